Source: an optimization exercise on an open RTL-to-GDS flow (aim: small area, a short achievable clock period and few clock cycles). Production flows keep margins and buffers that such runs may drop. Only simulation tests tie the RTL to the original design; equivalence was not proved. Runs are listed by start time; runs that overlapped did not see each other's results, and the first one shown may already differ from the original design. Some runs may be left out. An edit can pass the tests and still lose a function that they never use. Power is estimated from default activity; no workload was simulated.

==> design.v <==
package scm_pkg;
    localparam int ACC_W = 40;
    localparam logic [ACC_W-1:0] ACC_MAX = {ACC_W{1'b1}};
    localparam int SQ_IN_W = 20;
    localparam int Q15_W = 16;
    localparam logic [Q15_W-1:0] Q15_ONE = 16'h8000;
    localparam int FRAC_STEPS = 15;
    localparam int CLUSTER_W = 4;
    localparam int DIM_W = 4;
    localparam int ALPHA_W = 16;
    localparam logic [ALPHA_W-1:0] ALPHA_RESET = 16'd256;
    localparam int PADDR_W = 3;
    localparam logic REG_ALPHA = 1'b0;
    typedef enum logic
    {
        OP_LOAD  = 1'b0,
        OP_POINT = 1'b1
    } op_t;
endpackage
import scm_pkg::*;
module scm_div
#(
    parameter int W = 49
)
(
    input  logic             clk,
    input  logic             rst_n,
    input  logic             start,
    input  logic [W-1:0]     num,
    input  logic [W-1:0]     den,
    output logic             done,
    output logic [Q15_W-1:0] quot
);
    typedef enum logic [1:0]
    {
        D_IDLE,
        D_RUN,
        D_DONE
    } dstate_t;
    dstate_t          state_reg;
    logic [W-1:0]     rem_reg;
    logic [W-1:0]     den_reg;
    logic [Q15_W-1:0] q_reg;
    logic [3:0]       cnt_reg;
    logic [W:0]       rem2;
    logic             ge;
    assign rem2 = {rem_reg, 1'b0};
    assign ge   = rem2 >= {1'b0, den_reg};
    always_ff @(posedge clk or negedge rst_n)
    begin
        if (!rst_n)
        begin
            state_reg <= D_IDLE;
            cnt_reg   <= '0;
        end
        else
        begin
            case (state_reg)
                D_IDLE:
                begin
                    if (start)
                    begin
                        den_reg <= den;
                        rem_reg <= num;
                        cnt_reg <= '0;
                        if (den == '0)
                        begin
                            q_reg     <= '0;
                            state_reg <= D_DONE;
                        end
                        else if (num >= den)
                        begin
                            q_reg     <= Q15_ONE;
                            state_reg <= D_DONE;
                        end
                        else
                        begin
                            q_reg     <= '0;
                            state_reg <= D_RUN;
                        end
                    end
                end
                D_RUN:
                begin
                    rem_reg <= ge ? W'(rem2 - {1'b0, den_reg}) : W'(rem2);
                    q_reg   <= {q_reg[Q15_W-2:0], ge};
                    cnt_reg <= 4'(cnt_reg + 1'b1);
                    if (cnt_reg == 4'(FRAC_STEPS - 1))
                    begin
                        state_reg <= D_DONE;
                    end
                end
                D_DONE:
                begin
                    state_reg <= D_IDLE;
                end
                default:
                begin
                    state_reg <= D_IDLE;
                end
            endcase
        end
    end
    assign done = state_reg == D_DONE;
    assign quot = q_reg;
endmodule
import scm_pkg::*;
module soft_cluster_membership
#(
    parameter int NUM_CLUSTERS = 16,
    parameter int NUM_DIMS = 16,
    parameter int COORD_BITS = 16
)
(
    input  logic                  clk,
    input  logic                  rst_n,
    input  logic                  psel,
    input  logic                  penable,
    input  logic                  pwrite,
    input  logic [PADDR_W-1:0]    paddr,
    input  logic [31:0]           pwdata,
    output logic [31:0]           prdata,
    output logic                  pready,
    input  logic                  start,
    output logic                  busy,
    input  logic                  operation,
    input  logic [CLUSTER_W-1:0]  cluster,
    input  logic [DIM_W-1:0]      dim_index,
    input  logic [COORD_BITS-1:0] coord_value,
    input  logic                  last_coord,
    output logic                  result_valid,
    output logic [CLUSTER_W-1:0]  cluster_index,
    output logic [Q15_W-1:0]      membership,
    output logic                  last
);
    localparam int CW = $clog2(NUM_CLUSTERS);
    localparam int AW = $clog2(NUM_CLUSTERS * NUM_DIMS);
    localparam int SW = ACC_W + CW;
    localparam int NW = SW + 3;
    localparam int DW = SW + CW + 1;
    localparam int XW = COORD_BITS + 1;
    typedef enum logic [3:0]
    {
        S_IDLE,
        S_ARD,
        S_AMUL,
        S_AADD,
        S_SRD,
        S_SADD,
        S_NMIN,
        S_DEN,
        S_MRD,
        S_MNUM,
        S_MDIV
    } state_t;
    state_t                  state_reg;
    logic [CW-1:0]           j_reg;
    logic [DIM_W-1:0]        dim_reg;
    logic [COORD_BITS-1:0]   x_reg;
    logic                    last_pend_reg;
    logic [ACC_W-1:0]        sq_reg;
    logic [SW-1:0]           sum_reg;
    logic [ACC_W-1:0]        dmax_reg;
    logic signed [NW-1:0]    nmin_reg;
    logic [DW-1:0]           den_reg;
    logic [DW-1:0]           num_reg;
    logic                    div_start_reg;
    logic [ALPHA_W-1:0]      alpha_reg;
    logic                    strobe_reg;
    logic [CLUSTER_W-1:0]    idx_reg;
    logic [Q15_W-1:0]        mem_reg;
    logic                    out_last_reg;
    logic [COORD_BITS-1:0]   cent_mem [NUM_CLUSTERS*NUM_DIMS];
    logic [COORD_BITS-1:0]   cent_q;
    logic [ACC_W-1:0]        acc_mem [NUM_CLUSTERS];
    logic [ACC_W-1:0]        acc_q;
    logic [NUM_CLUSTERS-1:0] acc_vld_reg;
    logic                    vld_q;
    logic                    accept;
    logic                    load_ok;
    logic                    dim_ok;
    logic [AW-1:0]           wr_addr;
    logic [AW-1:0]           rd_addr;
    logic [ACC_W-1:0]        acc_eff;
    logic signed [XW-1:0]    diff;
    logic [63:0]             ad64;
    logic [ACC_W-1:0]        sq_val;
    logic [ACC_W:0]          acc_sum;
    logic [ACC_W-1:0]        acc_new;
    logic signed [NW-1:0]    two_a;
    logic signed [NW-1:0]    n_max;
    logic signed [NW-1:0]    n_cur;
    logic signed [NW-1:0]    t_den;
    logic                    j_end;
    logic                    div_done;
    logic [Q15_W-1:0]        div_quot;
    assign accept  = start && !busy;
    assign load_ok = (int'(cluster) < NUM_CLUSTERS) && (int'(dim_index) < NUM_DIMS);
    assign dim_ok  = int'(dim_index) < NUM_DIMS;
    assign wr_addr = AW'(int'(cluster) * NUM_DIMS + int'(dim_index));
    assign rd_addr = AW'(int'(j_reg) * NUM_DIMS + int'(dim_reg));
    assign j_end   = j_reg == CW'(NUM_CLUSTERS - 1);
    assign acc_eff = vld_q ? acc_q : '0;
    assign diff    = $signed({x_reg[COORD_BITS-1], x_reg})
                   - $signed({cent_q[COORD_BITS-1], cent_q});
    assign ad64    = diff[XW-1] ? 64'(-diff) : 64'(diff);
    assign sq_val  = (ad64 >= (64'd1 << SQ_IN_W)) ? ACC_MAX
                   : ACC_W'(ad64[SQ_IN_W-1:0] * ad64[SQ_IN_W-1:0]);
    assign acc_sum = {1'b0, acc_eff} + {1'b0, sq_reg};
    assign acc_new = acc_sum[ACC_W] ? ACC_MAX : acc_sum[ACC_W-1:0];
    assign two_a = $signed(NW'({alpha_reg, 9'b0}));
    assign n_max = two_a + $signed(NW'(sum_reg))
                 - $signed(NW'(dmax_reg) * NW'(NUM_CLUSTERS));
    assign n_cur = two_a + $signed(NW'(sum_reg))
                 - $signed(NW'(acc_eff) * NW'(NUM_CLUSTERS)) - nmin_reg;
    assign t_den = two_a - nmin_reg;
    always_ff @(posedge clk)
    begin
        if (accept && operation == OP_LOAD && load_ok)
        begin
            cent_mem[wr_addr] <= coord_value;
        end
        cent_q <= cent_mem[rd_addr];
    end
    always_ff @(posedge clk)
    begin
        if (state_reg == S_AADD)
        begin
            acc_mem[j_reg] <= acc_new;
        end
        acc_q <= acc_mem[j_reg];
    end
    always_ff @(posedge clk or negedge rst_n)
    begin
        if (!rst_n)
        begin
            acc_vld_reg <= '0;
            vld_q       <= 1'b0;
        end
        else
        begin
            vld_q <= acc_vld_reg[j_reg];
            if (state_reg == S_AADD)
            begin
                acc_vld_reg[j_reg] <= 1'b1;
            end
            else if (state_reg == S_MDIV && div_done)
            begin
                acc_vld_reg[j_reg] <= 1'b0;
            end
        end
    end
    always_ff @(posedge clk or negedge rst_n)
    begin
        if (!rst_n)
        begin
            alpha_reg <= ALPHA_RESET;
        end
        else if (psel && penable && pwrite && paddr[2] == REG_ALPHA)
        begin
            alpha_reg <= pwdata[ALPHA_W-1:0];
        end
    end
    assign pready = 1'b1;
    assign prdata = (paddr[2] == REG_ALPHA) ? 32'(alpha_reg) : '0;
    always_ff @(posedge clk or negedge rst_n)
    begin
        if (!rst_n)
        begin
            state_reg     <= S_IDLE;
            j_reg         <= '0;
            last_pend_reg <= 1'b0;
            div_start_reg <= 1'b0;
            strobe_reg    <= 1'b0;
            out_last_reg  <= 1'b0;
        end
        else
        begin
            strobe_reg    <= 1'b0;
            div_start_reg <= 1'b0;
            case (state_reg)
                S_IDLE:
                begin
                    if (accept && operation == OP_POINT)
                    begin
                        j_reg         <= '0;
                        dim_reg       <= dim_index;
                        x_reg         <= coord_value;
                        last_pend_reg <= last_coord;
                        sum_reg       <= '0;
                        dmax_reg      <= '0;
                        if (dim_ok)
                        begin
                            state_reg <= S_ARD;
                        end
                        else if (last_coord)
                        begin
                            state_reg <= S_SRD;
                        end
                    end
                end
                S_ARD:
                begin
                    state_reg <= S_AMUL;
                end
                S_AMUL:
                begin
                    sq_reg    <= sq_val;
                    state_reg <= S_AADD;
                end
                S_AADD:
                begin
                    if (j_end)
                    begin
                        j_reg     <= '0;
                        state_reg <= last_pend_reg ? S_SRD : S_IDLE;
                    end
                    else
                    begin
                        j_reg     <= CW'(j_reg + 1'b1);
                        state_reg <= S_ARD;
                    end
                end
                S_SRD:
                begin
                    state_reg <= S_SADD;
                end
                S_SADD:
                begin
                    sum_reg <= SW'(sum_reg + SW'(acc_eff));
                    if (acc_eff > dmax_reg)
                    begin
                        dmax_reg <= acc_eff;
                    end
                    if (j_end)
                    begin
                        j_reg     <= '0;
                        state_reg <= S_NMIN;
                    end
                    else
                    begin
                        j_reg     <= CW'(j_reg + 1'b1);
                        state_reg <= S_SRD;
                    end
                end
                S_NMIN:
                begin
                    nmin_reg  <= (n_max < 0) ? n_max : '0;
                    state_reg <= S_DEN;
                end
                S_DEN:
                begin
                    den_reg   <= DW'($unsigned(t_den)) * DW'(NUM_CLUSTERS);
                    state_reg <= S_MRD;
                end
                S_MRD:
                begin
                    state_reg <= S_MNUM;
                end
                S_MNUM:
                begin
                    num_reg       <= DW'($unsigned(n_cur));
                    div_start_reg <= 1'b1;
                    state_reg     <= S_MDIV;
                end
                S_MDIV:
                begin
                    if (div_done)
                    begin
                        strobe_reg   <= 1'b1;
                        idx_reg      <= CLUSTER_W'(j_reg);
                        mem_reg      <= div_quot;
                        out_last_reg <= j_end;
                        if (j_end)
                        begin
                            j_reg     <= '0;
                            state_reg <= S_IDLE;
                        end
                        else
                        begin
                            j_reg     <= CW'(j_reg + 1'b1);
                            state_reg <= S_MRD;
                        end
                    end
                end
                default:
                begin
                    state_reg <= S_IDLE;
                end
            endcase
        end
    end
    scm_div #(
        .W(DW)
    ) u_div (
        .clk   (clk),
        .rst_n (rst_n),
        .start (div_start_reg),
        .num   (num_reg),
        .den   (den_reg),
        .done  (div_done),
        .quot  (div_quot)
    );
    assign busy          = state_reg != S_IDLE;
    assign result_valid  = strobe_reg;
    assign cluster_index = idx_reg;
    assign membership    = mem_reg;
    assign last          = out_last_reg;
endmodule
==> run.sh <==
#!/bin/bash
# synth_recipe.tcl (not shown) runs the flow's synth.tcl, then flattens the netlist and writes it again
# the make line also repeats each setting of config.mk as NAME=value (left out here)
make -C /OpenROAD-flow-scripts/flow DESIGN_CONFIG=/design/flow/config.mk WORK_HOME=/design/flow/orfs CLKGATE_MAP_FILE= SYNTH_SCRIPT=/design/flow/synth_recipe.tcl finish
==> config.mk <==
export PLATFORM = sky130hd
export DESIGN_NAME = soft_cluster_membership
export DESIGN_NICKNAME = soft_cluster_membership
export VERILOG_FILES = /design/flow/design.v
export SDC_FILE = /design/flow/constraint.sdc
export NUM_CORES = 4
export LEC_CHECK = 0
export CAP_MARGIN = 20
export CORE_MARGIN = 2
export CORE_UTILIZATION = 40
export SLEW_MARGIN = 20
==> constraint.sdc <==
create_clock -name core_clock -period 12.0 [get_ports {clk}]
set_input_delay 2.4000 -clock core_clock [delete_from_list [all_inputs] [get_ports {clk}]]
set_output_delay 2.4000 -clock core_clock [all_outputs]
set_load 0.01 [all_outputs]
==> flow_summary_export.csv, run 1 <==
group,metric,value,unit
critical_path,startpoint,"x_reg[0]",
clocking,cts_tree,"built",
synth,avgSynthCellArea,18.87,µm²
layout,final_common_cell,"edfxtp_1",
critical_path,critPathKind,"flop to flop",
detailed_routing,wire_per_inst,28.03,µm
critical_path,crit_arrival,11.18,ns
critical_path,reg2regPathDepth,35,
sta,max-slew-margin-rel,23.22,%
sta,hold-worst-slack,0.4243,ns
detailed_routing,viasPerCell,5.593,
clocking,numCtsBuffers,551,
placement,dpl-instance-area,0.2403,mm²
sta,period_share,86.88,%
hold_path,min-delay-start,"u_div.q_reg[15]",
hold_path,hold_class,"flop to flop",
synth,yosys_register_bits,5256,
sta,period_minus_slack,10.43,ns
layout,final_layout_size_suffix_gt1_share,22.78,%
floorplan,fp.dieArea,0.5753,mm²
layout,layout_common_cells,"edfxtp_1, mux4_2, inv_1",
detailed_routing,drtPass1Iterations,7,
detailed_routing,finalWirelength,579600,µm
placement,portBuffers,87,
sta,finalSetupTns,0,ns
clocking,cts_setup_buffers,0,
layout,final-seq-area,0.1570,mm²
layout,nFillCells,48100,
floorplan,start_util,40.08,%
synth,synth_edf_count,5149,
critical_path,slowest_delay,0.79,ns
global_route,overflow,0,
clocking,ctsResizeCount,0,
synth,synth_ff_type,"edfxtp_1",
placement,gp_congestion,0.8555,
detailed_routing,vias,115700,
clocking,cts_root_buf,"clkbuf_16",
clocking,clk_pin_slew_worst_paths,0.06,ns
layout,stdcell_count,20680,
floorplan,ios,123,
sta,hold_viol,0,
critical_path,cp_max_fo,10,
sta,finalMaxSlewViolations,0,
critical_path,cp.required,12.76,ns
critical_path,start_kind,"flop",
synth,seq_area_frac_synth,68.96,%
sta,rsz0062_at_grt,"false",
detailed_routing,drcViolationCount,0,
sta,setup_violations,0,
layout,largest_reg_flops,4096,
layout,multi_input_area,0.06724,mm²
detailed_routing,postRouteAntennaNets,0,
clocking,clk_latency,1.06,ns
critical_path,timing.rr.end,"sq_reg[28]",
synth,synthArstFlopShare,0.9703,%
clocking,cts-hold-fix-buffers,0,
status,status,"no timing/DRC/antenna violations",
global_route,antenna_found_initial,35,
sta,fin_skew,0.07938,ns
placement,post-place-cells,19690,
floorplan,fp-row-count,277,
critical_path,r2r_slack,1.57,ns
layout,stdcell_area,0.2578,mm²
detailed_routing,dr.first_iter.drc_count,12470,
hold_path,hold_depth,0,
clocking,cts.sinks,5256,
synth,synth_cell_type_count,95,
hold_path,min_to,"mem_reg[15]",
clocking,htree_num_levels,6,
layout,fin_nets,13600,
sta,worst_pin_slew,1.150,ns
global_route,grt_pass1_vias,116200,
synth,netlist_area,0.2277,mm²
floorplan,die_w,758.5,µm
floorplan,fp.coreArea,0.5680,mm²
global_route,grt_pass1_wl,837100,µm
critical_path,reg2reg_from,"x_reg[0]",
global_route,grt_max_degree,174,
global_route,track_usage,19.91,%
placement,dp.final_hpwl,357400,µm
critical_path,crit_top_cell,"fa_1",
run,cap_viol_max_count,0,
synth,synth-warning-count,2,
sta,fmax,0.09592,GHz
synth,synthCells,12060,
floorplan,dieHeight,758.5,µm
critical_path,worst_setup_path_end_kind,"flop",
critical_path,critPathSlowestCell,"xnor2_2",
clocking,clockBufferDepth,4,
layout,area.growth.synth_to_final,13.24,%
## through the flow
| stage | util (%) | setup slack [ns] |
|---|---|---|
| finish | 45.39 | 1.575 |
| global route | 45.38 | 1.006 |
| CTS | 45.37 | 1.570 |
| detailed placement | 42.30 | 1.607 |
| global placement | 42.29 | 1.703 |
| floorplan | - | 2.622 |
## metal layers
layer  share of wire, %  GRT usage (%)  vias to the layer above
met5              0.017              0                        -
met4                2.5          4.725                       16
met3                6.5          2.634                      737
met2                 49          33.23                     3885
met1                 42          27.92                    61640
li1                   -              -                    49400
## synthesized netlist by cell type (84+ instances only)
| cell type | n | area (µm²) |
|---|---|---|
| xnor2_1 | 245 | 2146 |
| nor2_1 | 641 | 2406 |
| a21oi_1 | 348 | 1742 |
| ha_1 | 542 | 6782 |
| nand2_1 | 470 | 1764 |
| fa_1 | 283 | 5665 |
| edfxtp_1 | 5149 | 154600 |
| buf_1 | 90 | 337.8 |
| nand3_1 | 84 | 420.4 |
| o21ai_0 | 237 | 1186 |
| inv_1 | 648 | 2432 |
| xor2_1 | 107 | 937.2 |
| a21o_1 | 193 | 1449 |
| nor2b_1 | 105 | 656.9 |
| mux4_2 | 1554 | 35000 |
| nor3_1 | 92 | 460.4 |
| clkbuf_1 | 328 | 1231 |
## cell families (layout without fill, tap and decap cells)
family	Yosys count	after routing	share of synthesized area (%)
mux	1583	1583	15.51
xor+xnor	354	354	1.368
other cells	2	130	0.003298
buf+inv	1168	2124	2.006
fa+ha+maj	825	825	5.467
flops	5256	5256	68.96
simple gates	1729	1729	3.487
compound gates	1147	1147	3.198
## layout make-up
type | count | area share (%)
multi-input cells | 5752 | 26.08
well taps | 7533 | 3.655
repair buffers | 489 | 1.633
clock inverters | 264 | 0.9851
diodes | 16 | 0.01553
clock buffers | 715 | 5.772
inverters | 656 | 0.9579
flip-flops and latches | 5256 | 60.90
## how the worst max path moves through the flow
stage	to	slack [ns]	depth (start not counted)
6_report	sq_reg[28]	1.57	35
5_1_grt	sq_reg[28]	1.01	37
4_1_cts	sq_reg[28]	1.57	35
3_5_place_dp	sq_reg[28]	1.61	36
3_3_place_gp	sq_reg[28]	1.70	36
2_1_floorplan	sq_reg[28]	2.62	36
## critical path, delay by kind of cell, from the launching register on
family / cells / cell delay (ns)
AOI/OAI and AO/OA: 11 / 2.44
xor gates and xnor gates: 3 / 0.98
adders and majority gates: 10 / 4.43
buffers and inverters: 6 / 0.58
DFF: 1 / 0.32
and+or+nand+nor: 5 / 1.38
Testbench counts, summed over its fixed seeds: cycles 107,720.
Power of run 1 is not shown: default switching activity piles up to over one toggle a cycle in this logic, so the estimate is an artifact.
==> run 2, diff against run 1 <==
==> design.v (replaced) <==
package scm_pkg;
    localparam int ACC_W = 40;
    localparam logic [ACC_W-1:0] ACC_MAX = {ACC_W{1'b1}};
    localparam int Q15_W = 16;
    localparam int CLUSTER_W = 4;
    localparam int DIM_W = 4;
    localparam int ALPHA_W = 16;
    localparam logic [ALPHA_W-1:0] ALPHA_RESET = 16'd256;
    localparam int PADDR_W = 3;
    localparam logic REG_ALPHA = 1'b0;
    localparam int RW = 49;
    typedef enum logic
    {
        OP_LOAD  = 1'b0,
        OP_POINT = 1'b1
    } op_t;
endpackage
import scm_pkg::*;
module scm_div
(
    input  logic             clk,
    input  logic             init,
    input  logic [ACC_W-1:0] snap,
    input  logic [RW-1:0]    ybase,
    output logic [Q15_W-1:0] quot
);
    logic [RW-1:0] rem_reg;
    logic [RW-1:0] xop;
    logic [RW-1:0] yop;
    logic          flip;
    logic [RW-1:0] sum;
    assign flip = !init && !rem_reg[RW-1];
    assign xop  = init ? {{(RW-ACC_W-4){1'b1}}, ~snap, 4'b1110}
                       : {rem_reg[RW-2:0], 1'b0};
    assign yop  = ybase ^ {RW{flip}};
    assign sum  = xop + yop + RW'(flip);
    always_ff @(posedge clk)
    begin
        rem_reg <= sum;
        quot    <= {quot[Q15_W-2:0], !sum[RW-1]};
    end
endmodule
import scm_pkg::*;
module soft_cluster_membership
#(
    parameter int NUM_CLUSTERS = 16,
    parameter int NUM_DIMS = 16,
    parameter int COORD_BITS = 16
)
(
    input  logic                  clk,
    input  logic                  rst_n,
    input  logic                  psel,
    input  logic                  penable,
    input  logic                  pwrite,
    input  logic [PADDR_W-1:0]    paddr,
    input  logic [31:0]           pwdata,
    output logic [31:0]           prdata,
    output logic                  pready,
    input  logic                  start,
    output logic                  busy,
    input  logic                  operation,
    input  logic [CLUSTER_W-1:0]  cluster,
    input  logic [DIM_W-1:0]      dim_index,
    input  logic [COORD_BITS-1:0] coord_value,
    input  logic                  last_coord,
    output logic                  result_valid,
    output logic [CLUSTER_W-1:0]  cluster_index,
    output logic [Q15_W-1:0]      membership,
    output logic                  last
);
    localparam int K = 16;
    logic [3:0]            ph_reg;
    logic                  busy_reg;
    logic                  go_reg;
    logic                  in_op;
    logic [3:0]            in_cl;
    logic [3:0]            in_dim;
    logic [15:0]           in_x;
    logic                  in_last;
    logic [4:0]            sl_reg;
    logic                  accept;
    logic                  occ_nx;
    logic                  op_nx;
    logic [3:0]            dim_nx;
    logic                  last_nx;
    logic                  fin_ok_nx;
    logic                  go_nx;
    logic                  go_lastpt;
    assign accept    = start && !busy_reg;
    assign occ_nx    = accept || busy_reg;
    assign op_nx     = accept ? operation   : in_op;
    assign dim_nx    = accept ? dim_index   : in_dim;
    assign last_nx   = accept ? last_coord  : in_last;
    assign go_lastpt = go_reg && in_op == OP_POINT && in_last;
    assign fin_ok_nx = !go_lastpt && sl_reg >= 5'd15;
    assign go_nx     = occ_nx && dim_nx == 4'(ph_reg + 1'b1)
                     && (op_nx == OP_LOAD || !last_nx || fin_ok_nx);
    always_ff @(posedge clk)
    begin
        if (accept)
        begin
            in_op   <= operation;
            in_cl   <= cluster;
            in_dim  <= dim_index;
            in_x    <= coord_value;
            in_last <= last_coord;
        end
    end
    always_ff @(posedge clk or negedge rst_n)
    begin
        if (!rst_n)
        begin
            ph_reg   <= '0;
            busy_reg <= 1'b0;
            go_reg   <= 1'b0;
            sl_reg   <= 5'd16;
        end
        else
        begin
            ph_reg   <= 4'(ph_reg + 1'b1);
            busy_reg <= occ_nx && !go_nx;
            go_reg   <= go_nx;
            if (go_lastpt)
            begin
                sl_reg <= 5'd1;
            end
            else if (sl_reg != 5'd16)
            begin
                sl_reg <= 5'(sl_reg + 1'b1);
            end
        end
    end
    logic pa_v, pa_last;
    logic pb_v, pb_last;
    logic fresh_reg;
    logic f0_v, f1_v, f2_v, f3_v;
    logic go_pt;
    assign go_pt = go_reg && in_op == OP_POINT;
    always_ff @(posedge clk or negedge rst_n)
    begin
        if (!rst_n)
        begin
            pa_v      <= 1'b0;
            pa_last   <= 1'b0;
            pb_v      <= 1'b0;
            pb_last   <= 1'b0;
            fresh_reg <= 1'b1;
            f0_v      <= 1'b0;
            f1_v      <= 1'b0;
            f2_v      <= 1'b0;
            f3_v      <= 1'b0;
        end
        else
        begin
            pa_v    <= go_pt;
            pa_last <= go_pt && in_last;
            pb_v    <= pa_v;
            pb_last <= pa_last;
            if (pb_v)
            begin
                fresh_reg <= pb_last;
            end
            f0_v <= pb_last;
            f1_v <= f0_v;
            f2_v <= f1_v;
            f3_v <= f2_v;
        end
    end
    logic [ACC_W-1:0] snap [K];
    for (genvar j = 0; j < K; j++)
    begin : g_lane
        logic [16*NUM_DIMS-1:0] ring;
        logic [15:0]            tap;
        logic                   we;
        logic [16:0]            d1;
        logic [16:0]            d2;
        logic [15:0]            ad_reg;
        logic [31:0]            sq_reg;
        logic [ACC_W-1:0]       acc_reg;
        logic [ACC_W:0]         acc_sum;
        logic [ACC_W-1:0]       acc_new;
        assign tap = ring[15:0];
        assign we  = go_reg && in_op == OP_LOAD && in_cl == 4'(j);
        assign d1  = {1'b0, in_x ^ 16'h8000} - {1'b0, tap ^ 16'h8000};
        assign d2  = {1'b0, tap ^ 16'h8000} - {1'b0, in_x ^ 16'h8000};
        always_ff @(posedge clk)
        begin
            ring   <= {we ? in_x : tap, ring[16*NUM_DIMS-1:16]};
            ad_reg <= !go_pt ? 16'd0 : d1[16] ? d2[15:0] : d1[15:0];
            sq_reg <= ad_reg * ad_reg;
        end
        assign acc_sum = {1'b0, fresh_reg ? {ACC_W{1'b0}} : acc_reg} + {9'd0, sq_reg};
        assign acc_new = acc_sum[ACC_W] ? ACC_MAX : acc_sum[ACC_W-1:0];
        always_ff @(posedge clk)
        begin
            acc_reg <= acc_new;
            if (pb_last)
            begin
                snap[j] <= acc_new;
            end
        end
    end
    logic [ACC_W+1:0] ps_reg [4];
    logic [ACC_W-1:0] pm_reg [4];
    logic [ACC_W+3:0] s_reg;
    logic [ACC_W-1:0] dmax_reg;
    function automatic logic [ACC_W-1:0] max2(input logic [ACC_W-1:0] a, input logic [ACC_W-1:0] b);
        max2 = (a > b) ? a : b;
    endfunction
    always_ff @(posedge clk)
    begin
        for (int g = 0; g < 4; g++)
        begin
            ps_reg[g] <= (ACC_W+2)'(snap[4*g]) + (ACC_W+2)'(snap[4*g+1])
                       + (ACC_W+2)'(snap[4*g+2]) + (ACC_W+2)'(snap[4*g+3]);
            pm_reg[g] <= max2(max2(snap[4*g], snap[4*g+1]), max2(snap[4*g+2], snap[4*g+3]));
        end
        s_reg    <= (ACC_W+4)'(ps_reg[0]) + (ACC_W+4)'(ps_reg[1])
                  + (ACC_W+4)'(ps_reg[2]) + (ACC_W+4)'(ps_reg[3]);
        dmax_reg <= max2(max2(pm_reg[0], pm_reg[1]), max2(pm_reg[2], pm_reg[3]));
    end
    logic [ALPHA_W-1:0] alpha_reg;
    logic [24:0]        a_val;
    logic [44:0]        p_val;
    logic [43:0]        q_val;
    logic               case_b;
    logic [RW-1:0]      t_a;
    logic [RW-1:0]      t_b;
    logic [RW-1:0]      yinit_reg;
    logic [43:0]        denp_reg;
    logic [RW-1:0]      den_reg;
    logic               dz_reg;
    assign a_val  = {alpha_reg, 9'b0};
    assign p_val  = 45'(a_val) + 45'(s_reg);
    assign q_val  = {dmax_reg, 4'b0};
    assign case_b = 45'(q_val) > p_val;
    assign t_a    = RW'(s_reg) + RW'(a_val) - RW'({a_val, 4'b0}) + RW'(2);
    assign t_b    = RW'({s_reg, 4'b0}) + RW'({dmax_reg, 4'b0}) - RW'({dmax_reg, 8'b0}) + RW'(2);
    always_ff @(posedge clk)
    begin
        yinit_reg <= case_b ? t_b : t_a;
        denp_reg  <= case_b ? 44'(q_val - 44'(s_reg)) : 44'(a_val);
        if (f3_v)
        begin
            den_reg <= {1'b0, denp_reg, 4'b0};
            dz_reg  <= denp_reg == '0;
        end
    end
    logic [RW-1:0]    ybase;
    logic [Q15_W-1:0] quot [K];
    assign ybase = f3_v ? yinit_reg : den_reg;
    for (genvar j = 0; j < K; j++)
    begin : g_div
        scm_div u_div (
            .clk   (clk),
            .init  (f3_v),
            .snap  (snap[j]),
            .ybase (ybase),
            .quot  (quot[j])
        );
    end
    logic [4:0]       dcnt_reg;
    logic [K*Q15_W-1:0] ob_reg;
    logic             ov_reg;
    logic [3:0]       oidx_reg;
    logic             olast_reg;
    logic             oload;
    assign oload = dcnt_reg == 5'd16;
    always_ff @(posedge clk or negedge rst_n)
    begin
        if (!rst_n)
        begin
            dcnt_reg  <= '0;
            ov_reg    <= 1'b0;
            oidx_reg  <= '0;
            olast_reg <= 1'b0;
        end
        else
        begin
            if (f3_v)
            begin
                dcnt_reg <= 5'd1;
            end
            else if (dcnt_reg != 5'd0)
            begin
                dcnt_reg <= (dcnt_reg == 5'd16) ? 5'd0 : 5'(dcnt_reg + 1'b1);
            end
            if (oload)
            begin
                ov_reg    <= 1'b1;
                oidx_reg  <= '0;
                olast_reg <= 1'b0;
            end
            else if (ov_reg)
            begin
                ov_reg    <= !olast_reg;
                oidx_reg  <= 4'(oidx_reg + 1'b1);
                olast_reg <= oidx_reg == 4'd14;
            end
        end
    end
    logic [K*Q15_W-1:0] qcat;
    for (genvar j = 0; j < K; j++)
    begin : g_qcat
        assign qcat[j*Q15_W +: Q15_W] = quot[j];
    end
    always_ff @(posedge clk)
    begin
        if (oload)
        begin
            ob_reg <= dz_reg ? '0 : qcat;
        end
        else
        begin
            ob_reg <= {{Q15_W{1'b0}}, ob_reg[K*Q15_W-1:Q15_W]};
        end
    end
    logic [15:0] prd_reg;
    always_ff @(posedge clk or negedge rst_n)
    begin
        if (!rst_n)
        begin
            alpha_reg <= ALPHA_RESET;
        end
        else if (psel && penable && pwrite && paddr[2] == REG_ALPHA)
        begin
            alpha_reg <= pwdata[ALPHA_W-1:0];
        end
    end
    always_ff @(posedge clk)
    begin
        prd_reg <= (paddr[2] == REG_ALPHA) ? alpha_reg : 16'd0;
    end
    assign pready        = 1'b1;
    assign prdata        = {16'd0, prd_reg};
    assign busy          = busy_reg;
    assign result_valid  = ov_reg;
    assign cluster_index = oidx_reg;
    assign membership    = ob_reg[Q15_W-1:0];
    assign last          = olast_reg;
endmodule
==> run 2 against run 1 <==
  * Global-route usage grew 4.1 points
  * Still clean on timing, DRC and antenna
  * Setup slack gained 1.5 ns
  * Flip-flop and latch count grew 2777
  * Synthesized area grew 93%
  * Register-to-register slack gained 1.5 ns
  * Critical path depth shrank 3
  * Critical path type unchanged
  * Via count grew to 2.7 times the previous value
  * Final cell count grew to 2.9 times the previous value
  * Worst hold slack lost 0.20 ns
  * Die area grew 93%
  * Highest routed layer unchanged
  * Core utilization shrank 0.97 points
  * First-iteration DRC count grew 120%
==> flow_summary_export.csv, run 2 <==
group,metric,value,unit
synth,synth_top_cell_area_share,33.10,%
clocking,clk_pin_slew_worst_paths,0.07,ns
placement,dpl-instance-area,0.4581,mm²
layout,fin_nets,51810,
clocking,clockBufferDepth,5,
global_route,grt_pass1_vias,308100,
synth,synth_edf_count,705,
floorplan,start_util,40.09,%
detailed_routing,drtPass1Iterations,7,
sta,rsz0062_at_grt,"false",
detailed_routing,postRouteAntennaNets,0,
critical_path,crit_arrival,9.88,ns
placement,gp_congestion,0.9695,
pwr,peakVddDrop,0.0003470,V
sta,hold_viol,0,
sta,finalMaxSlewViolations,0,
synth,ys_top_cells_by_count,"dfxtp_1, inv_1, ha_1",
synth,seq_area_frac_synth,38.18,%
pwr,power_leakage,235.7,nW
critical_path,slowest_delay,0.71,ns
floorplan,ios,123,
synth,synthCells,44220,
sta,hold-worst-slack,0.2292,ns
floorplan,die_w,1053,µm
global_route,overflow,0,
hold_path,hold_class,"flop to flop",
sta,worst_pin_slew,1.364,ns
placement,dp.final_hpwl,1050000,µm
layout,layout_common_cells,"dfxtp_1, inv_1, ha_1",
synth,synth_ff_type,"dfxtp_1",
floorplan,fp.dieArea,1.109,mm²
sta,period_share,74.04,%
critical_path,start_kind,"flop",
sta,max-slew-margin-rel,8.432,%
detailed_routing,viasPerCell,5.214,
detailed_routing,dr.first_iter.drc_count,27640,
clocking,cts_setup_buffers,0,
critical_path,critPathSlowestCell,"a31o_2",
synth,netlist_area,0.4403,mm²
global_route,grt_pass1_wl,1993000,µm
critical_path,worst_setup_path_end_kind,"flop",
synth,synth_cell_type_count,112,
detailed_routing,vias,310700,
clocking,cts_tree,"built",
sta,fmax,0.1126,GHz
sta,fin_skew,0.1362,ns
clocking,htree_num_levels,6,
critical_path,cp_max_fo,23,
global_route,track_usage,23.99,%
sta,period_minus_slack,8.885,ns
synth,post-synth-top-count-cell,"dfxtp_1",
floorplan,fp.coreArea,1.098,mm²
synth,yosys_register_bits,8033,
clocking,clk_latency,1.23,ns
clocking,numCtsBuffers,835,
layout,largest_reg_flops,4096,
sta,finalSetupTns,0,ns
critical_path,critPathKind,"flop to flop",
detailed_routing,finalWirelength,1361000,µm
critical_path,crit_top_cell,"a21o_1",
clocking,cts.sinks,8033,
layout,final_common_cell,"dfxtp_1",
detailed_routing,wire_per_inst,22.84,µm
floorplan,dieHeight,1053,µm
floorplan,fp-row-count,385,
clocking,cts_root_buf,"clkbuf_16",
layout,final_layout_size_suffix_gt1_share,5.680,%
critical_path,cp.required,13.00,ns
layout,area.growth.synth_to_final,10.80,%
run,cap_viol_max_count,0,
synth,yosys.area.top_type,"dfxtp_1",
clocking,cts-hold-fix-buffers,0,
layout,stdcell_area,0.4879,mm²
synth,synth-warning-count,9,
clocking,ctsResizeCount,0,
sta,setup_violations,0,
synth,synth.area.top_cells,"dfxtp_1, fa_1, ha_1",
detailed_routing,drcViolationCount,0,
placement,portBuffers,87,
pwr,p_per_area,228.2,mW/mm²
global_route,grt_max_degree,242,
synth,synthArstFlopShare,0.5851,%
global_route,antenna_found_initial,165,
status,status,"no timing/DRC/antenna violations",
synth,avgSynthCellArea,9.959,µm²
run 2: cell count changes after synthesis, moves of 2795 or more:
cell,change
dfxtp_1,+7225
ha_1,+3874
a21oi_1,+2798
nand2_1,+2795
fa_1,+2797
edfxtp_1,-4444
inv_1,+4916
run 2: worst max-delay path, delay by kind of cell, from the launching register on:
family / cells / cell delay, ns
flops: 1 / 0.63
compound gates: 18 / 4.54
mux: 2 / 0.97
simple gates: 5 / 0.37
buf+inv: 5 / 1.54
fa+ha+maj: 2 / 0.61
run 2: kinds of logic after synthesis:
logic type	share of synthesized area, %
compound gates	10.86
other cells	0.001706
fa+ha+maj	26.55
simple gates	11.69
buf+inv	5.898
xor+xnor	4.418
mux	2.398
flops	38.18
run 2: layout make-up:
type / instances / area, µm²
Fill cell: 103500 / 610400
Clock buffer: 1130 / 23700
Multi-Input combinational cell: 29330 / 246900
Clock inverter: 425 / 5719
Timing Repair Buffer: 481 / 4106
Antenna cell: 115 / 287.8
Sequential cell: 8033 / 168100
Inverter: 5566 / 20900
Tap cell: 14510 / 18160
run 2: path summary, 6_finish.rpt:
| path | from | endpoint | slack (ns) | depth (start not counted) |
|---|---|---|---|---|
| worst max register to register | snap[5][9] | pm_reg[1][12] | 3.12 | 32 |
| min in group asynchronous | rst_n | sl_reg[2] | 1.10 | 1 |
| worst min register to register | g_lane[0].ring[241] | g_lane[0].ring[225] | 0.23 | 0 |
| max in group asynchronous | rst_n | dcnt_reg[2] | 9.65 | 2 |
| worst max-delay path | snap[5][9] | pm_reg[1][12] | 3.12 | 32 |
| worst min-delay path | g_lane[0].ring[241] | g_lane[0].ring[225] | 0.23 | 0 |
run 2: stage by stage:
step                cells  total power, mW  util (%)  setup slack, ns
finish              59590            111.3     44.42            3.115
global route        59490            117.8     44.40            2.879
CTS                 59480            110.8     44.39            3.212
detailed placement  57920            83.06     41.71            3.268
global placement    57920            82.28     41.71            3.161
floorplan           44230            68.58         -            3.640
run 2: report_power, final:
part           switching [mW]  total, mW  internal, mW
clock                    11.4       27.3          15.9
sequential               3.48       35.5          32.0
combinational            29.4       48.5          19.1
total                    44.2        111          67.1
run 2: per-layer routing:
metal	wire, µm	vias to the layer above	share of wire, %	GRT usage, %
met5	244	-	0.018	0
met4	75230	38	5.5	11.50
met3	103200	2466	7.6	4.154
met1	616400	152000	45	33.87
met2	565800	10480	42	35.66
li1	-	145700	-	-
Testbench counts for the RTL of run 2, summed over its fixed seeds: cycles 1,936.
==> run 3, diff against run 2 <==
--- a/design.v
+++ b/design.v
@@ -41,4 +41,502 @@
     end
 endmodule
+module scm_sqtree
+(
+    input  logic [15:0] u,
+    input  logic        s,
+    output logic [31:0] r1,
+    output logic [31:0] r2
+);
+    logic fc3, fc5, fc7, fc8, fc10, fc11, fc13, fc14, fc15, fc16, fc17, fc19;
+    logic fc20, fc22, fc24, fc30, fc32, fc34, fc35, fc36, fc37, fc38, fc39, fc40;
+    logic fc41, fc42, fc43, fc44, fc45, fc46, fc47, fc48, fc49, fc50, fc51, fc52;
+    logic fc53, fc54, fc55, fc56, fc57, fc58, fc59, fc60, fc62, fc68, fc69, fc70;
+    logic fc71, fc72, fc73, fc74, fc75, fc76, fc77, fc78, fc79, fc80, fc81, fc82;
+    logic fc83, fc84, fc85, fc86, fc87, fc88, fc93, fc94, fc95, fc96, fc97, fc98;
+    logic fc99, fc100, fc101, fc102, fc103, fc104, fc105, fc106, fc107, fc108, fc109, fc110;
+    logic fc111, fc112, fc113, fc114, fc115, fc116, fc117, fs3, fs5, fs7, fs8, fs10;
+    logic fs11, fs13, fs14, fs15, fs16, fs17, fs19, fs20, fs22, fs24, fs30, fs32;
+    logic fs34, fs35, fs36, fs37, fs38, fs39, fs40, fs41, fs42, fs43, fs44, fs45;
+    logic fs46, fs47, fs48, fs49, fs50, fs51, fs52, fs53, fs54, fs55, fs56, fs57;
+    logic fs58, fs59, fs60, fs62, fs68, fs69, fs70, fs71, fs72, fs73, fs74, fs75;
+    logic fs76, fs77, fs78, fs79, fs80, fs81, fs82, fs83, fs84, fs85, fs86, fs87;
+    logic fs88, fs93, fs94, fs95, fs96, fs97, fs98, fs99, fs100, fs101, fs102, fs103;
+    logic fs104, fs105, fs106, fs107, fs108, fs109, fs110, fs111, fs112, fs113, fs114, fs115;
+    logic fs116, fs117, hc0, hc1, hc2, hc4, hc6, hc9, hc12, hc18, hc21, hc23;
+    logic hc25, hc26, hc27, hc28, hc29, hc31, hc33, hc61, hc63, hc64, hc65, hc66;
+    logic hc67, hc89, hc90, hc91, hc92, hc118, hc119, hs0, hs1, hs2, hs4, hs6;
+    logic hs9, hs12, hs18, hs21, hs23, hs25, hs26, hs27, hs28, hs29, hs31, hs33;
+    logic hs61, hs63, hs64, hs65, hs66, hs67, hs89, hs90, hs91, hs92, hs118, hs119;
+    logic p0, p1, p10, p11, p12, p13, p14, p15, p16, p17, p18, p19;
+    logic p100, p101, p102, p103, p104, p105, p106, p107, p108, p109, p110, p111;
+    logic p112, p113, p114, p115, p116, p117, p118, p119, p120, p121, p122, p123;
+    logic p124, p125, p126, p127, p128, p129, p130, p131, p132, p133, p134, p135;
+    logic p136, p137, p138, p139, p140, p141, p142, p143, p144, p145, p146, p147;
+    logic p148, p149, p150, p151, p152, p2, p20, p21, p22, p23, p24, p25;
+    logic p26, p27, p28, p29, p3, p30, p31, p32, p33, p34, p35, p36;
+    logic p37, p38, p39, p4, p40, p41, p42, p43, p44, p45, p46, p47;
+    logic p48, p49, p5, p50, p51, p52, p53, p54, p55, p56, p57, p58;
+    logic p59, p6, p60, p61, p62, p63, p64, p65, p66, p67, p68, p69;
+    logic p7, p70, p71, p72, p73, p74, p75, p76, p77, p78, p79, p8;
+    logic p80, p81, p82, p83, p84, p85, p86, p87, p88, p89, p9, p90;
+    logic p91, p92, p93, p94, p95, p96, p97, p98, p99;
+    assign p0 = u[0];
+    assign p1 = u[0] & u[1];
+    assign p2 = u[0] & u[2];
+    assign p3 = u[0] & u[3];
+    assign p4 = u[0] & u[4];
+    assign p5 = u[0] & u[5];
+    assign p6 = u[0] & u[6];
+    assign p7 = u[0] & u[7];
+    assign p8 = u[0] & u[8];
+    assign p9 = u[0] & u[9];
+    assign p10 = u[0] & u[10];
+    assign p11 = u[0] & u[11];
+    assign p12 = u[0] & u[12];
+    assign p13 = u[0] & u[13];
+    assign p14 = u[0] & u[14];
+    assign p15 = u[0] & u[15];
+    assign p16 = u[1];
+    assign p17 = u[1] & u[2];
+    assign p18 = u[1] & u[3];
+    assign p19 = u[1] & u[4];
+    assign p20 = u[1] & u[5];
+    assign p21 = u[1] & u[6];
+    assign p22 = u[1] & u[7];
+    assign p23 = u[1] & u[8];
+    assign p24 = u[1] & u[9];
+    assign p25 = u[1] & u[10];
+    assign p26 = u[1] & u[11];
+    assign p27 = u[1] & u[12];
+    assign p28 = u[1] & u[13];
+    assign p29 = u[1] & u[14];
+    assign p30 = u[1] & u[15];
+    assign p31 = u[2];
+    assign p32 = u[2] & u[3];
+    assign p33 = u[2] & u[4];
+    assign p34 = u[2] & u[5];
+    assign p35 = u[2] & u[6];
+    assign p36 = u[2] & u[7];
+    assign p37 = u[2] & u[8];
+    assign p38 = u[2] & u[9];
+    assign p39 = u[2] & u[10];
+    assign p40 = u[2] & u[11];
+    assign p41 = u[2] & u[12];
+    assign p42 = u[2] & u[13];
+    assign p43 = u[2] & u[14];
+    assign p44 = u[2] & u[15];
+    assign p45 = u[3];
+    assign p46 = u[3] & u[4];
+    assign p47 = u[3] & u[5];
+    assign p48 = u[3] & u[6];
+    assign p49 = u[3] & u[7];
+    assign p50 = u[3] & u[8];
+    assign p51 = u[3] & u[9];
+    assign p52 = u[3] & u[10];
+    assign p53 = u[3] & u[11];
+    assign p54 = u[3] & u[12];
+    assign p55 = u[3] & u[13];
+    assign p56 = u[3] & u[14];
+    assign p57 = u[3] & u[15];
+    assign p58 = u[4];
+    assign p59 = u[4] & u[5];
+    assign p60 = u[4] & u[6];
+    assign p61 = u[4] & u[7];
+    assign p62 = u[4] & u[8];
+    assign p63 = u[4] & u[9];
+    assign p64 = u[4] & u[10];
+    assign p65 = u[4] & u[11];
+    assign p66 = u[4] & u[12];
+    assign p67 = u[4] & u[13];
+    assign p68 = u[4] & u[14];
+    assign p69 = u[4] & u[15];
+    assign p70 = u[5];
+    assign p71 = u[5] & u[6];
+    assign p72 = u[5] & u[7];
+    assign p73 = u[5] & u[8];
+    assign p74 = u[5] & u[9];
+    assign p75 = u[5] & u[10];
+    assign p76 = u[5] & u[11];
+    assign p77 = u[5] & u[12];
+    assign p78 = u[5] & u[13];
+    assign p79 = u[5] & u[14];
+    assign p80 = u[5] & u[15];
+    assign p81 = u[6];
+    assign p82 = u[6] & u[7];
+    assign p83 = u[6] & u[8];
+    assign p84 = u[6] & u[9];
+    assign p85 = u[6] & u[10];
+    assign p86 = u[6] & u[11];
+    assign p87 = u[6] & u[12];
+    assign p88 = u[6] & u[13];
+    assign p89 = u[6] & u[14];
+    assign p90 = u[6] & u[15];
+    assign p91 = u[7];
+    assign p92 = u[7] & u[8];
+    assign p93 = u[7] & u[9];
+    assign p94 = u[7] & u[10];
+    assign p95 = u[7] & u[11];
+    assign p96 = u[7] & u[12];
+    assign p97 = u[7] & u[13];
+    assign p98 = u[7] & u[14];
+    assign p99 = u[7] & u[15];
+    assign p100 = u[8];
+    assign p101 = u[8] & u[9];
+    assign p102 = u[8] & u[10];
+    assign p103 = u[8] & u[11];
+    assign p104 = u[8] & u[12];
+    assign p105 = u[8] & u[13];
+    assign p106 = u[8] & u[14];
+    assign p107 = u[8] & u[15];
+    assign p108 = u[9];
+    assign p109 = u[9] & u[10];
+    assign p110 = u[9] & u[11];
+    assign p111 = u[9] & u[12];
+    assign p112 = u[9] & u[13];
+    assign p113 = u[9] & u[14];
+    assign p114 = u[9] & u[15];
+    assign p115 = u[10];
+    assign p116 = u[10] & u[11];
+    assign p117 = u[10] & u[12];
+    assign p118 = u[10] & u[13];
+    assign p119 = u[10] & u[14];
+    assign p120 = u[10] & u[15];
+    assign p121 = u[11];
+    assign p122 = u[11] & u[12];
+    assign p123 = u[11] & u[13];
+    assign p124 = u[11] & u[14];
+    assign p125 = u[11] & u[15];
+    assign p126 = u[12];
+    assign p127 = u[12] & u[13];
+    assign p128 = u[12] & u[14];
+    assign p129 = u[12] & u[15];
+    assign p130 = u[13];
+    assign p131 = u[13] & u[14];
+    assign p132 = u[13] & u[15];
+    assign p133 = u[14];
+    assign p134 = u[14] & u[15];
+    assign p135 = u[15];
+    assign p136 = s;
+    assign p137 = s & u[0];
+    assign p138 = s & u[1];
+    assign p139 = s & u[2];
+    assign p140 = s & u[3];
+    assign p141 = s & u[4];
+    assign p142 = s & u[5];
+    assign p143 = s & u[6];
+    assign p144 = s & u[7];
+    assign p145 = s & u[8];
+    assign p146 = s & u[9];
+    assign p147 = s & u[10];
+    assign p148 = s & u[11];
+    assign p149 = s & u[12];
+    assign p150 = s & u[13];
+    assign p151 = s & u[14];
+    assign p152 = s & u[15];
+    assign hs0 = p15 ^ p29;
+    assign hc0 = p15 & p29;
+    assign hs1 = p9 ^ p23;
+    assign hc1 = p9 & p23;
+    assign hs2 = p10 ^ p24;
+    assign hc2 = p10 & p24;
+    assign fs3 = p11 ^ p25 ^ p38;
+    assign fc3 = (p11 & p25) | (p11 & p38) | (p25 & p38);
+    assign hs4 = p50 ^ p61;
+    assign hc4 = p50 & p61;
+    assign fs5 = p12 ^ p26 ^ p39;
+    assign fc5 = (p12 & p26) | (p12 & p39) | (p26 & p39);
+    assign hs6 = p51 ^ p62;
+    assign hc6 = p51 & p62;
+    assign fs7 = p13 ^ p27 ^ p40;
+    assign fc7 = (p13 & p27) | (p13 & p40) | (p27 & p40);
+    assign fs8 = p52 ^ p63 ^ p73;
+    assign fc8 = (p52 & p63) | (p52 & p73) | (p63 & p73);
+    assign hs9 = p82 ^ p91;
+    assign hc9 = p82 & p91;
+    assign fs10 = p14 ^ p28 ^ p41;
+    assign fc10 = (p14 & p28) | (p14 & p41) | (p28 & p41);
+    assign fs11 = p53 ^ p64 ^ p74;
+    assign fc11 = (p53 & p64) | (p53 & p74) | (p64 & p74);
+    assign hs12 = p83 ^ p151;
+    assign hc12 = p83 & p151;
+    assign fs13 = p42 ^ p54 ^ p65;
+    assign fc13 = (p42 & p54) | (p42 & p65) | (p54 & p65);
+    assign fs14 = p75 ^ p84 ^ p92;
+    assign fc14 = (p75 & p84) | (p75 & p92) | (p84 & p92);
+    assign fs15 = p100 ^ p152 ^ hs0;
+    assign fc15 = (p100 & p152) | (p100 & hs0) | (p152 & hs0);
+    assign fs16 = hc0 ^ p30 ^ p43;
+    assign fc16 = (hc0 & p30) | (hc0 & p43) | (p30 & p43);
+    assign fs17 = p55 ^ p66 ^ p76;
+    assign fc17 = (p55 & p66) | (p55 & p76) | (p66 & p76);
+    assign hs18 = p85 ^ p93;
+    assign hc18 = p85 & p93;
+    assign fs19 = p44 ^ p56 ^ p67;
+    assign fc19 = (p44 & p56) | (p44 & p67) | (p56 & p67);
+    assign fs20 = p77 ^ p86 ^ p94;
+    assign fc20 = (p77 & p86) | (p77 & p94) | (p86 & p94);
+    assign hs21 = p101 ^ p108;
+    assign hc21 = p101 & p108;
+    assign fs22 = p57 ^ p68 ^ p78;
+    assign fc22 = (p57 & p68) | (p57 & p78) | (p68 & p78);
+    assign hs23 = p87 ^ p95;
+    assign hc23 = p87 & p95;
+    assign fs24 = p69 ^ p79 ^ p88;
+    assign fc24 = (p69 & p79) | (p69 & p88) | (p79 & p88);
+    assign hs25 = p96 ^ p103;
+    assign hc25 = p96 & p103;
+    assign hs26 = p80 ^ p89;
+    assign hc26 = p80 & p89;
+    assign hs27 = p90 ^ p98;
+    assign hc27 = p90 & p98;
+    assign hs28 = p5 ^ p19;
+    assign hc28 = p5 & p19;
+    assign hs29 = p6 ^ p20;
+    assign hc29 = p6 & p20;
+    assign fs30 = p7 ^ p21 ^ p34;
+    assign fc30 = (p7 & p21) | (p7 & p34) | (p21 & p34);
+    assign hs31 = p46 ^ p58;
+    assign hc31 = p46 & p58;
+    assign fs32 = p8 ^ p22 ^ p35;
+    assign fc32 = (p8 & p22) | (p8 & p35) | (p22 & p35);
+    assign hs33 = p47 ^ p145;
+    assign hc33 = p47 & p145;
+    assign fs34 = p36 ^ p48 ^ p59;
+    assign fc34 = (p36 & p48) | (p36 & p59) | (p48 & p59);
+    assign fs35 = p70 ^ p146 ^ hs1;
+    assign fc35 = (p70 & p146) | (p70 & hs1) | (p146 & hs1);
+    assign fs36 = hc1 ^ p37 ^ p49;
+    assign fc36 = (hc1 & p37) | (hc1 & p49) | (p37 & p49);
+    assign fs37 = p60 ^ p147 ^ hs2;
+    assign fc37 = (p60 & p147) | (p60 & hs2) | (p147 & hs2);
+    assign fs38 = hc2 ^ p71 ^ p81;
+    assign fc38 = (hc2 & p71) | (hc2 & p81) | (p71 & p81);
+    assign fs39 = p148 ^ fs3 ^ hs4;
+    assign fc39 = (p148 & fs3) | (p148 & hs4) | (fs3 & hs4);
+    assign fs40 = fc3 ^ hc4 ^ p72;
+    assign fc40 = (fc3 & hc4) | (fc3 & p72) | (hc4 & p72);
+    assign fs41 = p149 ^ fs5 ^ hs6;
+    assign fc41 = (p149 & fs5) | (p149 & hs6) | (fs5 & hs6);
+    assign fs42 = fc5 ^ hc6 ^ p150;
+    assign fc42 = (fc5 & hc6) | (fc5 & p150) | (hc6 & p150);
+    assign fs43 = fs7 ^ fs8 ^ hs9;
+    assign fc43 = (fs7 & fs8) | (fs7 & hs9) | (fs8 & hs9);
+    assign fs44 = fc7 ^ fc8 ^ hc9;
+    assign fc44 = (fc7 & fc8) | (fc7 & hc9) | (fc8 & hc9);
+    assign fs45 = fs10 ^ fs11 ^ hs12;
+    assign fc45 = (fs10 & fs11) | (fs10 & hs12) | (fs11 & hs12);
+    assign fs46 = fc10 ^ fc11 ^ hc12;
+    assign fc46 = (fc10 & fc11) | (fc10 & hc12) | (fc11 & hc12);
+    assign fs47 = fs13 ^ fs14 ^ fs15;
+    assign fc47 = (fs13 & fs14) | (fs13 & fs15) | (fs14 & fs15);
+    assign fs48 = fc13 ^ fc14 ^ fc15;
+    assign fc48 = (fc13 & fc14) | (fc13 & fc15) | (fc14 & fc15);
+    assign fs49 = fs16 ^ fs17 ^ hs18;
+    assign fc49 = (fs16 & fs17) | (fs16 & hs18) | (fs17 & hs18);
+    assign fs50 = fc16 ^ fc17 ^ hc18;
+    assign fc50 = (fc16 & fc17) | (fc16 & hc18) | (fc17 & hc18);
+    assign fs51 = fs19 ^ fs20 ^ hs21;
+    assign fc51 = (fs19 & fs20) | (fs19 & hs21) | (fs20 & hs21);
+    assign fs52 = fc19 ^ fc20 ^ hc21;
+    assign fc52 = (fc19 & fc20) | (fc19 & hc21) | (fc20 & hc21);
+    assign fs53 = p102 ^ fs22 ^ hs23;
+    assign fc53 = (p102 & fs22) | (p102 & hs23) | (fs22 & hs23);
+    assign fs54 = fc22 ^ hc23 ^ p109;
+    assign fc54 = (fc22 & hc23) | (fc22 & p109) | (hc23 & p109);
+    assign fs55 = p115 ^ fs24 ^ hs25;
+    assign fc55 = (p115 & fs24) | (p115 & hs25) | (fs24 & hs25);
+    assign fs56 = fc24 ^ hc25 ^ p97;
+    assign fc56 = (fc24 & hc25) | (fc24 & p97) | (hc25 & p97);
+    assign fs57 = p104 ^ p110 ^ hs26;
+    assign fc57 = (p104 & p110) | (p104 & hs26) | (p110 & hs26);
+    assign fs58 = hc26 ^ p105 ^ p111;
+    assign fc58 = (hc26 & p105) | (hc26 & p111) | (p105 & p111);
+    assign fs59 = p116 ^ p121 ^ hs27;
+    assign fc59 = (p116 & p121) | (p116 & hs27) | (p121 & hs27);
+    assign fs60 = hc27 ^ p99 ^ p106;
+    assign fc60 = (hc27 & p99) | (hc27 & p106) | (p99 & p106);
+    assign hs61 = p112 ^ p117;
+    assign hc61 = p112 & p117;
+    assign fs62 = p107 ^ p113 ^ p118;
+    assign fc62 = (p107 & p113) | (p107 & p118) | (p113 & p118);
+    assign hs63 = p122 ^ p126;
+    assign hc63 = p122 & p126;
+    assign hs64 = p114 ^ p119;
+    assign hc64 = p114 & p119;
+    assign hs65 = p120 ^ p124;
+    assign hc65 = p120 & p124;
+    assign hs66 = p3 ^ p17;
+    assign hc66 = p3 & p17;
+    assign hs67 = p4 ^ p18;
+    assign hc67 = p4 & p18;
+    assign fs68 = p32 ^ p45 ^ p142;
+    assign fc68 = (p32 & p45) | (p32 & p142) | (p45 & p142);
+    assign fs69 = hc28 ^ p33 ^ p143;
+    assign fc69 = (hc28 & p33) | (hc28 & p143) | (p33 & p143);
+    assign fs70 = hc29 ^ p144 ^ fs30;
+    assign fc70 = (hc29 & p144) | (hc29 & fs30) | (p144 & fs30);
+    assign fs71 = fc30 ^ hc31 ^ fs32;
+    assign fc71 = (fc30 & hc31) | (fc30 & fs32) | (hc31 & fs32);
+    assign fs72 = fc32 ^ hc33 ^ fs34;
+    assign fc72 = (fc32 & hc33) | (fc32 & fs34) | (hc33 & fs34);
+    assign fs73 = fc34 ^ fc35 ^ fs36;
+    assign fc73 = (fc34 & fc35) | (fc34 & fs36) | (fc35 & fs36);
+    assign fs74 = fc36 ^ fc37 ^ fs38;
+    assign fc74 = (fc36 & fc37) | (fc36 & fs38) | (fc37 & fs38);
+    assign fs75 = fc38 ^ fc39 ^ fs40;
+    assign fc75 = (fc38 & fc39) | (fc38 & fs40) | (fc39 & fs40);
+    assign fs76 = fc40 ^ fc41 ^ fs42;
+    assign fc76 = (fc40 & fc41) | (fc40 & fs42) | (fc41 & fs42);
+    assign fs77 = fc42 ^ fc43 ^ fs44;
+    assign fc77 = (fc42 & fc43) | (fc42 & fs44) | (fc43 & fs44);
+    assign fs78 = fc44 ^ fc45 ^ fs46;
+    assign fc78 = (fc44 & fc45) | (fc44 & fs46) | (fc45 & fs46);
+    assign fs79 = fc46 ^ fc47 ^ fs48;
+    assign fc79 = (fc46 & fc47) | (fc46 & fs48) | (fc47 & fs48);
+    assign fs80 = fc48 ^ fc49 ^ fs50;
+    assign fc80 = (fc48 & fc49) | (fc48 & fs50) | (fc49 & fs50);
+    assign fs81 = fc50 ^ fc51 ^ fs52;
+    assign fc81 = (fc50 & fc51) | (fc50 & fs52) | (fc51 & fs52);
+    assign fs82 = fc52 ^ fc53 ^ fs54;
+    assign fc82 = (fc52 & fc53) | (fc52 & fs54) | (fc53 & fs54);
+    assign fs83 = fc54 ^ fc55 ^ fs56;
+    assign fc83 = (fc54 & fc55) | (fc54 & fs56) | (fc55 & fs56);
+    assign fs84 = fc56 ^ fc57 ^ fs58;
+    assign fc84 = (fc56 & fc57) | (fc56 & fs58) | (fc57 & fs58);
+    assign fs85 = fc58 ^ fc59 ^ fs60;
+    assign fc85 = (fc58 & fc59) | (fc58 & fs60) | (fc59 & fs60);
+    assign fs86 = fc60 ^ hc61 ^ fs62;
+    assign fc86 = (fc60 & hc61) | (fc60 & fs62) | (hc61 & fs62);
+    assign fs87 = fc62 ^ hc63 ^ p123;
+    assign fc87 = (fc62 & hc63) | (fc62 & p123) | (hc63 & p123);
+    assign fs88 = hc64 ^ p127 ^ p130;
+    assign fc88 = (hc64 & p127) | (hc64 & p130) | (p127 & p130);
+    assign hs89 = hc65 ^ p125;
+    assign hc89 = hc65 & p125;
+    assign hs90 = p129 ^ p131;
+    assign hc90 = p129 & p131;
+    assign hs91 = p1 ^ p16;
+    assign hc91 = p1 & p16;
+    assign hs92 = p2 ^ p139;
+    assign hc92 = p2 & p139;
+    assign fs93 = p31 ^ p140 ^ hs66;
+    assign fc93 = (p31 & p140) | (p31 & hs66) | (p140 & hs66);
+    assign fs94 = hc66 ^ p141 ^ hs67;
+    assign fc94 = (hc66 & p141) | (hc66 & hs67) | (p141 & hs67);
+    assign fs95 = hc67 ^ hs28 ^ fs68;
+    assign fc95 = (hc67 & hs28) | (hc67 & fs68) | (hs28 & fs68);
+    assign fs96 = fc68 ^ hs29 ^ fs69;
+    assign fc96 = (fc68 & hs29) | (fc68 & fs69) | (hs29 & fs69);
+    assign fs97 = fc69 ^ hs31 ^ fs70;
+    assign fc97 = (fc69 & hs31) | (fc69 & fs70) | (hs31 & fs70);
+    assign fs98 = fc70 ^ hs33 ^ fs71;
+    assign fc98 = (fc70 & hs33) | (fc70 & fs71) | (hs33 & fs71);
+    assign fs99 = fc71 ^ fs35 ^ fs72;
+    assign fc99 = (fc71 & fs35) | (fc71 & fs72) | (fs35 & fs72);
+    assign fs100 = fc72 ^ fs37 ^ fs73;
+    assign fc100 = (fc72 & fs37) | (fc72 & fs73) | (fs37 & fs73);
+    assign fs101 = fc73 ^ fs39 ^ fs74;
+    assign fc101 = (fc73 & fs39) | (fc73 & fs74) | (fs39 & fs74);
+    assign fs102 = fc74 ^ fs41 ^ fs75;
+    assign fc102 = (fc74 & fs41) | (fc74 & fs75) | (fs41 & fs75);
+    assign fs103 = fc75 ^ fs43 ^ fs76;
+    assign fc103 = (fc75 & fs43) | (fc75 & fs76) | (fs43 & fs76);
+    assign fs104 = fc76 ^ fs45 ^ fs77;
+    assign fc104 = (fc76 & fs45) | (fc76 & fs77) | (fs45 & fs77);
+    assign fs105 = fc77 ^ fs47 ^ fs78;
+    assign fc105 = (fc77 & fs47) | (fc77 & fs78) | (fs47 & fs78);
+    assign fs106 = fc78 ^ fs49 ^ fs79;
+    assign fc106 = (fc78 & fs49) | (fc78 & fs79) | (fs49 & fs79);
+    assign fs107 = fc79 ^ fs51 ^ fs80;
+    assign fc107 = (fc79 & fs51) | (fc79 & fs80) | (fs51 & fs80);
+    assign fs108 = fc80 ^ fs53 ^ fs81;
+    assign fc108 = (fc80 & fs53) | (fc80 & fs81) | (fs53 & fs81);
+    assign fs109 = fc81 ^ fs55 ^ fs82;
+    assign fc109 = (fc81 & fs55) | (fc81 & fs82) | (fs55 & fs82);
+    assign fs110 = fc82 ^ fs57 ^ fs83;
+    assign fc110 = (fc82 & fs57) | (fc82 & fs83) | (fs57 & fs83);
+    assign fs111 = fc83 ^ fs59 ^ fs84;
+    assign fc111 = (fc83 & fs59) | (fc83 & fs84) | (fs59 & fs84);
+    assign fs112 = fc84 ^ hs61 ^ fs85;
+    assign fc112 = (fc84 & hs61) | (fc84 & fs85) | (hs61 & fs85);
+    assign fs113 = fc85 ^ hs63 ^ fs86;
+    assign fc113 = (fc85 & hs63) | (fc85 & fs86) | (hs63 & fs86);
+    assign fs114 = fc86 ^ hs64 ^ fs87;
+    assign fc114 = (fc86 & hs64) | (fc86 & fs87) | (hs64 & fs87);
+    assign fs115 = fc87 ^ hs65 ^ fs88;
+    assign fc115 = (fc87 & hs65) | (fc87 & fs88) | (hs65 & fs88);
+    assign fs116 = fc88 ^ p128 ^ hs89;
+    assign fc116 = (fc88 & p128) | (fc88 & hs89) | (p128 & hs89);
+    assign fs117 = hc89 ^ p133 ^ hs90;
+    assign fc117 = (hc89 & p133) | (hc89 & hs90) | (p133 & hs90);
+    assign hs118 = hc90 ^ p132;
+    assign hc118 = hc90 & p132;
+    assign hs119 = p134 ^ p135;
+    assign hc119 = p134 & p135;
+    assign r1[0] = p0;
+    assign r2[0] = p136;
+    assign r1[1] = p137;
+    assign r2[1] = 1'b0;
+    assign r1[2] = p138;
+    assign r2[2] = hs91;
+    assign r1[3] = hc91;
+    assign r2[3] = hs92;
+    assign r1[4] = hc92;
+    assign r2[4] = fs93;
+    assign r1[5] = fc93;
+    assign r2[5] = fs94;
+    assign r1[6] = fc94;
+    assign r2[6] = fs95;
+    assign r1[7] = fc95;
+    assign r2[7] = fs96;
+    assign r1[8] = fc96;
+    assign r2[8] = fs97;
+    assign r1[9] = fc97;
+    assign r2[9] = fs98;
+    assign r1[10] = fc98;
+    assign r2[10] = fs99;
+    assign r1[11] = fc99;
+    assign r2[11] = fs100;
+    assign r1[12] = fc100;
+    assign r2[12] = fs101;
+    assign r1[13] = fc101;
+    assign r2[13] = fs102;
+    assign r1[14] = fc102;
+    assign r2[14] = fs103;
+    assign r1[15] = fc103;
+    assign r2[15] = fs104;
+    assign r1[16] = fc104;
+    assign r2[16] = fs105;
+    assign r1[17] = fc105;
+    assign r2[17] = fs106;
+    assign r1[18] = fc106;
+    assign r2[18] = fs107;
+    assign r1[19] = fc107;
+    assign r2[19] = fs108;
+    assign r1[20] = fc108;
+    assign r2[20] = fs109;
+    assign r1[21] = fc109;
+    assign r2[21] = fs110;
+    assign r1[22] = fc110;
+    assign r2[22] = fs111;
+    assign r1[23] = fc111;
+    assign r2[23] = fs112;
+    assign r1[24] = fc112;
+    assign r2[24] = fs113;
+    assign r1[25] = fc113;
+    assign r2[25] = fs114;
+    assign r1[26] = fc114;
+    assign r2[26] = fs115;
+    assign r1[27] = fc115;
+    assign r2[27] = fs116;
+    assign r1[28] = fc116;
+    assign r2[28] = fs117;
+    assign r1[29] = fc117;
+    assign r2[29] = hs118;
+    assign r1[30] = hc118;
+    assign r2[30] = hs119;
+    assign r1[31] = hc119;
+    assign r2[31] = 1'b0;
+endmodule
 import scm_pkg::*;
 module soft_cluster_membership
@@ -135,7 +633,9 @@
     logic pb_v, pb_last;
     logic fresh_reg;
-    logic f0_v, f1_v, f2_v, f3_v;
+    logic [3:0] fc_reg;
+    logic init;
     logic go_pt;
     assign go_pt = go_reg && in_op == OP_POINT;
+    assign init  = fc_reg == 4'd10;
     always_ff @(posedge clk or negedge rst_n)
     begin
@@ -147,8 +647,5 @@
             pb_last   <= 1'b0;
             fresh_reg <= 1'b1;
-            f0_v      <= 1'b0;
-            f1_v      <= 1'b0;
-            f2_v      <= 1'b0;
-            f3_v      <= 1'b0;
+            fc_reg    <= '0;
         end
         else
@@ -162,11 +659,16 @@
                 fresh_reg <= pb_last;
             end
-            f0_v <= pb_last;
-            f1_v <= f0_v;
-            f2_v <= f1_v;
-            f3_v <= f2_v;
+            if (pb_last)
+            begin
+                fc_reg <= 4'd1;
+            end
+            else if (fc_reg != 4'd0)
+            begin
+                fc_reg <= init ? 4'd0 : 4'(fc_reg + 1'b1);
+            end
         end
     end
-    logic [ACC_W-1:0] snap [K];
+    logic [K*ACC_W-1:0] snap;
+    logic [K*ACC_W-1:0] acc_fin;
     for (genvar j = 0; j < K; j++)
     begin : g_lane
@@ -175,8 +677,14 @@
         logic                   we;
         logic [16:0]            d1;
-        logic [16:0]            d2;
-        logic [15:0]            ad_reg;
-        logic [31:0]            sq_reg;
+        logic [15:0]            u_reg;
+        logic                   s_reg;
+        logic [31:0]            r1;
+        logic [31:0]            r2;
+        logic [31:0]            r1_reg;
+        logic [31:0]            r2_reg;
         logic [ACC_W-1:0]       acc_reg;
+        logic [ACC_W-1:0]       acc_in;
+        logic [ACC_W:0]         cs_s;
+        logic [ACC_W:0]         cs_c;
         logic [ACC_W:0]         acc_sum;
         logic [ACC_W-1:0]       acc_new;
@@ -184,45 +692,54 @@
         assign we  = go_reg && in_op == OP_LOAD && in_cl == 4'(j);
         assign d1  = {1'b0, in_x ^ 16'h8000} - {1'b0, tap ^ 16'h8000};
-        assign d2  = {1'b0, tap ^ 16'h8000} - {1'b0, in_x ^ 16'h8000};
         always_ff @(posedge clk)
         begin
             ring   <= {we ? in_x : tap, ring[16*NUM_DIMS-1:16]};
-            ad_reg <= !go_pt ? 16'd0 : d1[16] ? d2[15:0] : d1[15:0];
-            sq_reg <= ad_reg * ad_reg;
+            u_reg  <= go_pt ? d1[15:0] ^ {16{d1[16]}} : 16'd0;
+            s_reg  <= go_pt && d1[16];
+            r1_reg <= r1;
+            r2_reg <= r2;
         end
-        assign acc_sum = {1'b0, fresh_reg ? {ACC_W{1'b0}} : acc_reg} + {9'd0, sq_reg};
+        scm_sqtree u_sq (
+            .u  (u_reg),
+            .s  (s_reg),
+            .r1 (r1),
+            .r2 (r2)
+        );
+        assign acc_in  = fresh_reg ? {ACC_W{1'b0}} : acc_reg;
+        assign cs_s    = {1'b0, acc_in ^ {8'd0, r1_reg ^ r2_reg}};
+        assign cs_c    = {(acc_in & {8'd0, r1_reg}) | (acc_in & {8'd0, r2_reg})
+                          | {8'd0, r1_reg & r2_reg}, 1'b0};
+        assign acc_sum = cs_s + cs_c;
         assign acc_new = acc_sum[ACC_W] ? ACC_MAX : acc_sum[ACC_W-1:0];
+        assign acc_fin[j*ACC_W +: ACC_W] = acc_new;
         always_ff @(posedge clk)
         begin
             acc_reg <= acc_new;
-            if (pb_last)
-            begin
-                snap[j] <= acc_new;
-            end
         end
     end
-    logic [ACC_W+1:0] ps_reg [4];
-    logic [ACC_W-1:0] pm_reg [4];
-    logic [ACC_W+3:0] s_reg;
+    always_ff @(posedge clk)
+    begin
+        snap <= pb_last ? acc_fin : {snap[ACC_W-1:0], snap[K*ACC_W-1:ACC_W]};
+    end
+    logic [ACC_W+3:0] sum_reg;
     logic [ACC_W-1:0] dmax_reg;
-    function automatic logic [ACC_W-1:0] max2(input logic [ACC_W-1:0] a, input logic [ACC_W-1:0] b);
-        max2 = (a > b) ? a : b;
-    endfunction
+    logic [ACC_W-1:0] sa;
+    logic [ACC_W-1:0] sb;
+    logic [ACC_W-1:0] m0;
+    logic [ACC_W-1:0] m1;
+    logic             scan_first;
+    assign sa = snap[0 +: ACC_W];
+    assign sb = snap[8*ACC_W +: ACC_W];
+    assign scan_first = fc_reg == 4'd1;
+    assign m0 = scan_first ? '0 : dmax_reg;
+    assign m1 = (sa > sb) ? sa : sb;
     always_ff @(posedge clk)
     begin
-        for (int g = 0; g < 4; g++)
-        begin
-            ps_reg[g] <= (ACC_W+2)'(snap[4*g]) + (ACC_W+2)'(snap[4*g+1])
-                       + (ACC_W+2)'(snap[4*g+2]) + (ACC_W+2)'(snap[4*g+3]);
-            pm_reg[g] <= max2(max2(snap[4*g], snap[4*g+1]), max2(snap[4*g+2], snap[4*g+3]));
-        end
-        s_reg    <= (ACC_W+4)'(ps_reg[0]) + (ACC_W+4)'(ps_reg[1])
-                  + (ACC_W+4)'(ps_reg[2]) + (ACC_W+4)'(ps_reg[3]);
-        dmax_reg <= max2(max2(pm_reg[0], pm_reg[1]), max2(pm_reg[2], pm_reg[3]));
+        sum_reg  <= (scan_first ? (ACC_W+4)'(0) : sum_reg) + (ACC_W+4)'(sa) + (ACC_W+4)'(sb);
+        dmax_reg <= (m1 > m0) ? m1 : m0;
     end
     logic [ALPHA_W-1:0] alpha_reg;
     logic [24:0]        a_val;
-    logic [44:0]        p_val;
-    logic [43:0]        q_val;
+    logic [RW-1:0]      x1;
     logic               case_b;
     logic [RW-1:0]      t_a;
@@ -233,14 +750,13 @@
     logic               dz_reg;
     assign a_val  = {alpha_reg, 9'b0};
-    assign p_val  = 45'(a_val) + 45'(s_reg);
-    assign q_val  = {dmax_reg, 4'b0};
-    assign case_b = 45'(q_val) > p_val;
-    assign t_a    = RW'(s_reg) + RW'(a_val) - RW'({a_val, 4'b0}) + RW'(2);
-    assign t_b    = RW'({s_reg, 4'b0}) + RW'({dmax_reg, 4'b0}) - RW'({dmax_reg, 8'b0}) + RW'(2);
+    assign x1     = RW'({dmax_reg, 4'b0}) - RW'(sum_reg);
+    assign case_b = $signed(x1) > $signed(RW'(a_val));
+    assign t_a    = RW'(sum_reg) + RW'(a_val) - RW'({a_val, 4'b0}) + RW'(2);
+    assign t_b    = RW'({sum_reg, 4'b0}) + RW'({dmax_reg, 4'b0}) - RW'({dmax_reg, 8'b0}) + RW'(2);
     always_ff @(posedge clk)
     begin
         yinit_reg <= case_b ? t_b : t_a;
-        denp_reg  <= case_b ? 44'(q_val - 44'(s_reg)) : 44'(a_val);
-        if (f3_v)
+        denp_reg  <= case_b ? x1[43:0] : 44'(a_val);
+        if (init)
         begin
             den_reg <= {1'b0, denp_reg, 4'b0};
@@ -250,11 +766,11 @@
     logic [RW-1:0]    ybase;
     logic [Q15_W-1:0] quot [K];
-    assign ybase = f3_v ? yinit_reg : den_reg;
+    assign ybase = init ? yinit_reg : den_reg;
     for (genvar j = 0; j < K; j++)
     begin : g_div
         scm_div u_div (
             .clk   (clk),
-            .init  (f3_v),
-            .snap  (snap[j]),
+            .init  (init),
+            .snap  (snap[((j + 7) % K)*ACC_W +: ACC_W]),
             .ybase (ybase),
             .quot  (quot[j])
@@ -279,5 +795,5 @@
         else
         begin
-            if (f3_v)
+            if (init)
             begin
                 dcnt_reg <= 5'd1;
--- a/config.mk
+++ b/config.mk
@@ -9,3 +9,4 @@
 export CORE_MARGIN = 2
 export CORE_UTILIZATION = 40
+export SETUP_SLACK_MARGIN = 5
 export SLEW_MARGIN = 20
==> run 3 against run 2 <==
  * Global-route usage decreased by 1.4 points
  * Synthesized cell count decreased by 20%
  * Final cell count decreased by 19%
  * Still clean
  * Sequential share of layout area increased by 6.5 points
  * Critical path type unchanged
==> flow_summary_export.csv, run 3 <==
group,metric,value,unit
hold_path,hold_class,"flop to flop",
layout,utilization,45.07,%
global_route,track_usage,22.55,%
synth,post-synth-top-count-cell,"dfxtp_1",
layout,multi_input_area,0.1811,mm²
global_route,overflow,0,
synth,synth.area.top_cells,"dfxtp_1, fa_1, ha_1",
detailed_routing,drcViolationCount,0,
sta,fin_skew,0.1330,ns
critical_path,critPathSlowestCell,"a211oi_1",
clocking,cts_root_buf,"clkbuf_16",
synth,synth-compound-area-share,10.72,%
pwr,power,113.6,mW
sta,fmax,0.1468,GHz
layout,layout_common_cells,"dfxtp_1, nand2_1, inv_1",
sta,setup_violations,0,
run,cap_viol_max_count,0,
clocking,cts-hold-fix-buffers,0,
synth,synth_ff_type,"dfxtp_1",
critical_path,worst_setup_path_end_kind,"flop",
global_route,grt_pass1_vias,243900,
detailed_routing,dr.first_iter.drc_count,23140,
global_route,grt_util_met1,30.50,%
clocking,numCtsBuffers,868,
placement,dp.final_hpwl,761300,µm
floorplan,die_w,953.5,µm
synth,synthAdderAreaFrac,18.95,%
synth,synth_top_cell_area_share,45.08,%
critical_path,start_kind,"flop",
floorplan,ios,123,
pwr,peakVddDrop,0.0001766,V
detailed_routing,drtPass1Iterations,8,
clocking,cts_tree,"built",
synth,synth-warning-count,3,
floorplan,fp-row-count,348,
sta,worst_pin_slew,1.214,ns
pwr,power_leakage,186.4,nW
floorplan,start_util,40.15,%
global_route,grt_max_degree,203,
placement,gp_congestion,0.9635,
critical_path,crit_arrival,7.83,ns
synth,yosys.area.top_type,"dfxtp_1",
synth,synth_edf_count,65,
layout,area.growth.synth_to_final,12.27,%
synth,yosys_register_bits,8232,
synth,synthMuxAreaShare,2.033,%
synth,avgSynthCellArea,10.19,µm²
layout,nFillCells,83430,
synth,synth_xor_area_share,4.583,%
global_route,grt_pass1_wl,1549000,µm
synth,ys_top_cells_by_count,"dfxtp_1, nand2_1, inv_1",
critical_path,slowest_delay,0.77,ns
critical_path,cp_max_fo,57,
critical_path,cp.required,13.02,ns
floorplan,dieHeight,953.5,µm
floorplan,fp.coreArea,0.8983,mm²
global_route,use_met3,4.494,%
synth,synth_comb_area_leader,"adder cells",
detailed_routing,wire_per_inst,21.92,µm
sta,max-slew-margin-rel,18.38,%
clocking,htree_num_levels,6,
detailed_routing,vias,248200,
sta,finalMaxSlewViolations,0,
detailed_routing,finalWirelength,1053000,µm
layout,final_common_cell,"dfxtp_1",
synth,yosys.area_share.simple,13.70,%
synth,netlist_area,0.3606,mm²
layout,fin_nets,39680,
layout,final-seq-area,0.1657,mm²
clocking,clockBufferDepth,5,
sta,period_minus_slack,6.812,ns
synth,synthCells,35380,
clocking,cts.sinks,8232,
global_route,grt.busiest_layer,"met2",
floorplan,fp.dieArea,0.9091,mm²
synth,seq_area_frac_synth,45.95,%
placement,portBuffers,87,
synth,synthArstFlopShare,0.5709,%
global_route,use_met2,34.08,%
critical_path,critPathKind,"flop to flop",
sta,rsz0062_at_grt,"true",
detailed_routing,postRouteAntennaNets,0,
sta,period_share,56.77,%
pwr,p_per_area,280.7,mW/mm²
clocking,clk_pin_slew_worst_paths,0.06,ns
sta,hold_viol,0,
sta,finalSetupTns,0,ns
critical_path,worstPathCellList,"nand4bb_4 -> inv_12 -> buf_8 -> nand2_2 -> buf_4 -> nand2_1 -> inv_1 -> fa_1 -> nor2b_1 -> o21ai_0 -> a21o_1 -> a211o_1 -> nand3_1 -> a221oi_1 -> a211oi_1 -> o21ai_0 -> a211o_1 -> o21a_1 -> o31ai_1 -> a21oi_1 -> xor2_1",
layout,largest_reg_flops,4096,
status,status,"no timing/DRC/antenna violations",
detailed_routing,viasPerCell,5.166,
layout,final_layout_size_suffix_gt1_share,7.237,%
global_route,antenna_found_initial,147,
synth,synth_cell_type_count,111,
clocking,clk_latency,1.16,ns
==> run 3: final cells by class <==
cell class | instances | share of cell area (%)
clock inverter | 376 | 1.266
multi-input combinational | 23330 | 44.73
clock buffer | 1186 | 6.090
timing repair buffer | 411 | 0.9166
antenna | 92 | 0.05686
sequential | 8232 | 40.93
inverter | 2516 | 2.339
tap | 11900 | 3.678
==> run 3: kinds of logic after synthesis <==
| family | Yosys count |
|---|---|
| other | 2 |
| AOI/OAI and AO/OA | 6384 |
| DFF | 8232 |
| adders and majority gates | 4255 |
| xor gates and xnor gates | 1887 |
| and+or+nand+nor | 10110 |
| muxes | 668 |
| buffers and inverters | 3846 |
==> run 3: worst paths after layout <==
kind | cells after the start | slack, ns | end | start
worst min-delay path | 0 | 0.21 | g_lane[4].ring[204] | g_lane[4].ring[220]
worst max-delay path | 21 | 5.19 | g_div[6].u_div.quot[0] | fc_reg[0]
min in group asynchronous | 1 | 1.25 | busy_reg | rst_n
worst min register to register | 0 | 0.21 | g_lane[4].ring[204] | g_lane[4].ring[220]
worst max register to register | 21 | 5.19 | g_div[6].u_div.quot[0] | fc_reg[0]
max in group asynchronous | 2 | 9.54 | ov_reg | rst_n
==> run 3: critical path: cells and delay by family, from the launching register on <==
family	cells	cell delay [ns]
buffers and inverters	4	1.16
adder cells (fa/ha/maj)	1	0.44
flip-flops	1	0.59
AND/OR/NAND/NOR	5	1.06
XOR/XNOR	1	0.16
AO/OA/AOI/OAI	10	3.08
==> run 3: metrics by stage <==
| stage | setup WS [ns] | std cells | hold WS, ns | cell area (µm²) |
|---|---|---|---|---|
| finish | 5.188 | 48040 | 0.2103 | 404900 |
| detailed placement | 3.567 | 46370 | 0.3121 | 374200 |
| CTS | 4.884 | 47940 | 0.2040 | 404300 |
| global placement | 3.325 | 46360 | 0.3095 | 374100 |
| global route | 4.979 | 47970 | 0.2234 | 404700 |
| floorplan | 5.073 | 35400 | 0.3096 | 360700 |
==> run 3: power by group <==
group	internal (mW)	leakage [nW]	switching, mW
Clock	16.6	14.6	11.3
Sequential	32.6	67.4	4.10
Combinational	19.9	104	29.1
Total	69.2	186	44.5
==> run 3: routing by layer <==
metal	vias to the layer above	routed length, µm
met5	-	37
li1	116700	-
met1	120400	455700
met2	8879	446600
met4	6	64220
met3	2227	86620
==> run 3: repair_timing <==
item	in CTS	in global routing
pin swaps	2	3
setup buffers	5	8
endpoints found under the setup margin	511	338
gates resized for setup	36	58
cloned	5	2
Testbench counts for the RTL of run 3, summed over its fixed seeds: cycles 1,984.
==> run 4, diff against run 3 <==
--- a/design.v
+++ b/design.v
@@ -20,5 +20,5 @@
 (
     input  logic             clk,
-    input  logic             init,
+    input  logic             preload,
     input  logic [ACC_W-1:0] snap,
     input  logic [RW-1:0]    ybase,
@@ -26,19 +26,58 @@
 );
     logic [RW-1:0] rem_reg;
-    logic [RW-1:0] xop;
-    logic [RW-1:0] yop;
     logic          flip;
     logic [RW-1:0] sum;
-    assign flip = !init && !rem_reg[RW-1];
-    assign xop  = init ? {{(RW-ACC_W-4){1'b1}}, ~snap, 4'b1110}
-                       : {rem_reg[RW-2:0], 1'b0};
-    assign yop  = ybase ^ {RW{flip}};
-    assign sum  = xop + yop + RW'(flip);
+    assign flip = !rem_reg[RW-1];
+    scm_add #(
+        .W(RW)
+    ) u_add (
+        .a  ({rem_reg[RW-2:0], 1'b0}),
+        .b  (ybase ^ {RW{flip}}),
+        .ci (flip),
+        .s  (sum)
+    );
     always_ff @(posedge clk)
     begin
-        rem_reg <= sum;
+        rem_reg <= preload ? {{(RW-ACC_W-3){1'b1}}, ~snap, 3'b111} : sum;
         quot    <= {quot[Q15_W-2:0], !sum[RW-1]};
     end
 endmodule
+module scm_add
+#(
+    parameter int W = 49
+)
+(
+    input  logic [W-1:0] a,
+    input  logic [W-1:0] b,
+    input  logic         ci,
+    output logic [W-1:0] s
+);
+    localparam int L = $clog2(W + 1);
+    always @(*)
+    begin : b_prefix
+        logic [W:0] g;
+        logic [W:0] p;
+        logic [W:0] gn;
+        logic [W:0] pn;
+        g = {a & b, ci};
+        p = {a ^ b, 1'b0};
+        for (int l = 0; l < L; l++)
+        begin
+            gn = g;
+            pn = p;
+            for (int i = 0; i <= W; i++)
+            begin
+                if (((i >> l) & 1) == 1)
+                begin
+                    gn[i] = g[i] | (p[i] & g[((i >> l) << l) - 1]);
+                    pn[i] = p[i] & p[((i >> l) << l) - 1];
+                end
+            end
+            g = gn;
+            p = pn;
+        end
+        s = a ^ b ^ g[W-1:0];
+    end
+endmodule
 module scm_sqtree
 (
@@ -586,4 +625,7 @@
     logic                  go_nx;
     logic                  go_lastpt;
+    logic                  at0_nx;
+    logic                  at8_nx;
+    logic                  tsel_reg;
     assign accept    = start && !busy_reg;
     assign occ_nx    = accept || busy_reg;
@@ -593,8 +635,11 @@
     assign go_lastpt = go_reg && in_op == OP_POINT && in_last;
     assign fin_ok_nx = !go_lastpt && sl_reg >= 5'd15;
-    assign go_nx     = occ_nx && dim_nx == 4'(ph_reg + 1'b1)
+    assign at0_nx    = dim_nx == 4'(ph_reg + 4'd1);
+    assign at8_nx    = dim_nx == 4'(ph_reg + 4'd9) && op_nx == OP_POINT;
+    assign go_nx     = occ_nx && (at0_nx || at8_nx)
                      && (op_nx == OP_LOAD || !last_nx || fin_ok_nx);
     always_ff @(posedge clk)
     begin
+        tsel_reg <= !at0_nx;
         if (accept)
         begin
@@ -634,8 +679,10 @@
     logic fresh_reg;
     logic [3:0] fc_reg;
-    logic init;
+    logic pre_reg;
+    logic init_reg;
+    logic scan_on;
     logic go_pt;
     assign go_pt = go_reg && in_op == OP_POINT;
-    assign init  = fc_reg == 4'd10;
+    assign scan_on = fc_reg != 4'd0 && fc_reg <= 4'd8;
     always_ff @(posedge clk or negedge rst_n)
     begin
@@ -648,4 +695,6 @@
             fresh_reg <= 1'b1;
             fc_reg    <= '0;
+            pre_reg   <= 1'b0;
+            init_reg  <= 1'b0;
         end
         else
@@ -665,6 +714,8 @@
             else if (fc_reg != 4'd0)
             begin
-                fc_reg <= init ? 4'd0 : 4'(fc_reg + 1'b1);
+                fc_reg <= (fc_reg == 4'd11) ? 4'd0 : 4'(fc_reg + 1'b1);
             end
+            pre_reg  <= fc_reg == 4'd9;
+            init_reg <= pre_reg;
         end
     end
@@ -689,10 +740,10 @@
         logic [ACC_W:0]         acc_sum;
         logic [ACC_W-1:0]       acc_new;
-        assign tap = ring[15:0];
+        assign tap = tsel_reg ? ring[8*16 +: 16] : ring[15:0];
         assign we  = go_reg && in_op == OP_LOAD && in_cl == 4'(j);
         assign d1  = {1'b0, in_x ^ 16'h8000} - {1'b0, tap ^ 16'h8000};
         always_ff @(posedge clk)
         begin
-            ring   <= {we ? in_x : tap, ring[16*NUM_DIMS-1:16]};
+            ring   <= {we ? in_x : ring[15:0], ring[16*NUM_DIMS-1:16]};
             u_reg  <= go_pt ? d1[15:0] ^ {16{d1[16]}} : 16'd0;
             s_reg  <= go_pt && d1[16];
@@ -710,5 +761,12 @@
         assign cs_c    = {(acc_in & {8'd0, r1_reg}) | (acc_in & {8'd0, r2_reg})
                           | {8'd0, r1_reg & r2_reg}, 1'b0};
-        assign acc_sum = cs_s + cs_c;
+        scm_add #(
+            .W(ACC_W+1)
+        ) u_acc (
+            .a  (cs_s),
+            .b  (cs_c),
+            .ci (1'b0),
+            .s  (acc_sum)
+        );
         assign acc_new = acc_sum[ACC_W] ? ACC_MAX : acc_sum[ACC_W-1:0];
         assign acc_fin[j*ACC_W +: ACC_W] = acc_new;
@@ -727,22 +785,27 @@
     logic [ACC_W-1:0] sb;
     logic [ACC_W-1:0] m0;
-    logic [ACC_W-1:0] m1;
+    logic [ACC_W+3:0] s0;
     logic             scan_first;
-    assign sa = snap[0 +: ACC_W];
-    assign sb = snap[8*ACC_W +: ACC_W];
+    logic             ab;
+    logic             am;
+    logic             bm;
     assign scan_first = fc_reg == 4'd1;
+    assign sa = scan_on ? snap[0 +: ACC_W] : '0;
+    assign sb = scan_on ? snap[8*ACC_W +: ACC_W] : '0;
     assign m0 = scan_first ? '0 : dmax_reg;
-    assign m1 = (sa > sb) ? sa : sb;
+    assign s0 = scan_first ? '0 : sum_reg;
+    assign ab = sa >= sb;
+    assign am = sa >= m0;
+    assign bm = sb >= m0;
     always_ff @(posedge clk)
     begin
-        sum_reg  <= (scan_first ? (ACC_W+4)'(0) : sum_reg) + (ACC_W+4)'(sa) + (ACC_W+4)'(sb);
-        dmax_reg <= (m1 > m0) ? m1 : m0;
+        sum_reg  <= s0 + (ACC_W+4)'(sa) + (ACC_W+4)'(sb);
+        dmax_reg <= (ab && am) ? sa : (!ab && bm) ? sb : m0;
     end
     logic [ALPHA_W-1:0] alpha_reg;
     logic [24:0]        a_val;
     logic [RW-1:0]      x1;
+    logic [RW-1:0]      x2;
     logic               case_b;
-    logic [RW-1:0]      t_a;
-    logic [RW-1:0]      t_b;
     logic [RW-1:0]      yinit_reg;
     logic [43:0]        denp_reg;
@@ -751,12 +814,11 @@
     assign a_val  = {alpha_reg, 9'b0};
     assign x1     = RW'({dmax_reg, 4'b0}) - RW'(sum_reg);
-    assign case_b = $signed(x1) > $signed(RW'(a_val));
-    assign t_a    = RW'(sum_reg) + RW'(a_val) - RW'({a_val, 4'b0}) + RW'(2);
-    assign t_b    = RW'({sum_reg, 4'b0}) + RW'({dmax_reg, 4'b0}) - RW'({dmax_reg, 8'b0}) + RW'(2);
+    assign x2     = RW'({dmax_reg, 4'b0}) - RW'(sum_reg) - RW'(a_val) - RW'(1);
+    assign case_b = !x2[RW-1];
     always_ff @(posedge clk)
     begin
-        yinit_reg <= case_b ? t_b : t_a;
         denp_reg  <= case_b ? x1[43:0] : 44'(a_val);
-        if (init)
+        yinit_reg <= RW'(sum_reg) + RW'(denp_reg) - RW'({denp_reg, 4'b0}) + RW'(2);
+        if (init_reg)
         begin
             den_reg <= {1'b0, denp_reg, 4'b0};
@@ -766,13 +828,13 @@
     logic [RW-1:0]    ybase;
     logic [Q15_W-1:0] quot [K];
-    assign ybase = init ? yinit_reg : den_reg;
+    assign ybase = init_reg ? yinit_reg : den_reg;
     for (genvar j = 0; j < K; j++)
     begin : g_div
         scm_div u_div (
-            .clk   (clk),
-            .init  (init),
-            .snap  (snap[((j + 7) % K)*ACC_W +: ACC_W]),
-            .ybase (ybase),
-            .quot  (quot[j])
+            .clk     (clk),
+            .preload (pre_reg),
+            .snap    (snap[((j + 7) % K)*ACC_W +: ACC_W]),
+            .ybase   (ybase),
+            .quot    (quot[j])
         );
     end
@@ -795,5 +857,5 @@
         else
         begin
-            if (init)
+            if (init_reg)
             begin
                 dcnt_reg <= 5'd1;
==> flow/run.sh (new file) <==
#!/bin/bash
# The standard layout, with timing repair aimed at 8 ns of setup slack
# (a 4 ns path budget at the design's 12 ns clock); constraints unchanged
set -euo pipefail
bash standard.sh SETUP_SLACK_MARGIN=8 finish > standard_flow.log 2>&1
==> standard.sh (new file) <==
#!/bin/bash
# synth_recipe.tcl (not shown) runs the flow's synth.tcl, then flattens the netlist and writes it again
# the make line also repeats each setting of config.mk as NAME=value (left out here)
make -C /OpenROAD-flow-scripts/flow DESIGN_CONFIG=/design/flow/config.mk WORK_HOME=/design/flow/orfs CLKGATE_MAP_FILE= SYNTH_SCRIPT=/design/flow/synth_recipe.tcl "${@:-finish}"
--- a/config.mk
+++ b/config.mk
@@ -9,4 +9,3 @@
 export CORE_MARGIN = 2
 export CORE_UTILIZATION = 40
-export SETUP_SLACK_MARGIN = 5
 export SLEW_MARGIN = 20
removed: run.sh
==> run 4 against run 3 <==
  * Fmax rose by 32%
  * Count of clock-buffer cells in the layout fell by 55
  * Via count fell by 4.0%
  * Critical endpoint is now snap[391]
  * Largest power group unchanged
  * Highest routed layer unchanged
==> flow_summary_export.csv, run 4 <==
group,metric,value,unit
detailed_routing,drcViolationCount,0,
floorplan,fp.dieArea,0.8839,mm²
sta,fin_skew,0.1660,ns
floorplan,start_util,40.16,%
layout,area.growth.synth_to_final,27.80,%
floorplan,ios,123,
global_route,grt_pass1_vias,240400,
layout,final_common_cell,"dfxtp_1",
synth,synth_ff_type,"dfxtp_1",
clocking,cts_tree,"built",
layout,nFillCells,74450,
critical_path,start_kind,"flop",
synth,ys_top_cells_by_count,"dfxtp_1, nand2_1, ha_1",
synth,netlist_area,0.3506,mm²
placement,post-place-cells,42730,
sta,setup_violations,0,
sta,finalSetupTns,0,ns
clocking,htree_num_levels,6,
synth,synth-warning-count,5,
pwr,power,128.3,mW
global_route,use_met3,4.466,%
sta,period_minus_slack,5.179,ns
status,status,"no timing/DRC/antenna violations",
global_route,track_usage,22.74,%
synth,avgSynthCellArea,10.96,µm²
detailed_routing,wire_per_inst,22.63,µm
synth,synthArstFlopShare,0.5950,%
critical_path,slowest_delay,0.65,ns
detailed_routing,finalWirelength,1054000,µm
global_route,overflow,0,
global_route,grt.busiest_layer,"met2",
layout,layout_common_cells,"dfxtp_1, inv_1, fa_1",
critical_path,timing.rr.end,"snap[391]",
placement,dp.final_hpwl,680600,µm
pwr,power_leakage,201.9,nW
critical_path,critPathKind,"flop to flop",
critical_path,worstPathCellList,"buf_12 -> buf_12 -> buf_16 -> buf_8 -> buf_8 -> buf_16 -> buf_6 -> buf_12 -> nor2b_4 -> fa_2 -> ha_4 -> fa_2 -> a21o_1 -> a21o_1 -> nand3_2 -> a31oi_4 -> o31ai_4 -> a211oi_4 -> o31ai_4 -> a21oi_2 -> o21a_1 -> nor2_2 -> fa_2 -> a31oi_2",
clocking,clockBufferDepth,4,
layout,final_layout_size_suffix_gt1_share,23.12,%
critical_path,startpoint,"fresh_reg",
sta,fmax,0.1931,GHz
sta,hold_viol,0,
layout,fin_nets,38720,
critical_path,worst_setup_path_end_kind,"flop",
critical_path,reg2regPathDepth,24,
global_route,grt_util_met1,30.37,%
placement,portBuffers,87,
critical_path,critPathSlowestCell,"dfstp_4",
sta,hold-worst-slack,0.2273,ns
detailed_routing,dr.first_iter.drc_count,17350,
clocking,clk_latency,1.26,ns
sta,rsz0062_at_grt,"true",
critical_path,crit_arrival,6.28,ns
sta,worst_pin_slew,1.448,ns
floorplan,dieHeight,940.2,µm
clocking,numCtsBuffers,833,
critical_path,r2r_slack,6.82,ns
critical_path,reg2reg_from,"fresh_reg",
run,cap_viol_max_count,0,
synth,seq_area_frac_synth,47.28,%
critical_path,cp.required,13.10,ns
clocking,cts-hold-fix-buffers,0,
global_route,grt_max_degree,242,
layout,largest_reg_flops,4096,
critical_path,cp_max_fo,7,
clocking,clk_pin_slew_worst_paths,0.06,ns
global_route,use_met2,35.32,%
synth,yosys.area.top_type,"dfxtp_1",
hold_path,hold_class,"flop to flop",
sta,finalMaxSlewViolations,0,
clocking,cts.sinks,8235,
sta,max-slew-margin-rel,3.465,%
detailed_routing,viasPerCell,5.119,
layout,stdcell_count,46550,
global_route,antenna_found_initial,76,
floorplan,die_w,940.2,µm
synth,synth.area.top_cells,"dfxtp_1, fa_1, ha_1",
critical_path,endpoint,"snap[391]",
detailed_routing,vias,238300,
floorplan,fp-row-count,343,
sta,period_share,43.15,%
pwr,peakVddDrop,0.0002267,V
hold_path,hold_depth,0,
synth,post-synth-top-count-cell,"dfxtp_1",
detailed_routing,postRouteAntennaNets,0,
placement,gp_congestion,0.9126,
floorplan,fp.coreArea,0.8729,mm²
pwr,p_per_area,286.3,mW/mm²
synth,synth_top_cell_area_share,46.38,%
global_route,grt_pass1_wl,1530000,µm
synth,yosys_register_bits,8235,
synth,synthCells,31980,
synth,synth_cell_type_count,102,
detailed_routing,drtPass1Iterations,8,
clocking,cts_root_buf,"clkbuf_16",
synth,synth_edf_count,65,
run 4: changes by cell type after synthesis, moves of 182 or more:
cell	change
a21oi_1	-773
a21o_1	-277
inv_1	-320
nand2_1	-971
xnor2_1	-359
nand2b_1	-182
nor2_1	-524
mux2i_1	+380
xor2_1	+806
o21ai_0	-962
run 4: repair_timing:
action,CTS,global route
setup buffers,1412,651
pin swaps,1182,1409
hold endpoints to repair,0,0
resized for setup,3549,2359
gates cloned,177,18
setup endpoints to repair,2442,2285
run 4: worst min-delay path by stage:
stage | from | to | slack (ns)
final | g_lane[6].ring[210] | g_lane[6].ring[194] | 0.23
after global routing | g_lane[6].ring[210] | g_lane[6].ring[194] | 0.22
after CTS | g_lane[6].ring[210] | g_lane[6].ring[194] | 0.22
after detailed placement | g_lane[11].ring[124] | g_lane[11].ring[108] | 0.31
after global placement | g_lane[2].ring[243] | g_lane[2].ring[227] | 0.31
after floorplan | g_lane[0].ring[16] | g_lane[0].ring[0] | 0.31
run 4: kinds of logic (layout without fill, tap and decap cells):
| group | count (synthesis) | after routing | synth area share [%] |
|---|---|---|---|
| and+or+nand+nor | 8329 | 8353 | 12.01 |
| xor gates and xnor gates | 2334 | 2334 | 5.831 |
| adders and majority gates | 4387 | 4387 | 20.22 |
| DFF | 8235 | 8235 | 47.28 |
| other | 2 | 42 | 0.002142 |
| muxes | 1073 | 1073 | 3.274 |
| AOI/OAI and AO/OA | 4249 | 4266 | 7.719 |
| buffers and inverters | 3371 | 6307 | 3.661 |
run 4: metal layers:
| metal | up-vias | part of all wire (%) |
|---|---|---|
| met5 | - | 0.0044 |
| met3 | 2322 | 7.4 |
| met2 | 7442 | 44 |
| met1 | 118800 | 43 |
| li1 | 109700 | - |
| met4 | 6 | 6.3 |
run 4: critical path: cells and delay by family, from the launching register on:
family / cells / cell delay (ns)
compound gates: 9 / 1.87
fa+ha+maj: 4 / 1.37
buf+inv: 8 / 0.90
flops: 1 / 0.65
simple gates: 3 / 0.30
run 4: area by class of cell:
type	instances	area, µm²	area share (%)
timing repair buffer	2569	30850	6.885
inverter	2195	8310	1.855
antenna	25	62.56	0.01396
clock buffer	1131	23630	5.274
clock inverter	412	6172	1.378
sequential	8235	165900	37.02
tap	11560	14460	3.228
multi-input combinational	20430	198700	44.35
run 4: through the flow:
step	utilization, %	setup slack (ns)	cell area, µm²
3_3_place_gp	42.11	5.109	367600
2_1_floorplan	-	7.197	355800
4_1_cts	49.25	6.752	429900
6_report	51.32	6.821	448000
3_5_place_dp	42.11	5.035	367600
5_1_grt	51.32	6.692	448000
run 4: power by group:
group	switching [mW]	internal (mW)	total [mW]
combinational	33.3	30.2	63.5
clock	11.6	16.0	27.6
sequential	4.51	32.7	37.2
total	49.3	78.9	128
Testbench counts for the RTL of run 4, summed over its fixed seeds: cycles 1,928.
==> run 5, diff against run 4 <==
--- a/design.v
+++ b/design.v
@@ -683,5 +683,7 @@
     logic scan_on;
     logic go_pt;
+    logic acc_clr;
     assign go_pt = go_reg && in_op == OP_POINT;
+    assign acc_clr = pb_last || (fresh_reg && !pb_v);
     assign scan_on = fc_reg != 4'd0 && fc_reg <= 4'd8;
     always_ff @(posedge clk or negedge rst_n)
@@ -742,5 +744,12 @@
         assign tap = tsel_reg ? ring[8*16 +: 16] : ring[15:0];
         assign we  = go_reg && in_op == OP_LOAD && in_cl == 4'(j);
-        assign d1  = {1'b0, in_x ^ 16'h8000} - {1'b0, tap ^ 16'h8000};
+        scm_add #(
+            .W(17)
+        ) u_sub (
+            .a  ({1'b0, in_x ^ 16'h8000}),
+            .b  ({1'b1, ~(tap ^ 16'h8000)}),
+            .ci (1'b1),
+            .s  (d1)
+        );
         always_ff @(posedge clk)
         begin
@@ -757,5 +766,5 @@
             .r2 (r2)
         );
-        assign acc_in  = fresh_reg ? {ACC_W{1'b0}} : acc_reg;
+        assign acc_in  = acc_reg;
         assign cs_s    = {1'b0, acc_in ^ {8'd0, r1_reg ^ r2_reg}};
         assign cs_c    = {(acc_in & {8'd0, r1_reg}) | (acc_in & {8'd0, r2_reg})
@@ -769,9 +778,9 @@
             .s  (acc_sum)
         );
-        assign acc_new = acc_sum[ACC_W] ? ACC_MAX : acc_sum[ACC_W-1:0];
+        assign acc_new = acc_sum[ACC_W-1:0] | {ACC_W{acc_sum[ACC_W]}};
         assign acc_fin[j*ACC_W +: ACC_W] = acc_new;
         always_ff @(posedge clk)
         begin
-            acc_reg <= acc_new;
+            acc_reg <= acc_clr ? '0 : acc_new;
         end
     end
@@ -795,10 +804,23 @@
     assign m0 = scan_first ? '0 : dmax_reg;
     assign s0 = scan_first ? '0 : sum_reg;
-    assign ab = sa >= sb;
-    assign am = sa >= m0;
-    assign bm = sb >= m0;
+    logic [ACC_W:0]   c_ab;
+    logic [ACC_W:0]   c_am;
+    logic [ACC_W:0]   c_bm;
+    logic [ACC_W+3:0] cs_s;
+    logic [ACC_W+3:0] cs_c;
+    logic [ACC_W+3:0] sum_nx;
+    scm_add #(.W(ACC_W+1)) u_ab (.a({1'b0, sa}), .b({1'b0, ~sb}), .ci(1'b1), .s(c_ab));
+    scm_add #(.W(ACC_W+1)) u_am (.a({1'b0, sa}), .b({1'b0, ~m0}), .ci(1'b1), .s(c_am));
+    scm_add #(.W(ACC_W+1)) u_bm (.a({1'b0, sb}), .b({1'b0, ~m0}), .ci(1'b1), .s(c_bm));
+    assign ab = c_ab[ACC_W];
+    assign am = c_am[ACC_W];
+    assign bm = c_bm[ACC_W];
+    assign cs_s = s0 ^ (ACC_W+4)'(sa) ^ (ACC_W+4)'(sb);
+    assign cs_c = {(s0[ACC_W+2:0] & (ACC_W+3)'(sa)) | (s0[ACC_W+2:0] & (ACC_W+3)'(sb))
+                   | (ACC_W+3)'(sa & sb), 1'b0};
+    scm_add #(.W(ACC_W+4)) u_sum (.a(cs_s), .b(cs_c), .ci(1'b0), .s(sum_nx));
     always_ff @(posedge clk)
     begin
-        sum_reg  <= s0 + (ACC_W+4)'(sa) + (ACC_W+4)'(sb);
+        sum_reg  <= sum_nx;
         dmax_reg <= (ab && am) ? sa : (!ab && bm) ? sb : m0;
     end
@@ -808,7 +830,9 @@
     logic [RW-1:0]      x2;
     logic               case_b;
-    logic [RW-1:0]      yinit_reg;
+    logic [RW-1:0]      ybase_reg;
     logic [43:0]        denp_reg;
-    logic [RW-1:0]      den_reg;
+    logic [43:0]        x1_reg;
+    logic               cb_reg;
+    logic [43:0]        denp;
     logic               dz_reg;
     assign a_val  = {alpha_reg, 9'b0};
@@ -816,17 +840,24 @@
     assign x2     = RW'({dmax_reg, 4'b0}) - RW'(sum_reg) - RW'(a_val) - RW'(1);
     assign case_b = !x2[RW-1];
+    assign denp   = cb_reg ? x1_reg : 44'(a_val);
     always_ff @(posedge clk)
     begin
-        denp_reg  <= case_b ? x1[43:0] : 44'(a_val);
-        yinit_reg <= RW'(sum_reg) + RW'(denp_reg) - RW'({denp_reg, 4'b0}) + RW'(2);
+        x1_reg   <= x1[43:0];
+        cb_reg   <= case_b;
+        denp_reg <= denp;
+        if (pre_reg)
+        begin
+            ybase_reg <= RW'(sum_reg) + RW'(denp) - RW'({denp, 4'b0}) + RW'(2);
+        end
+        else if (init_reg)
+        begin
+            ybase_reg <= {1'b0, denp_reg, 4'b0};
+        end
         if (init_reg)
         begin
-            den_reg <= {1'b0, denp_reg, 4'b0};
-            dz_reg  <= denp_reg == '0;
+            dz_reg <= denp_reg == '0;
         end
     end
-    logic [RW-1:0]    ybase;
     logic [Q15_W-1:0] quot [K];
-    assign ybase = init_reg ? yinit_reg : den_reg;
     for (genvar j = 0; j < K; j++)
     begin : g_div
@@ -835,5 +866,5 @@
             .preload (pre_reg),
             .snap    (snap[((j + 7) % K)*ACC_W +: ACC_W]),
-            .ybase   (ybase),
+            .ybase   (ybase_reg),
             .quot    (quot[j])
         );
==> run 5 against run 4 <==
  * Still clean on timing, DRC and antenna
  * Register-to-register slack better by 0.41 ns
  * Sequential power about the same
  * Synthesized cell count down 2.0%
  * Core utilization down 2.5 points
  * Final area down 6.6%
  * Fmax up 8.5%
  * Synthesized area down 1.9%
  * Total power down 3.8%
==> flow_summary_export.csv, run 5 <==
group,metric,value,unit
status,status,"no timing/DRC/antenna violations",
sta,fmax,0.2096,GHz
placement,dp.final_hpwl,654400,µm
global_route,grt_pass1_vias,228600,
clocking,htree_num_levels,6,
global_route,antenna_found_initial,63,
floorplan,fp-row-count,340,
synth,ys_top_cells_by_count,"dfxtp_1, nor2_1, ha_1",
pwr,clock_power_share,22.1,%
critical_path,crit_arrival,5.69,ns
synth,synthCells,31330,
placement,gp_congestion,0.9183,
synth,avgSynthCellArea,10.97,µm²
detailed_routing,drtPass1Iterations,12,
critical_path,slowest_delay,0.49,ns
clocking,numCtsBuffers,828,
clocking,clk_pin_slew_worst_paths,0.07,ns
layout,final_layout_size_suffix_gt1_share,17.54,%
placement,post-place-cells,41950,
sta,worst_pin_slew,1.263,ns
floorplan,start_util,40.13,%
global_route,use_met3,3.428,%
pwr,switching_share,38.18,%
clocking,clk_latency,1.24,ns
sta,period_share,39.76,%
sta,rsz0062_at_grt,"true",
sta,fin_skew,0.1273,ns
pwr,p_per_area,294.9,mW/mm²
synth,post-synth-top-count-cell,"dfxtp_1",
synth,synth-warning-count,7,
pwr,power_leakage,189.1,nW
synth,yosys.area.top_type,"dfxtp_1",
global_route,grt.busiest_layer,"met2",
placement,portBuffers,87,
run,cap_viol_max_count,0,
detailed_routing,dr.first_iter.drc_count,16260,
layout,largest_reg_flops,4096,
floorplan,dieHeight,931.1,µm
clocking,cts.sinks,8251,
global_route,grt_max_degree,204,
critical_path,cp.required,12.91,ns
sta,hold_viol,0,
clocking,cts_tree,"built",
floorplan,fp.dieArea,0.8669,mm²
detailed_routing,vias,224500,
pwr,p_sw,47.10,mW
clocking,cts_root_buf,"clkbuf_16",
synth,netlist_area,0.3438,mm²
sta,max-slew-margin-rel,15.79,%
sta,period_minus_slack,4.771,ns
layout,utilization,48.82,%
detailed_routing,viasPerCell,5.005,
synth,seq_area_frac_synth,48.32,%
pwr,comb_power_share,47.7,%
layout,stdcell_count,44840,
sta,hold-worst-slack,0.2333,ns
layout,fin_nets,37170,
critical_path,worst_setup_path_end_kind,"flop",
synth,synth_ff_type,"dfxtp_1",
sta,finalMaxSlewViolations,0,
synth,synth_cell_type_count,92,
critical_path,cp_max_fo,7,
hold_path,hold_class,"flop to flop",
floorplan,ios,123,
detailed_routing,drcViolationCount,0,
critical_path,worstPathCellList,"buf_12 -> nand2_1 -> o21a_1 -> buf_6 -> fa_1 -> inv_2 -> ha_4 -> ha_4 -> buf_6 -> nand4_1 -> nor3_4 -> a221oi_4 -> a31oi_4 -> o21bai_2 -> a31oi_2 -> a221o_1 -> a221oi_4 -> o21bai_1 -> xor2_1 -> mux2_4",
global_route,grt_util_met1,28.80,%
pwr,seqPwrFrac,30.2,%
synth,synth_top_cell_area_share,47.35,%
critical_path,start_kind,"flop",
detailed_routing,finalWirelength,961500,µm
clocking,cts-hold-fix-buffers,0,
detailed_routing,postRouteAntennaNets,0,
synth,yosys_register_bits,8251,
global_route,grt_pass1_wl,1414000,µm
global_route,overflow,0,
floorplan,die_w,931.1,µm
layout,layout_common_cells,"dfxtp_1, nor2_1, fa_1",
critical_path,critPathSlowestCell,"fa_1",
pwr,peakVddDrop,0.0003104,V
synth,synth.area.top_cells,"dfxtp_1, fa_1, ha_1",
critical_path,critPathKind,"flop to flop",
pwr,p_int,76.25,mW
clocking,clockBufferDepth,4,
synth,synth_edf_count,70,
sta,finalSetupTns,0,ns
detailed_routing,wire_per_inst,21.44,µm
layout,area.growth.synth_to_final,21.66,%
global_route,use_met2,33.57,%
floorplan,fp.coreArea,0.8568,mm²
synth,synthArstFlopShare,0.5939,%
global_route,track_usage,21.37,%
layout,final_common_cell,"dfxtp_1",
sta,setup_violations,0,
## run 5: cell count changes after synthesis, sizes merged, moves of 111 or more
cell	previous run	this run
xnor2	982	1686
xor2	1352	596
nor2b	857	262
o21ai	720	609
mux2	541	383
nor2	1692	2635
a21oi	1288	1791
a31oi	450	156
nand2	2319	1915
## run 5: area by class of cell
type	instances	area [µm²]
timing repair buffer	1700	19280
tap	11460	14340
antenna	16	40.04
clock buffer	1148	23820
fill	75380	438500
clock inverter	386	5638
inverter	2158	8127
sequential	8251	166200
multi-input combinational	19730	180800
## run 5: logic make-up (layout without fill, tap and decap cells)
kind of cell | after synthesis | count (layout) | share of synthesized area, %
flip-flops | 8251 | 8251 | 48.32
AND/OR/NAND/NOR | 7986 | 7988 | 11.22
buffers and inverters | 3370 | 5392 | 3.728
multiplexers | 838 | 838 | 2.579
AO/OA/AOI/OAI | 4168 | 4168 | 7.438
XOR/XNOR | 2282 | 2282 | 5.814
adder cells (fa/ha/maj) | 4433 | 4433 | 20.90
other | 2 | 33 | 0.002185
## run 5: per-layer routing
metal,vias to the layer above,routed length (µm)
li1,104500,-
met1,111200,416700
met2,6811,423400
met3,1914,66750
met4,0,54620
met5,-,0
## run 5: worst max-delay path: cells and delay by family, from the launching register on
kind / cells / cell delay (ns)
compound gates: 8 / 1.88
fa+ha+maj: 3 / 0.97
buf+inv: 4 / 0.45
flops: 1 / 0.39
simple gates: 3 / 0.31
mux: 1 / 0.27
xor+xnor: 1 / 0.15
## run 5: repair_timing
item / in CTS / in global routing
setup buffers: 839 / 423
gates resized for setup: 2798 / 1521
endpoints found under the setup margin: 2246 / 1799
pin swaps: 980 / 1268
cloned: 63 / 22
## run 5: final timing paths
| kind | from | to | slack (ns) | cells after the start |
|---|---|---|---|---|
| hold reg to reg | g_lane[5].ring[194] | g_lane[5].ring[178] | 0.23 | 0 |
| setup reg to reg | cb_reg | ybase_reg[45] | 7.23 | 20 |
| hold / removal | g_lane[5].ring[194] | g_lane[5].ring[178] | 0.23 | 0 |
| setup / recovery | cb_reg | ybase_reg[45] | 7.23 | 20 |
| max in group asynchronous | rst_n | pb_last | 9.61 | 2 |
| min in group asynchronous | rst_n | alpha_reg[5] | 1.07 | 1 |
## run 5: per-stage QoR
| step | setup WS [ns] | power (mW) | cell area, µm² |
|---|---|---|---|
| 6_report | 7.229 | 123.3 | 418200 |
| 5_1_grt | 6.987 | 130.6 | 418200 |
| 4_1_cts | 7.073 | 117.9 | 407100 |
| 3_5_place_dp | 5.712 | 82.30 | 357100 |
| 3_3_place_gp | 5.789 | 81.30 | 357100 |
| 2_1_floorplan | 7.522 | 70.09 | 344800 |
## run 5: power by group through the flow
stage	combinational, mW	clock, mW	sequential [mW]
finish	58.9	27.3	37.2
global route	64.2	28.9	37.5
CTS	53.1	27.8	37.0
detailed placement	44.7	0	37.6
global placement	43.7	0	37.6
floorplan	35.0	0	35.0
Testbench counts for the RTL of run 5, summed over its fixed seeds: cycles 1,928.
==> run 6, diff against run 5 <==
==> flow/run.sh (replaced) <==
#!/bin/bash
# The standard layout, with timing repair aimed at 7 ns of setup slack
# (a 5 ns path budget at the design's 12 ns clock); constraints unchanged
set -euo pipefail
bash standard.sh SETUP_SLACK_MARGIN=7 finish > standard_flow.log 2>&1
==> run 6 against run 5 <==
  * First-iteration DRC count shrank 8.2%
  * Combinational power shrank about 20%
  * Final area shrank 6.7%
  * Via count shrank 3.5%
  * Clock skew grew 0.0044 ns
  * Worst hold slack gained 0.030 ns
  * Synthesized area is the same
  * Final cell count shrank 2.6%
  * Non-clock buffer count shrank 1204
  * Count of clock-buffer cells in the layout grew 1
  * Setup slack lost 0.16 ns
  * Critical path type unchanged
  * Largest cell class unchanged
  * Highest routed layer is now met5
==> flow_summary_export.csv, run 6 <==
group,metric,value,unit
global_route,grt_max_degree,242,
synth,synthArstFlopShare,0.5939,%
clocking,clk_latency,1.23,ns
clocking,cts_root_buf,"clkbuf_16",
clocking,htree_num_levels,6,
placement,dp.final_hpwl,655900,µm
floorplan,dieHeight,931.1,µm
floorplan,start_util,40.13,%
clocking,cts-hold-fix-buffers,0,
sta,max-slew-margin-rel,18.46,%
synth,yosys_register_bits,8251,
sta,fmax,0.2030,GHz
synth,synth_top_cell_area_share,47.35,%
layout,fin_nets,35960,
synth,synth_ff_type,"dfxtp_1",
sta,setup_violations,0,
pwr,p_int,69.52,mW
detailed_routing,drcViolationCount,0,
global_route,grt_pass1_vias,219300,
detailed_routing,viasPerCell,4.960,
layout,utilization,45.57,%
critical_path,crit_arrival,5.91,ns
global_route,grt_pass1_wl,1357000,µm
status,status,"no timing/DRC/antenna violations",
detailed_routing,drtPass1Iterations,7,
clocking,numCtsBuffers,827,
global_route,overflow,0,
critical_path,crit_top_cell,"a21oi_1",
sta,hold-worst-slack,0.2630,ns
floorplan,fp.dieArea,0.8669,mm²
synth,synth_comb_area_leader,"adder cells",
synth,synthAdderAreaFrac,20.90,%
clocking,clockBufferDepth,4,
critical_path,worst_setup_path_end_kind,"flop",
layout,stdcell_area,0.3904,mm²
layout,layout_common_cells,"dfxtp_1, nor2_1, ha_1",
critical_path,critPathSlowestCell,"fa_1",
detailed_routing,dr.first_iter.drc_count,14930,
pwr,power,111.9,mW
clocking,cts_tree,"built",
critical_path,critPathKind,"flop to flop",
detailed_routing,wire_per_inst,20.83,µm
placement,dpl-instance-area,0.3567,mm²
floorplan,ios,123,
synth,synth_cell_type_count,92,
synth,synth.area.top_cells,"dfxtp_1, fa_1, ha_1",
critical_path,start_kind,"flop",
critical_path,cp_num_buf_inv,3,
synth,synthMuxAreaShare,2.579,%
synth,netlist_area,0.3438,mm²
synth,seq_area_frac_synth,48.32,%
clocking,cts.sinks,8251,
pwr,peakVddDrop,0.0002295,V
synth,synth_edf_count,70,
sta,finalMaxSlewViolations,0,
run,cap_viol_max_count,0,
critical_path,cp_top_family,"compound AO/OA/AOI/OAI gates",
placement,portBuffers,87,
pwr,comb_power_share,42.1,%
pwr,seqPwrFrac,33.4,%
synth,ys_top_cells_by_count,"dfxtp_1, nor2_1, ha_1",
floorplan,fp.coreArea,0.8568,mm²
layout,nFillCells,78440,
synth,yosys.area_share.simple,11.22,%
synth,synth-warning-count,7,
sta,rsz0062_at_grt,"true",
synth,avgSynthCellArea,10.97,µm²
layout,final_common_cell,"dfxtp_1",
sta,period_minus_slack,4.927,ns
synth,synth-compound-area-share,7.438,%
detailed_routing,vias,216600,
floorplan,die_w,931.1,µm
synth,post-synth-top-count-cell,"dfxtp_1",
pwr,p_sw,42.33,mW
hold_path,hold_class,"flop to flop",
sta,fin_skew,0.1317,ns
critical_path,worstPathCellList,"inv_1 -> fa_1 -> inv_1 -> ha_1 -> fa_1 -> a21o_1 -> a21oi_1 -> nor2b_1 -> a21oi_1 -> o21ai_0 -> a41o_1 -> a31oi_1 -> o21ai_0 -> and3_1 -> and3_1 -> buf_4 -> nor2_1 -> a21oi_1",
placement,gp_congestion,0.9290,
pwr,clock_power_share,24.5,%
sta,hold_viol,0,
pwr,power_leakage,178.4,nW
global_route,track_usage,20.46,%
synth,synth_xor_area_share,5.814,%
synth,synthCells,31330,
global_route,antenna_found_initial,60,
sta,worst_pin_slew,1.223,ns
layout,final_layout_size_suffix_gt1_share,8.254,%
detailed_routing,postRouteAntennaNets,0,
layout,largest_reg_flops,4096,
detailed_routing,finalWirelength,909500,µm
critical_path,cp_max_fo,25,
critical_path,cp.required,12.98,ns
sta,finalSetupTns,0,ns
critical_path,slowest_delay,0.49,ns
layout,area.growth.synth_to_final,13.56,%
synth,yosys.area.top_type,"dfxtp_1",
clocking,clk_pin_slew_worst_paths,0.07,ns
sta,period_share,41.06,%
pwr,switching_share,37.84,%
floorplan,fp-row-count,340,
pwr,p_per_area,286.5,mW/mm²
-- run 6: cell type report --
class                   count  area, µm²  area share, %
well taps               11460      14340          3.672
clock buffers            1149      23760          6.087
flip-flops and latches   8251     166200          42.57
multi-input cells       19730     166800          42.74
inverters                2158       8118          2.079
clock inverters           384       5934          1.520
repair buffers            496       5111          1.309
diodes                     43      107.6        0.02756
-- run 6: stage by stage --
step                std cells  setup slack [ns]
floorplan               31350             6.956
global placement        41940             5.787
detailed placement      41940             5.714
CTS                     43550             6.834
global route            43630             6.881
finish                  43670             7.073
-- run 6: logic make-up after synthesis --
group / count (synthesis)
AO/OA/AOI/OAI: 4168
XOR/XNOR: 2282
adder cells (fa/ha/maj): 4433
buffers and inverters: 3370
flip-flops: 8251
multiplexers: 838
other: 2
AND/OR/NAND/NOR: 7986
-- run 6: power groups by stage --
stage	logic [mW]	clock network [mW]	registers, mW
detailed placement	44.1	0	37.8
finish	47.0	27.4	37.4
floorplan	34.5	0	35.0
global route	52.4	29.1	37.7
CTS	45.3	28.0	37.3
global placement	43.0	0	37.8
-- run 6: worst paths after layout --
| kind | startpoint | end | slack [ns] | cells past startpoint |
|---|---|---|---|---|
| hold / removal | g_lane[11].ring[148] | g_lane[11].ring[132] | 0.26 | 0 |
| max in group asynchronous | rst_n | pb_last | 9.58 | 2 |
| setup / recovery | g_lane[4].r1_reg[0] | snap[162] | 7.07 | 18 |
| min in group asynchronous | rst_n | alpha_reg[10] | 1.03 | 1 |
| hold reg to reg | g_lane[11].ring[148] | g_lane[11].ring[132] | 0.26 | 0 |
| setup reg to reg | g_lane[4].r1_reg[0] | snap[162] | 7.07 | 18 |
-- run 6: layer usage --
layer | wire, µm | GRT usage [%] | share of wire [%] | up-vias
li1 | - | - | - | 102200
met1 | 405000 | 28.02 | 45 | 106500
met2 | 395000 | 31.91 | 43 | 6098
met3 | 60590 | 3.271 | 6.7 | 1757
met4 | 48750 | 9.344 | 5.4 | 18
met5 | 123 | 0 | 0.014 | -
-- run 6: repair_timing --
item / 4_1_cts / 5_1_grt
setup buffers: 69 / 71
gates cloned: 8 / 6
resized for setup: 225 / 300
setup endpoints to repair: 978 / 731
pin swaps: 34 / 81
==> run 7, diff against run 6 <==
--- a/design.v
+++ b/design.v
@@ -628,4 +628,5 @@
     logic                  at8_nx;
     logic                  tsel_reg;
+    logic                  tsel8_reg;
     assign accept    = start && !busy_reg;
     assign occ_nx    = accept || busy_reg;
@@ -642,4 +643,5 @@
     begin
         tsel_reg <= !at0_nx;
+        tsel8_reg <= at8_nx;
         if (accept)
         begin
@@ -682,9 +684,9 @@
     logic init_reg;
     logic scan_on;
+    logic scan_first;
     logic go_pt;
     logic acc_clr;
     assign go_pt = go_reg && in_op == OP_POINT;
     assign acc_clr = pb_last || (fresh_reg && !pb_v);
-    assign scan_on = fc_reg != 4'd0 && fc_reg <= 4'd8;
     always_ff @(posedge clk or negedge rst_n)
     begin
@@ -698,4 +700,6 @@
             fc_reg    <= '0;
             pre_reg   <= 1'b0;
+            scan_first <= 1'b0;
+            scan_on   <= 1'b0;
             init_reg  <= 1'b0;
         end
@@ -719,4 +723,6 @@
             end
             pre_reg  <= fc_reg == 4'd9;
+            scan_first <= pb_last;
+            scan_on    <= pb_last || (fc_reg != 4'd0 && fc_reg < 4'd8);
             init_reg <= pre_reg;
         end
@@ -742,5 +748,12 @@
         logic [ACC_W:0]         acc_sum;
         logic [ACC_W-1:0]       acc_new;
-        assign tap = tsel_reg ? ring[8*16 +: 16] : ring[15:0];
+        if (j < K / 2)
+        begin : g_t0
+            assign tap = tsel_reg ? ring[8*16 +: 16] : ring[15:0];
+        end
+        else
+        begin : g_t8
+            assign tap = tsel8_reg ? ring[8*16 +: 16] : ring[15:0];
+        end
         assign we  = go_reg && in_op == OP_LOAD && in_cl == 4'(j);
         scm_add #(
@@ -795,9 +808,7 @@
     logic [ACC_W-1:0] m0;
     logic [ACC_W+3:0] s0;
-    logic             scan_first;
     logic             ab;
     logic             am;
     logic             bm;
-    assign scan_first = fc_reg == 4'd1;
     assign sa = scan_on ? snap[0 +: ACC_W] : '0;
     assign sb = scan_on ? snap[8*ACC_W +: ACC_W] : '0;
==> run 7 against run 6 <==
  * Still clean on timing, DRC and antenna
  * Final cell count increased by 0.23%
  * Clock skew increased by 0.012 ns
  * Via count increased by 0.52%
  * Worst hold slack got worse by 0.030 ns
  * Sequential power decreased by 1%
  * Synthesized area increased by 0.64%
  * Total power decreased by 2.6%
  * Global-route usage decreased by 0.11 points
  * Flip-flop and latch count increased by 3
  * Critical path depth decreased by 3
  * Final area about the same
==> flow_summary_export.csv, run 7 <==
group,metric,value,unit
layout,multi_input_area,0.1676,mm²
critical_path,reg2reg_from,"ybase_reg[23]",
sta,fin_skew,0.1432,ns
clocking,cts_root_buf,"clkbuf_16",
critical_path,worst_setup_path_end_kind,"flop",
detailed_routing,postRouteAntennaNets,0,
synth,synth.area.top_cells,"dfxtp_1, fa_1, ha_1",
synth,synth_xor_area_share,5.921,%
synth,synthMuxAreaShare,2.576,%
sta,hold_viol,0,
synth,synthAdderAreaFrac,20.77,%
detailed_routing,viasPerCell,4.974,
sta,rsz0062_at_grt,"true",
detailed_routing,drcViolationCount,0,
placement,gp_congestion,0.9123,
clocking,cts.sinks,8254,
clocking,htree_num_levels,6,
critical_path,critPathSlowestCell,"o31ai_4",
synth,synth_edf_count,70,
floorplan,fp.dieArea,0.8724,mm²
global_route,track_usage,20.34,%
floorplan,start_util,40.12,%
synth,avgSynthCellArea,10.98,µm²
critical_path,slowest_delay,0.50,ns
layout,final_layout_size_suffix_gt1_share,7.649,%
synth,yosys.area.top_type,"dfxtp_1",
synth,ys_top_cells_by_count,"dfxtp_1, nor2_1, ha_1",
critical_path,startpoint,"ybase_reg[23]",
sta,max-slew-margin-rel,18.47,%
critical_path,worstPathCellList,"buf_4 -> buf_4 -> xnor2_1 -> ha_1 -> nand3_1 -> or3_1 -> a2111o_1 -> a21oi_1 -> o31ai_1 -> nand2_1 -> a21oi_2 -> o31ai_4 -> a31o_2 -> mux2i_1 -> or2_1",
synth,synth-compound-area-share,7.835,%
layout,fin_nets,36050,
critical_path,reg2regPathDepth,15,
sta,fmax,0.2014,GHz
sta,period_share,41.38,%
synth,post-synth-top-count-cell,"dfxtp_1",
sta,finalSetupTns,0,ns
critical_path,cp.required,13.03,ns
pwr,p_per_area,278.9,mW/mm²
synth,yosys.area_share.simple,11.11,%
pwr,peakVddDrop,0.0002047,V
critical_path,critPathKind,"flop to flop",
synth,synth_top_cell_area_share,47.06,%
critical_path,r2r_slack,7.03,ns
detailed_routing,finalWirelength,907600,µm
layout,final_common_cell,"dfxtp_1",
clocking,clk_pin_slew_worst_paths,0.06,ns
clocking,clk_latency,1.23,ns
critical_path,endpoint,"g_div[7].u_div.quot[0]",
critical_path,crit_arrival,5.99,ns
critical_path,crit_top_cell,"buf_4",
synth,synthArstFlopShare,0.6179,%
detailed_routing,dr.first_iter.drc_count,16110,
floorplan,fp.coreArea,0.8623,mm²
layout,largest_reg_flops,4096,
synth,synth-warning-count,7,
sta,worst_pin_slew,1.223,ns
synth,synth_cell_type_count,117,
global_route,overflow,0,
sta,finalMaxSlewViolations,0,
status,status,"no timing/DRC/antenna violations",
placement,dp.final_hpwl,655300,µm
synth,yosys_register_bits,8254,
run,cap_viol_max_count,0,
floorplan,fp-row-count,341,
detailed_routing,drtPass1Iterations,8,
layout,layout_common_cells,"dfxtp_1, nor2_1, ha_1",
detailed_routing,wire_per_inst,20.74,µm
global_route,grt_max_degree,242,
detailed_routing,vias,217700,
layout,final-seq-area,0.1662,mm²
global_route,grt_pass1_vias,222700,
layout,nFillCells,78810,
sta,setup_violations,0,
critical_path,start_kind,"flop",
critical_path,cp_max_fo,9,
pwr,power_leakage,177.7,nW
layout,area.growth.synth_to_final,12.90,%
synth,netlist_area,0.3460,mm²
critical_path,timing.rr.end,"g_div[7].u_div.quot[0]",
synth,synthCells,31500,
floorplan,ios,123,
placement,portBuffers,87,
floorplan,dieHeight,934.0,µm
clocking,clockBufferDepth,4,
synth,synth_ff_type,"dfxtp_1",
clocking,numCtsBuffers,831,
clocking,cts_tree,"built",
sta,period_minus_slack,4.965,ns
synth,seq_area_frac_synth,48.04,%
pwr,power,108.9,mW
global_route,grt_pass1_wl,1366000,µm
synth,synth_comb_area_leader,"adder cells",
global_route,antenna_found_initial,79,
hold_path,hold_class,"flop to flop",
floorplan,die_w,934.0,µm
==> run 7: cell types whose count changed after synthesis, moves of 45 or more <==
cell / before / now
nand2_1: 1915 / 1846
a31oi_1: 155 / 223
a21o_1: 601 / 646
and2_1: 1719 / 1661
nor2_1: 2635 / 2535
o21a_1: 322 / 240
==> run 7: kinds of logic (layout without fill, tap and decap cells) <==
family | Yosys count | in the layout
flip-flops | 8254 | 8254
AND/OR/NAND/NOR | 7882 | 7882
adder cells (fa/ha/maj) | 4433 | 4433
AO/OA/AOI/OAI | 4349 | 4349
buffers and inverters | 3393 | 4133
XOR/XNOR | 2339 | 2339
multiplexers | 846 | 846
other | 2 | 42
==> run 7: worst min path at each step <==
stage | slack (ns) | end | startpoint | depth (start not counted)
2_1_floorplan | 0.31 | g_lane[0].ring[0] | g_lane[0].ring[16] | 0
3_3_place_gp | 0.31 | g_lane[7].ring[101] | g_lane[7].ring[117] | 0
3_5_place_dp | 0.31 | g_lane[0].ring[159] | g_lane[0].ring[175] | 0
4_1_cts | 0.22 | g_lane[2].ring[201] | g_lane[2].ring[217] | 0
5_1_grt | 0.24 | g_lane[2].ring[107] | g_lane[2].ring[123] | 0
6_report | 0.23 | g_lane[2].ring[201] | g_lane[2].ring[217] | 0
==> run 7: layer usage <==
layer,routed length [µm],up-vias,track usage [%],share of wire (%)
met5,72,-,0,0.0079
met4,46530,10,9.011,5.1
met3,58720,1726,3.083,6.5
met2,401800,5801,32.42,44
met1,400400,107400,27.48,44
li1,-,102800,-,-
==> run 7: stage by stage <==
step / hold slack [ns] / utilization [%] / setup slack [ns] / instances / area (µm²)
6_report: 0.2330 / 45.30 / 7.035 / 43770 / 390600
5_1_grt: 0.2387 / 45.29 / 6.945 / 43750 / 390600
4_1_cts: 0.2207 / 45.18 / 7.000 / 43700 / 389600
3_5_place_dp: 0.3121 / 41.64 / 5.968 / 42140 / 359000
3_3_place_gp: 0.3096 / 41.64 / 5.845 / 42140 / 359000
2_1_floorplan: 0.3096 / - / 7.283 / 31510 / 346000
==> run 7: worst max-delay path, delay by kind of cell (launching register included) <==
family	cells	cell delay, ns
AOI/OAI and AO/OA	6	1.66
and+or+nand+nor	4	1.10
buffers and inverters	2	0.88
adders and majority gates	1	0.36
DFF	1	0.34
muxes	1	0.25
xor gates and xnor gates	1	0.14
==> run 7: power breakdown <==
group	total [mW]	internal (mW)	leakage, nW	switching [mW]
clock network	27.7	16.3	14.6	11.5
registers	36.9	32.9	67.6	4.00
logic	44.3	18.9	95.5	25.4
total	109	68.1	178	40.8
==> run 7: area by class of cell <==
| class | instances | share of cell area [%] |
|---|---|---|
| Clock buffer | 1140 | 6.091 |
| Tap cell | 11490 | 3.680 |
| Inverter | 2162 | 2.086 |
| Antenna cell | 25 | 0.01602 |
| Timing Repair Buffer | 436 | 1.060 |
| Sequential cell | 8254 | 42.56 |
| Clock inverter | 395 | 1.600 |
| Multi-Input combinational cell | 19870 | 42.91 |
==> run 7: what timing repair did <==
| action | 4_1_cts | 5_1_grt |
|---|---|---|
| pin swaps | 3 | 8 |
| gates resized for setup | 61 | 114 |
| setup endpoints to repair | 320 | 341 |
| setup buffers | 19 | 39 |
| hold buffers | 0 | 0 |
| cloned | 0 | 4 |
Testbench counts for the RTL of run 7, summed over its fixed seeds: cycles 1,928.
==> run 8, diff against run 7 <==
==> flow/run.sh (replaced) <==
#!/bin/bash
# The standard layout, with timing repair aimed at 7.5 ns of setup slack
# (a 4.5 ns path budget at the design's 12 ns clock); constraints unchanged
set -euo pipefail
bash standard.sh SETUP_SLACK_MARGIN=7.5 finish > standard_flow.log 2>&1
==> run 8 against run 7 <==
  * Still clean on timing, DRC and antenna
  * Critical endpoint is now ybase_reg[44]
  * Die area unchanged
  * Flip-flop and latch count is the same
  * Via count increased by 0.57%
  * Sequential power hardly changed
  * Sequential share of layout area is 0.33 points lower
  * Total power up 1.0%
  * Combinational power grew 4%
==> flow_summary_export.csv, run 8 <==
group,metric,value,unit
synth,avgSynthCellArea,10.98,µm²
synth,synth_edf_count,70,
floorplan,die_w,934.0,µm
run,cap_viol_max_count,0,
detailed_routing,drcViolationCount,0,
clocking,numCtsBuffers,823,
layout,final_common_cell,"dfxtp_1",
hold_path,hold_depth,0,
detailed_routing,drtPass1Iterations,6,
clocking,clk_pin_slew_worst_paths,0.07,ns
detailed_routing,route.met3.wl,61960,µm
detailed_routing,finalWirelength,917800,µm
clocking,clockBufferDepth,4,
pwr,p_sw,41.51,mW
detailed_routing,vias,218900,
sta,hold_viol,0,
global_route,grt_pass1_vias,223300,
synth,synthArstFlopShare,0.6179,%
critical_path,crit_arrival,5.50,ns
layout,utilization,45.66,%
synth,synth_cell_type_count,117,
placement,gp_congestion,0.9224,
layout,nFillCells,78850,
critical_path,start_kind,"flop",
detailed_routing,top_layer_used,"met5",
floorplan,fp.coreArea,0.8623,mm²
clocking,cts.sinks,8254,
detailed_routing,postRouteAntennaNets,0,
detailed_routing,m1WireLength,401400,µm
critical_path,cp_max_fo,6,
sta,rsz0062_at_grt,"true",
critical_path,worst_setup_path_end_kind,"flop",
floorplan,fp-row-count,341,
global_route,grt_max_degree,152,
synth,post-synth-top-count-cell,"dfxtp_1",
sta,period_minus_slack,4.614,ns
synth,synth_ff_type,"dfxtp_1",
sta,period_share,38.45,%
synth,synth-warning-count,7,
pwr,p_int,68.58,mW
critical_path,critPathKind,"flop to flop",
layout,stdcell_count,43890,
clocking,cts_tree,"built",
pwr,comb_power_share,41.7,%
sta,hold-worst-slack,0.2569,ns
pwr,seqPwrFrac,33.8,%
detailed_routing,wl_met2,402500,µm
placement,dp.final_hpwl,655000,µm
synth,yosys.area.top_type,"dfxtp_1",
global_route,grt_pass1_wl,1374000,µm
status,status,"no timing/DRC/antenna violations",
clocking,cts_root_buf,"clkbuf_16",
floorplan,ios,123,
sta,worst_pin_slew,1.173,ns
layout,area.growth.synth_to_final,13.81,%
floorplan,fp.dieArea,0.8724,mm²
synth,synthCells,31500,
pwr,peakVddDrop,0.0002040,V
clocking,cts-hold-fix-buffers,0,
global_route,overflow,0,
floorplan,dieHeight,934.0,µm
layout,largest_reg_flops,4096,
pwr,p_per_area,279.6,mW/mm²
detailed_routing,wire_per_inst,20.91,µm
layout,final_layout_size_suffix_gt1_share,8.943,%
critical_path,cp.required,12.88,ns
layout,layout_common_cells,"dfxtp_1, nor2_1, ha_1",
placement,portBuffers,87,
sta,finalSetupTns,0,ns
floorplan,start_util,40.12,%
hold_path,hold_class,"flop to flop",
synth,yosys_register_bits,8254,
sta,fin_skew,0.1405,ns
global_route,track_usage,20.51,%
pwr,power_leakage,178.6,nW
sta,fmax,0.2167,GHz
synth,netlist_area,0.3460,mm²
synth,synth.area.top_cells,"dfxtp_1, fa_1, ha_1",
synth,synth_top_cell_area_share,47.06,%
pwr,switching_share,37.70,%
layout,fin_nets,36170,
detailed_routing,viasPerCell,4.989,
sta,max-slew-margin-rel,21.70,%
clocking,clk_latency,1.21,ns
detailed_routing,dr.first_iter.drc_count,14900,
sta,finalMaxSlewViolations,0,
critical_path,reg2regPathDepth,21,
sta,setup_violations,0,
global_route,antenna_found_initial,56,
clocking,htree_num_levels,6,
pwr,clock_power_share,24.6,%
placement,post-place-cells,42140,
synth,ys_top_cells_by_count,"dfxtp_1, nor2_1, ha_1",
synth,seq_area_frac_synth,48.04,%
[run 8: timing repair]
item                        CTS  global route
gates resized for setup     407           394
pin swaps                    64            95
setup buffers               129            66
cloned                        6             2
setup endpoints to repair  1176          1052
[run 8: critical path, stage by stage, from the launching register on]
cell      delay (ns)
dfxtp_4         0.39
buf_6           0.14
buf_12          0.13
o21a_1          0.21
buf_4           0.14
fa_1            0.50
inv_2           0.05
ha_4            0.26
ha_4            0.20
a21o_1          0.16
a21o_1          0.17
a21o_1          0.19
a211oi_4        0.32
a211oi_4        0.12
o31ai_2         0.25
buf_4           0.18
o211ai_1        0.13
nand2_2         0.14
buf_4           0.14
o21ai_1         0.08
xor2_1          0.15
mux2_2          0.28
[run 8: path summary, 6_finish.rpt]
check / from / end / slack, ns
setup / recovery: cb_reg / ybase_reg[44] / 7.39
hold / removal: g_lane[6].ring[66] / g_lane[6].ring[50] / 0.26
setup reg to reg: cb_reg / ybase_reg[44] / 7.39
hold reg to reg: g_lane[6].ring[66] / g_lane[6].ring[50] / 0.26
max in group asynchronous: rst_n / go_reg / 9.64
min in group asynchronous: rst_n / oidx_reg[2] / 1.20
[run 8: power by group through the flow]
stage	clock network [mW]	logic [mW]	registers [mW]
global placement	0	41.9	37.6
global route	28.7	51.1	37.5
CTS	27.6	44.5	37.1
finish	27.1	45.9	37.2
detailed placement	0	42.9	37.7
floorplan	0	33.6	35.0
[run 8: cell families after synthesis]
| kind of cell | synth area share, % |
|---|---|
| AND/OR/NAND/NOR | 11.11 |
| buffers and inverters | 3.748 |
| XOR/XNOR | 5.921 |
| multiplexers | 2.576 |
| AO/OA/AOI/OAI | 7.835 |
| adder cells (fa/ha/maj) | 20.77 |
| other | 0.002171 |
| flip-flops | 48.04 |
[run 8: area by class of cell]
class                   count  area [µm²]  area share (%)
flip-flops and latches   8254      166300           42.23
repair buffers            566        5923           1.504
diodes                     23       57.56         0.01462
multi-input cells       19870      169800           43.13
clock buffers            1127       23380           5.939
clock inverters           397        5744           1.459
well taps               11490       14380           3.651
inverters                2162        8143           2.068
[run 8: per-stage QoR]
| step | setup slack, ns | instance area, µm² | power (mW) |
|---|---|---|---|
| floorplan | 7.333 | 346000 | 68.64 |
| global route | 7.278 | 393700 | 117.3 |
| CTS | 7.343 | 391200 | 109.2 |
| global placement | 5.797 | 358900 | 79.53 |
| detailed placement | 5.776 | 358900 | 80.52 |
| finish | 7.386 | 393700 | 110.1 |
[run 8: layer usage]
| metal | vias to the layer above | track usage [%] |
|---|---|---|
| met5 | - | 0 |
| met4 | 14 | 9.918 |
| met3 | 1850 | 3.533 |
| met2 | 5900 | 32.29 |
| met1 | 108200 | 27.45 |
| li1 | 103000 | - |
==> run 9, diff against run 8 <==
--- a/config.mk
+++ b/config.mk
@@ -8,4 +8,6 @@
 export CAP_MARGIN = 20
 export CORE_MARGIN = 2
-export CORE_UTILIZATION = 40
+export CORE_UTILIZATION = 55
+export CTS_CLUSTER_DIAMETER = 100
+export CTS_CLUSTER_SIZE = 20
 export SLEW_MARGIN = 20
==> run 9 against run 8 <==
  * Synthesized area is the same
  * Critical path depth fell by 1
  * Still clean
  * Setup slack got worse by 0.089 ns
  * Non-clock buffer count rose by 24
  * Clock power is 42% lower
  * Flip-flop and latch count did not move
  * Via count is 1.3% lower
  * Final cell count decreased by 9.3%
  * First-iteration DRC count grew 8.6%
  * Sequential share of layout area increased by 2.4 points
  * Die area down 27%
==> flow_summary_export.csv, run 9 <==
group,metric,value,unit
pwr,clock_power_share,15.9,%
status,status,"no timing/DRC/antenna violations",
synth,seq_area_frac_synth,48.04,%
critical_path,cp_top_family,"compound AO/OA/AOI/OAI gates",
synth,yosys.area.top_type,"dfxtp_1",
sta,finalSetupTns,0,ns
synth,netlist_area,0.3460,mm²
clocking,clk_pin_slew_worst_paths,0.09,ns
hold_path,hold_class,"flop to flop",
sta,period_share,39.19,%
synth,synth.area.top_cells,"dfxtp_1, fa_1, ha_1",
pwr,switching_share,39.64,%
layout,fin_nets,35830,
critical_path,worst_setup_path_end_kind,"flop",
clocking,cts_root_buf,"clkbuf_16",
floorplan,dieHeight,797.1,µm
synth,ys_top_cells_by_count,"dfxtp_1, nor2_1, ha_1",
layout,final_common_cell,"dfxtp_1",
critical_path,crit_arrival,5.52,ns
sta,finalMaxSlewViolations,0,
sta,max-slew-margin-rel,18.98,%
critical_path,cp_num_buf_inv,6,
layout,stdcell_area,0.3730,mm²
clocking,cts.sinks,8254,
detailed_routing,drcViolationCount,0,
detailed_routing,finalWirelength,915400,µm
pwr,p_per_area,266.3,mW/mm²
clocking,clockBufferDepth,4,
hold_path,min-delay-start,"g_lane[8].ring[174]",
critical_path,reg2regPathDepth,20,
floorplan,fp.dieArea,0.6354,mm²
pwr,power,99.33,mW
pwr,seqPwrFrac,37.5,%
sta,fmax,0.2127,GHz
sta,hold_viol,0,
hold_path,hold_depth,0,
critical_path,reg2reg_from,"alpha_reg[0]",
critical_path,critPathKind,"flop to flop",
floorplan,die_w,797.1,µm
sta,worst_pin_slew,1.215,ns
critical_path,worstPathCellList,"clkinvlp_4 -> o21a_1 -> buf_4 -> fa_1 -> inv_2 -> ha_4 -> ha_4 -> buf_6 -> nand4_1 -> nor2_1 -> nand3_2 -> a211oi_4 -> o31ai_1 -> buf_4 -> o211ai_1 -> nand2_2 -> buf_6 -> o31ai_4 -> a21oi_2 -> o31a_1",
synth,synth_top_cell_area_share,47.06,%
critical_path,r2r_slack,7.30,ns
layout,layout_common_cells,"dfxtp_1, nor2_1, ha_1",
floorplan,fp-row-count,291,
run,cap_viol_max_count,0,
sta,setup_violations,0,
sta,fin_skew,0.08553,ns
detailed_routing,viasPerCell,5.432,
critical_path,critPathSlowestCell,"fa_1",
clocking,htree_num_levels,5,
pwr,p_sw,39.37,mW
global_route,grt_pass1_vias,215900,
synth,synth_ff_type,"dfxtp_1",
synth,synth_cell_type_count,117,
synth,yosys_register_bits,8254,
pwr,p_int,59.95,mW
synth,post-synth-top-count-cell,"dfxtp_1",
layout,area.growth.synth_to_final,7.801,%
synth,synthArstFlopShare,0.6179,%
layout,final_layout_size_suffix_gt1_share,6.250,%
floorplan,start_util,55.15,%
sta,period_minus_slack,4.702,ns
pwr,comb_power_share,46.6,%
hold_path,min_to,"g_lane[8].ring[158]",
detailed_routing,dr.first_iter.drc_count,16170,
synth,synth_edf_count,70,
pwr,peakVddDrop,0.0002000,V
floorplan,fp.coreArea,0.6273,mm²
detailed_routing,vias,216200,
critical_path,cp_max_fo,4,
synth,synthCells,31500,
synth,synth-warning-count,7,
synth,avgSynthCellArea,10.98,µm²
detailed_routing,postRouteAntennaNets,0,
clocking,cts_tree,"built",
placement,dp.final_hpwl,657400,µm
layout,largest_reg_flops,4096,
clocking,clk_latency,1.12,ns
placement,gp_congestion,0.9359,
global_route,overflow,0,
critical_path,cp.required,12.81,ns
global_route,track_usage,28.38,%
floorplan,ios,123,
clocking,numCtsBuffers,453,
global_route,grt_pass1_wl,1360000,µm
critical_path,slowest_delay,0.51,ns
global_route,grt_max_degree,224,
detailed_routing,wire_per_inst,23.00,µm
detailed_routing,drtPass1Iterations,9,
placement,dpl-instance-area,0.3552,mm²
critical_path,start_kind,"flop",
pwr,power_leakage,170.5,nW
placement,portBuffers,87,
sta,rsz0062_at_grt,"true",
critical_path,timing.rr.end,"ybase_reg[48]",
global_route,antenna_found_initial,80,
## run 9: worst register-to-register path: cells and delay by family (launching register included)
family	cells	cell delay, ns
AO/OA/AOI/OAI	7	1.61
adder cells (fa/ha/maj)	3	1.01
buffers and inverters	6	0.85
AND/OR/NAND/NOR	4	0.61
flip-flops	1	0.39
## run 9: layer usage
metal | GRT usage, % | share of wire [%]
met1 | 41.13 | 46
met2 | 42.90 | 43
met3 | 4.995 | 7.9
met4 | 9.851 | 4.0
met5 | 0 | 0.012
## run 9: final cells by class
type,count,area [µm²]
fill,52540,254400
multi-input combinational,19870,169500
sequential,8254,166300
clock buffer,483,11470
tap,8350,10450
inverter,2162,8155
timing repair buffer,590,6296
clock inverter,36,720.7
antenna,52,130.1
## run 9: worst max path at each step
stage               depth (start not counted)         start  slack, ns                   end
floorplan                                  20     tsel8_reg       7.33   g_lane[8].u_reg[13]
global placement                           19     tsel8_reg       6.16  g_lane[12].u_reg[10]
detailed placement                         19     tsel8_reg       6.16   g_lane[12].u_reg[9]
CTS                                        20  alpha_reg[0]       7.41         ybase_reg[48]
global route                               20  alpha_reg[0]       7.17         ybase_reg[48]
finish                                     20  alpha_reg[0]       7.30         ybase_reg[48]
## run 9: cells by family after synthesis
family	after synthesis	share of synthesized area [%]
flops	8254	48.04
mux	846	2.576
simple gates	7882	11.11
fa+ha+maj	4433	20.77
buf+inv	3393	3.748
xor+xnor	2339	5.921
compound gates	4349	7.835
other cells	2	0.002171
## run 9: per-stage QoR
stage	hold WS, ns	util [%]	setup slack, ns	instances
5_1_grt	0.2808	59.44	7.172	39760
3_5_place_dp	0.3121	56.62	6.163	39010
4_1_cts	0.2825	59.02	7.405	39640
2_1_floorplan	0.3096	-	7.333	31510
3_3_place_gp	0.3095	56.62	6.162	39010
6_report	0.2873	59.45	7.298	39790
## run 9: power by group through the flow
| stage | registers, mW | logic [mW] | clock network (mW) |
|---|---|---|---|
| 2_1_floorplan | 35.0 | 33.6 | 0 |
| 3_3_place_gp | 37.7 | 42.2 | 0 |
| 3_5_place_dp | 37.7 | 42.9 | 0 |
| 4_1_cts | 37.1 | 44.7 | 16.2 |
| 5_1_grt | 37.5 | 51.5 | 17.2 |
| 6_report | 37.2 | 46.3 | 15.8 |
## run 9: what timing repair did
item | 4_1_cts | 5_1_grt
resized for setup | 352 | 338
endpoints found under the setup margin | 845 | 1007
setup buffers | 103 | 96
hold buffers | 0 | 0
cloned | 7 | 6
pin swaps | 64 | 110
==> run 10, diff against run 9 <==
--- a/config.mk
+++ b/config.mk
@@ -9,5 +9,3 @@
 export CORE_MARGIN = 2
 export CORE_UTILIZATION = 55
-export CTS_CLUSTER_DIAMETER = 100
-export CTS_CLUSTER_SIZE = 20
 export SLEW_MARGIN = 20
==> run 10 against run 9 <==
  * The layout now fails its checks (antenna violations)
  * Clock power is 72% higher
  * Sequential share of layout area is 2.0 points lower
  * Highest routed layer unchanged
  * Combinational power is 0.9% higher
  * Worst hold slack better by 0.0015 ns
  * Largest power group unchanged
  * Critical path depth is 1 higher
  * Sequential power hardly changed
  * Total power is 12% higher
  * Core utilization is 2.8 points higher
==> flow_summary_export.csv, run 10 <==
group,metric,value,unit
detailed_routing,wire_per_inst,22.70,µm
detailed_routing,drtPass1Iterations,6,
pwr,p_int,69.31,mW
detailed_routing,dr.first_iter.drc_count,17030,
floorplan,die_w,797.1,µm
critical_path,critPathKind,"flop to flop",
run,cap_viol_max_count,0,
status,status,"finished with violations",
floorplan,ios,123,
synth,synth_edf_count,70,
clocking,clockBufferDepth,4,
synth,synth_cell_type_count,117,
detailed_routing,drcViolationCount,0,
critical_path,crit_top_cell,"buf_4",
detailed_routing,finalWirelength,926300,µm
synth,synthArstFlopShare,0.6179,%
critical_path,r2r_slack,7.33,ns
status,so_faults,"antenna violations",
layout,utilization,62.21,%
layout,layout_common_cells,"dfxtp_1, nor2_1, ha_1",
critical_path,cp.required,12.87,ns
detailed_routing,vias,220000,
pwr,p_per_area,284.9,mW/mm²
hold_path,min_to,"g_lane[6].ring[204]",
synth,seq_area_frac_synth,48.04,%
pwr,peakVddDrop,0.0002166,V
sta,finalSetupTns,0,ns
placement,portBuffers,87,
synth,yosys.area.top_type,"dfxtp_1",
global_route,antenna_found_initial,76,
critical_path,reg2regPathDepth,21,
synth,netlist_area,0.3460,mm²
synth,synth_ff_type,"dfxtp_1",
critical_path,cp_max_fo,8,
placement,gp_congestion,0.9359,
critical_path,reg2reg_from,"cb_reg",
global_route,overflow,0,
critical_path,slowest_delay,0.48,ns
sta,fmax,0.2141,GHz
detailed_routing,postRouteAntennaNets,1,
global_route,grt_pass1_wl,1379000,µm
layout,largest_reg_flops,4096,
clocking,cts_root_buf,"clkbuf_16",
clocking,cts.sinks,8254,
pwr,power_leakage,178.8,nW
layout,final_layout_size_suffix_gt1_share,8.845,%
floorplan,start_util,55.15,%
pwr,switching_share,37.66,%
clocking,numCtsBuffers,816,
synth,synth_top_cell_area_share,47.06,%
pwr,comb_power_share,42.0,%
floorplan,fp-row-count,291,
hold_path,hold_depth,0,
global_route,grt_max_degree,224,
layout,final_common_cell,"dfxtp_1",
placement,dp.final_hpwl,657400,µm
global_route,grt_pass1_vias,220800,
pwr,p_sw,41.87,mW
synth,ys_top_cells_by_count,"dfxtp_1, nor2_1, ha_1",
critical_path,worstPathCellList,"buf_12 -> buf_16 -> buf_4 -> o21a_4 -> buf_4 -> fa_1 -> inv_1 -> ha_4 -> ha_4 -> nand4_1 -> or2_4 -> a211oi_4 -> o31ai_2 -> buf_4 -> o211ai_1 -> buf_4 -> buf_4 -> a31oi_4 -> buf_4 -> buf_4 -> a211o_1",
clocking,cts_tree,"built",
critical_path,start_kind,"flop",
synth,yosys_register_bits,8254,
sta,period_minus_slack,4.670,ns
detailed_routing,viasPerCell,5.392,
hold_path,min-delay-start,"g_lane[6].ring[220]",
sta,worst_pin_slew,1.269,ns
layout,fin_nets,36200,
sta,fin_skew,0.06385,ns
floorplan,fp.coreArea,0.6273,mm²
floorplan,fp.dieArea,0.6354,mm²
sta,hold_viol,0,
pwr,clock_power_share,24.5,%
critical_path,critPathSlowestCell,"fa_1",
critical_path,timing.rr.end,"ybase_reg[38]",
synth,post-synth-top-count-cell,"dfxtp_1",
clocking,htree_num_levels,6,
hold_path,hold_class,"flop to flop",
layout,area.growth.synth_to_final,12.80,%
pwr,seqPwrFrac,33.5,%
synth,synth.area.top_cells,"dfxtp_1, fa_1, ha_1",
clocking,clk_latency,1.18,ns
synth,synth-warning-count,7,
floorplan,dieHeight,797.1,µm
sta,max-slew-margin-rel,15.40,%
sta,period_share,38.92,%
sta,finalMaxSlewViolations,0,
synth,synthCells,31500,
sta,setup_violations,0,
global_route,track_usage,28.73,%
critical_path,crit_arrival,5.54,ns
clocking,clk_pin_slew_worst_paths,0.06,ns
synth,avgSynthCellArea,10.98,µm²
sta,rsz0062_at_grt,"true",
critical_path,worst_setup_path_end_kind,"flop",
[run 10: changes by cell type in the layout (fill, tap and decap cells not counted), sizes merged]
cell and change:
clkdlybuf4s50 -7, bufinv +98, diode -4, inv +29
clkbuf +652, clkinvlp +42, clkinv +179, dlygate4sd2 +7
bufbuf +2, buf +9
[run 10: area by class of cell]
cell class,count,area (µm²)
antenna,48,120.1
clock buffer,1139,23490
clock inverter,384,5822
fill,50830,237100
inverter,2162,8150
multi-input combinational,19870,169700
sequential,8254,166300
tap,8350,10450
timing repair buffer,597,6314
[run 10: power groups by stage]
| stage | Sequential, mW | Combinational [mW] | Clock (mW) |
|---|---|---|---|
| 2_1_floorplan | 35.0 | 33.6 | 0 |
| 3_3_place_gp | 37.7 | 42.2 | 0 |
| 3_5_place_dp | 37.7 | 42.9 | 0 |
| 4_1_cts | 37.2 | 44.8 | 27.7 |
| 5_1_grt | 37.6 | 51.8 | 28.8 |
| 6_report | 37.3 | 46.7 | 27.2 |
[run 10: cells by family after synthesis]
logic type | count (synthesis) | synth area share [%]
buffers and inverters | 3393 | 3.748
AOI/OAI and AO/OA | 4349 | 7.835
DFF | 8254 | 48.04
adders and majority gates | 4433 | 20.77
and+or+nand+nor | 7882 | 11.11
other | 2 | 0.002171
xor gates and xnor gates | 2339 | 5.921
muxes | 846 | 2.576
[run 10: worst max path at each step]
stage                                       to       from  slack (ns)
after floorplan            g_lane[8].u_reg[13]  tsel8_reg        7.33
after global placement    g_lane[12].u_reg[10]  tsel8_reg        6.16
after detailed placement   g_lane[12].u_reg[9]  tsel8_reg        6.16
after CTS                        ybase_reg[48]     cb_reg        7.45
after global routing             ybase_reg[38]     cb_reg        7.24
final                            ybase_reg[38]     cb_reg        7.33
[run 10: critical path: cells and delay by family (launching register included)]
| kind | cells | cell delay, ns |
|---|---|---|
| AOI/OAI and AO/OA | 6 | 1.20 |
| and+or+nand+nor | 2 | 0.48 |
| buffers and inverters | 10 | 1.37 |
| DFF | 1 | 0.36 |
| adders and majority gates | 3 | 0.98 |
[run 10: stage by stage]
step           total power, mW  setup WS, ns  cell area [µm²]  hold slack, ns  std cells
2_1_floorplan            68.64         7.333           346000          0.3096      31510
6_report                 111.2         7.330           390300          0.2888      40800
4_1_cts                  109.7         7.449           387600          0.2950      40660
5_1_grt                  118.2         7.238           390200          0.3013      40770
3_3_place_gp             79.94         6.162           355200          0.3095      39010
3_5_place_dp             80.63         6.163           355200          0.3121      39010
[run 10: per-layer routing]
layer	track usage, %	vias to the layer above	share of wire, %
met1	41.19	108700	45
met5	0	-	0.0037
met3	5.334	1575	7.9
met2	43.32	6630	42
li1	-	103100	-
met4	10.94	6	4.4
[run 10: what timing repair did]
| item | CTS | global route |
|---|---|---|
| gates cloned | 11 | 5 |
| setup endpoints to repair | 849 | 983 |
| gates resized for setup | 359 | 356 |
| pin swaps | 64 | 83 |
| hold buffers | 0 | 0 |
| setup buffers | 117 | 87 |
==> run 11, diff against run 10 <==
==> flow/run.sh (replaced) <==
#!/bin/bash
# The standard layout, with timing repair aimed at 8 ns of setup slack
# (a 4 ns path budget at the design's 12 ns clock); constraints unchanged
set -euo pipefail
bash standard.sh SETUP_SLACK_MARGIN=8 finish > standard_flow.log 2>&1
--- a/config.mk
+++ b/config.mk
@@ -9,3 +9,5 @@
 export CORE_MARGIN = 2
 export CORE_UTILIZATION = 55
+export CTS_CLUSTER_DIAMETER = 100
+export CTS_CLUSTER_SIZE = 20
 export SLEW_MARGIN = 20
==> run 11 against run 10 <==
  * The run now finishes clean
  * Largest cell class unchanged
  * Sequential power barely moved
  * Setup slack improved by 0.046 ns
  * Non-clock buffer count grew 623
  * Worst hold slack lost 0.011 ns
  * Final cell count fell by 0.96%
  * Flip-flop and latch count unchanged
  * Combinational power increased by 9.2%
  * Wire length is 1.9% higher
==> flow_summary_export.csv, run 11 <==
group,metric,value,unit
status,status,"no timing/DRC/antenna violations",
synth,synthMuxAreaShare,2.576,%
global_route,track_usage,28.88,%
layout,final-seq-area,0.1663,mm²
floorplan,start_util,55.15,%
synth,seq_area_frac_synth,48.04,%
sta,setup_violations,0,
pwr,p_sw,41.45,mW
critical_path,slowest_delay,0.52,ns
floorplan,dieHeight,797.1,µm
sta,setup_slack,7.376,ns
clocking,clk_latency,1.15,ns
synth,synth_comb_area_leader,"adder cells",
synth,synth-compound-area-share,7.835,%
clocking,clockBufferDepth,4,
synth,synth_top_cell_area_share,47.06,%
detailed_routing,drtPass1Iterations,8,
synth,yosys.area.top_type,"dfxtp_1",
critical_path,reg2regPathDepth,17,
synth,synth_edf_count,70,
synth,synth.area.top_cells,"dfxtp_1, fa_1, ha_1",
critical_path,path_depth,17,
critical_path,cp_max_fo,4,
critical_path,crit_top_cell,"a2111oi_4",
layout,nFillCells,51230,
synth,synth_cell_type_count,117,
global_route,grt_pass1_wl,1382000,µm
clocking,cts_tree,"built",
pwr,power,103.9,mW
global_route,grt_max_degree,203,
sta,hold-worst-slack,0.2777,ns
clocking,numCtsBuffers,454,
floorplan,fp.coreArea,0.6273,mm²
detailed_routing,postRouteAntennaNets,0,
synth,synth-warning-count,7,
floorplan,fp-row-count,291,
pwr,power_leakage,176.6,nW
sta,period_minus_slack,4.624,ns
sta,fin_skew,0.08622,ns
clocking,cts_root_buf,"clkbuf_16",
detailed_routing,wire_per_inst,23.36,µm
synth,post-synth-top-count-cell,"dfxtp_1",
critical_path,cp.required,12.98,ns
hold_path,hold_class,"flop to flop",
synth,yosys_register_bits,8254,
synth,ys_top_cells_by_count,"dfxtp_1, nor2_1, ha_1",
clocking,cts.sinks,8254,
global_route,grt_pass1_vias,218400,
layout,final_layout_size_suffix_gt1_share,11.54,%
detailed_routing,viasPerCell,5.445,
pwr,clock_power_share,15.3,%
sta,fmax,0.2163,GHz
global_route,antenna_found_initial,63,
sta,rsz0062_at_grt,"true",
pwr,seqPwrFrac,35.6,%
critical_path,cp_top_family,"compound AO/OA/AOI/OAI gates",
detailed_routing,vias,220100,
pwr,peakVddDrop,0.0002065,V
floorplan,die_w,797.1,µm
detailed_routing,finalWirelength,944100,µm
placement,portBuffers,87,
placement,gp_congestion,0.9350,
sta,finalMaxSlewViolations,0,
run,cap_viol_max_count,0,
synth,netlist_area,0.3460,mm²
synth,synthAdderAreaFrac,20.77,%
clocking,cts-hold-fix-buffers,0,
synth,avgSynthCellArea,10.98,µm²
floorplan,ios,123,
pwr,comb_power_share,49.1,%
critical_path,worst_setup_path_end_kind,"flop",
sta,max-slew-margin-rel,17.24,%
synth,synth_ff_type,"dfxtp_1",
synth,synthArstFlopShare,0.6179,%
clocking,htree_num_levels,5,
layout,fin_nets,36460,
critical_path,start_kind,"flop",
layout,layout_common_cells,"dfxtp_1, nor2_1, ha_1",
layout,area.growth.synth_to_final,12.25,%
hold_path,hold_depth,0,
synth,synthCells,31500,
critical_path,cp_num_buf_inv,2,
layout,multi_input_area,0.1772,mm²
sta,worst_pin_slew,1.241,ns
layout,largest_reg_flops,4096,
pwr,switching_share,39.89,%
sta,hold_viol,0,
critical_path,critPathSlowestCell,"dfrtp_4",
floorplan,fp.dieArea,0.6354,mm²
pwr,p_per_area,267.5,mW/mm²
critical_path,crit_arrival,5.61,ns
critical_path,critPathKind,"flop to flop",
global_route,overflow,0,
sta,period_share,38.54,%
sta,finalSetupTns,0,ns
detailed_routing,dr.first_iter.drc_count,16820,
synth,synth_xor_area_share,5.921,%
clocking,clk_pin_slew_worst_paths,0.09,ns
synth,yosys.area_share.simple,11.11,%
critical_path,worstPathCellList,"buf_12 -> and2_4 -> fa_1 -> ha_2 -> inv_2 -> fa_2 -> nor2b_2 -> o21a_1 -> o211ai_1 -> a21oi_2 -> o2111ai_4 -> a2111oi_4 -> a21o_2 -> a2111oi_4 -> or3_1 -> xnor2_1 -> nor2_1",
placement,dp_slack,5.736,ns
detailed_routing,drcViolationCount,0,
layout,final_common_cell,"dfxtp_1",
placement,dp.final_hpwl,665600,µm
pwr,p_int,62.45,mW
run 11: changes by cell type in the layout (fill, tap and decap cells not counted), sizes merged, moves of 9 or more:
cell,delta
bufinv,-98
clkbuf,-623
clkdlybuf4s50,-30
inv,-27
dlygate4sd2,-9
clkinv,-177
clkinvlp,-47
diode,-14
buf,+630
run 11: cell families (layout without fill, tap and decap cells):
kind of cell	count (synthesis)	after routing
DFF	8254	8254
and+or+nand+nor	7882	7884
buffers and inverters	3393	3903
adders and majority gates	4433	4433
muxes	846	846
other	2	51
xor gates and xnor gates	2339	2339
AOI/OAI and AO/OA	4349	4350
run 11: routing by layer:
metal  track usage, %  vias up  share of wire (%)  wire length, µm
met5                0        -            0.00074                7
met4            11.21        2                4.9            45860
met3            4.023     1377                6.4            60780
met2            44.28     5902                 43           406900
met1            41.54   109800                 46           430600
li1                 -   103000                  -                -
run 11: final timing paths:
path	to	slack [ns]	start
min	g_lane[8].ring[228]	0.28	g_lane[8].ring[244]
max	sum_reg[43]	7.38	scan_on
max reg2reg	sum_reg[43]	7.38	scan_on
min reg2reg	g_lane[8].ring[228]	0.28	g_lane[8].ring[244]
min in group asynchronous	dcnt_reg[0]	1.26	rst_n
max in group asynchronous	go_reg	9.64	rst_n
run 11: per-stage QoR:
step                cells  util [%]  instance area, µm²
global placement    38990     56.63              355300
CTS                 39940     60.29              378200
global route        40380     61.90              388300
floorplan           31510         -              346600
detailed placement  38990     56.64              355300
finish              40410     61.91              388400
run 11: layout make-up:
| type | instances | area share, % |
|---|---|---|
| repair buffers | 1220 | 3.559 |
| diodes | 34 | 0.02191 |
| flip-flops and latches | 8254 | 42.82 |
| multi-input cells | 19870 | 45.63 |
| inverters | 2162 | 2.103 |
| clock inverters | 35 | 0.1972 |
| well taps | 8350 | 2.690 |
| clock buffers | 486 | 2.975 |
run 11: power by group through the flow:
stage	Sequential (mW)	Combinational, mW	Clock, mW
after floorplan	35.0	34.0	0
after global placement	37.5	43.0	0
after detailed placement	37.6	43.8	0
after CTS	36.9	47.5	16.3
after global routing	37.3	56.1	17.3
final	37.0	51.0	15.9
run 11: what timing repair did:
| item | CTS | global route |
|---|---|---|
| pin swaps | 338 | 786 |
| resized for setup | 1528 | 1141 |
| cloned | 27 | 36 |
| setup buffers | 404 | 398 |
| endpoints found under the setup margin | 2148 | 1487 |
==> run 12, diff against run 11 <==
==> flow/run.sh (replaced) <==
#!/bin/bash
# The standard layout, with timing repair aimed at 7.5 ns of setup slack
# (a 4.5 ns path budget at the design's 12 ns clock); constraints unchanged
set -euo pipefail
bash standard.sh SETUP_SLACK_MARGIN=7.5 finish > standard_flow.log 2>&1
--- a/config.mk
+++ b/config.mk
@@ -9,5 +9,5 @@
 export CORE_MARGIN = 2
 export CORE_UTILIZATION = 55
-export CTS_CLUSTER_DIAMETER = 100
-export CTS_CLUSTER_SIZE = 20
+export CTS_CLUSTER_DIAMETER = 90
+export CTS_CLUSTER_SIZE = 24
 export SLEW_MARGIN = 20
==> run 12 against run 11 <==
  * Still clean on timing, DRC and antenna
  * Via count decreased by 1.7%
  * Clock skew down 0.016 ns
  * Largest cell class unchanged
  * Final cell count shrank 1.4%
  * Sequential power about the same
  * Wire length down 3.1%
  * Global-route usage is 0.51 points lower
  * Synthesized area unchanged
  * Flip-flop and latch count did not move
  * Final area fell by 4.0%
  * Clock power is essentially flat
==> flow_summary_export.csv, run 12 <==
group,metric,value,unit
synth,synth-warning-count,7,
critical_path,critPathSlowestCell,"fa_1",
layout,largest_reg_flops,4096,
critical_path,worstPathCellList,"clkinvlp_4 -> o21a_1 -> buf_4 -> fa_1 -> inv_2 -> ha_4 -> ha_4 -> a21o_1 -> a21o_1 -> a21o_1 -> a211oi_4 -> a211oi_4 -> o31ai_1 -> buf_4 -> o211ai_1 -> buf_4 -> a31oi_2 -> nor4b_1 -> a211o_1",
pwr,peakVddDrop,0.0002018,V
global_route,grt_max_degree,224,
critical_path,start_kind,"flop",
detailed_routing,drcViolationCount,0,
sta,fin_skew,0.07056,ns
synth,synth_edf_count,70,
sta,finalSetupTns,0,ns
critical_path,cp_max_fo,4,
clocking,cts_root_buf,"clkbuf_16",
synth,synthArstFlopShare,0.6179,%
sta,hold_viol,0,
pwr,p_int,59.69,mW
critical_path,slowest_delay,0.48,ns
clocking,numCtsBuffers,411,
pwr,comb_power_share,46.6,%
pwr,switching_share,39.84,%
clocking,clk_pin_slew_worst_paths,0.10,ns
global_route,overflow,0,
hold_path,hold_class,"flop to flop",
sta,period_minus_slack,4.631,ns
pwr,seqPwrFrac,37.5,%
pwr,p_sw,39.53,mW
floorplan,dieHeight,797.1,µm
sta,setup_violations,0,
sta,fmax,0.2159,GHz
synth,synth_cell_type_count,117,
status,status,"no timing/DRC/antenna violations",
clocking,htree_num_levels,5,
layout,area.growth.synth_to_final,7.817,%
layout,utilization,59.46,%
clocking,clockBufferDepth,4,
clocking,cts-hold-fix-buffers,0,
placement,portBuffers,87,
floorplan,fp.dieArea,0.6354,mm²
global_route,grt_pass1_vias,215400,
synth,avgSynthCellArea,10.98,µm²
sta,max-slew-margin-rel,14.35,%
pwr,power,99.23,mW
critical_path,critPathKind,"flop to flop",
pwr,clock_power_share,15.9,%
synth,seq_area_frac_synth,48.04,%
floorplan,fp-row-count,291,
synth,synth_top_cell_area_share,47.06,%
global_route,track_usage,28.37,%
global_route,grt_pass1_wl,1358000,µm
sta,finalMaxSlewViolations,0,
critical_path,cp.required,12.82,ns
floorplan,start_util,55.15,%
synth,post-synth-top-count-cell,"dfxtp_1",
layout,final_layout_size_suffix_gt1_share,6.381,%
detailed_routing,drtPass1Iterations,6,
global_route,antenna_found_initial,68,
sta,period_share,38.59,%
floorplan,ios,123,
clocking,cts_tree,"built",
run,cap_viol_max_count,0,
synth,synth_ff_type,"dfxtp_1",
synth,ys_top_cells_by_count,"dfxtp_1, nor2_1, ha_1",
clocking,cts.sinks,8254,
detailed_routing,dr.first_iter.drc_count,17550,
placement,gp_congestion,0.9359,
synth,synth.area.top_cells,"dfxtp_1, fa_1, ha_1",
layout,final_common_cell,"dfxtp_1",
pwr,p_per_area,266.0,mW/mm²
detailed_routing,viasPerCell,5.425,
critical_path,worst_setup_path_end_kind,"flop",
layout,fin_nets,35810,
synth,yosys_register_bits,8254,
placement,dp.final_hpwl,657400,µm
detailed_routing,finalWirelength,914600,µm
synth,netlist_area,0.3460,mm²
detailed_routing,wire_per_inst,22.95,µm
synth,yosys.area.top_type,"dfxtp_1",
floorplan,die_w,797.1,µm
sta,worst_pin_slew,1.285,ns
detailed_routing,vias,216200,
detailed_routing,postRouteAntennaNets,0,
synth,synthCells,31500,
critical_path,crit_arrival,5.45,ns
floorplan,fp.coreArea,0.6273,mm²
clocking,clk_latency,1.11,ns
pwr,power_leakage,170.6,nW
layout,layout_common_cells,"dfxtp_1, nor2_1, ha_1",
sta,rsz0062_at_grt,"true",
## run 12: cell counts after synthesis
No cell type changed its count.
## run 12: critical path: cells and delay by family (launching register included)
| family | cells | cell delay [ns] |
|---|---|---|
| DFF | 1 | 0.39 |
| buffers and inverters | 5 | 0.80 |
| AOI/OAI and AO/OA | 10 | 2.14 |
| adders and majority gates | 3 | 0.95 |
| and+or+nand+nor | 1 | 0.08 |
## run 12: worst paths after layout
check                                    start                  end  slack [ns]  cells after the start
max in group asynchronous                rst_n              pre_reg        9.72                      2
setup / recovery                  alpha_reg[0]        ybase_reg[38]        7.37                     19
hold reg to reg            g_lane[1].ring[176]  g_lane[1].ring[160]        0.28                      0
setup reg to reg                  alpha_reg[0]        ybase_reg[38]        7.37                     19
hold / removal             g_lane[1].ring[176]  g_lane[1].ring[160]        0.28                      0
min in group asynchronous                rst_n           scan_first        1.33                      1
## run 12: metal layers
metal | vias up | GRT usage, % | wire length [µm]
li1 | 101800 | - | -
met1 | 107100 | 41.13 | 418500
met2 | 6064 | 42.71 | 387700
met3 | 1275 | 5.078 | 70760
met4 | 16 | 10.10 | 37580
met5 | - | 0 | 107
## run 12: metrics by stage
step | std cells | hold WS [ns] | cell area, µm² | setup WS (ns)
final | 39850 | 0.2777 | 373000 | 7.369
after global placement | 39010 | 0.3095 | 355200 | 6.162
after global routing | 39820 | 0.2883 | 372900 | 7.220
after floorplan | 31510 | 0.3096 | 346000 | 7.333
after CTS | 39680 | 0.2718 | 370300 | 7.412
after detailed placement | 39010 | 0.3121 | 355200 | 6.163
## run 12: area by class of cell
class                           instances  area [µm²]
Antenna cell                           47       117.6
Multi-Input combinational cell      19870      169400
Sequential cell                      8254      166300
Fill cell                           52530      254300
Clock buffer                          452       10590
Tap cell                             8350       10450
Inverter                             2162        8150
Timing Repair Buffer                  611        6371
Clock inverter                        108        1650
## run 12: timing repair
item,in CTS,in global routing
hold endpoints to repair,0,0
gates resized for setup,341,336
setup buffers,97,123
gates cloned,8,5
endpoints found under the setup margin,844,970
pin swaps,59,86
## run 12: cells by family after synthesis
family	after synthesis	share of synthesized area, %
DFF	8254	48.04
and+or+nand+nor	7882	11.11
adders and majority gates	4433	20.77
AOI/OAI and AO/OA	4349	7.835
buffers and inverters	3393	3.748
xor gates and xnor gates	2339	5.921
muxes	846	2.576
other	2	0.002171
## run 12: power groups by stage
| stage | clock [mW] | sequential [mW] | combinational (mW) |
|---|---|---|---|
| after floorplan | 0 | 35.0 | 33.6 |
| after CTS | 16.2 | 37.1 | 44.7 |
| after detailed placement | 0 | 37.7 | 42.9 |
| after global placement | 0 | 37.7 | 42.2 |
| final | 15.8 | 37.2 | 46.2 |
| after global routing | 17.2 | 37.5 | 51.5 |

port drivers added, routing unchanged:
The results above use ideal ports. As a check the final layouts listed here were re-extracted and re-timed, cells and wires unchanged. Step 1 (the two cells are an assumption about what drives the block):
set clk [get_ports {clk}]
set_driving_cell -lib_cell sky130_fd_sc_hd__clkbuf_16 $clk
set_driving_cell -lib_cell sky130_fd_sc_hd__buf_2 [delete_from_list [all_inputs] $clk]
Step 2 also shifts input and output timing later by t, the mid clock arrival at the registers, as if the neighbouring blocks saw the same clock. a / b / c = ideal / step 1 / step 2; a / b = the first two.
| run | t (ns) | setup WS [ns] | hold WS [ns] | worst setup path after step 2 | cell pins on the clock port's net |
|---|---|---|---|---|---|
| run 1 | 1.166 | 1.575 / 1.575 / 1.575 | 0.424 / 0.424 / 0.424 | register to register | 1 |
| run 2 | 1.335 | 3.115 / 3.115 / 3.115 | 0.229 / 0.229 / 0.229 | register to register | 1 |
| run 3 | 1.248 | 5.188 / 5.188 / 5.188 | 0.210 / 0.210 / 0.210 | register to register | 1 |
| run 4 | 1.335 | 6.821 / 6.821 / 6.821 | 0.227 / 0.227 / 0.227 | register to register | 1 |
| run 5 | 1.306 | 7.229 / 7.229 / 7.229 | 0.233 / 0.233 / 0.233 | register to register | 1 |
| run 6 | 1.305 | 7.073 / 7.073 / 7.073 | 0.263 / 0.263 / 0.263 | register to register | 1 |
| run 7 | 1.294 | 7.035 / 7.035 / 7.035 | 0.233 / 0.233 / 0.233 | register to register | 1 |
| run 8 | 1.294 | 7.386 / 7.386 / 7.215 | 0.257 / 0.257 / 0.257 | input to register | 1 |
| run 9 | 1.204 | 7.298 / 7.298 / 7.182 | 0.287 / 0.287 / 0.287 | input to register | 1 |
| run 10 | 1.284 | 7.330 / 7.330 / 7.168 | 0.289 / 0.289 / 0.289 | input to register | 1 |
| run 11 | 1.232 | 7.376 / 7.376 / 7.155 | 0.278 / 0.278 / 0.278 | input to register | 1 |
| run 12 | 1.208 | 7.369 / 7.369 / 7.184 | 0.278 / 0.278 / 0.278 | input to register | 1 |
For run 11, which loses most, drivers alone change the setup slack by 0.000 ns; drivers and shift together by -0.221 ns.
